Source: an optimization exercise on an open RTL-to-GDS flow (aim: small area, a short achievable clock period and few clock cycles). Production flows keep margins and buffers that such runs may drop.
At most, simulation tests tie the RTL to the original design; equivalence was not proved.
The runs stand in the order in which they began. Some may have run side by side, so a run need not build on the results above it, and the first need not be the original design.
Some runs may be left out. An edit can pass the tests and still lose a function that they never use.
The RTL of runs 5, 6 and 12 to 14 was laid out without a check of its function.
No activity file was given, so power comes from the tool's default toggle rates.

**design/flow/design.v**
```verilog
`default_nettype none
module multicycle_core #(
  parameter int DATA_W     = 32,
  parameter int IMEM_DEPTH = 16,
  parameter int DMEM_DEPTH = 16,
  parameter int MAX_INSTR  = 256
) (
  input  logic                          clk,
  input  logic                          rst,
  input  logic                          start,
  output logic                          busy,
  output logic                          done,
  output logic                          err,
  input  logic                          imem_we,
  input  logic [$clog2(IMEM_DEPTH)-1:0] imem_addr,
  input  logic [33:0]                   imem_wdata,
  output logic [$clog2(IMEM_DEPTH)-1:0] pc,
  input  logic [4:0]                    probe_reg_addr,
  output logic [DATA_W-1:0]             probe_reg_data,
  input  logic [$clog2(DMEM_DEPTH)-1:0] probe_dm_addr,
  output logic [DATA_W-1:0]             probe_dm_data
);
  localparam int c_IMEM_AW = $clog2(IMEM_DEPTH);
  localparam int c_DMEM_AW = $clog2(DMEM_DEPTH);
  localparam int c_CNT_W   = $clog2(MAX_INSTR + 1);
  typedef enum logic [2:0] {
    S_IDLE   = 3'd0,
    S_FETCH  = 3'd1,
    S_DECODE = 3'd2,
    S_EXEC   = 3'd3,
    S_MEM    = 3'd4,
    S_WB     = 3'd5,
    S_HALT   = 3'd6
  } state_t;
  state_t                r_state;
  logic [c_IMEM_AW-1:0]  r_pc;
  logic [33:0]           r_ir;
  logic [DATA_W-1:0]     r_a;
  logic [DATA_W-1:0]     r_b;
  logic [DATA_W-1:0]     r_alu_out;
  logic [DATA_W-1:0]     r_mdr;
  logic [c_CNT_W-1:0]    r_cnt;
  logic                  r_busy;
  logic                  r_done;
  logic                  r_err;
  logic [DATA_W-1:0]     r_rf   [32];
  logic [DATA_W-1:0]     r_dmem [DMEM_DEPTH];
  logic [33:0]           r_imem [IMEM_DEPTH];
  logic                  w_reg_write;
  logic                  w_mem_write;
  logic                  w_reg_dst;
  logic                  w_alu_src;
  logic [2:0]            w_alu_ctl;
  logic                  w_mem_to_reg;
  logic [4:0]            w_rs;
  logic [4:0]            w_rt;
  logic [4:0]            w_dest;
  logic [DATA_W-1:0]     w_sign_imm;
  logic [DATA_W-1:0]     w_alu_b;
  logic [DATA_W-1:0]     w_alu_y;
  logic [DATA_W-1:0]     w_wb_data;
  logic [c_DMEM_AW-1:0]  w_dm_idx;
  assign w_reg_write  = r_ir[33];
  assign w_mem_write  = r_ir[32];
  assign w_reg_dst    = r_ir[31];
  assign w_alu_src    = r_ir[30];
  assign w_alu_ctl    = r_ir[29:27];
  assign w_mem_to_reg = r_ir[26];
  assign w_rs         = r_ir[25:21];
  assign w_rt         = r_ir[20:16];
  assign w_dest       = w_reg_dst ? r_ir[15:11] : r_ir[20:16];
  assign w_sign_imm   = DATA_W'($signed(r_ir[15:0]));
  assign w_alu_b      = w_alu_src ? w_sign_imm : r_b;
  assign w_dm_idx     = r_alu_out[c_DMEM_AW-1:0];
  assign w_wb_data    = (w_mem_to_reg && !w_mem_write) ? r_mdr : r_alu_out;
  always_comb begin
    w_alu_y = '0;
    case (w_alu_ctl)
      3'b000:  w_alu_y = r_a & w_alu_b;
      3'b001:  w_alu_y = r_a | w_alu_b;
      3'b010:  w_alu_y = r_a + w_alu_b;
      3'b110:  w_alu_y = r_a - w_alu_b;
      3'b111:  w_alu_y = {{(DATA_W-1){1'b0}}, ($signed(r_a) < $signed(w_alu_b))};
      default: w_alu_y = '0;
    endcase
  end
  always_ff @(posedge clk) begin
    if (imem_we && !r_busy) begin
      r_imem[imem_addr] <= imem_wdata;
    end
  end
  always_ff @(posedge clk or posedge rst) begin
    if (rst) begin
      r_state   <= S_IDLE;
      r_pc      <= '0;
      r_ir      <= '0;
      r_a       <= '0;
      r_b       <= '0;
      r_alu_out <= '0;
      r_mdr     <= '0;
      r_cnt     <= '0;
      r_busy    <= 1'b0;
      r_done    <= 1'b0;
      r_err     <= 1'b0;
      for (int i = 0; i < 32; i++) begin
        r_rf[i] <= '0;
      end
      for (int i = 0; i < DMEM_DEPTH; i++) begin
        r_dmem[i] <= '0;
      end
    end else begin
      case (r_state)
        S_IDLE, S_HALT: begin
          if (start) begin
            r_state <= S_FETCH;
            r_pc    <= '0;
            r_cnt   <= '0;
            r_err   <= 1'b0;
            r_busy  <= 1'b1;
            r_done  <= 1'b0;
          end
        end
        S_FETCH: begin
          r_ir    <= r_imem[r_pc];
          r_pc    <= r_pc + c_IMEM_AW'(1);
          r_state <= S_DECODE;
        end
        S_DECODE: begin
          r_a <= r_rf[w_rs];
          r_b <= r_rf[w_rt];
          if (r_ir == 34'd0) begin
            r_state <= S_HALT;
            r_busy  <= 1'b0;
            r_done  <= 1'b1;
          end else if (r_cnt == c_CNT_W'(MAX_INSTR)) begin
            r_state <= S_HALT;
            r_busy  <= 1'b0;
            r_done  <= 1'b1;
            r_err   <= 1'b1;
          end else begin
            r_state <= S_EXEC;
          end
        end
        S_EXEC: begin
          r_alu_out <= w_alu_y;
          if (w_mem_write || w_mem_to_reg) begin
            r_state <= S_MEM;
          end else if (w_reg_write) begin
            r_state <= S_WB;
          end else begin
            r_state <= S_FETCH;
            r_cnt   <= r_cnt + c_CNT_W'(1);
          end
        end
        S_MEM: begin
          if (w_mem_write) begin
            r_dmem[w_dm_idx] <= r_b;
            if (w_reg_write) begin
              r_state <= S_WB;
            end else begin
              r_state <= S_FETCH;
              r_cnt   <= r_cnt + c_CNT_W'(1);
            end
          end else begin
            r_mdr   <= r_dmem[w_dm_idx];
            r_state <= S_WB;
          end
        end
        S_WB: begin
          if (w_reg_write && (w_dest != 5'd0)) begin
            r_rf[w_dest] <= w_wb_data;
          end
          r_cnt   <= r_cnt + c_CNT_W'(1);
          r_state <= S_FETCH;
        end
        default: begin
          r_state <= S_IDLE;
          r_busy  <= 1'b0;
          r_done  <= 1'b0;
        end
      endcase
    end
  end
  assign busy           = r_busy;
  assign done           = r_done;
  assign err            = r_err;
  assign pc             = r_pc;
  assign probe_reg_data = (probe_reg_addr == 5'd0) ? '0 : r_rf[probe_reg_addr];
  assign probe_dm_data  = r_dmem[probe_dm_addr];
endmodule
`default_nettype wire
```
**design/flow/run.sh**
```bash
#!/bin/bash
# synth_recipe.tcl (not shown) runs the flow's synth.tcl, then flattens the netlist and writes it again
# the make line also repeats each setting of config.mk as NAME=value (left out here)
make -C /OpenROAD-flow-scripts/flow DESIGN_CONFIG=/design/flow/config.mk WORK_HOME=/design/flow/orfs CLKGATE_MAP_FILE= SYNTH_SCRIPT=/design/flow/synth_recipe.tcl finish
```
**design/flow/config.mk**
```make
export PLATFORM = sky130hd
export DESIGN_NAME = multicycle_core
export DESIGN_NICKNAME = multicycle_core
export VERILOG_FILES = /design/flow/design.v
export SDC_FILE = /design/flow/constraint.sdc
export NUM_CORES = 4
export LEC_CHECK = 0
export CAP_MARGIN = 20
export CELL_PAD_IN_SITES_GLOBAL_PLACEMENT = 2
export CORE_MARGIN = 2
export CORE_UTILIZATION = 25
export PLACE_DENSITY = 0.35
export SLEW_MARGIN = 20
```
**design/flow/constraint.sdc**
```tcl
create_clock -name core_clock -period 12.0 [get_ports {clk}]
set_input_delay 2.4000 -clock core_clock [delete_from_list [all_inputs] [get_ports {clk}]]
set_output_delay 2.4000 -clock core_clock [all_outputs]
set_load 0.01 [all_outputs]
```
==> run_results.csv, run 1 <==
group,metric,value,unit
worst_setup_path,worst-setup-path-type,"primary input to output pin",
hold_path,hold_class,"flop to flop",
cells_and_area,stdcell_area,0.1295,mm^2
logic_synthesis,async_reset_ff_frac,0.7594,
global_route,antenna_found_initial,66,
cells_and_area,fin_cells,16210,
run_status,status,"complete, no violations",
worst_setup_path,cp-end-kind,"output pin",
placement,pre_cts_ws,2.778,ns
cells_and_area,mostFrequentLayoutCell,"dfrtp_1",
clocking,cts_tree,"built",
clocking,insertion_delay,0.97,ns
placement,io_buffer_count,121,
sta,finalSetupViolCount,0,
sta,hold_viol,0,
clocking,hold_buffers,0,
route,ant_nets,0,
logic_synthesis,synth-main-ff-cell,"dfrtp_1",
cells_and_area,fin_util,0.2953,
clocking,htree_levels,5,
logic_synthesis,synth.distinct_cells,85,
floorplanning,io_pins,122,
route,drt_iter0_drc,13980,
sta,fin_crit_sh,0.7968,
sta,worst_slew_pin_slew,1.346,ns
pwr,p_int,15.40,mW
worst_setup_path,critPathSlowestCell,"nor2_4",
clocking,cts.sinks,2261,
pwr,powerDensity,200.0,mW/mm^2
floorplanning,die_y,668,um
global_route,first_global_vias,96500,
pwr,clockPowerShare,0.346,
sta,rsz0062_at_grt,"false",
route,route.detailed.drc,0,
pwr,p_comb_frac,0.296,
worst_setup_path,cp-start-kind,"primary input",
worst_setup_path,slowest_delay,0.86,ns
logic_synthesis,synth_area,0.1102,mm^2
hold_path,min_from,"r_rf[0][2]",
route,vias,99970,
route,vias_per_cell,6.166,
logic_synthesis,synth_edf_count,544,
pwr,swShare,0.4053,
global_route,grt_usage,0.3203,
sta,hold_slack,0.4148,ns
clocking,cts_root_buffer,"clkbuf_16",
worst_setup_path,startpoint,"probe_reg_addr[3]",
cells_and_area,drive_gt1_frac,0.1653,
floorplanning,die_w,668,um
worst_setup_path,worstPathRequired,9.60,ns
cells_and_area,area_delta_synth_final,17.48,%
worst_setup_path,crit_chain,"clkdlybuf4s50_1 -> or3b_2 -> nor2_4 -> buf_4 -> a22o_1 -> a221oi_1 -> nand4_1 -> nor3_1 -> nor2_1 -> clkdlybuf4s50_1",
clocking,cts.clk_slew.worst_paths,0.05,ns
clocking,post-cts-setup-buffer-count,0,
logic_synthesis,ys_seq_area_frac,0.5380,
worst_setup_path,crit_fanout,20,
route,drt_pass1_iterations,14,
worst_setup_path,cp_common_cell,"clkdlybuf4s50_1",
pwr,power_switching,10.50,mW
placement,placed_area,0.1199,mm^2
floorplanning,start_util,0.2514,
sta,worst_slack,2.438,ns
logic_synthesis,synth_seq_cells,2261,
pwr,peakVddDrop,0.1305,mV
worst_setup_path,cp.arrival,7.16,ns
floorplanning,core_region_area,0.4384,mm^2
sta,fin_crit,9.562,ns
sta,max-slew-margin-rel,0.1024,
placement,placed_cells,15670,
floorplanning,placementRows,243,
sta,maxSlewViolCount,0,
clocking,cts.repair.resized,0,
logic_synthesis,synth_fp_nets,10460,
logic_synthesis,syn_inst,10300,
placement,dp_hpwl,451.8,mm
logic_synthesis,syn_avg_cell_area,10.70,um^2
floorplanning,die_area,0.4462,mm^2
cells_and_area,final_cell_mix,"1,711 x dfrtp_1, 1,124 x nand2_1, 1,031 x o21ai_0",
worst_setup_path,crit_buf_inv,3,
sta,tns,0,ns
job,max-cap-violations,0,
worst_setup_path,path_delay_family,"simple AND/OR/NAND/NOR gates",
worst_setup_path,r2r_start,"r_b[1]",
cells_and_area,nNetsFinal,10240,
clocking,cts_made_buffers,295,
global_route,grt_first_pass_wirelength,965.4,mm
clocking,clockBufferDepth,4,
placement,gp_congestion,0.9265,
route,wirelength,735.0,mm
pwr,power_leakage,51.17,nW
logic_synthesis,synth_warnings,3,
sta,fin_skew,0.06523,ns
pwr,p_seq_frac,0.358,
route,wl_per_cell,45.33,um
pwr,power,25.90,mW
global_route,grt-ovfl-total,0,
sta,fmax,0.1046,GHz
global_route,grt_max_degree,130,
## sequential cells by signal, indices dropped and copies added (netlist names)
| name | cells |
|---|---|
| r_mdr | 32 |
| r_done | 1 |
| r_cnt | 9 |
| r_busy | 1 |
| r_dmem | 512 |
| r_err | 1 |
| r_a | 32 |
| r_pc | 4 |
| r_ir | 34 |
| r_alu_out | 32 |
| r_b | 32 |
| r_rf | 1024 |
| r_imem | 544 |
| r_state | 3 |
## cells in the mapped netlist, types with 15 or more instances
cell type / number / share of area
dfrtp_1: 1717 / 0.39
nand2_1: 1168 / 0.040
o21ai_0: 1031 / 0.047
clkbuf_1: 852 / 0.029
a22oi_1: 815 / 0.056
edfxtp_1: 544 / 0.15
a221oi_1: 530 / 0.042
a22o_1: 517 / 0.041
mux2_2: 513 / 0.052
nor2_1: 481 / 0.016
a21oi_1: 405 / 0.018
nand4_1: 268 / 0.015
mux2i_1: 193 / 0.018
nand3_1: 174 / 0.0079
buf_1: 131 / 0.0045
ha_1: 102 / 0.012
inv_1: 98 / 0.0033
o21ai_1: 96 / 0.0044
o221ai_1: 72 / 0.0057
mux4_2: 68 / 0.014
o32ai_1: 60 / 0.0048
nor3_1: 59 / 0.0027
nand2b_1: 42 / 0.0024
o22ai_1: 41 / 0.0023
a222oi_1: 32 / 0.0029
o22a_1: 31 / 0.0025
xnor2_1: 23 / 0.0018
nor2b_1: 16 / 0.00091
nor4_1: 15 / 0.00085
## worst register-to-register path, cell delays in order (launching register included)
cell and delay (ns):
dfrtp_1 0.88, mux2i_1 0.38, ha_1 0.42, a211o_1 0.28
a311oi_1 0.67, a2111oi_0 0.27, buf_4 0.20, o31a_1 0.31
o21ai_1 0.37, o41ai_1 0.16, a221oi_1 0.48, xor2_1 0.18
o21ai_1 0.06
## per-layer routing
layer	GRT usage	wire length (um)	up-vias
met3	0.08761	61990	2044
met4	0.1390	39300	40
met1	0.4387	324300	52310
met5	0.004775	414	-
li1	-	-	39050
met2	0.4705	309000	6525
## final cells by class
class                   count  area (um^2)
repair buffers            492         4202
fillers                 45060       308900
inverters                 102        387.9
well taps                5880         7357
clock buffers             415         8541
clock inverters            97        934.6
multi-input cells        6936        48670
flip-flops and latches   2261        59320
diodes                     30        75.07
## cell families (layout without fill, tap and decap cells)
logic type      Yosys count  after routing  synth area share
compound gates         3719           3719            0.2332
simple gates           2306           2306           0.09137
flops                  2261           2261            0.5380
buf+inv                1105           1106           0.03899
mux                     774            774           0.08383
fa+ha+maj               104            104           0.01194
xor+xnor                 33             33          0.002622
other cells               0             30                 0
## power groups by stage
stage	Clock [mW]	Combinational, mW	Sequential (mW)
floorplan	0	3.67	8.75
global placement	0	7.52	9.40
detailed placement	0	7.53	9.39
CTS	9.19	7.55	9.25
global route	9.47	7.96	9.30
finish	8.96	7.67	9.27
## final timing paths
check                                     to  slack (ns)  cells past startpoint
setup / recovery           probe_reg_data[9]        2.44                     10
hold / removal                    r_rf[0][2]        0.41                      0
setup reg to reg               r_alu_out[31]        7.18                     12
hold reg to reg                   r_rf[0][2]        0.41                      0
max in group asynchronous       r_rf[14][26]        7.57                      5
min in group asynchronous      r_dmem[12][6]        1.95                      2
Testbench counts, summed over its fixed seeds: cycles 110,418.
==> run 2: changes to the inputs <==
==> design/flow/design.v (replaced) <==
`default_nettype none
module multicycle_core #(
  parameter int DATA_W     = 32,
  parameter int IMEM_DEPTH = 16,
  parameter int DMEM_DEPTH = 16,
  parameter int MAX_INSTR  = 256
) (
  input  logic                          clk,
  input  logic                          rst,
  input  logic                          start,
  output logic                          busy,
  output logic                          done,
  output logic                          err,
  input  logic                          imem_we,
  input  logic [$clog2(IMEM_DEPTH)-1:0] imem_addr,
  input  logic [33:0]                   imem_wdata,
  output logic [$clog2(IMEM_DEPTH)-1:0] pc,
  input  logic [4:0]                    probe_reg_addr,
  output logic [DATA_W-1:0]             probe_reg_data,
  input  logic [$clog2(DMEM_DEPTH)-1:0] probe_dm_addr,
  output logic [DATA_W-1:0]             probe_dm_data
);
  localparam int c_IMEM_AW = $clog2(IMEM_DEPTH);
  localparam int c_DMEM_AW = $clog2(DMEM_DEPTH);
  localparam int c_CNT_W   = $clog2(MAX_INSTR + 1);
  logic                  r_busy;
  logic                  r_done;
  logic                  r_err;
  logic [c_IMEM_AW-1:0]  r_pc;      
  logic [c_CNT_W-1:0]    r_cnt;     
  logic [33:0]           r_ir;      
  logic                  r_go;      
  logic                  r_halt;    
  logic                  r_e_go;
  logic                  r_e_wen;       
  logic                  r_e_mem_write;
  logic                  r_e_load;      
  logic [2:0]            r_e_alu_ctl;
  logic [4:0]            r_e_dest;
  logic [DATA_W-1:0]     r_e_a;
  logic [DATA_W-1:0]     r_e_b;         
  logic [DATA_W-1:0]     r_e_st;        
  logic [33:0]           r_imem [IMEM_DEPTH];
  logic [DATA_W-1:0]     r_rf   [1:31];
  logic [31:1]           r_rf_v;
  logic [DATA_W-1:0]     r_dmem [DMEM_DEPTH];
  logic [DMEM_DEPTH-1:0] r_dm_v;
  logic [c_IMEM_AW-1:0]  w_fetch_addr;
  logic [33:0]           w_fetch;
  logic                  w_fetch_halt;
  always_ff @(posedge clk) begin
    if (imem_we && !r_busy) begin
      r_imem[imem_addr] <= imem_wdata;
    end
  end
  assign w_fetch_addr = r_busy ? r_pc : '0;
  logic [IMEM_DEPTH-1:0] w_sel_f;
  always_comb begin
    for (int j = 0; j < IMEM_DEPTH; j++) begin
      w_sel_f[j] = (w_fetch_addr == c_IMEM_AW'(j));
    end
  end
  for (genvar b = 0; b < 34; b++) begin : g_im_rd
    logic [IMEM_DEPTH-1:0] w_col;
    always_comb begin
      for (int j = 0; j < IMEM_DEPTH; j++) w_col[j] = r_imem[j][b];
    end
    ao_mux #(.N(IMEM_DEPTH)) u_rd (.d(w_col), .s(w_sel_f), .y(w_fetch[b]));
  end
  assign w_fetch_halt = (w_fetch == 34'd0);
  logic [4:0]            w_rs;
  logic [4:0]            w_rt;
  logic [4:0]            w_dest;
  logic [4:0]            w_ra_addr;
  logic [DATA_W-1:0]     w_ra;
  logic [DATA_W-1:0]     w_rb;
  logic [DATA_W-1:0]     w_wb_data;
  logic [DATA_W-1:0]     w_opa;
  logic [DATA_W-1:0]     w_opb;
  assign w_rs      = r_ir[25:21];
  assign w_rt      = r_ir[20:16];
  assign w_dest    = r_ir[31] ? r_ir[15:11] : r_ir[20:16];
  assign w_ra_addr = r_busy ? w_rs : probe_reg_addr;
  logic [31:1]           w_sel_a;
  logic [31:1]           w_sel_b;
  always_comb begin
    for (int i = 1; i < 32; i++) begin
      w_sel_a[i] = r_rf_v[i] && (w_ra_addr == 5'(i));
      w_sel_b[i] = r_rf_v[i] && (w_rt == 5'(i));
    end
  end
  for (genvar b = 0; b < DATA_W; b++) begin : g_rf_rd
    logic [31:1] w_col;
    always_comb begin
      for (int i = 1; i < 32; i++) w_col[i] = r_rf[i][b];
    end
    ao_mux #(.N(31)) u_ra (.d(w_col), .s(w_sel_a), .y(w_ra[b]));
    ao_mux #(.N(31)) u_rb (.d(w_col), .s(w_sel_b), .y(w_rb[b]));
  end
  assign w_opa = (r_e_go && r_e_wen && (r_e_dest == w_rs)) ? w_wb_data : w_ra;
  assign w_opb = (r_e_go && r_e_wen && (r_e_dest == w_rt)) ? w_wb_data : w_rb;
  logic [DATA_W-1:0]     w_sum;
  logic                  w_lt;
  logic [DATA_W-1:0]     w_alu_y;
  logic                  w_is_slt;
  assign w_sum    = r_e_a + (r_e_alu_ctl[2] ? ~r_e_b : r_e_b) + DATA_W'(r_e_alu_ctl[2]);
  assign w_lt     = (r_e_a[DATA_W-1] != r_e_b[DATA_W-1]) ? r_e_a[DATA_W-1] : w_sum[DATA_W-1];
  assign w_is_slt = (r_e_alu_ctl == 3'b111);
  always_comb begin
    case (r_e_alu_ctl)
      3'b000:  w_alu_y = r_e_a & r_e_b;
      3'b001:  w_alu_y = r_e_a | r_e_b;
      3'b010:  w_alu_y = w_sum;
      3'b110:  w_alu_y = w_sum;
      3'b111:  w_alu_y = {{(DATA_W-1){1'b0}}, w_lt};
      default: w_alu_y = '0;
    endcase
  end
  logic [c_DMEM_AW-1:0]  w_dm_addr_fast;
  logic [c_DMEM_AW-1:0]  w_dm_raddr;
  logic [DATA_W-1:0]     w_dm_rd;
  logic [DATA_W-1:0]     w_dm_word1;
  logic [DATA_W-1:0]     w_load;
  logic [c_DMEM_AW-1:0]  w_dm_idx;
  always_comb begin
    case (r_e_alu_ctl)
      3'b000:  w_dm_addr_fast = r_e_a[c_DMEM_AW-1:0] & r_e_b[c_DMEM_AW-1:0];
      3'b001:  w_dm_addr_fast = r_e_a[c_DMEM_AW-1:0] | r_e_b[c_DMEM_AW-1:0];
      3'b010:  w_dm_addr_fast = w_sum[c_DMEM_AW-1:0];
      3'b110:  w_dm_addr_fast = w_sum[c_DMEM_AW-1:0];
      default: w_dm_addr_fast = '0;
    endcase
  end
  assign w_dm_raddr = r_busy ? w_dm_addr_fast : probe_dm_addr;
  logic [DMEM_DEPTH-1:0] w_sel_d;
  always_comb begin
    for (int j = 0; j < DMEM_DEPTH; j++) begin
      w_sel_d[j] = r_dm_v[j] && (w_dm_raddr == c_DMEM_AW'(j));
    end
  end
  for (genvar b = 0; b < DATA_W; b++) begin : g_dm_rd
    logic [DMEM_DEPTH-1:0] w_col;
    always_comb begin
      for (int j = 0; j < DMEM_DEPTH; j++) w_col[j] = r_dmem[j][b];
    end
    ao_mux #(.N(DMEM_DEPTH)) u_rd (.d(w_col), .s(w_sel_d), .y(w_dm_rd[b]));
  end
  assign w_dm_word1 = r_dmem[1] & {DATA_W{r_dm_v[1]}};
  assign w_load     = (w_is_slt && w_lt) ? w_dm_word1 : w_dm_rd;
  assign w_dm_idx   = w_alu_y[c_DMEM_AW-1:0];
  assign w_wb_data  = r_e_load ? w_load : w_alu_y;
  always_ff @(posedge clk) begin
    for (int i = 1; i < 32; i++) begin
      if (r_e_go && r_e_wen && (r_e_dest == 5'(i))) begin
        r_rf[i] <= w_wb_data;
      end
    end
    for (int j = 0; j < DMEM_DEPTH; j++) begin
      if (r_e_go && r_e_mem_write && (w_dm_idx == c_DMEM_AW'(j))) begin
        r_dmem[j] <= r_e_st;
      end
    end
  end
  always_ff @(posedge clk or posedge rst) begin
    if (rst) begin
      r_rf_v <= '0;
      r_dm_v <= '0;
    end else begin
      for (int i = 1; i < 32; i++) begin
        if (r_e_go && r_e_wen && (r_e_dest == 5'(i))) begin
          r_rf_v[i] <= 1'b1;
        end
      end
      for (int j = 0; j < DMEM_DEPTH; j++) begin
        if (r_e_go && r_e_mem_write && (w_dm_idx == c_DMEM_AW'(j))) begin
          r_dm_v[j] <= 1'b1;
        end
      end
    end
  end
  always_ff @(posedge clk) begin
    r_e_a         <= w_opa;
    r_e_b         <= r_ir[30] ? DATA_W'($signed(r_ir[15:0])) : w_opb;
    r_e_st        <= w_opb;
    r_e_wen       <= r_ir[33] && (w_dest != 5'd0);
    r_e_mem_write <= r_ir[32];
    r_e_load      <= r_ir[26] && !r_ir[32];
    r_e_alu_ctl   <= r_ir[29:27];
    r_e_dest      <= w_dest;
  end
  always_ff @(posedge clk or posedge rst) begin
    if (rst) begin
      r_busy <= 1'b0;
      r_done <= 1'b0;
      r_err  <= 1'b0;
      r_pc   <= '0;
      r_cnt  <= '0;
      r_ir   <= '0;
      r_go   <= 1'b0;
      r_halt <= 1'b0;
      r_e_go <= 1'b0;
    end else if (!r_busy) begin
      r_e_go <= 1'b0;
      if (start) begin
        r_busy <= 1'b1;
        r_done <= 1'b0;
        r_err  <= 1'b0;
        r_pc   <= c_IMEM_AW'(1);
        r_cnt  <= '0;
        r_ir   <= w_fetch;
        r_halt <= w_fetch_halt;
        r_go   <= !w_fetch_halt;
      end
    end else if (r_go) begin
      r_e_go <= 1'b1;
      r_pc   <= r_pc + c_IMEM_AW'(1);
      r_cnt  <= r_cnt + c_CNT_W'(1);
      r_ir   <= w_fetch;
      r_halt <= w_fetch_halt;
      r_go   <= !w_fetch_halt && (r_cnt != c_CNT_W'(MAX_INSTR - 1));
    end else begin
      r_e_go <= 1'b0;
      r_busy <= 1'b0;
      r_done <= 1'b1;
      r_err  <= !r_halt;
    end
  end
  assign busy           = r_busy;
  assign done           = r_done;
  assign err            = r_err;
  assign pc             = r_pc;
  assign probe_reg_data = w_ra;
  assign probe_dm_data  = w_dm_rd;
endmodule
module ao_mux #(
  parameter int N = 16
) (
  input  logic [N-1:0] d,
  input  logic [N-1:0] s,
  output logic         y
);
  assign y = |(d & s);
endmodule
`default_nettype wire
--- a/design/flow/config.mk
+++ b/design/flow/config.mk
@@ -11,3 +11,5 @@
 export CORE_UTILIZATION = 25
 export PLACE_DENSITY = 0.35
 export SLEW_MARGIN = 20
+export SYNTH_HIERARCHICAL = 1
+export SYNTH_MINIMUM_KEEP_SIZE = 0
==> run 2 against run 1 <==
Against the previous run: sequential cell count shrank 6; clock skew shrank 0.022 ns; design area shrank 16%; sequential share of layout area grew 15 points; largest power group unchanged; via count shrank 40%; sequential power grew 22%; global-route usage shrank 8.3 points; highest routed layer unchanged; die area shrank 18%; hold slack lost 0.045 ns; non-clock buffer count shrank 148.
==> run_results.csv, run 2 <==
group,metric,value,unit
pwr,power_leakage,35.22,nW
cells_and_area,nNetsFinal,6016,
cells_and_area,area_delta_synth_final,20.51,%
sta,fin_crit_sh,0.7568,
logic_synthesis,ys_seq_area_frac,0.7316,
logic_synthesis,syn_inst,5361,
logic_synthesis,synth_most_common_cell,"edfxtp_1",
global_route,grt-ovfl-total,0,
sta,finalSetupViolCount,0,
pwr,p_int,18.53,mW
worst_setup_path,crit_buf_inv,3,
placement,pre_cts_ws,2.815,ns
logic_synthesis,async_reset_ff_frac,0.04435,
pwr,peakVddDrop,0.1473,mV
clocking,cts_tree,"built",
clocking,cts_made_buffers,291,
logic_synthesis,synth.distinct_cells,78,
sta,fmax,0.1101,GHz
route,wirelength,443.9,mm
route,wl_per_cell,40.59,um
clocking,hold_buffers,0,
worst_setup_path,cp_common_cell,"clkdlybuf4s50_1",
global_route,grt_first_pass_wirelength,582.5,mm
route,drt_pass1_iterations,8,
sta,rsz0062_at_grt,"false",
sta,tns,0,ns
clocking,post-cts-setup-buffer-count,0,
route,ant_nets,0,
pwr,powerDensity,275.4,mW/mm^2
global_route,first_global_vias,59820,
sta,worst_slack,2.918,ns
logic_synthesis,synth.top_cells.by_count,"2,048 x edfxtp_1, 779 x a22oi_1, 333 x a22o_1, 328 x a221oi_2, 213 x nand4_1",
clocking,clockBufferDepth,4,
cells_and_area,regMostFlops,"r_rf",
sta,fin_skew,0.04371,ns
logic_synthesis,syn_avg_cell_area,16.86,um^2
pwr,clockPowerShare,0.283,
sta,maxSlewViolCount,0,
worst_setup_path,crit_chain,"clkdlybuf4s50_1 -> o32ai_1 -> and3_4 -> buf_4 -> a22oi_1 -> nand4_1 -> or4_1 -> clkdlybuf4s50_1",
pwr,p_seq_frac,0.377,
pwr,power,30.01,mW
hold_path,hold_class,"flop to flop",
cells_and_area,biggestRegsByFlops,"r_rf x992, r_imem x544, r_dmem x512",
placement,io_buffer_count,121,
route,drt_iter0_drc,6623,
pwr,power_switching,11.48,mW
pwr,swShare,0.3825,
logic_synthesis,synth_top_area_share,0.6802,
sta,fin_crit,9.082,ns
sta,hold_slack,0.3695,ns
sta,max-slew-margin-rel,0.2415,
floorplanning,die_area,0.3665,mm^2
placement,placed_area,0.09982,mm^2
sta,hold_viol,0,
cells_and_area,largest_reg_flops,992,
route,vias_per_cell,5.444,
pwr,p_comb_frac,0.340,
worst_setup_path,crit_fanout,20,
worst_setup_path,cp.arrival,6.68,ns
run_status,status,"complete, no violations",
floorplanning,core_region_area,0.3595,mm^2
logic_synthesis,synth_fp_nets,5453,
cells_and_area,stdcell_area,0.1090,mm^2
cells_and_area,final_cell_mix,"2,048 x edfxtp_1, 779 x a22oi_1, 333 x a22o_1",
worst_setup_path,cp-start-kind,"primary input",
global_route,antenna_found_initial,37,
route,vias,59530,
logic_synthesis,synth_seq_cells,2255,
global_route,grt_usage,0.2376,
clocking,cts.repair.resized,0,
cells_and_area,drive_gt1_frac,0.2011,
cells_and_area,mostFrequentLayoutCell,"edfxtp_1",
route,route.detailed.drc,0,
logic_synthesis,synth_area,0.09041,mm^2
worst_setup_path,worst-setup-path-type,"primary input to output pin",
clocking,htree_levels,5,
floorplanning,die_y,605.4,um
logic_synthesis,synth_warnings,9,
floorplanning,die_w,605.4,um
logic_synthesis,yosys.area.top_type,"edfxtp_1",
placement,gp_congestion,0.7823,
logic_synthesis,synth_edf_count,2048,
sta,worst_slew_pin_slew,1.138,ns
floorplanning,io_pins,122,
logic_synthesis,synth-main-ff-cell,"edfxtp_1",
worst_setup_path,slowest_delay,1.01,ns
worst_setup_path,cp-end-kind,"output pin",
clocking,insertion_delay,0.91,ns
worst_setup_path,critPathSlowestCell,"o32ai_1",
clocking,cts.sinks,2255,
global_route,grt_max_degree,52,
floorplanning,placementRows,220,
clocking,cts_root_buffer,"clkbuf_16",
floorplanning,start_util,0.2515,
logic_synthesis,synth_area_leaders,"edfxtp_1 68%, a22oi_1 6.5%, a221oi_2 5.4%",
placement,dp_hpwl,266.2,mm
worst_setup_path,path_delay_family,"buffers and inverters",
worst_setup_path,worstPathRequired,9.60,ns
clocking,cts.clk_slew.worst_paths,0.05,ns
job,max-cap-violations,0,
-- run 2: changes by cell type in the layout (fill, tap and decap cells not counted), sizes merged, moves of 107 or more --
cell | before | now
a21oi | 405 | 65
a221oi | 531 | 333
a22o | 517 | 333
buf | 371 | 223
dfrtp | 1717 | 100
dfxtp | 0 | 107
edfxtp | 544 | 2048
mux2 | 513 | 76
mux2i | 193 | 11
nand2 | 1170 | 153
nor2 | 482 | 161
o21ai | 1128 | 68
-- run 2: kinds of logic after synthesis --
| logic type | share of synthesized area |
|---|---|
| flops | 0.7316 |
| compound gates | 0.1778 |
| simple gates | 0.05860 |
| buf+inv | 0.005134 |
| mux | 0.01089 |
| xor+xnor | 0.007169 |
| fa+ha+maj | 0.008747 |
-- run 2: worst paths after layout --
check	start	endpoint	slack, ns	cells past startpoint
hold reg to reg	r_ir[29]	r_e_alu_ctl[2]	0.37	0
setup / recovery	probe_reg_addr[2]	probe_reg_data[12]	2.92	8
hold / removal	r_ir[29]	r_e_alu_ctl[2]	0.37	0
setup reg to reg	r_e_alu_ctl[2]	r_rf[13][6]	4.71	18
min in group asynchronous	rst	r_done	1.97	2
max in group asynchronous	rst	r_ir[30]	8.54	3
-- run 2: layer usage --
| metal | track usage | vias up | part of all wire |
|---|---|---|---|
| met4 | 0.06871 | 6 | 0.031 |
| met2 | 0.3683 | 2266 | 0.45 |
| met1 | 0.3434 | 32230 | 0.47 |
| met3 | 0.03399 | 555 | 0.052 |
| li1 | - | 24480 | - |
| met5 | 0 | - | 0.000083 |
-- run 2: power groups by stage --
stage               clock network, mW  logic (mW)  registers [mW]
floorplan                           0        4.65            11.2
global placement                    0        10.5            11.5
detailed placement                  0        10.5            11.5
CTS                              8.77        10.5            11.3
global route                     9.03        10.8            11.4
finish                           8.50        10.2            11.3
-- run 2: area by class of cell --
type                    instances  area, um^2
clock buffers                 388        7909
fillers                     35620      250500
repair buffers                344        2960
well taps                    4773        5972
flip-flops and latches       2255       66150
clock inverters               132        1117
diodes                         12       30.03
multi-input cells            2988       24640
inverters                      44       167.7
-- run 2: metrics by stage --
stage               utilization  instances
floorplan                     -       5361
global placement         0.2775      10400
detailed placement       0.2777      10400
CTS                      0.3028      10920
global route             0.3030      10930
finish                   0.3031      10940
-- run 2: worst register-to-register path, stage by stage (launching register included) --
cell and delay, ns:
dfxtp_2 0.48, buf_4 0.59, xor2_1 0.26, inv_1 0.08
fa_1 0.41, nand2b_1 0.21, a32oi_1 0.61, a21o_1 0.24
nor2_1 0.08, and3_2 0.54, buf_4 0.40, a22o_1 0.22
a221oi_2 0.20, nand4_1 0.25, nand2_1 0.15, a21oi_1 0.05
a31oi_1 0.57, and2_1 0.42, clkinv_1 0.91
Testbench counts for the RTL of run 2, summed over its fixed seeds: cycles 31,375.
==> run 3: changes to the inputs <==
--- a/design/flow/config.mk
+++ b/design/flow/config.mk
@@ -10,6 +10,7 @@
 export CORE_MARGIN = 2
 export CORE_UTILIZATION = 25
 export PLACE_DENSITY = 0.35
+export SETUP_SLACK_MARGIN = 3
 export SLEW_MARGIN = 20
 export SYNTH_HIERARCHICAL = 1
 export SYNTH_MINIMUM_KEEP_SIZE = 0
==> run 3 against run 2 <==
Against the previous run: total power grew 0.12%; critical path depth grew 1; hold slack is essentially flat; sequential cell count is the same; combinational power is essentially flat; largest cell class unchanged.
==> run_results.csv, run 3 <==
group,metric,value,unit
run_status,status,"complete, no violations",
clocking,hold_buffers,0,
cells_and_area,biggestRegsByFlops,"r_rf x992, r_imem x544, r_dmem x512",
cells_and_area,mostFrequentLayoutCell,"edfxtp_1",
clocking,cts_tree,"built",
placement,gp_congestion,0.7823,
floorplanning,die_y,605.4,um
clocking,htree_levels,5,
logic_synthesis,ys_seq_area_frac,0.7316,
worst_setup_path,crit_fanout,19,
logic_synthesis,syn_avg_cell_area,16.86,um^2
placement,placed_cells,10400,
route,drt_pass1_iterations,6,
route,route.detailed.drc,0,
placement,pre_cts_ws,2.815,ns
worst_setup_path,slowest_delay,0.75,ns
worst_setup_path,cp-start-kind,"primary input",
sta,fin_crit,8.926,ns
cells_and_area,final_cell_mix,"2,048 x edfxtp_1, 779 x a22oi_1, 333 x a22o_1",
global_route,grt_max_degree,52,
global_route,first_global_vias,59820,
global_route,grt_first_pass_wirelength,582.5,mm
floorplanning,die_w,605.4,um
floorplanning,io_pins,122,
clocking,clockBufferDepth,4,
route,wirelength,444.2,mm
global_route,antenna_found_initial,37,
logic_synthesis,synth.distinct_cells,78,
logic_synthesis,yosys.area.top_type,"edfxtp_1",
global_route,grt_usage,0.2376,
worst_setup_path,r2r_cells,13,
worst_setup_path,worstPathRequired,9.60,ns
route,drt_iter0_drc,6525,
clocking,cts_root_buffer,"clkbuf_16",
cells_and_area,largest_reg_flops,992,
sta,maxSlewViolCount,0,
logic_synthesis,synth_edf_count,2048,
cells_and_area,nNetsFinal,6015,
route,vias_per_cell,5.447,
cells_and_area,n_fill_cell,35620,
pwr,power_leakage,35.20,nW
cells_and_area,regArea,0.06615,mm^2
pwr,powerDensity,275.6,mW/mm^2
placement,dp_hpwl,266.2,mm
cells_and_area,fin_cells,10940,
placement,io_buffer_count,121,
sta,hold_viol,0,
cells_and_area,area_delta_synth_final,20.55,%
logic_synthesis,async_reset_ff_frac,0.04435,
pwr,peakVddDrop,0.1481,mV
logic_synthesis,synth_area,0.09041,mm^2
worst_setup_path,worst-setup-path-type,"primary input to output pin",
sta,tns,0,ns
logic_synthesis,synth.top_cells.by_count,"2,048 x edfxtp_1, 779 x a22oi_1, 333 x a22o_1, 328 x a221oi_2, 213 x nand4_1",
sta,worst_slack,3.074,ns
hold_path,hold_depth,0,
job,max-cap-violations,0,
sta,max-slew-margin-rel,0.2323,
cells_and_area,multi_input_area,0.02470,mm^2
sta,fin_crit_sh,0.7438,
route,ant_nets,0,
cells_and_area,drive_gt1_frac,0.2015,
clocking,cts_made_buffers,291,
route,vias,59560,
clocking,cts.sinks,2255,
global_route,grt-ovfl-total,0,
floorplanning,core_region_area,0.3595,mm^2
logic_synthesis,synth_seq_cells,2255,
worst_setup_path,cp_common_cell,"clkdlybuf4s50_1",
logic_synthesis,synth_top_area_share,0.6802,
sta,worst_slew_pin_slew,1.152,ns
logic_synthesis,synth_fp_nets,5453,
logic_synthesis,synth_warnings,9,
route,wl_per_cell,40.62,um
cells_and_area,regMostFlops,"r_rf",
sta,rsz0062_at_grt,"false",
floorplanning,placementRows,220,
sta,finalSetupViolCount,0,
worst_setup_path,path_delay_family,"buffers and inverters",
worst_setup_path,crit_buf_inv,3,
worst_setup_path,cp-end-kind,"output pin",
sta,fmax,0.1120,GHz
logic_synthesis,synth-main-ff-cell,"edfxtp_1",
hold_path,hold_class,"flop to flop",
logic_synthesis,syn_inst,5361,
worst_setup_path,critical_path_cell_count,9,
logic_synthesis,synth_most_common_cell,"edfxtp_1",
logic_synthesis,synth_area_leaders,"edfxtp_1 68%, a22oi_1 6.5%, a221oi_2 5.4%",
worst_setup_path,crit_chain,"clkdlybuf4s50_1 -> nand2b_1 -> o22ai_1 -> and3_4 -> buf_4 -> a22oi_1 -> nand4_1 -> or4_1 -> clkdlybuf4s50_1",
worst_setup_path,cp.arrival,6.53,ns
floorplanning,die_area,0.3665,mm^2
sta,fin_skew,0.04427,ns
clocking,cts.clk_slew.worst_paths,0.05,ns
floorplanning,start_util,0.2515,
clocking,insertion_delay,0.91,ns
worst_setup_path,critPathSlowestCell,"and3_4",
[run 3: logic make-up after synthesis]
family          share of synthesized area
mux                               0.01089
flops                              0.7316
compound gates                     0.1778
fa+ha+maj                        0.008747
simple gates                      0.05860
xor+xnor                         0.007169
buf+inv                          0.005134
[run 3: path summary, 6_finish.rpt]
check,from,end,slack [ns]
max reg2reg,r_e_alu_ctl[2],r_rf[23][16],4.75
max in group asynchronous,rst,r_ir[30],8.53
min,r_ir[29],r_e_alu_ctl[2],0.37
max,probe_reg_addr[2],probe_reg_data[20],3.07
min reg2reg,r_ir[29],r_e_alu_ctl[2],0.37
min in group asynchronous,rst,r_done,1.98
[run 3: per-stage QoR]
stage          total power [mW]  area [um^2]  hold slack (ns)    util
6_report                  30.04       109000           0.3696  0.3032
5_1_grt                   31.31       109000           0.3846  0.3031
4_1_cts                   30.63       108900           0.3722  0.3029
3_5_place_dp              21.98        99820           0.3604  0.2777
3_3_place_gp              22.03        99760           0.3607  0.2775
2_1_floorplan             15.80        90410           0.3436       -
[run 3: metal layers]
layer | vias up | wire (um) | GRT usage
met5 | - | 37 | 0
met4 | 6 | 13850 | 0.06874
met3 | 564 | 23670 | 0.03399
met2 | 2222 | 198600 | 0.3683
met1 | 32280 | 208000 | 0.3435
li1 | 24490 | - | -
[run 3: power by group]
part	switching [mW]	internal, mW
registers	0.654	10.7
logic	7.33	2.89
clock network	3.52	4.99
[run 3: area by class of cell]
cell class              instances  area share
clock inverters               132     0.01025
clock buffers                 388     0.07257
repair buffers                343     0.02694
multi-input cells            2988      0.2267
well taps                    4773     0.05480
flip-flops and latches       2255      0.6070
inverters                      44    0.001538
diodes                         12   0.0002755
[run 3: timing repair]
action,in CTS,in global routing
resized for setup,8,6
setup buffers,0,0
setup endpoints to repair,44,4
==> run 4: changes to the inputs <==
--- a/design/flow/config.mk
+++ b/design/flow/config.mk
@@ -10,7 +10,7 @@
 export CORE_MARGIN = 2
 export CORE_UTILIZATION = 25
 export PLACE_DENSITY = 0.35
-export SETUP_SLACK_MARGIN = 3
+export SETUP_SLACK_MARGIN = 5
 export SLEW_MARGIN = 20
 export SYNTH_HIERARCHICAL = 1
 export SYNTH_MINIMUM_KEEP_SIZE = 0
==> run 4 against run 3 <==
Against the previous run: first-iteration DRC count increased by 19%; register-to-register slack improved by 0.66 ns; routed wire length increased by 6.5%; combinational power increased by 14%; critical path type unchanged; highest routed layer unchanged.
==> run_results.csv, run 4 <==
group,metric,value,unit
run_status,status,"complete, no violations",
logic_synthesis,synth_fp_nets,5453,
logic_synthesis,synth.distinct_cells,78,
cells_and_area,fin_cells,11240,
route,wl_per_cell,42.08,um
floorplanning,die_y,605.4,um
floorplanning,core_region_area,0.3595,mm^2
worst_setup_path,cp.arrival,5.19,ns
logic_synthesis,syn_avg_cell_area,16.86,um^2
placement,placed_cells,10400,
route,wl_met2,204.5,mm
logic_synthesis,synth-main-ff-cell,"edfxtp_1",
placement,gp_congestion,0.7823,
worst_setup_path,cp-start-kind,"primary input",
clocking,htree_levels,5,
cells_and_area,regMostFlops,"r_rf",
floorplanning,die_area,0.3665,mm^2
route,wl_met3,30.02,mm
sta,finalSetupViolCount,0,
sta,fin_crit_sh,0.6325,
sta,maxSlewViolCount,0,
floorplanning,start_util,0.2515,
cells_and_area,final_cell_mix,"2,048 x edfxtp_1, 749 x a22oi_1, 356 x buf_4",
clocking,insertion_delay,0.91,ns
clocking,cts.sinks,2255,
sta,fin_skew,0.04440,ns
placement,dp_hpwl,266.2,mm
sta,fin_crit,7.590,ns
sta,max-slew-margin-rel,0.2253,
global_route,grt_max_degree,52,
cells_and_area,largest_reg_flops,992,
pwr,power_leakage,37.45,nW
sta,fmax,0.1318,GHz
route,route.detailed.drc,0,
global_route,first_global_vias,60950,
worst_setup_path,worst-setup-path-type,"primary input to output pin",
floorplanning,io_pins,122,
clocking,cts.clk_slew.worst_paths,0.05,ns
clocking,cts_root_buffer,"clkbuf_16",
cells_and_area,drive_gt1_frac,0.2641,
logic_synthesis,syn_inst,5361,
sta,hold_viol,0,
logic_synthesis,synth_top_area_share,0.6802,
logic_synthesis,synth_seq_cells,2255,
pwr,powerDensity,277.8,mW/mm^2
pwr,peakVddDrop,0.1484,mV
global_route,grt_usage,0.2527,
logic_synthesis,synth_most_common_cell,"edfxtp_1",
cells_and_area,area_delta_synth_final,25.51,%
logic_synthesis,async_reset_ff_frac,0.04435,
logic_synthesis,synth_edf_count,2048,
route,drt_iter0_drc,7758,
cells_and_area,mostFrequentLayoutCell,"edfxtp_1",
clocking,cts_tree,"built",
logic_synthesis,synth_area_leaders,"edfxtp_1 68%, a22oi_1 6.5%, a221oi_2 5.4%",
global_route,antenna_found_initial,60,
hold_path,hold_class,"flop to flop",
clocking,clockBufferDepth,4,
sta,worst_slew_pin_slew,1.162,ns
route,vias,61910,
global_route,grt-ovfl-total,0,
sta,rsz0062_at_grt,"true",
cells_and_area,nNetsFinal,6317,
global_route,grt_first_pass_wirelength,613.6,mm
floorplanning,placementRows,220,
worst_setup_path,worstPathRequired,9.60,ns
logic_synthesis,synth_area,0.09041,mm^2
route,wirelength_met1,223.2,mm
route,top_layer_used,"met5",
logic_synthesis,synth.top_cells.by_count,"2,048 x edfxtp_1, 779 x a22oi_1, 333 x a22o_1, 328 x a221oi_2, 213 x nand4_1",
sta,tns,0,ns
route,wirelength,473.0,mm
route,vias_per_cell,5.508,
logic_synthesis,ys_seq_area_frac,0.7316,
worst_setup_path,cp-end-kind,"output pin",
logic_synthesis,synth_warnings,9,
cells_and_area,biggestRegsByFlops,"r_rf x992, r_imem x544, r_dmem x512",
placement,io_buffer_count,121,
route,drt_pass1_iterations,7,
clocking,cts_made_buffers,291,
floorplanning,die_w,605.4,um
worst_setup_path,crit_fanout,6,
route,ant_nets,0,
job,max-cap-violations,0,
logic_synthesis,yosys.area.top_type,"edfxtp_1",
==> run 4: cell counts after synthesis <==
No cell type changed its count.
==> run 4: final cells by class <==
class	count	area (um^2)
antenna	15	37.54
clock inverter	132	1117
multi-input combinational	3008	25650
tap	4773	5972
inverter	44	173.9
clock buffer	388	7909
timing repair buffer	625	6455
fill	35360	246000
sequential	2255	66150
==> run 4: logic make-up after synthesis <==
| family | after synthesis | synth area share |
|---|---|---|
| flops | 2255 | 0.7316 |
| compound gates | 1775 | 0.1778 |
| simple gates | 984 | 0.05860 |
| buf+inv | 118 | 0.005134 |
| mux | 87 | 0.01089 |
| xor+xnor | 74 | 0.007169 |
| fa+ha+maj | 68 | 0.008747 |
==> run 4: layer usage <==
metal  global-route usage  up-vias
met4              0.07498       18
li1                     -    25130
met5                    0        -
met1               0.3711    33530
met2               0.3776     2620
met3              0.04424      618
==> run 4: final timing paths <==
check | start | end | slack [ns] | cells past startpoint
setup / recovery | probe_reg_addr[0] | probe_reg_data[11] | 4.41 | 18
hold / removal | r_ir[29] | r_e_alu_ctl[2] | 0.37 | 0
setup reg to reg | r_e_alu_ctl[2] | r_rf[23][16] | 5.41 | 14
hold reg to reg | r_ir[29] | r_e_alu_ctl[2] | 0.37 | 0
max in group asynchronous | rst | r_ir[30] | 8.53 | 3
min in group asynchronous | rst | r_done | 1.98 | 2
==> run 4: where the power goes <==
group          internal (mW)  leakage, nW  switching, mW
logic                   3.70         12.2           7.88
registers               10.7         20.8          0.764
clock network           4.99         4.41           3.54
==> run 4: repair_timing <==
action / CTS / global route
resized for setup: 489 / 108
setup buffers: 228 / 49
cloned: 23 / 1
hold buffers: 0 / 0
endpoints found under the hold margin: 0 / 0
setup endpoints to repair: 375 / 93
pin swaps: 111 / 82
==> run 4: critical path, cell delays in order <==
cell and delay [ns]:
buf_8 0.10, nand2_4 0.06, nor2_4 0.04, a31oi_4 0.24
buf_6 0.13, buf_6 0.09, nor2_4 0.04, and3_4 0.15
buf_12 0.14, buf_12 0.14, buf_16 0.14, buf_12 0.15
buf_12 0.14, buf_6 0.10, a22oi_2 0.16, nand4_1 0.16
or4_4 0.58, buf_6 0.16
==> run 4: per-stage QoR <==
step | power (mW) | hold WS [ns] | cell area, um^2 | utilization | worst slack (ns)
2_1_floorplan | 15.80 | 0.3436 | 90410 | - | 5.182
3_3_place_gp | 22.03 | 0.3607 | 99760 | 0.2775 | 3.030
3_5_place_dp | 21.98 | 0.3604 | 99820 | 0.2777 | 2.815
4_1_cts | 31.87 | 0.3716 | 112600 | 0.3133 | 4.128
5_1_grt | 32.76 | 0.3843 | 113400 | 0.3156 | 4.382
6_report | 31.52 | 0.3705 | 113500 | 0.3156 | 4.410
==> run 5: changes to the inputs <==
--- a/design/flow/design.v
+++ b/design/flow/design.v
@@ -188,41 +188,46 @@
     r_e_alu_ctl   <= r_ir[29:27];
     r_e_dest      <= w_dest;
   end
+  logic w_issue;    
+  logic w_load_ir;  
+  assign w_issue   = r_busy && r_go;
+  assign w_load_ir = w_issue || (!r_busy && start);
   always_ff @(posedge clk or posedge rst) begin
     if (rst) begin
       r_busy <= 1'b0;
       r_done <= 1'b0;
       r_err  <= 1'b0;
       r_pc   <= '0;
-      r_cnt  <= '0;
-      r_ir   <= '0;
-      r_go   <= 1'b0;
-      r_halt <= 1'b0;
       r_e_go <= 1'b0;
-    end else if (!r_busy) begin
-      r_e_go <= 1'b0;
-      if (start) begin
-        r_busy <= 1'b1;
-        r_done <= 1'b0;
-        r_err  <= 1'b0;
-        r_pc   <= c_IMEM_AW'(1);
-        r_cnt  <= '0;
-        r_ir   <= w_fetch;
-        r_halt <= w_fetch_halt;
-        r_go   <= !w_fetch_halt;
-      end
-    end else if (r_go) begin
-      r_e_go <= 1'b1;
-      r_pc   <= r_pc + c_IMEM_AW'(1);
-      r_cnt  <= r_cnt + c_CNT_W'(1);
+    end else begin
+      r_e_go <= w_issue;
+      if (!r_busy) begin
+        if (start) begin
+          r_busy <= 1'b1;
+          r_done <= 1'b0;
+          r_err  <= 1'b0;
+          r_pc   <= c_IMEM_AW'(1);
+        end
+      end else if (r_go) begin
+        r_pc   <= r_pc + c_IMEM_AW'(1);
+      end else begin
+        r_busy <= 1'b0;
+        r_done <= 1'b1;
+        r_err  <= !r_halt;
+      end
+    end
+  end
+  always_ff @(posedge clk) begin
+    if (w_load_ir) begin
       r_ir   <= w_fetch;
       r_halt <= w_fetch_halt;
-      r_go   <= !w_fetch_halt && (r_cnt != c_CNT_W'(MAX_INSTR - 1));
-    end else begin
-      r_e_go <= 1'b0;
-      r_busy <= 1'b0;
-      r_done <= 1'b1;
-      r_err  <= !r_halt;
+    end
+    if (!r_busy) begin
+      r_cnt <= '0;
+      r_go  <= !w_fetch_halt;
+    end else if (r_go) begin
+      r_cnt <= r_cnt + c_CNT_W'(1);
+      r_go  <= !w_fetch_halt && (r_cnt != c_CNT_W'(MAX_INSTR - 1));
     end
   end
   assign busy           = r_busy;
--- a/design/flow/config.mk
+++ b/design/flow/config.mk
@@ -5,11 +5,12 @@
 export SDC_FILE = /design/flow/constraint.sdc
 export NUM_CORES = 4
 export LEC_CHECK = 0
+export ABC_CLOCK_PERIOD_IN_PS = 5000
 export CAP_MARGIN = 20
 export CELL_PAD_IN_SITES_GLOBAL_PLACEMENT = 2
 export CORE_MARGIN = 2
-export CORE_UTILIZATION = 25
-export PLACE_DENSITY = 0.35
+export CORE_UTILIZATION = 45
+export PLACE_DENSITY = 0.6
 export SETUP_SLACK_MARGIN = 5
 export SLEW_MARGIN = 20
 export SYNTH_HIERARCHICAL = 1
==> run 5 against run 4 <==
Against the previous run: register-to-register slack better by 0.89 ns; design area down 4.8%; via count down 3.5%; synthesized cell count down 2.4%; sequential power about the same; cell count down 22%; maximum frequency up 3.2%; critical path type unchanged; largest power group is now registers.
==> run_results.csv, run 5 <==
group,metric,value,unit
cells_and_area,n_fill_cell,16000,
global_route,grt_max_degree,56,
worst_setup_path,crit_fanout,13,
logic_synthesis,syn_inst,5235,
sta,finalSetupViolCount,0,
logic_synthesis,synth.distinct_cells,81,
placement,pre_cts_ws,3.363,ns
clocking,cts_tree,"built",
worst_setup_path,worst-setup-path-type,"primary input to output pin",
global_route,grt-ovfl-total,0,
logic_synthesis,synth.top_cells.by_count,"2,083 x edfxtp_1, 775 x a22oi_1, 330 x a22o_1, 329 x a221oi_2, 213 x nand4_1",
global_route,grt_use_met3,0.07175,
floorplanning,io_pins,122,
cells_and_area,multi_input_area,0.02491,mm^2
clocking,hold_buffers,0,
global_route,grt_first_pass_wirelength,469.5,mm
pwr,peakVddDrop,0.1910,mV
logic_synthesis,synth_warnings,9,
logic_synthesis,yosys.area.top_type,"edfxtp_1",
floorplanning,placementRows,164,
clocking,htree_levels,4,
cells_and_area,largest_reg_flops,992,
clocking,cts.clk_slew.worst_paths,0.06,ns
cells_and_area,nNetsFinal,6027,
logic_synthesis,syn_avg_cell_area,17.20,um^2
sta,tns,0,ns
logic_synthesis,synth_fp_nets,5324,
worst_setup_path,ff2ff_setup_slack,6.30,ns
sta,maxSlewViolCount,0,
cells_and_area,area_delta_synth_final,19.93,%
sta,fin_crit_sh,0.6130,
route,drt_iter0_drc,7913,
job,max-cap-violations,0,
global_route,grt_use_met1,0.4689,
logic_synthesis,synth_most_common_cell,"edfxtp_1",
logic_synthesis,synth_area,0.09002,mm^2
sta,hold_slack,0.3398,ns
sta,worst_slew_pin_slew,1.025,ns
global_route,grt_usage,0.3314,
clocking,cts.sinks,2255,
logic_synthesis,async_reset_ff_frac,0.02439,
sta,rsz0062_at_grt,"true",
floorplanning,die_area,0.2036,mm^2
sta,fin_crit,7.356,ns
placement,gp_congestion,0.8358,
worst_setup_path,r2r_start,"r_e_alu_ctl[2]",
logic_synthesis,synth_edf_count,2083,
route,vias,59730,
cells_and_area,drive_gt1_frac,0.2492,
global_route,grt_busiest_layer,"met2",
sta,fmax,0.1359,GHz
global_route,grtUsageMet2,0.5091,
hold_path,hold_depth,0,
run_status,status,"complete, no violations",
placement,io_buffer_count,121,
sta,hold_viol,0,
route,ant_nets,0,
placement,dp_hpwl,186.3,mm
floorplanning,die_w,451.3,um
cells_and_area,regMostFlops,"r_rf",
clocking,insertion_delay,0.89,ns
hold_path,hold_class,"flop to flop",
clocking,cts_made_buffers,235,
route,drt_pass1_iterations,8,
cells_and_area,biggestRegsByFlops,"r_rf x992, r_imem x544, r_dmem x512",
cells_and_area,stdcell_area,0.1080,mm^2
placement,placed_area,0.09645,mm^2
worst_setup_path,cp-end-kind,"output pin",
worst_setup_path,worstPathRequired,9.60,ns
hold_path,min_from,"r_ir[27]",
cells_and_area,final_cell_mix,"2,083 x edfxtp_1, 752 x a22oi_1, 329 x a22o_1",
route,vias_per_cell,6.789,
sta,fin_skew,0.04280,ns
pwr,power_leakage,35.88,nW
route,wl_per_cell,39.35,um
logic_synthesis,synth_area_leaders,"edfxtp_1 69%, a22oi_1 6.5%, a221oi_2 5.5%",
cells_and_area,regArea,0.06628,mm^2
route,route.detailed.drc,0,
logic_synthesis,ys_seq_area_frac,0.7361,
global_route,antenna_found_initial,26,
worst_setup_path,startpoint,"probe_reg_addr[0]",
clocking,clockBufferDepth,3,
worst_setup_path,cp.arrival,4.96,ns
logic_synthesis,synth_top_area_share,0.6948,
clocking,cts_root_buffer,"clkbuf_16",
logic_synthesis,synth_seq_cells,2255,
sta,max-slew-margin-rel,0.3103,
cells_and_area,mostFrequentLayoutCell,"edfxtp_1",
global_route,first_global_vias,57490,
route,wirelength,346.2,mm
worst_setup_path,r2r_cells,14,
pwr,powerDensity,264.1,mW/mm^2
floorplanning,start_util,0.4518,
floorplanning,die_y,451.3,um
floorplanning,core_region_area,0.1992,mm^2
logic_synthesis,synth-main-ff-cell,"edfxtp_1",
worst_setup_path,cp-start-kind,"primary input",
sta,worst_slack,4.644,ns
## run 5: changes by cell type in the layout (fill, tap and decap cells not counted), moves of 19 or more
cell and change:
a221o_1 +19, dfrtp_1 -44, o211ai_1 -20, buf_4 -90, and3_4 -36, clkbuf_16 -58
nand2_1 -46, clkinv_1 -22, edfxtp_1 +35
## run 5: logic make-up after synthesis
kind of cell,Yosys count,share of synthesized area
simple gates,932,0.05690
fa+ha+maj,62,0.008034
xor+xnor,64,0.006227
mux,77,0.009715
compound gates,1754,0.1786
buf+inv,91,0.004420
flops,2255,0.7361
## run 5: metal layers
metal	routed length [um]	vias to the layer above
met5	139	-
met4	12400	22
met3	34720	554
met2	157400	3345
met1	141500	31410
li1	-	24400
## run 5: critical path, stage by stage
cell and delay [ns]:
buf_8 0.10, nor3b_4 0.14, a31oi_2 0.21, buf_4 0.16
nor2_4 0.05, and3_4 0.23, buf_16 0.20, buf_4 0.15
a222oi_1 0.33, nand3_1 0.17, or4_4 0.60, buf_2 0.17
## run 5: path summary, 6_finish.rpt
path | endpoint
worst min-delay path | r_e_alu_ctl[0]
max in group asynchronous | r_busy
min in group asynchronous | r_pc[3]
worst max-delay path | probe_reg_data[15]
worst max register to register | r_e_a[1]
worst min register to register | r_e_alu_ctl[0]
## run 5: final cells by class
cell class	instances	share of cell area
timing repair buffer	521	0.05335
sequential	2255	0.6139
clock inverter	106	0.009943
tap	2656	0.03078
multi-input combinational	2895	0.2307
antenna	7	0.0001622
inverter	30	0.001043
clock buffer	328	0.06011
## run 5: metrics by stage
step / instances / power [mW] / utilization
after floorplan: 5235 / 15.54 / -
after global placement: 8147 / 20.24 / 0.4841
after detailed placement: 8147 / 20.30 / 0.4841
after CTS: 8742 / 28.43 / 0.5384
after global routing: 8793 / 29.42 / 0.5418
final: 8798 / 28.51 / 0.5419
## run 5: power by group
| part | internal [mW] | leakage [nW] | switching, mW |
|---|---|---|---|
| sequential | 10.7 | 20.7 | 0.626 |
| clock | 4.14 | 3.71 | 3.08 |
| combinational | 3.32 | 11.4 | 6.60 |
| total | 18.2 | 35.9 | 10.3 |
## run 5: what timing repair did
action                     CTS  global route
cloned                      27             6
gates resized for setup    512           103
setup buffers              134            43
setup endpoints to repair   64            64
pin swaps                  168           105
==> run 6: changes to the inputs <==
--- a/design/flow/config.mk
+++ b/design/flow/config.mk
@@ -5,12 +5,14 @@
 export SDC_FILE = /design/flow/constraint.sdc
 export NUM_CORES = 4
 export LEC_CHECK = 0
-export ABC_CLOCK_PERIOD_IN_PS = 5000
 export CAP_MARGIN = 20
 export CELL_PAD_IN_SITES_GLOBAL_PLACEMENT = 2
 export CORE_MARGIN = 2
-export CORE_UTILIZATION = 45
-export PLACE_DENSITY = 0.6
+export CORE_UTILIZATION = 25
+export CTS_BUF_LIST = sky130_fd_sc_hd__clkbuf_8
+export CTS_CLUSTER_DIAMETER = 60
+export CTS_CLUSTER_SIZE = 24
+export PLACE_DENSITY = 0.35
 export SETUP_SLACK_MARGIN = 5
 export SLEW_MARGIN = 20
 export SYNTH_HIERARCHICAL = 1
==> run 6 against run 5 <==
Against the previous run: still clean on timing, DRC and antenna; non-clock buffer count rose by 61; combinational power rose by 12%; register-to-register slack got worse by 0.51 ns; sequential power barely moved; maximum frequency fell by 0.25%; core utilization fell by 23 points; area after synthesis did not move; clock skew rose by 0.062 ns; routed wire length rose by 36%; first-iteration DRC count fell by 7.7%; global-route usage fell by 8.1 points.
==> run_results.csv, run 6 <==
group,metric,value,unit
logic_synthesis,synth_area_leaders,"edfxtp_1 69%, a22oi_1 6.5%, a221oi_2 5.5%",
logic_synthesis,syn_inst,5235,
clocking,cts_root_buffer,"clkbuf_8",
logic_synthesis,syn_avg_cell_area,17.20,um^2
cells_and_area,mostFrequentLayoutCell,"edfxtp_1",
pwr,powerDensity,263.8,mW/mm^2
cells_and_area,drive_gt1_frac,0.2800,
worst_setup_path,r2r_start,"r_e_alu_ctl[2]",
cells_and_area,area_delta_synth_final,22.98,%
global_route,grt_first_pass_wirelength,605.6,mm
sta,worst_slack,4.626,ns
pwr,power_leakage,35.99,nW
pwr,power_switching,11.96,mW
sta,finalSetupViolCount,0,
worst_setup_path,cp-end-kind,"output pin",
logic_synthesis,synth_fp_nets,5324,
pwr,p_int,17.24,mW
route,drt_iter0_drc,7305,
logic_synthesis,synth_seq_cells,2255,
floorplanning,die_area,0.3649,mm^2
logic_synthesis,synth_warnings,9,
floorplanning,start_util,0.2510,
logic_synthesis,ys_seq_area_frac,0.7361,
logic_synthesis,synth.distinct_cells,81,
clocking,cts_tree,"built",
placement,dp_hpwl,250.0,mm
floorplanning,core_region_area,0.3587,mm^2
global_route,grt_max_degree,43,
sta,max-slew-margin-rel,0.2122,
route,wl_per_cell,42.37,um
placement,io_buffer_count,121,
floorplanning,placementRows,220,
sta,fin_crit_sh,0.6145,
route,vias,60920,
cells_and_area,nNetsFinal,6158,
clocking,clockBufferDepth,4,
cells_and_area,final_cell_mix,"2,083 x edfxtp_1, 765 x a22oi_1, 329 x a22o_1",
sta,hold_viol,0,
logic_synthesis,synth_top_area_share,0.6948,
sta,fin_crit,7.374,ns
floorplanning,io_pins,122,
worst_setup_path,worst-setup-path-type,"primary input to output pin",
clocking,htree_levels,5,
logic_synthesis,yosys.area.top_type,"edfxtp_1",
pwr,swShare,0.4097,
route,ant_nets,0,
hold_path,hold_class,"flop to flop",
pwr,p_comb_frac,0.380,
floorplanning,die_w,604.1,um
cells_and_area,regMostFlops,"r_rf",
sta,rsz0062_at_grt,"true",
pwr,peakVddDrop,0.1725,mV
floorplanning,die_y,604.1,um
logic_synthesis,synth_edf_count,2083,
clocking,insertion_delay,1.10,ns
route,wirelength,470.0,mm
route,vias_per_cell,5.492,
pwr,clockPowerShare,0.223,
clocking,cts.sinks,2255,
worst_setup_path,startpoint,"probe_reg_addr[0]",
run_status,status,"complete, no violations",
global_route,first_global_vias,59730,
route,route.detailed.drc,0,
placement,pre_cts_ws,3.238,ns
sta,maxSlewViolCount,0,
hold_path,min_from,"r_ir[27]",
global_route,grt_usage,0.2500,
sta,tns,0,ns
cells_and_area,biggestRegsByFlops,"r_rf x992, r_imem x544, r_dmem x512",
placement,placed_cells,10270,
sta,fmax,0.1356,GHz
clocking,hold_buffers,0,
cells_and_area,largest_reg_flops,992,
pwr,p_seq_frac,0.397,
worst_setup_path,worstPathRequired,9.60,ns
worst_setup_path,cp-start-kind,"primary input",
placement,gp_congestion,0.7592,
worst_setup_path,crit_fanout,5,
clocking,cts.clk_slew.worst_paths,0.08,ns
global_route,antenna_found_initial,71,
logic_synthesis,synth.top_cells.by_count,"2,083 x edfxtp_1, 775 x a22oi_1, 330 x a22o_1, 329 x a221oi_2, 213 x nand4_1",
job,max-cap-violations,0,
logic_synthesis,synth_most_common_cell,"edfxtp_1",
sta,fin_skew,0.1047,ns
logic_synthesis,synth_area,0.09002,mm^2
sta,worst_slew_pin_slew,1.182,ns
logic_synthesis,synth-main-ff-cell,"edfxtp_1",
global_route,grt-ovfl-total,0,
route,drt_pass1_iterations,7,
worst_setup_path,cp.arrival,4.97,ns
cells_and_area,fin_cells,11090,
clocking,cts_made_buffers,287,
logic_synthesis,async_reset_ff_frac,0.02439,
## run 6: cell type report
class | count | area [um^2]
multi-input cells | 2913 | 25400
inverters | 30 | 112.6
well taps | 4773 | 5972
flip-flops and latches | 2255 | 66280
fillers | 35230 | 248000
diodes | 17 | 42.54
clock buffers | 304 | 4184
repair buffers | 582 | 6605
clock inverters | 219 | 2117
## run 6: what timing repair did
item                       CTS  global route
setup endpoints to repair   96            64
pin swaps                  207            72
gates resized for setup    574            30
gates cloned                43             3
setup buffers              225            16
## run 6: power by group through the flow
stage / logic (mW) / clock network (mW) / registers (mW)
detailed placement: 9.98 / 0 / 11.6
global route: 11.7 / 7.01 / 11.7
CTS: 11.3 / 6.76 / 11.6
finish: 11.1 / 6.51 / 11.6
floorplan: 4.31 / 0 / 11.2
global placement: 10.0 / 0 / 11.6
## run 6: routing by layer
| layer | share of wire | GRT usage |
|---|---|---|
| met1 | 0.46 | 0.3625 |
| met4 | 0.024 | 0.05820 |
| met2 | 0.44 | 0.3809 |
| met5 | 0.00090 | 0.002114 |
| met3 | 0.072 | 0.05033 |
## run 6: per-stage QoR
| stage | hold WS (ns) | power (mW) | cell area [um^2] | utilization |
|---|---|---|---|---|
| after floorplan | 0.3233 | 15.54 | 90020 | - |
| after global placement | 0.3308 | 21.63 | 99300 | 0.2769 |
| after detailed placement | 0.3361 | 21.58 | 99320 | 0.2769 |
| after CTS | 0.3468 | 29.63 | 110300 | 0.3074 |
| after global routing | 0.3501 | 30.35 | 110700 | 0.3086 |
| final | 0.3417 | 29.20 | 110700 | 0.3087 |
## run 6: path summary, 6_finish.rpt
| check | to | cells after the start | slack [ns] |
|---|---|---|---|
| worst max-delay path | probe_reg_data[21] | 13 | 4.63 |
| worst min-delay path | r_e_alu_ctl[0] | 0 | 0.34 |
| worst max register to register | r_e_a[1] | 13 | 5.79 |
| worst min register to register | r_e_alu_ctl[0] | 0 | 0.34 |
| max in group asynchronous | r_rf_v[27] | 3 | 9.14 |
| min in group asynchronous | r_done | 2 | 1.77 |
## run 6: cell families after synthesis
family | count (synthesis) | share of synthesized area
adders and majority gates | 62 | 0.008034
muxes | 77 | 0.009715
xor gates and xnor gates | 64 | 0.006227
and+or+nand+nor | 932 | 0.05690
buffers and inverters | 91 | 0.004420
AOI/OAI and AO/OA | 1754 | 0.1786
DFF | 2255 | 0.7361
## run 6: worst max-delay path, stage by stage
cell and delay [ns]:
buf_8 0.10, nor3b_4 0.15, a31oi_4 0.25, nor2_4 0.09, buf_6 0.13, and3_4 0.23
buf_12 0.17, buf_12 0.14, a22o_1 0.21, a221oi_2 0.22, nand3_2 0.15, or4_4 0.56
buf_6 0.15
==> run 7: changes to the inputs <==
--- a/design/flow/design.v
+++ b/design/flow/design.v
@@ -40,6 +40,7 @@
   logic [DATA_W-1:0]     r_e_a;
   logic [DATA_W-1:0]     r_e_b;         
   logic [DATA_W-1:0]     r_e_st;        
+  logic [c_DMEM_AW-1:0]  r_e_dm_addr;   
   logic [33:0]           r_imem [IMEM_DEPTH];
   logic [DATA_W-1:0]     r_rf   [1:31];
   logic [31:1]           r_rf_v;
@@ -48,13 +49,13 @@
   logic [c_IMEM_AW-1:0]  w_fetch_addr;
   logic [33:0]           w_fetch;
   logic                  w_fetch_halt;
+  logic [IMEM_DEPTH-1:0] w_sel_f;
   always_ff @(posedge clk) begin
     if (imem_we && !r_busy) begin
       r_imem[imem_addr] <= imem_wdata;
     end
   end
   assign w_fetch_addr = r_busy ? r_pc : '0;
-  logic [IMEM_DEPTH-1:0] w_sel_f;
   always_comb begin
     for (int j = 0; j < IMEM_DEPTH; j++) begin
       w_sel_f[j] = (w_fetch_addr == c_IMEM_AW'(j));
@@ -65,27 +66,31 @@
     always_comb begin
       for (int j = 0; j < IMEM_DEPTH; j++) w_col[j] = r_imem[j][b];
     end
-    ao_mux #(.N(IMEM_DEPTH)) u_rd (.d(w_col), .s(w_sel_f), .y(w_fetch[b]));
+    mc_ao16 u_rd (.d(w_col), .s(w_sel_f), .y(w_fetch[b]));
   end
   assign w_fetch_halt = (w_fetch == 34'd0);
   logic [4:0]            w_rs;
   logic [4:0]            w_rt;
   logic [4:0]            w_dest;
-  logic [4:0]            w_ra_addr;
   logic [DATA_W-1:0]     w_ra;
   logic [DATA_W-1:0]     w_rb;
   logic [DATA_W-1:0]     w_wb_data;
   logic [DATA_W-1:0]     w_opa;
   logic [DATA_W-1:0]     w_opb;
-  assign w_rs      = r_ir[25:21];
-  assign w_rt      = r_ir[20:16];
-  assign w_dest    = r_ir[31] ? r_ir[15:11] : r_ir[20:16];
-  assign w_ra_addr = r_busy ? w_rs : probe_reg_addr;
+  logic [DATA_W-1:0]     w_bop;
   logic [31:1]           w_sel_a;
   logic [31:1]           w_sel_b;
-  always_comb begin
+  logic [3:0]            w_pa_lo;   
+  logic [7:0]            w_pa_hi;   
+  assign w_rs   = r_ir[25:21];
+  assign w_rt   = r_ir[20:16];
+  assign w_dest = r_ir[31] ? r_ir[15:11] : r_ir[20:16];
+  always_comb begin
+    for (int k = 0; k < 4; k++) w_pa_lo[k] = (probe_reg_addr[1:0] == 2'(k));
+    for (int k = 0; k < 8; k++) w_pa_hi[k] = (probe_reg_addr[4:2] == 3'(k));
     for (int i = 1; i < 32; i++) begin
-      w_sel_a[i] = r_rf_v[i] && (w_ra_addr == 5'(i));
+      w_sel_a[i] = (r_rf_v[i] && r_busy && (w_rs == 5'(i))) ||
+                   (r_rf_v[i] && !r_busy && w_pa_lo[i % 4] && w_pa_hi[i / 4]);
       w_sel_b[i] = r_rf_v[i] && (w_rt == 5'(i));
     end
   end
@@ -94,11 +99,22 @@
     always_comb begin
       for (int i = 1; i < 32; i++) w_col[i] = r_rf[i][b];
     end
-    ao_mux #(.N(31)) u_ra (.d(w_col), .s(w_sel_a), .y(w_ra[b]));
-    ao_mux #(.N(31)) u_rb (.d(w_col), .s(w_sel_b), .y(w_rb[b]));
+    mc_ao31_fast u_ra (.d(w_col), .s(w_sel_a), .y(w_ra[b]));
+    mc_ao31      u_rb (.d(w_col), .s(w_sel_b), .y(w_rb[b]));
   end
   assign w_opa = (r_e_go && r_e_wen && (r_e_dest == w_rs)) ? w_wb_data : w_ra;
   assign w_opb = (r_e_go && r_e_wen && (r_e_dest == w_rt)) ? w_wb_data : w_rb;
+  assign w_bop = r_ir[30] ? DATA_W'($signed(r_ir[15:0])) : w_opb;
+  logic [c_DMEM_AW-1:0]  w_d_dm_addr;
+  always_comb begin
+    case (r_ir[29:27])
+      3'b000:  w_d_dm_addr = w_opa[c_DMEM_AW-1:0] & w_bop[c_DMEM_AW-1:0];
+      3'b001:  w_d_dm_addr = w_opa[c_DMEM_AW-1:0] | w_bop[c_DMEM_AW-1:0];
+      3'b010:  w_d_dm_addr = w_opa[c_DMEM_AW-1:0] + w_bop[c_DMEM_AW-1:0];
+      3'b110:  w_d_dm_addr = w_opa[c_DMEM_AW-1:0] - w_bop[c_DMEM_AW-1:0];
+      default: w_d_dm_addr = '0;
+    endcase
+  end
   logic [DATA_W-1:0]     w_sum;
   logic                  w_lt;
   logic [DATA_W-1:0]     w_alu_y;
@@ -116,23 +132,13 @@
       default: w_alu_y = '0;
     endcase
   end
-  logic [c_DMEM_AW-1:0]  w_dm_addr_fast;
   logic [c_DMEM_AW-1:0]  w_dm_raddr;
   logic [DATA_W-1:0]     w_dm_rd;
   logic [DATA_W-1:0]     w_dm_word1;
   logic [DATA_W-1:0]     w_load;
   logic [c_DMEM_AW-1:0]  w_dm_idx;
-  always_comb begin
-    case (r_e_alu_ctl)
-      3'b000:  w_dm_addr_fast = r_e_a[c_DMEM_AW-1:0] & r_e_b[c_DMEM_AW-1:0];
-      3'b001:  w_dm_addr_fast = r_e_a[c_DMEM_AW-1:0] | r_e_b[c_DMEM_AW-1:0];
-      3'b010:  w_dm_addr_fast = w_sum[c_DMEM_AW-1:0];
-      3'b110:  w_dm_addr_fast = w_sum[c_DMEM_AW-1:0];
-      default: w_dm_addr_fast = '0;
-    endcase
-  end
-  assign w_dm_raddr = r_busy ? w_dm_addr_fast : probe_dm_addr;
   logic [DMEM_DEPTH-1:0] w_sel_d;
+  assign w_dm_raddr = r_busy ? r_e_dm_addr : probe_dm_addr;
   always_comb begin
     for (int j = 0; j < DMEM_DEPTH; j++) begin
       w_sel_d[j] = r_dm_v[j] && (w_dm_raddr == c_DMEM_AW'(j));
@@ -143,11 +149,11 @@
     always_comb begin
       for (int j = 0; j < DMEM_DEPTH; j++) w_col[j] = r_dmem[j][b];
     end
-    ao_mux #(.N(DMEM_DEPTH)) u_rd (.d(w_col), .s(w_sel_d), .y(w_dm_rd[b]));
+    mc_ao16 u_rd (.d(w_col), .s(w_sel_d), .y(w_dm_rd[b]));
   end
   assign w_dm_word1 = r_dmem[1] & {DATA_W{r_dm_v[1]}};
   assign w_load     = (w_is_slt && w_lt) ? w_dm_word1 : w_dm_rd;
-  assign w_dm_idx   = w_alu_y[c_DMEM_AW-1:0];
+  assign w_dm_idx   = w_is_slt ? c_DMEM_AW'(w_lt) : r_e_dm_addr;
   assign w_wb_data  = r_e_load ? w_load : w_alu_y;
   always_ff @(posedge clk) begin
     for (int i = 1; i < 32; i++) begin
@@ -180,8 +186,9 @@
   end
   always_ff @(posedge clk) begin
     r_e_a         <= w_opa;
-    r_e_b         <= r_ir[30] ? DATA_W'($signed(r_ir[15:0])) : w_opb;
+    r_e_b         <= w_bop;
     r_e_st        <= w_opb;
+    r_e_dm_addr   <= w_d_dm_addr;
     r_e_wen       <= r_ir[33] && (w_dest != 5'd0);
     r_e_mem_write <= r_ir[32];
     r_e_load      <= r_ir[26] && !r_ir[32];
@@ -237,13 +244,80 @@
   assign probe_reg_data = w_ra;
   assign probe_dm_data  = w_dm_rd;
 endmodule
-module ao_mux #(
-  parameter int N = 16
-) (
-  input  logic [N-1:0] d,
-  input  logic [N-1:0] s,
-  output logic         y
+module mc_ao31_fast (
+  input  logic [30:0] d,
+  input  logic [30:0] s,
+  output logic        y
 );
-  assign y = |(d & s);
+  logic [15:0] l1;
+  logic [3:0]  l2;
+  logic [1:0]  l3;
+  for (genvar k = 0; k < 15; k++) begin : g_l1
+    mc_aoi22 u (.a1(d[2*k]), .a2(s[2*k]), .b1(d[2*k+1]), .b2(s[2*k+1]), .y(l1[k]));
+  end
+  mc_nand2 u_l1_last (.a(d[30]), .b(s[30]), .y(l1[15]));
+  for (genvar k = 0; k < 4; k++) begin : g_l2
+    mc_nand4 u (.a(l1[4*k]), .b(l1[4*k+1]), .c(l1[4*k+2]), .d(l1[4*k+3]), .y(l2[k]));
+  end
+  mc_nor2  u_l3_0 (.a(l2[0]), .b(l2[1]), .y(l3[0]));
+  mc_nor2  u_l3_1 (.a(l2[2]), .b(l2[3]), .y(l3[1]));
+  mc_nand2 u_l4   (.a(l3[0]), .b(l3[1]), .y(y));
+endmodule
+module mc_ao31 (
+  input  logic [30:0] d,
+  input  logic [30:0] s,
+  output logic        y
+);
+  logic [10:0] l1;
+  logic [2:0]  l2;
+  for (genvar k = 0; k < 10; k++) begin : g_l1
+    mc_aoi222 u (.a1(d[3*k]), .a2(s[3*k]), .b1(d[3*k+1]), .b2(s[3*k+1]),
+                 .c1(d[3*k+2]), .c2(s[3*k+2]), .y(l1[k]));
+  end
+  mc_nand2 u_l1_last (.a(d[30]), .b(s[30]), .y(l1[10]));
+  mc_nand4 u_l2_0 (.a(l1[0]), .b(l1[1]), .c(l1[2]), .d(l1[3]), .y(l2[0]));
+  mc_nand4 u_l2_1 (.a(l1[4]), .b(l1[5]), .c(l1[6]), .d(l1[7]), .y(l2[1]));
+  mc_nand3 u_l2_2 (.a(l1[8]), .b(l1[9]), .c(l1[10]), .y(l2[2]));
+  mc_or3   u_l3   (.a(l2[0]), .b(l2[1]), .c(l2[2]), .y(y));
+endmodule
+module mc_ao16 (
+  input  logic [15:0] d,
+  input  logic [15:0] s,
+  output logic        y
+);
+  logic [5:0] l1;
+  logic [1:0] l2;
+  for (genvar k = 0; k < 5; k++) begin : g_l1
+    mc_aoi222 u (.a1(d[3*k]), .a2(s[3*k]), .b1(d[3*k+1]), .b2(s[3*k+1]),
+                 .c1(d[3*k+2]), .c2(s[3*k+2]), .y(l1[k]));
+  end
+  mc_nand2 u_l1_last (.a(d[15]), .b(s[15]), .y(l1[5]));
+  mc_nand3 u_l2_0 (.a(l1[0]), .b(l1[1]), .c(l1[2]), .y(l2[0]));
+  mc_nand3 u_l2_1 (.a(l1[3]), .b(l1[4]), .c(l1[5]), .y(l2[1]));
+  mc_or2   u_l3   (.a(l2[0]), .b(l2[1]), .y(y));
+endmodule
+module mc_aoi22 (input logic a1, a2, b1, b2, output logic y);
+  assign y = !((a1 && a2) || (b1 && b2));
+endmodule
+module mc_aoi222 (input logic a1, a2, b1, b2, c1, c2, output logic y);
+  assign y = !((a1 && a2) || (b1 && b2) || (c1 && c2));
+endmodule
+module mc_nand2 (input logic a, b, output logic y);
+  assign y = !(a && b);
+endmodule
+module mc_nand3 (input logic a, b, c, output logic y);
+  assign y = !(a && b && c);
+endmodule
+module mc_nand4 (input logic a, b, c, d, output logic y);
+  assign y = !(a && b && c && d);
+endmodule
+module mc_nor2 (input logic a, b, output logic y);
+  assign y = !(a || b);
+endmodule
+module mc_or2 (input logic a, b, output logic y);
+  assign y = a || b;
+endmodule
+module mc_or3 (input logic a, b, c, output logic y);
+  assign y = a || b || c;
 endmodule
 `default_nettype wire
==> design/flow/config.mk (replaced) <==
export PLATFORM = sky130hd
export DESIGN_NAME = multicycle_core
export DESIGN_NICKNAME = multicycle_core
export VERILOG_FILES = /design/flow/design.v
export SDC_FILE = /design/flow/constraint.sdc
export NUM_CORES = 4
export LEC_CHECK = 0
export ABC_CLOCK_PERIOD_IN_PS = 5000
export CAP_MARGIN = 20
export CELL_PAD_IN_SITES_GLOBAL_PLACEMENT = 2
export CORE_MARGIN = 2
export CORE_UTILIZATION = 45
export PLACE_DENSITY = 0.6
export SETUP_SLACK_MARGIN = 5
export SLEW_MARGIN = 20
export SYNTH_HIERARCHICAL = 1
export SYNTH_MINIMUM_KEEP_SIZE = 0
==> run 7 against run 6 <==
Against the previous run: synthesized cell count up 0.86%; sequential share of layout area up 1.6 points; area after synthesis grew 0.20%; highest routed layer unchanged.
==> run_results.csv, run 7 <==
group,metric,value,unit
worst_setup_path,critPathSlowestCell,"or3b_4",
cells_and_area,largest_reg_flops,992,
route,wl_per_cell,36.93,um
global_route,first_global_vias,57400,
pwr,p_seq_frac,0.403,
clocking,insertion_delay,0.88,ns
clocking,cts.sinks,2259,
route,wirelength,326.7,mm
floorplanning,placementRows,164,
sta,fin_crit,7.070,ns
route,route.detailed.drc,0,
logic_synthesis,synth_fp_nets,5376,
global_route,antenna_found_initial,19,
global_route,grt_usage,0.3139,
sta,fmax,0.1414,GHz
logic_synthesis,synth.distinct_cells,89,
route,drt_pass1_iterations,12,
clocking,cts.clk_slew.worst_paths,0.06,ns
job,max-cap-violations,0,
sta,fin_skew,0.03526,ns
cells_and_area,fin_cells,8846,
pwr,peakVddDrop,0.1922,mV
cells_and_area,regMostFlops,"r_rf",
clocking,cts_made_buffers,231,
logic_synthesis,synth_warnings,9,
worst_setup_path,cp.arrival,7.80,ns
cells_and_area,n_fill_cell,16150,
worst_setup_path,cp-start-kind,"primary input",
route,vias,59790,
worst_setup_path,worstPathRequired,12.73,ns
route,ant_nets,0,
logic_synthesis,synth_top_area_share,0.6935,
logic_synthesis,yosys.area.top_type,"edfxtp_1",
pwr,swShare,0.3647,
cells_and_area,multi_input_area,0.02466,mm^2
route,vias_per_cell,6.759,
pwr,p_comb_frac,0.342,
cells_and_area,mostFrequentLayoutCell,"edfxtp_1",
clocking,cts_root_buffer,"clkbuf_16",
logic_synthesis,synth-main-ff-cell,"edfxtp_1",
placement,io_buffer_count,121,
logic_synthesis,synth.top_cells.by_count,"2,083 x edfxtp_1, 650 x a222oi_1, 481 x a22oi_2, 257 x nand2_1, 212 x nand3_1",
sta,tns,0,ns
logic_synthesis,synth_edf_count,2083,
floorplanning,io_pins,122,
logic_synthesis,synth_area,0.09020,mm^2
global_route,grt_first_pass_wirelength,452.6,mm
hold_path,hold_class,"flop to flop",
floorplanning,die_y,451.7,um
sta,max-slew-margin-rel,0.2163,
pwr,power_switching,10.17,mW
pwr,power_leakage,35.50,nW
worst_setup_path,worst-setup-path-type,"primary input to flop",
pwr,p_int,17.71,mW
sta,fin_crit_sh,0.5892,
cells_and_area,drive_gt1_frac,0.2730,
sta,maxSlewViolCount,0,
global_route,grt_max_degree,56,
logic_synthesis,syn_avg_cell_area,17.08,um^2
sta,finalSetupViolCount,0,
worst_setup_path,crit_fanout,8,
logic_synthesis,synth_seq_cells,2259,
floorplanning,die_w,451.7,um
sta,worst_slew_pin_slew,1.168,ns
global_route,grt-ovfl-total,0,
sta,rsz0062_at_grt,"true",
pwr,powerDensity,258.3,mW/mm^2
placement,dp_hpwl,189.1,mm
clocking,hold_buffers,0,
sta,hold_viol,0,
logic_synthesis,synth_most_common_cell,"edfxtp_1",
clocking,cts_tree,"built",
worst_setup_path,cp_common_cell,"buf_4",
clocking,htree_levels,4,
run_status,status,"complete, no violations",
placement,gp_congestion,0.8390,
logic_synthesis,synth_area_leaders,"edfxtp_1 69%, a222oi_1 7.2%, a22oi_2 6.7%",
cells_and_area,area_delta_synth_final,19.65,%
floorplanning,core_region_area,0.1995,mm^2
worst_setup_path,slowest_delay,0.33,ns
route,drt_iter0_drc,10520,
logic_synthesis,async_reset_ff_frac,0.02435,
floorplanning,start_util,0.4522,
clocking,clockBufferDepth,3,
cells_and_area,regArea,0.06635,mm^2
worst_setup_path,cp-end-kind,"flop",
floorplanning,die_area,0.2040,mm^2
placement,placed_cells,8202,
cells_and_area,nNetsFinal,6092,
pwr,clockPowerShare,0.255,
logic_synthesis,syn_inst,5280,
cells_and_area,final_cell_mix,"2,083 x edfxtp_1, 650 x a222oi_1, 481 x a22oi_2",
cells_and_area,biggestRegsByFlops,"r_rf x992, r_imem x544, r_dmem x512",
logic_synthesis,ys_seq_area_frac,0.7356,
run 7: changes by cell type after synthesis, sizes merged, moves of 58 or more:
cell	previous run	this run
a221oi	332	1
nand3	148	213
a22o	330	10
a222oi	68	650
a22oi	775	499
or4	65	3
o21ai	57	115
or2	53	119
nand2	105	257
run 7: final timing paths:
path	start	to	slack [ns]	cells after the start
setup / recovery	probe_reg_addr[1]	r_e_a[14]	4.93	38
max in group asynchronous	rst	r_dm_v[6]	9.23	3
hold reg to reg	r_ir[32]	r_e_mem_write	0.39	0
hold / removal	r_ir[32]	r_e_mem_write	0.39	0
min in group asynchronous	rst	r_busy	2.13	3
setup reg to reg	r_busy	r_e_a[14]	5.57	37
run 7: kinds of logic after synthesis:
family | synth area share
adders and majority gates | 0.009752
muxes | 0.008850
and+or+nand+nor | 0.07083
AOI/OAI and AO/OA | 0.1625
DFF | 0.7356
xor gates and xnor gates | 0.007005
buffers and inverters | 0.005465
run 7: critical path, delay by kind of cell:
family                 cells  cell delay (ns)
muxes                      1             0.33
AOI/OAI and AO/OA          2             0.19
and+or+nand+nor            5             1.06
buffers and inverters     30             3.79
run 7: per-layer routing:
layer / wire (um) / track usage / part of all wire / vias to the layer above
met5: 111 / 0 / 0.00034 / -
met4: 10270 / 0.09203 / 0.031 / 18
met3: 31730 / 0.05450 / 0.097 / 482
met2: 144900 / 0.4691 / 0.44 / 3330
met1: 139600 / 0.4707 / 0.43 / 31330
li1: - / - / - / 24630
run 7: cell type report:
class / instances / area share
Sequential cell: 2259 / 0.6148
Multi-Input combinational cell: 2901 / 0.2285
Clock buffer: 300 / 0.05768
Timing Repair Buffer: 548 / 0.05517
Tap cell: 2656 / 0.03079
Clock inverter: 124 / 0.01105
Inverter: 55 / 0.001913
Antenna cell: 3 / 0.00006956
run 7: repair_timing:
item | in CTS | in global routing
pin swaps | 173 | 88
gates cloned | 32 | 2
setup endpoints to repair | 65 | 60
setup buffers | 170 | 13
gates resized for setup | 511 | 61
run 7: per-module statistics from Yosys, one instance, submodules excluded, a selection:
module,cell area (um^2),flops+latches
mc_aoi222,10.01,0
mc_nand3,5.005,0
mc_aoi22,12.51,0
mc_or3,6.256,0
mc_nand2,3.754,0
multicycle_core,74200,2259
mc_or2,6.256,0
mc_nor2,3.754,0
mc_nand4,6.256,0
run 7: metrics by stage:
step | worst slack (ns) | power [mW] | instance area (um^2) | hold WS [ns] | util
floorplan | 5.036 | 15.59 | 90200 | 0.3487 | -
global placement | 3.543 | 20.10 | 96750 | 0.3829 | 0.4851
detailed placement | 3.535 | 20.14 | 96810 | 0.3868 | 0.4854
CTS | 4.902 | 27.89 | 107800 | 0.3937 | 0.5404
global route | 4.932 | 28.84 | 107900 | 0.4177 | 0.5411
finish | 4.930 | 27.87 | 107900 | 0.3856 | 0.5411
run 7: power groups by stage:
stage / clock, mW / combinational (mW) / sequential, mW
2_1_floorplan: 0 / 4.52 / 11.1
3_3_place_gp: 0 / 8.74 / 11.4
3_5_place_dp: 0 / 8.77 / 11.4
4_1_cts: 7.20 / 9.46 / 11.2
5_1_grt: 7.51 / 10.0 / 11.3
6_report: 7.11 / 9.52 / 11.2
Testbench counts for the RTL of run 7, summed over its fixed seeds: cycles 31,375.
==> run 8: changes to the inputs <==
--- a/design/flow/config.mk
+++ b/design/flow/config.mk
@@ -9,8 +9,11 @@
 export CAP_MARGIN = 20
 export CELL_PAD_IN_SITES_GLOBAL_PLACEMENT = 2
 export CORE_MARGIN = 2
-export CORE_UTILIZATION = 45
-export PLACE_DENSITY = 0.6
+export CORE_UTILIZATION = 50
+export CTS_BUF_LIST = sky130_fd_sc_hd__clkbuf_16
+export CTS_CLUSTER_DIAMETER = 100
+export CTS_CLUSTER_SIZE = 30
+export PLACE_DENSITY = 0.65
 export SETUP_SLACK_MARGIN = 5
 export SLEW_MARGIN = 20
 export SYNTH_HIERARCHICAL = 1
==> run 8 against run 7 <==
Against the previous run: clock skew up 0.018 ns; synthesized cell count unchanged; global-route usage is 2.0 points higher; total power shrank 13%; register-to-register slack improved by 0.17 ns; combinational power is 2.6% lower; routed wire length is 3.8% lower; sequential power hardly changed; area after synthesis unchanged; via count is 1.6% lower.
==> run_results.csv, run 8 <==
group,metric,value,unit
run_status,status,"complete, no violations",
global_route,grt_usage,0.3342,
clocking,cts_made_buffers,86,
worst_setup_path,worstPathRequired,9.60,ns
logic_synthesis,async_reset_ff_frac,0.02435,
sta,fin_crit_sh,0.5812,
job,max-cap-violations,0,
cells_and_area,nNetsFinal,5896,
clocking,cts_tree,"built",
route,drt_iter0_drc,10940,
pwr,peakVddDrop,0.2247,mV
cells_and_area,biggestRegsByFlops,"r_rf x992, r_imem x544, r_dmem x512",
worst_setup_path,worst-setup-path-type,"primary input to output pin",
cells_and_area,area_delta_synth_final,13.30,%
clocking,hold_buffers,0,
hold_path,hold_class,"flop to flop",
cells_and_area,largest_reg_flops,992,
logic_synthesis,synth.distinct_cells,89,
cells_and_area,mostFrequentLayoutCell,"edfxtp_1",
route,ant_nets,0,
sta,fin_skew,0.05346,ns
cells_and_area,regMostFlops,"r_rf",
cells_and_area,final_cell_mix,"2,083 x edfxtp_1, 650 x a222oi_1, 481 x a22oi_2",
cells_and_area,fin_util,0.5715,
worst_setup_path,r2r_cells,22,
floorplanning,placementRows,155,
pwr,power,24.22,mW
placement,io_buffer_count,121,
sta,worst_slew_pin_slew,1.095,ns
sta,rsz0062_at_grt,"true",
clocking,clockBufferDepth,3,
route,vias,58810,
pwr,powerDensity,237.0,mW/mm^2
logic_synthesis,synth_edf_count,2083,
cells_and_area,n_fill_cell,13860,
hold_path,hold_depth,0,
logic_synthesis,synth_top_area_share,0.6935,
global_route,grt_max_degree,56,
route,wirelength,314.2,mm
sta,fin_crit,6.974,ns
worst_setup_path,cp-end-kind,"output pin",
floorplanning,start_util,0.5044,
clocking,insertion_delay,0.79,ns
floorplanning,io_pins,122,
cells_and_area,drive_gt1_frac,0.2352,
floorplanning,die_area,0.1838,mm^2
logic_synthesis,synth.top_cells.by_count,"2,083 x edfxtp_1, 650 x a222oi_1, 481 x a22oi_2, 257 x nand2_1, 212 x nand3_1",
logic_synthesis,synth_area_leaders,"edfxtp_1 69%, a222oi_1 7.2%, a22oi_2 6.7%",
sta,fmax,0.1434,GHz
sta,hold_viol,0,
clocking,cts.clk_slew.worst_paths,0.10,ns
sta,maxSlewViolCount,0,
placement,dp_hpwl,181.1,mm
placement,gp_congestion,0.8693,
logic_synthesis,syn_inst,5280,
logic_synthesis,synth_warnings,9,
sta,finalSetupViolCount,0,
worst_setup_path,cp.arrival,4.57,ns
global_route,antenna_found_initial,9,
global_route,grt-ovfl-total,0,
clocking,cts_root_buffer,"clkbuf_16",
route,wl_per_cell,38.18,um
logic_synthesis,synth_most_common_cell,"edfxtp_1",
clocking,htree_levels,3,
logic_synthesis,ys_seq_area_frac,0.7356,
logic_synthesis,synth_seq_cells,2259,
sta,max-slew-margin-rel,0.2632,
logic_synthesis,synth_fp_nets,5376,
logic_synthesis,syn_avg_cell_area,17.08,um^2
sta,hold_slack,0.3782,ns
global_route,grt_first_pass_wirelength,434.6,mm
pwr,power_leakage,33.04,nW
logic_synthesis,synth-main-ff-cell,"edfxtp_1",
worst_setup_path,crit_fanout,11,
floorplanning,die_y,428.7,um
worst_setup_path,cp-start-kind,"primary input",
global_route,first_global_vias,55980,
sta,tns,0,ns
logic_synthesis,yosys.area.top_type,"edfxtp_1",
floorplanning,die_w,428.7,um
route,drt_pass1_iterations,11,
cells_and_area,regArea,0.06635,mm^2
logic_synthesis,synth_area,0.09020,mm^2
floorplanning,core_region_area,0.1788,mm^2
clocking,cts.sinks,2259,
route,vias_per_cell,7.146,
cells_and_area,multi_input_area,0.02451,mm^2
route,route.detailed.drc,0,
[run 8: cell counts after synthesis]
No cell type changed its count.
[run 8: modules after synthesis, one instance, submodules excluded, excerpt]
module,times used,flops+latches
mc_nand2,162,0
mc_nand3,164,0
mc_aoi22,480,0
mc_or2,66,0
mc_aoi222,650,0
mc_nand4,192,0
mc_or3,32,0
multicycle_core,1,2259
mc_nor2,64,0
[run 8: cell families (layout without fill, tap and decap cells)]
logic type      Yosys count  count (layout)  synth area share
other cells               0               7                 0
xor+xnor                 70              70          0.007005
flops                  2259            2259            0.7356
mux                      71              71          0.008850
simple gates           1226            1227           0.07083
compound gates         1457            1457            0.1625
fa+ha+maj                75              75          0.009752
buf+inv                 122             709          0.005465
[run 8: timing repair]
item,in CTS,in global routing
gates resized for setup,508,32
pin swaps,179,18
setup endpoints to repair,64,35
endpoints found under the hold margin,0,0
setup buffers,110,10
gates cloned,37,2
[run 8: worst paths after layout]
| path | start | to | slack [ns] |
|---|---|---|---|
| min in group asynchronous | rst | r_err | 2.19 |
| worst max-delay path | probe_reg_addr[2] | probe_reg_data[2] | 5.03 |
| worst max register to register | r_e_alu_ctl[2] | r_e_dm_addr[3] | 5.74 |
| worst min register to register | r_ir[32] | r_e_mem_write | 0.38 |
| worst min-delay path | r_ir[32] | r_e_mem_write | 0.38 |
| max in group asynchronous | rst | r_dm_v[9] | 9.16 |
[run 8: worst max-delay path, cell delays in order]
cell	delay (ns)
clkdlybuf4s15_2	0.24
nand3b_1	0.31
buf_4	0.21
o21ai_2	0.10
and3_4	0.23
buf_12	0.13
buf_16	0.18
buf_12	0.16
a22oi_2	0.06
nand4_1	0.11
nor2_2	0.06
nand2_4	0.11
clkdlybuf4s15_2	0.24
[run 8: cell type report]
| class | count | share of cell area |
|---|---|---|
| clock inverters | 70 | 0.004310 |
| flip-flops and latches | 2259 | 0.6493 |
| multi-input cells | 2900 | 0.2398 |
| inverters | 55 | 0.002020 |
| repair buffers | 498 | 0.05454 |
| well taps | 2355 | 0.02883 |
| clock buffers | 86 | 0.02106 |
| diodes | 7 | 0.0001714 |
[run 8: report_power, final]
part | leakage (nW) | switching [mW] | internal [mW] | total, mW
clock | 1.46 | 2.37 | 1.41 | 3.78
sequential | 20.8 | 0.645 | 10.5 | 11.2
combinational | 10.8 | 6.28 | 2.99 | 9.27
total | 33.0 | 9.29 | 14.9 | 24.2
[run 8: per-layer routing]
layer | share of wire | wire length (um) | up-vias | global-route usage
met1 | 0.41 | 129200 | 30640 | 0.4978
met2 | 0.44 | 138000 | 3685 | 0.4977
met3 | 0.12 | 36370 | 388 | 0.06551
li1 | - | - | 24090 | -
met4 | 0.034 | 10580 | 10 | 0.1025
met5 | 0.00018 | 56 | - | 0
[run 8: per-stage QoR]
stage                     setup slack (ns)  std cells  instance area, um^2
after floorplan                      5.036       5280                90200
after global placement               3.601       7908                96430
after detailed placement             3.565       7908                96430
after CTS                            4.937       8211               102000
after global routing                 4.990       8224               102200
final                                5.026       8230               102200
==> run 9: changes to the inputs <==
--- a/design/flow/config.mk
+++ b/design/flow/config.mk
@@ -11,8 +11,8 @@
 export CORE_MARGIN = 2
 export CORE_UTILIZATION = 50
 export CTS_BUF_LIST = sky130_fd_sc_hd__clkbuf_16
-export CTS_CLUSTER_DIAMETER = 100
-export CTS_CLUSTER_SIZE = 30
+export CTS_CLUSTER_DIAMETER = 80
+export CTS_CLUSTER_SIZE = 20
 export PLACE_DENSITY = 0.65
 export SETUP_SLACK_MARGIN = 5
 export SLEW_MARGIN = 20
==> run 9 against run 8 <==
Against the previous run: first-iteration DRC count up 0.87%; critical path type unchanged; routed wire length up 0.53%; via count up 0.68%; design area up 2.0%; sequential share of layout area down 1.3 points; largest cell class unchanged; critical path depth down 3; largest power group unchanged.
==> run_results.csv, run 9 <==
group,metric,value,unit
pwr,p_int,15.96,mW
global_route,antenna_found_initial,12,
cells_and_area,final_cell_mix,"2,083 x edfxtp_1, 650 x a222oi_1, 481 x a22oi_2",
sta,fmax,0.1427,GHz
logic_synthesis,synth.top_cells.by_count,"2,083 x edfxtp_1, 650 x a222oi_1, 481 x a22oi_2, 257 x nand2_1, 212 x nand3_1",
worst_setup_path,startpoint,"probe_reg_addr[2]",
clocking,cts.clk_slew.worst_paths,0.08,ns
worst_setup_path,endpoint,"probe_reg_data[25]",
sta,hold_viol,0,
floorplanning,io_pins,122,
placement,gp_congestion,0.8693,
pwr,p_seq_frac,0.438,
route,drt_iter0_drc,11030,
logic_synthesis,synth_area_leaders,"edfxtp_1 69%, a222oi_1 7.2%, a22oi_2 6.7%",
pwr,p_comb_frac,0.362,
route,wl_per_cell,37.94,um
worst_setup_path,crit_fanout,32,
global_route,grt_first_pass_wirelength,436.6,mm
cells_and_area,area_delta_synth_final,15.53,%
pwr,peakVddDrop,0.2345,mV
logic_synthesis,async_reset_ff_frac,0.02435,
logic_synthesis,synth_fp_nets,5376,
logic_synthesis,synth_top_area_share,0.6935,
clocking,cts_root_buffer,"clkbuf_16",
global_route,grt_use_met3,0.08043,
logic_synthesis,synth_area,0.09020,mm^2
worst_setup_path,reg2reg_to,"r_e_dm_addr[3]",
sta,fin_crit_sh,0.5842,
worst_setup_path,crit_buf_inv,3,
placement,io_buffer_count,121,
run_status,status,"complete, no violations",
sta,max-slew-margin-rel,0.2796,
logic_synthesis,synth_warnings,9,
logic_synthesis,yosys.area.top_type,"edfxtp_1",
worst_setup_path,r2r_start,"r_e_alu_ctl[2]",
floorplanning,placementRows,155,
sta,rsz0062_at_grt,"true",
worst_setup_path,slowest_delay,0.30,ns
worst_setup_path,path_delay_family,"simple AND/OR/NAND/NOR gates",
worst_setup_path,crit_chain,"clkdlybuf4s15_2 -> nand3_1 -> o21ai_0 -> and3_2 -> buf_12 -> a22oi_2 -> nand4_1 -> nor2_2 -> nand2_2 -> dlygate4sd2_1",
floorplanning,die_w,428.7,um
job,max-cap-violations,0,
pwr,power_leakage,33.99,nW
worst_setup_path,cp-end-kind,"output pin",
cells_and_area,fin_cells,8326,
logic_synthesis,syn_avg_cell_area,17.08,um^2
hold_path,hold_class,"flop to flop",
route,ant_nets,0,
route,vias_per_cell,7.112,
worst_setup_path,cp-start-kind,"primary input",
clocking,htree_levels,4,
global_route,grtUsageMet2,0.4956,
clocking,cts_tree,"built",
floorplanning,start_util,0.5044,
logic_synthesis,synth.distinct_cells,89,
sta,worst_slew_pin_slew,1.071,ns
cells_and_area,biggestRegsByFlops,"r_rf x992, r_imem x544, r_dmem x512",
floorplanning,die_y,428.7,um
logic_synthesis,synth_edf_count,2083,
sta,finalSetupViolCount,0,
cells_and_area,largest_reg_flops,992,
worst_setup_path,worstPathRequired,9.60,ns
logic_synthesis,synth_seq_cells,2259,
placement,dp_hpwl,181.1,mm
floorplanning,core_region_area,0.1788,mm^2
global_route,grt_use_met1,0.4919,
logic_synthesis,synth-main-ff-cell,"edfxtp_1",
clocking,insertion_delay,0.83,ns
pwr,swShare,0.3743,
worst_setup_path,cp.arrival,4.61,ns
cells_and_area,drive_gt1_frac,0.2486,
global_route,grt_usage,0.3361,
global_route,grt-ovfl-total,0,
worst_setup_path,worst-setup-path-type,"primary input to output pin",
clocking,hold_buffers,0,
sta,tns,0,ns
route,drt_pass1_iterations,14,
placement,placed_cells,7908,
worst_setup_path,ff2ff_setup_slack,5.74,ns
clocking,clockBufferDepth,3,
floorplanning,die_area,0.1838,mm^2
pwr,power_switching,9.548,mW
sta,fin_crit,7.010,ns
logic_synthesis,syn_inst,5280,
logic_synthesis,synth_most_common_cell,"edfxtp_1",
pwr,clockPowerShare,0.200,
worst_setup_path,critical_path_cell_count,10,
sta,maxSlewViolCount,0,
global_route,grt_busiest_layer,"met2",
clocking,cts_made_buffers,142,
sta,fin_skew,0.03372,ns
clocking,cts.sinks,2259,
cells_and_area,mostFrequentLayoutCell,"edfxtp_1",
global_route,grt_max_degree,56,
worst_setup_path,critPathSlowestCell,"dlygate4sd2_1",
route,route.detailed.drc,0,
logic_synthesis,ys_seq_area_frac,0.7356,
global_route,first_global_vias,56720,
cells_and_area,nNetsFinal,5960,
pwr,powerDensity,244.8,mW/mm^2
route,wirelength,315.9,mm
worst_setup_path,r2r_cells,22,
route,vias,59210,
cells_and_area,regMostFlops,"r_rf",
run 9: cell count changes in the layout (fill, tap and decap cells not counted), moves of 6 or more:
cell,before,now
buf_12,61,69
buf_6,24,17
clkbuf_16,88,152
clkbuf_2,5,11
clkinv_1,2,11
clkinv_2,1,8
inv_1,107,94
inv_6,2,9
run 9: layout make-up:
| class | count | area [um^2] |
|---|---|---|
| diodes | 6 | 15.01 |
| clock buffers | 149 | 3729 |
| clock inverters | 96 | 739.5 |
| fillers | 13720 | 74600 |
| inverters | 55 | 206.4 |
| multi-input cells | 2900 | 24500 |
| flip-flops and latches | 2259 | 66350 |
| well taps | 2355 | 2947 |
| repair buffers | 506 | 5720 |
run 9: metrics by stage:
step           setup WS (ns)  instance area (um^2)  power [mW]    util  hold WS, ns
3_5_place_dp           3.565                 96430       19.97  0.5393       0.3564
4_1_cts                4.961                104000       25.49  0.5814       0.3755
2_1_floorplan          5.036                 90200       15.59       -       0.3487
3_3_place_gp           3.601                 96430       19.92  0.5393       0.3591
6_report               4.990                104200       25.51  0.5828       0.3742
5_1_grt                4.958                104200       26.40  0.5827       0.3935
run 9: what timing repair did:
action | in CTS | in global routing
endpoints found under the setup margin | 64 | 55
cloned | 33 | 3
pin swaps | 156 | 40
setup buffers | 120 | 11
resized for setup | 470 | 50
run 9: routing by layer:
metal,vias to the layer above,wire length (um)
met3,446,38430
met4,8,10750
met1,30650,128600
met2,3830,138000
li1,24270,-
met5,-,48
run 9: worst min path at each step:
| stage | startpoint | to | slack, ns | cells past startpoint |
|---|---|---|---|---|
| final | r_ir[32] | r_e_mem_write | 0.37 | 0 |
| after detailed placement | r_ir[32] | r_e_mem_write | 0.36 | 0 |
| after global placement | r_ir[32] | r_e_mem_write | 0.36 | 0 |
| after global routing | r_ir[32] | r_e_mem_write | 0.39 | 0 |
| after CTS | r_ir[32] | r_e_mem_write | 0.38 | 0 |
| after floorplan | r_ir[32] | r_e_mem_write | 0.35 | 0 |
run 9: kinds of logic after synthesis:
family	after synthesis	synth area share
DFF	2259	0.7356
AOI/OAI and AO/OA	1457	0.1625
and+or+nand+nor	1226	0.07083
buffers and inverters	122	0.005465
adders and majority gates	75	0.009752
muxes	71	0.008850
xor gates and xnor gates	70	0.007005
run 9: worst reg2reg max path, cell delays in order (launching register included):
cell and delay (ns):
dfxtp_2 0.33, buf_4 0.59, xor2_1 0.23, ha_1 0.44, nand4_1 0.33, inv_1 0.08
a21oi_1 0.21, nand2_1 0.28, a32oi_1 0.57, nand3_2 0.12, buf_4 0.33, a21oi_1 0.23
nand2_1 0.08, buf_4 0.23, mux2i_2 0.64, ha_1 0.32, inv_1 0.05, a21o_1 0.16
a21oi_1 0.18, xnor2_1 0.15, xor2_1 0.30, a32oi_1 0.17, o31ai_2 0.11
run 9: per-module statistics from Yosys (local to each module, per instance), a selection:
module	times used	cell area, um^2
multicycle_core	1	74200
mc_or3	32	6.256
mc_nor2	64	3.754
mc_nand3	164	5.005
mc_aoi222	650	10.01
mc_nand2	162	3.754
mc_aoi22	480	12.51
mc_nand4	192	6.256
mc_or2	66	6.256
run 9: power groups by stage:
stage	Sequential (mW)	Combinational [mW]	Clock (mW)
CTS	11.2	9.15	5.17
floorplan	11.1	4.52	0
global route	11.3	9.69	5.46
finish	11.2	9.22	5.10
global placement	11.3	8.60	0
detailed placement	11.3	8.64	0
==> run 10: changes to the inputs <==
==> design/flow/flow/run.sh (new file) <==
#!/bin/bash
set -euo pipefail
MARGIN=${MARGIN:-6.5}
bash standard.sh SETUP_SLACK_MARGIN=$MARGIN MATCH_CELL_FOOTPRINT=0 finish > standard.log 2>&1
==> design/flow/standard.sh (new file) <==
#!/bin/bash
# synth_recipe.tcl (not shown) runs the flow's synth.tcl, then flattens the netlist and writes it again
# the make line also repeats each setting of config.mk as NAME=value (left out here)
make -C /OpenROAD-flow-scripts/flow DESIGN_CONFIG=/design/flow/config.mk WORK_HOME=/design/flow/orfs CLKGATE_MAP_FILE= SYNTH_SCRIPT=/design/flow/synth_recipe.tcl "${@:-finish}"
--- a/design/flow/config.mk
+++ b/design/flow/config.mk
@@ -14,7 +14,6 @@
 export CTS_CLUSTER_DIAMETER = 80
 export CTS_CLUSTER_SIZE = 20
 export PLACE_DENSITY = 0.65
-export SETUP_SLACK_MARGIN = 5
 export SLEW_MARGIN = 20
 export SYNTH_HIERARCHICAL = 1
 export SYNTH_MINIMUM_KEEP_SIZE = 0
removed: design/flow/run.sh
==> run 10 against run 9 <==
Against the previous run: critical endpoint is now r_e_a[19]; area after synthesis unchanged; first-iteration DRC count up 6.0%; largest power group unchanged; sequential share of layout area down 1.8 points; design area up 2.9%; via count up 4.8%; critical path type is now primary input to flop; clock power about the same; clock skew down 0.0076 ns; non-clock buffer count up 186.
==> run_results.csv, run 10 <==
group,metric,value,unit
logic_synthesis,synth_top_area_share,0.6935,
hold_path,hold_class,"flop to flop",
floorplanning,io_pins,122,
global_route,grt_first_pass_wirelength,462.1,mm
pwr,power_leakage,35.42,nW
cells_and_area,area_delta_synth_final,18.93,%
floorplanning,placementRows,155,
worst_setup_path,worst-setup-path-type,"primary input to flop",
logic_synthesis,synth_area,0.09020,mm^2
route,drt_iter0_drc,11690,
clocking,cts_tree,"built",
clocking,cts_made_buffers,142,
worst_setup_path,cp.arrival,7.56,ns
pwr,power,26.85,mW
logic_synthesis,syn_inst,5280,
logic_synthesis,synth_seq_cells,2259,
sta,fmax,0.1459,GHz
logic_synthesis,synth_warnings,9,
floorplanning,die_w,428.7,um
worst_setup_path,cp-start-kind,"primary input",
logic_synthesis,synth_fp_nets,5376,
floorplanning,core_region_area,0.1788,mm^2
run_status,status,"complete, no violations",
pwr,powerDensity,250.3,mW/mm^2
sta,finalSetupViolCount,0,
global_route,grt_max_degree,56,
clocking,cts.sinks,2259,
sta,hold_viol,0,
clocking,clockBufferDepth,3,
placement,gp_congestion,0.8931,
cells_and_area,fin_util,0.5999,
logic_synthesis,synth_area_leaders,"edfxtp_1 69%, a222oi_1 7.2%, a22oi_2 6.7%",
logic_synthesis,synth_edf_count,2083,
cells_and_area,biggestRegsByFlops,"r_rf x992, r_imem x544, r_dmem x512",
route,vias_per_cell,7.240,
route,route.detailed.drc,0,
clocking,cts_root_buffer,"clkbuf_16",
global_route,first_global_vias,58100,
route,ant_nets,0,
global_route,grt_usage,0.3588,
sta,fin_crit_sh,0.5712,
sta,fin_crit,6.854,ns
logic_synthesis,synth-main-ff-cell,"edfxtp_1",
placement,io_buffer_count,121,
logic_synthesis,yosys.area.top_type,"edfxtp_1",
cells_and_area,drive_gt1_frac,0.2906,
route,wirelength,338.8,mm
worst_setup_path,slowest_delay,0.29,ns
sta,rsz0062_at_grt,"true",
floorplanning,start_util,0.5044,
route,wl_per_cell,39.54,um
clocking,insertion_delay,0.83,ns
route,drt_pass1_iterations,14,
worst_setup_path,cp_common_cell,"buf_4",
cells_and_area,regMostFlops,"r_rf",
logic_synthesis,synth.top_cells.by_count,"2,083 x edfxtp_1, 650 x a222oi_1, 481 x a22oi_2, 257 x nand2_1, 212 x nand3_1",
clocking,htree_levels,4,
cells_and_area,mostFrequentLayoutCell,"edfxtp_1",
sta,maxSlewViolCount,0,
worst_setup_path,crit_fanout,8,
logic_synthesis,ys_seq_area_frac,0.7356,
global_route,antenna_found_initial,43,
cells_and_area,largest_reg_flops,992,
sta,max-slew-margin-rel,0.2188,
clocking,cts.clk_slew.worst_paths,0.09,ns
cells_and_area,final_cell_mix,"2,083 x edfxtp_1, 650 x a222oi_1, 481 x a22oi_2",
worst_setup_path,critPathSlowestCell,"nand4_1",
sta,worst_slew_pin_slew,1.164,ns
floorplanning,die_area,0.1838,mm^2
cells_and_area,nNetsFinal,6192,
cells_and_area,n_fill_cell,13470,
placement,dp_hpwl,178.0,mm
sta,fin_skew,0.02613,ns
logic_synthesis,synth.distinct_cells,89,
sta,tns,0,ns
logic_synthesis,synth_most_common_cell,"edfxtp_1",
worst_setup_path,worstPathRequired,12.70,ns
worst_setup_path,cp-end-kind,"flop",
job,max-cap-violations,0,
route,vias,62040,
floorplanning,die_y,428.7,um
logic_synthesis,syn_avg_cell_area,17.08,um^2
global_route,grt-ovfl-total,0,
pwr,peakVddDrop,0.2096,mV
logic_synthesis,async_reset_ff_frac,0.02435,
-- run 10: cell counts after synthesis --
No cell type changed its count.
-- run 10: final cells by class --
class	instances	area (um^2)	area share
sequential	2259	66360	0.6186
multi-input combinational	2946	25680	0.2394
timing repair buffer	692	7567	0.07054
clock buffer	150	3754	0.03499
tap	2355	2947	0.02747
clock inverter	99	720.7	0.006718
inverter	55	214.0	0.001994
antenna	13	32.53	0.0003033
-- run 10: worst max-delay path: cells and delay by family --
kind                   cells  cell delay, ns
AO/OA/AOI/OAI              3            0.29
buffers and inverters     28            3.60
AND/OR/NAND/NOR            6            1.28
-- run 10: through the flow --
step,cells,hold WS [ns],setup WS (ns),instance area [um^2]
after global routing,8557,0.4524,5.145,107200
after detailed placement,7861,0.4307,3.798,96280
after floorplan,5280,0.3487,5.789,90450
final,8569,0.4487,5.146,107300
after CTS,8522,0.4477,5.213,106500
after global placement,7861,0.4292,3.775,96280
-- run 10: layer usage --
| layer | GRT usage | wire length (um) | part of all wire | up-vias |
|---|---|---|---|---|
| li1 | - | - | - | 24810 |
| met1 | 0.5227 | 134500 | 0.40 | 31990 |
| met2 | 0.5198 | 145500 | 0.43 | 4532 |
| met3 | 0.09667 | 45140 | 0.13 | 671 |
| met4 | 0.1261 | 13450 | 0.040 | 34 |
| met5 | 0 | 209 | 0.00062 | - |
-- run 10: timing repair --
item	in CTS	in global routing
hold buffers	0	0
endpoints found under the setup margin	175	181
setup buffers	361	29
resized for setup	549	126
pin swaps	260	155
gates cloned	51	4
-- run 10: path summary, 6_finish.rpt --
kind,from,cells past startpoint,end,slack (ns)
max in group asynchronous,rst,3,r_busy,9.16
worst max-delay path,probe_reg_addr[3],37,r_e_a[19],5.15
min in group asynchronous,rst,3,r_pc[2],2.16
worst max register to register,r_busy,37,r_e_a[19],5.54
worst min register to register,r_ir[32],0,r_e_mem_write,0.45
worst min-delay path,r_ir[32],0,r_e_mem_write,0.45
-- run 10: cells by family after synthesis --
logic type               synth area share
multiplexers                     0.008850
buffers and inverters            0.005465
flip-flops                         0.7356
XOR/XNOR                         0.007005
adder cells (fa/ha/maj)          0.009752
AND/OR/NAND/NOR                   0.07083
AO/OA/AOI/OAI                      0.1625
-- run 10: per-module statistics from Yosys (local to each module, per instance), a selection --
module	copies in the design	flip-flops and latches	cell area (um^2)	cells inside
mc_aoi22	480	0	12.51	1
mc_nor2	64	0	3.754	1
mc_or3	32	0	6.256	1
mc_nand3	164	0	5.005	1
mc_nand2	162	0	3.754	1
mc_or2	66	0	6.256	1
mc_nand4	192	0	6.256	1
multicycle_core	1	2259	74200	3470
mc_aoi222	650	0	10.01	1
-- run 10: power breakdown --
group          internal [mW]  switching, mW
sequential              10.5          0.832
clock                   2.45           2.69
combinational           3.58           6.77
==> run 11: changes to the inputs <==
--- a/design/flow/design.v
+++ b/design/flow/design.v
@@ -38,8 +38,10 @@
   logic [2:0]            r_e_alu_ctl;
   logic [4:0]            r_e_dest;
   logic [DATA_W-1:0]     r_e_a;
+  logic [DATA_W-1:0]     r_e_rt;        
+  logic                  r_e_alu_src;   
+  logic [15:0]           r_e_imm;
   logic [DATA_W-1:0]     r_e_b;         
-  logic [DATA_W-1:0]     r_e_st;        
   logic [c_DMEM_AW-1:0]  r_e_dm_addr;   
   logic [33:0]           r_imem [IMEM_DEPTH];
   logic [DATA_W-1:0]     r_rf   [1:31];
@@ -119,6 +121,7 @@
   logic                  w_lt;
   logic [DATA_W-1:0]     w_alu_y;
   logic                  w_is_slt;
+  assign r_e_b    = r_e_alu_src ? DATA_W'($signed(r_e_imm)) : r_e_rt;
   assign w_sum    = r_e_a + (r_e_alu_ctl[2] ? ~r_e_b : r_e_b) + DATA_W'(r_e_alu_ctl[2]);
   assign w_lt     = (r_e_a[DATA_W-1] != r_e_b[DATA_W-1]) ? r_e_a[DATA_W-1] : w_sum[DATA_W-1];
   assign w_is_slt = (r_e_alu_ctl == 3'b111);
@@ -163,7 +166,7 @@
     end
     for (int j = 0; j < DMEM_DEPTH; j++) begin
       if (r_e_go && r_e_mem_write && (w_dm_idx == c_DMEM_AW'(j))) begin
-        r_dmem[j] <= r_e_st;
+        r_dmem[j] <= r_e_rt;
       end
     end
   end
@@ -186,8 +189,9 @@
   end
   always_ff @(posedge clk) begin
     r_e_a         <= w_opa;
-    r_e_b         <= w_bop;
-    r_e_st        <= w_opb;
+    r_e_rt        <= w_opb;
+    r_e_alu_src   <= r_ir[30];
+    r_e_imm       <= r_ir[15:0];
     r_e_dm_addr   <= w_d_dm_addr;
     r_e_wen       <= r_ir[33] && (w_dest != 5'd0);
     r_e_mem_write <= r_ir[32];
@@ -249,20 +253,30 @@
   input  logic [30:0] s,
   output logic        y
 );
-  logic [15:0] l1;
-  logic [3:0]  l2;
-  logic [1:0]  l3;
-  for (genvar k = 0; k < 15; k++) begin : g_l1
-    mc_aoi22 u (.a1(d[2*k]), .a2(s[2*k]), .b1(d[2*k+1]), .b2(s[2*k+1]), .y(l1[k]));
-  end
-  mc_nand2 u_l1_last (.a(d[30]), .b(s[30]), .y(l1[15]));
-  for (genvar k = 0; k < 4; k++) begin : g_l2
-    mc_nand4 u (.a(l1[4*k]), .b(l1[4*k+1]), .c(l1[4*k+2]), .d(l1[4*k+3]), .y(l2[k]));
+  logic [3:0] l2;
+  logic [1:0] l3;
+  for (genvar k = 0; k < 3; k++) begin : g_l2
+    mc_ao8 u (.d(d[8*k +: 8]), .s(s[8*k +: 8]), .y(l2[k]));
   end
+  mc_ao7   u_l2_3 (.d(d[30:24]), .s(s[30:24]), .y(l2[3]));
   mc_nor2  u_l3_0 (.a(l2[0]), .b(l2[1]), .y(l3[0]));
   mc_nor2  u_l3_1 (.a(l2[2]), .b(l2[3]), .y(l3[1]));
   mc_nand2 u_l4   (.a(l3[0]), .b(l3[1]), .y(y));
 endmodule
+module mc_ao8 (
+  input  logic [7:0] d,
+  input  logic [7:0] s,
+  output logic       y
+);
+  assign y = |(d & s);
+endmodule
+module mc_ao7 (
+  input  logic [6:0] d,
+  input  logic [6:0] s,
+  output logic       y
+);
+  assign y = |(d & s);
+endmodule
 module mc_ao31 (
   input  logic [30:0] d,
   input  logic [30:0] s,
@@ -296,9 +310,6 @@
   mc_nand3 u_l2_1 (.a(l1[3]), .b(l1[4]), .c(l1[5]), .y(l2[1]));
   mc_or2   u_l3   (.a(l2[0]), .b(l2[1]), .y(y));
 endmodule
-module mc_aoi22 (input logic a1, a2, b1, b2, output logic y);
-  assign y = !((a1 && a2) || (b1 && b2));
-endmodule
 module mc_aoi222 (input logic a1, a2, b1, b2, c1, c2, output logic y);
   assign y = !((a1 && a2) || (b1 && b2) || (c1 && c2));
 endmodule
==> design/flow/run.sh (new file) <==
#!/bin/bash
# synth_recipe.tcl (not shown) runs the flow's synth.tcl, then flattens the netlist and writes it again
# the make line also repeats each setting of config.mk as NAME=value (left out here)
make -C /OpenROAD-flow-scripts/flow DESIGN_CONFIG=/design/flow/config.mk WORK_HOME=/design/flow/orfs CLKGATE_MAP_FILE= SYNTH_SCRIPT=/design/flow/synth_recipe.tcl finish
--- a/design/flow/config.mk
+++ b/design/flow/config.mk
@@ -14,6 +14,7 @@
 export CTS_CLUSTER_DIAMETER = 80
 export CTS_CLUSTER_SIZE = 20
 export PLACE_DENSITY = 0.65
+export SETUP_SLACK_MARGIN = 5
 export SLEW_MARGIN = 20
 export SYNTH_HIERARCHICAL = 1
 export SYNTH_MINIMUM_KEEP_SIZE = 0
removed: design/flow/flow/run.sh
removed: design/flow/standard.sh
==> run 11 against run 10 <==
Against the previous run: still clean on timing, DRC and antenna; first-iteration DRC count increased by 7.0%; design area decreased by 6.6%; routed wire length decreased by 9.8%; cell count decreased by 4.6%; synthesized cell count decreased by 0.81%; sequential cell count decreased by 15; largest cell class unchanged; largest power group unchanged; highest routed layer unchanged.
==> run_results.csv, run 11 <==
group,metric,value,unit
clocking,cts.sinks,2244,
clocking,hold_buffers,0,
global_route,grt_usage,0.3315,
sta,tns,0,ns
run_status,status,"complete, no violations",
clocking,htree_levels,4,
floorplanning,die_w,421.5,um
sta,finalSetupViolCount,0,
logic_synthesis,synth_area_leaders,"edfxtp_1 72%, a222oi_1 7.8%, a22oi_1 4.0%",
pwr,power,25.17,mW
global_route,grt-ovfl-total,0,
cells_and_area,drive_gt1_frac,0.1632,
logic_synthesis,synth.top_cells.by_count,"2,083 x edfxtp_1, 683 x a222oi_1, 468 x a22oi_1, 256 x nand2_1, 232 x nand3_1",
logic_synthesis,synth_edf_count,2083,
logic_synthesis,synth-main-ff-cell,"edfxtp_1",
clocking,insertion_delay,0.83,ns
clocking,cts_made_buffers,140,
pwr,powerDensity,251.2,mW/mm^2
floorplanning,die_y,421.5,um
cells_and_area,largest_reg_flops,992,
worst_setup_path,crit_fanout,32,
sta,hold_viol,0,
worst_setup_path,cp-start-kind,"primary input",
hold_path,hold_depth,0,
logic_synthesis,synth_area,0.08715,mm^2
route,route.detailed.drc,0,
clocking,clockBufferDepth,3,
sta,fmax,0.1425,GHz
floorplanning,io_pins,122,
placement,placed_area,0.09324,mm^2
placement,io_buffer_count,121,
cells_and_area,stdcell_area,0.1002,mm^2
worst_setup_path,cp.arrival,4.62,ns
sta,fin_crit_sh,0.5848,
sta,worst_slew_pin_slew,1.224,ns
pwr,peakVddDrop,0.1751,mV
route,drt_iter0_drc,12510,
sta,fin_skew,0.03865,ns
logic_synthesis,synth.distinct_cells,80,
cells_and_area,mostFrequentLayoutCell,"edfxtp_1",
floorplanning,core_region_area,0.1734,mm^2
logic_synthesis,yosys.area.top_type,"edfxtp_1",
sta,rsz0062_at_grt,"true",
sta,maxSlewViolCount,0,
global_route,antenna_found_initial,26,
sta,max-slew-margin-rel,0.1843,
cells_and_area,final_cell_mix,"2,083 x edfxtp_1, 683 x a222oi_1, 467 x a22oi_1",
worst_setup_path,r2r_cells,26,
global_route,first_global_vias,55510,
global_route,grt_first_pass_wirelength,419.5,mm
floorplanning,placementRows,153,
worst_setup_path,worstPathRequired,9.60,ns
route,vias_per_cell,7.202,
hold_path,hold_class,"flop to flop",
pwr,power_leakage,33.02,nW
job,max-cap-violations,0,
logic_synthesis,synth_top_area_share,0.7177,
route,wl_per_cell,37.38,um
cells_and_area,biggestRegsByFlops,"r_rf x992, r_imem x544, r_dmem x512",
clocking,cts_tree,"built",
logic_synthesis,syn_avg_cell_area,16.64,um^2
cells_and_area,fin_util,0.5778,
placement,gp_congestion,0.9142,
route,ant_nets,0,
clocking,cts.clk_slew.worst_paths,0.08,ns
floorplanning,start_util,0.5025,
placement,dp_hpwl,174.8,mm
placement,pre_cts_ws,3.435,ns
logic_synthesis,ys_seq_area_frac,0.7578,
worst_setup_path,worst-setup-path-type,"primary input to output pin",
logic_synthesis,synth_seq_cells,2244,
logic_synthesis,syn_inst,5237,
logic_synthesis,synth_fp_nets,5333,
floorplanning,die_area,0.1777,mm^2
global_route,grt_max_degree,56,
route,vias,58860,
route,drt_pass1_iterations,13,
sta,worst_slack,4.982,ns
cells_and_area,nNetsFinal,5854,
route,wirelength,305.5,mm
logic_synthesis,synth_most_common_cell,"edfxtp_1",
logic_synthesis,synth_warnings,9,
cells_and_area,area_delta_synth_final,14.98,%
clocking,cts_root_buffer,"clkbuf_16",
cells_and_area,regMostFlops,"r_rf",
sta,fin_crit,7.018,ns
logic_synthesis,async_reset_ff_frac,0.02451,
worst_setup_path,cp-end-kind,"output pin",
-- run 11: what timing repair did --
item	CTS	global route
endpoints found under the setup margin	66	51
resized for setup	460	62
endpoints found under the hold margin	0	0
setup buffers	78	24
pin swaps	171	66
gates cloned	21	6
-- run 11: path summary, 6_finish.rpt --
check / startpoint / to / slack (ns)
setup / recovery: probe_dm_addr[0] / probe_dm_data[17] / 4.98
hold / removal: r_ir[5] / r_e_imm[5] / 0.35
setup reg to reg: r_e_alu_src / r_e_dm_addr[3] / 5.35
hold reg to reg: r_ir[5] / r_e_imm[5] / 0.35
max in group asynchronous: rst / r_done / 9.22
min in group asynchronous: rst / r_busy / 2.16
-- run 11: modules after synthesis, one instance, submodules excluded, excerpt --
module    cell area [um^2]  flip-flops and latches  cells inside
mc_nand3             5.005                       0             1
mc_nand4             6.256                       0             1
mc_or3               6.256                       0             1
mc_nor2              3.754                       0             1
mc_nand2             3.754                       0             1
mc_or2               6.256                       0             1
mc_ao8               36.28                       0             5
-- run 11: worst max-delay path, stage by stage --
cell	delay, ns
buf_2	0.11
nor2_1	0.07
a22o_2	0.33
buf_4	0.15
and3_1	0.19
buf_12	0.18
a222oi_1	0.35
nand3_1	0.22
or2_4	0.31
dlygate4sd2_1	0.28
-- run 11: through the flow --
step	hold slack, ns	instances
after CTS	0.3499	8126
after global placement	0.3288	7798
after floorplan	0.3233	5237
final	0.3480	8172
after global routing	0.3558	8166
after detailed placement	0.3307	7803
-- run 11: cell families (layout without fill, tap and decap cells) --
| logic type | count (synthesis) | after routing | synth area share |
|---|---|---|---|
| xor+xnor | 77 | 77 | 0.007738 |
| fa+ha+maj | 67 | 67 | 0.009159 |
| simple gates | 1198 | 1209 | 0.07061 |
| compound gates | 1456 | 1456 | 0.1404 |
| buf+inv | 126 | 718 | 0.005570 |
| flops | 2244 | 2244 | 0.7578 |
| other cells | 0 | 7 | 0 |
| mux | 69 | 69 | 0.008686 |
-- run 11: report_power, final --
part / internal, mW / total (mW) / switching (mW)
clock network: 2.33 / 4.95 / 2.62
registers: 10.5 / 11.2 / 0.733
logic: 2.87 / 8.98 / 6.11
total: 15.7 / 25.2 / 9.46
-- run 11: final cells by class --
type	count	area, um^2
Antenna cell	7	17.52
Clock buffer	150	3754
Clock inverter	74	518.0
Fill cell	13400	73230
Inverter	55	209.0
Multi-Input combinational cell	2878	22030
Sequential cell	2244	66060
Tap cell	2325	2909
Timing Repair Buffer	439	4711
-- run 11: layer usage --
| metal | global-route usage | share of wire | vias up |
|---|---|---|---|
| met3 | 0.08396 | 0.13 | 569 |
| met4 | 0.1164 | 0.037 | 16 |
| met5 | 0.001882 | 0.00041 | - |
| met1 | 0.4842 | 0.39 | 29930 |
| met2 | 0.4844 | 0.44 | 4355 |
| li1 | - | - | 23990 |
Testbench counts for the RTL of run 11, summed over its fixed seeds: cycles 31,375.
==> run 12: changes to the inputs <==
--- a/design/flow/design.v
+++ b/design/flow/design.v
@@ -80,7 +80,10 @@
   logic [DATA_W-1:0]     w_opa;
   logic [DATA_W-1:0]     w_opb;
   logic [DATA_W-1:0]     w_bop;
-  logic [31:1]           w_sel_a;
+  logic [31:1]           w_sel_a_lo;    
+  logic [31:1]           w_sel_a_hi;    
+  logic [31:1]           w_gr_a;        
+  logic [31:1]           w_gp_a;        
   logic [31:1]           w_sel_b;
   logic [3:0]            w_pa_lo;   
   logic [7:0]            w_pa_hi;   
@@ -91,17 +94,23 @@
     for (int k = 0; k < 4; k++) w_pa_lo[k] = (probe_reg_addr[1:0] == 2'(k));
     for (int k = 0; k < 8; k++) w_pa_hi[k] = (probe_reg_addr[4:2] == 3'(k));
     for (int i = 1; i < 32; i++) begin
-      w_sel_a[i] = (r_rf_v[i] && r_busy && (w_rs == 5'(i))) ||
-                   (r_rf_v[i] && !r_busy && w_pa_lo[i % 4] && w_pa_hi[i / 4]);
+      w_gr_a[i]  = r_rf_v[i] && r_busy && (w_rs == 5'(i));
+      w_gp_a[i]  = r_rf_v[i] && !r_busy;
       w_sel_b[i] = r_rf_v[i] && (w_rt == 5'(i));
     end
   end
+  for (genvar i = 1; i < 32; i++) begin : g_sel_a
+    mc_a31o u_lo (.a1(w_pa_lo[i % 4]), .a2(w_pa_hi[i / 4]), .a3(w_gp_a[i]), .b1(w_gr_a[i]),
+                  .y(w_sel_a_lo[i]));
+    mc_a31o u_hi (.a1(w_pa_lo[i % 4]), .a2(w_pa_hi[i / 4]), .a3(w_gp_a[i]), .b1(w_gr_a[i]),
+                  .y(w_sel_a_hi[i]));
+  end
   for (genvar b = 0; b < DATA_W; b++) begin : g_rf_rd
     logic [31:1] w_col;
     always_comb begin
       for (int i = 1; i < 32; i++) w_col[i] = r_rf[i][b];
     end
-    mc_ao31_fast u_ra (.d(w_col), .s(w_sel_a), .y(w_ra[b]));
+    mc_ao31_fast u_ra (.d(w_col), .s((b < DATA_W / 2) ? w_sel_a_lo : w_sel_a_hi), .y(w_ra[b]));
     mc_ao31      u_rb (.d(w_col), .s(w_sel_b), .y(w_rb[b]));
   end
   assign w_opa = (r_e_go && r_e_wen && (r_e_dest == w_rs)) ? w_wb_data : w_ra;
@@ -140,19 +149,32 @@
   logic [DATA_W-1:0]     w_dm_word1;
   logic [DATA_W-1:0]     w_load;
   logic [c_DMEM_AW-1:0]  w_dm_idx;
-  logic [DMEM_DEPTH-1:0] w_sel_d;
-  assign w_dm_raddr = r_busy ? r_e_dm_addr : probe_dm_addr;
+  logic [DMEM_DEPTH-1:0] w_sel_d_lo;    
+  logic [DMEM_DEPTH-1:0] w_sel_d_hi;    
+  logic [DMEM_DEPTH-1:0] w_gr_d;        
+  logic [DMEM_DEPTH-1:0] w_gp_d;        
+  logic [3:0]            w_pd_lo;       
+  logic [3:0]            w_pd_hi;       
   always_comb begin
+    for (int k = 0; k < 4; k++) w_pd_lo[k] = (probe_dm_addr[1:0] == 2'(k));
+    for (int k = 0; k < 4; k++) w_pd_hi[k] = (probe_dm_addr[3:2] == 2'(k));
     for (int j = 0; j < DMEM_DEPTH; j++) begin
-      w_sel_d[j] = r_dm_v[j] && (w_dm_raddr == c_DMEM_AW'(j));
+      w_gr_d[j] = r_dm_v[j] && r_busy && (r_e_dm_addr == c_DMEM_AW'(j));
+      w_gp_d[j] = r_dm_v[j] && !r_busy;
     end
   end
+  for (genvar j = 0; j < DMEM_DEPTH; j++) begin : g_sel_d
+    mc_a31o u_lo (.a1(w_pd_lo[j % 4]), .a2(w_pd_hi[j / 4]), .a3(w_gp_d[j]), .b1(w_gr_d[j]),
+                  .y(w_sel_d_lo[j]));
+    mc_a31o u_hi (.a1(w_pd_lo[j % 4]), .a2(w_pd_hi[j / 4]), .a3(w_gp_d[j]), .b1(w_gr_d[j]),
+                  .y(w_sel_d_hi[j]));
+  end
   for (genvar b = 0; b < DATA_W; b++) begin : g_dm_rd
     logic [DMEM_DEPTH-1:0] w_col;
     always_comb begin
       for (int j = 0; j < DMEM_DEPTH; j++) w_col[j] = r_dmem[j][b];
     end
-    mc_ao16 u_rd (.d(w_col), .s(w_sel_d), .y(w_dm_rd[b]));
+    mc_ao16_fast u_rd (.d(w_col), .s((b < DATA_W / 2) ? w_sel_d_lo : w_sel_d_hi), .y(w_dm_rd[b]));
   end
   assign w_dm_word1 = r_dmem[1] & {DATA_W{r_dm_v[1]}};
   assign w_load     = (w_is_slt && w_lt) ? w_dm_word1 : w_dm_rd;
@@ -263,6 +285,16 @@
   mc_nor2  u_l3_1 (.a(l2[2]), .b(l2[3]), .y(l3[1]));
   mc_nand2 u_l4   (.a(l3[0]), .b(l3[1]), .y(y));
 endmodule
+module mc_ao16_fast (
+  input  logic [15:0] d,
+  input  logic [15:0] s,
+  output logic        y
+);
+  logic [1:0] l2;
+  mc_ao8 u_l2_0 (.d(d[7:0]),  .s(s[7:0]),  .y(l2[0]));
+  mc_ao8 u_l2_1 (.d(d[15:8]), .s(s[15:8]), .y(l2[1]));
+  mc_or2 u_l3   (.a(l2[0]), .b(l2[1]), .y(y));
+endmodule
 module mc_ao8 (
   input  logic [7:0] d,
   input  logic [7:0] s,
@@ -313,6 +345,9 @@
 module mc_aoi222 (input logic a1, a2, b1, b2, c1, c2, output logic y);
   assign y = !((a1 && a2) || (b1 && b2) || (c1 && c2));
 endmodule
+module mc_a31o (input logic a1, a2, a3, b1, output logic y);
+  assign y = (a1 && a2 && a3) || b1;
+endmodule
 module mc_nand2 (input logic a, b, output logic y);
   assign y = !(a && b);
 endmodule
==> run 12 against run 11 <==
Against the previous run: still clean on timing, DRC and antenna; clock skew grew 0.0064 ns; register-to-register slack got worse by 0.19 ns; combinational power shrank 16%; design area up 0.56%; critical endpoint is now probe_reg_data[7]; largest power group unchanged.
==> run_results.csv, run 12 <==
group,metric,value,unit
logic_synthesis,synth_xor_area_frac,0.008434,
placement,io_buffer_count,121,
route,vias_per_cell,7.110,
route,wl_per_cell,36.01,um
placement,placed_area,0.09401,mm^2
cells_and_area,final_cell_mix,"2,083 x edfxtp_1, 691 x a22oi_1, 523 x a222oi_1",
logic_synthesis,synth_area,0.08827,mm^2
hold_path,hold_class,"flop to flop",
logic_synthesis,async_reset_ff_frac,0.02451,
sta,worst_slew_pin_slew,1.152,ns
pwr,power_leakage,33.35,nW
floorplanning,die_y,424.2,um
pwr,powerDensity,232.4,mW/mm^2
cells_and_area,mostFrequentLayoutCell,"edfxtp_1",
hold_path,hold_depth,0,
logic_synthesis,ys_seq_area_frac,0.7483,
logic_synthesis,synth_most_common_cell,"edfxtp_1",
clocking,cts_made_buffers,139,
pwr,peakVddDrop,0.1742,mV
placement,pre_cts_ws,3.498,ns
floorplanning,die_w,424.2,um
sta,hold_viol,0,
clocking,cts_tree,"built",
worst_setup_path,cp-end-kind,"output pin",
route,drt_pass1_iterations,13,
floorplanning,io_pins,122,
route,vias,59070,
floorplanning,die_area,0.1799,mm^2
clocking,cts.sinks,2244,
global_route,grt_usage,0.3248,
sta,fin_crit,6.981,ns
placement,gp_congestion,0.9300,
sta,max-slew-margin-rel,0.2304,
logic_synthesis,syn_avg_cell_area,16.32,um^2
cells_and_area,biggestRegsByFlops,"r_rf x992, r_imem x544, r_dmem x512",
logic_synthesis,synth_comb_area_leader,"compound AO/OA/AOI/OAI gates",
logic_synthesis,synth.distinct_cells,74,
worst_setup_path,worst-setup-path-type,"primary input to output pin",
sta,rsz0062_at_grt,"true",
run_status,status,"complete, no violations",
clocking,htree_levels,4,
logic_synthesis,synth_top_area_share,0.7086,
sta,tns,0,ns
worst_setup_path,r2r_start,"r_e_alu_src",
job,max-cap-violations,0,
clocking,cts_root_buffer,"clkbuf_16",
floorplanning,start_util,0.5023,
floorplanning,placementRows,154,
logic_synthesis,synth_warnings,9,
worst_setup_path,ff2ff_setup_slack,5.16,ns
route,route.detailed.drc,0,
logic_synthesis,yosys.area.top_type,"edfxtp_1",
sta,finalSetupViolCount,0,
sta,maxSlewViolCount,0,
cells_and_area,largest_reg_flops,992,
sta,fin_skew,0.04507,ns
logic_synthesis,synth_seq_cells,2244,
logic_synthesis,synth_fp_nets,5505,
logic_synthesis,synth_area_leaders,"edfxtp_1 71%, a22oi_1 6.1%, a222oi_1 5.9%",
global_route,first_global_vias,56180,
placement,placed_cells,7964,
cells_and_area,area_delta_synth_final,14.15,%
cells_and_area,drive_gt1_frac,0.1512,
sta,worst_slack,5.019,ns
logic_synthesis,synth.top_cells.by_count,"2,083 x edfxtp_1, 718 x a22oi_1, 523 x a222oi_1, 253 x nand2_1, 239 x nand4_1",
global_route,grt_first_pass_wirelength,417.3,mm
logic_synthesis,synth_mux_area_frac,0.008065,
route,drt_iter0_drc,10760,
route,wirelength,299.1,mm
logic_synthesis,synth_edf_count,2083,
hold_path,whs_endpoint,"r_e_imm[8]",
cells_and_area,regMostFlops,"r_rf",
global_route,antenna_found_initial,11,
logic_synthesis,synth_compound_area_frac,0.1469,
global_route,grt_max_degree,56,
cells_and_area,nNetsFinal,5965,
cells_and_area,stdcell_area,0.1008,mm^2
worst_setup_path,cp-start-kind,"primary input",
logic_synthesis,synth-main-ff-cell,"edfxtp_1",
clocking,hold_buffers,0,
sta,fin_crit_sh,0.5818,
worst_setup_path,reg2reg_to,"r_e_dm_addr[3]",
placement,dp_hpwl,179.6,mm
logic_synthesis,synthAdderAreaFrac,0.009157,
hold_path,min_from,"r_ir[8]",
logic_synthesis,synth-simple-area-share,0.07399,
worst_setup_path,crit_fanout,11,
route,ant_nets,0,
worst_setup_path,worstPathRequired,9.60,ns
global_route,grt-ovfl-total,0,
logic_synthesis,syn_inst,5409,
worst_setup_path,cp.arrival,4.58,ns
floorplanning,core_region_area,0.1757,mm^2
clocking,cts.clk_slew.worst_paths,0.08,ns
cells_and_area,fin_cells,8308,
clocking,insertion_delay,0.83,ns
worst_setup_path,r2r_cells,22,
clocking,clockBufferDepth,3,
sta,fmax,0.1432,GHz
==> run 12: changes by cell type after synthesis, sizes merged, moves of 16 or more <==
| cell | previous run | this run |
|---|---|---|
| a22oi | 468 | 718 |
| a222oi | 683 | 523 |
| a31o | 1 | 101 |
| nand4 | 170 | 239 |
| nand3 | 232 | 174 |
| nor2b | 17 | 64 |
| o21ai | 118 | 92 |
| nor2 | 177 | 198 |
| o22ai | 21 | 2 |
| a21oi | 70 | 54 |
==> run 12: logic make-up (layout without fill, tap and decap cells) <==
family          Yosys count  in the layout
buf+inv                 119            653
fa+ha+maj                68             68
xor+xnor                 85             85
flops                  2244           2244
compound gates         1573           1588
simple gates           1257           1258
other cells               0              9
mux                      63             63
==> run 12: layout make-up <==
type	instances	area, um^2
Multi-Input combinational cell	3062	24010
Clock buffer	140	3503
Fill cell	13710	74960
Antenna cell	9	22.52
Inverter	53	198.9
Tap cell	2340	2928
Clock inverter	91	696.9
Timing Repair Buffer	369	3351
Sequential cell	2244	66060
==> run 12: where the power goes <==
part           leakage (nW)  internal, mW  total, mW  switching (mW)
Clock                  2.23          2.24       4.86            2.63
Sequential             20.7          10.4       11.0           0.634
Combinational          10.5          2.30       7.57            5.27
Total                  33.3          14.9       23.4            8.53
==> run 12: worst max path at each step <==
stage | slack [ns] | startpoint | depth (start not counted) | end
6_report | 5.02 | probe_reg_addr[2] | 10 | probe_reg_data[7]
5_1_grt | 4.94 | r_e_alu_src | 22 | r_e_dm_addr[3]
4_1_cts | 4.94 | probe_dm_addr[3] | 8 | probe_dm_data[31]
3_5_place_dp | 3.50 | probe_reg_addr[3] | 8 | probe_reg_data[3]
3_3_place_gp | 3.51 | probe_reg_addr[3] | 8 | probe_reg_data[3]
2_1_floorplan | 5.70 | probe_reg_addr[1] | 6 | probe_reg_data[3]
==> run 12: metal layers <==
layer,wire length [um],share of wire,track usage,vias up
met5,34,0.00011,0,-
met4,10730,0.036,0.1098,6
met3,30960,0.10,0.05046,516
met2,137000,0.46,0.5013,3910
met1,120400,0.40,0.4737,30180
li1,-,-,-,24460
==> run 12: stage by stage <==
stage                 util  total power, mW  hold WS [ns]
floorplan                -            14.69        0.3233
global placement    0.5348            18.38        0.3266
detailed placement  0.5350            18.44        0.3329
CTS                 0.5721            23.38        0.3453
global route        0.5733            24.26        0.3566
finish              0.5734            23.42        0.3424
==> run 12: critical path, cell delays in order <==
cell and delay, ns:
buf_2 0.21, nor3b_4 0.20, buf_12 0.17, a31o_4 0.31, buf_12 0.16, a22oi_1 0.21, nand4_1 0.23, nor2_2 0.22
nand2_1 0.13, dlygate4sd2_1 0.31
==> run 12: timing repair <==
action / CTS / global route
resized for setup: 423 / 56
setup buffers: 79 / 6
gates cloned: 16 / 2
endpoints found under the setup margin: 65 / 41
pin swaps: 115 / 53
==> run 12: Yosys stat by module (local to each module, per instance), excerpt <==
module,cells,copies in the design,flops+latches,area (um^2)
mc_or2,1,66,0,6.256
mc_aoi222,1,490,0,10.01
mc_nand2,1,98,0,3.754
multicycle_core,3473,1,2244,73650
mc_nand4,1,64,0,6.256
mc_ao7,4,32,0,30.03
mc_nor2,1,64,0,3.754
mc_or3,1,32,0,6.256
==> run 13: changes to the inputs <==
==> design/flow/flow/run.sh (new file) <==
#!/bin/bash
set -euo pipefail
MARGIN=${MARGIN:-6.0}
bash standard.sh SETUP_SLACK_MARGIN=$MARGIN MATCH_CELL_FOOTPRINT=0 finish > standard.log 2>&1
==> design/flow/standard.sh (new file) <==
#!/bin/bash
# synth_recipe.tcl (not shown) runs the flow's synth.tcl, then flattens the netlist and writes it again
# the make line also repeats each setting of config.mk as NAME=value (left out here)
make -C /OpenROAD-flow-scripts/flow DESIGN_CONFIG=/design/flow/config.mk WORK_HOME=/design/flow/orfs CLKGATE_MAP_FILE= SYNTH_SCRIPT=/design/flow/synth_recipe.tcl "${@:-finish}"
--- a/design/flow/config.mk
+++ b/design/flow/config.mk
@@ -14,7 +14,6 @@
 export CTS_CLUSTER_DIAMETER = 80
 export CTS_CLUSTER_SIZE = 20
 export PLACE_DENSITY = 0.65
-export SETUP_SLACK_MARGIN = 5
 export SLEW_MARGIN = 20
 export SYNTH_HIERARCHICAL = 1
 export SYNTH_MINIMUM_KEEP_SIZE = 0
removed: design/flow/run.sh
==> run 13 against run 12 <==
Against the previous run: register-to-register slack improved by 0.68 ns; global-route usage rose by 1.1 points; maximum frequency rose by 3.7%; clock-buffer cell count rose by 4; critical endpoint is now probe_reg_data[6]; largest cell class unchanged; clock skew fell by 0.012 ns; largest power group unchanged; core utilization rose by 2.4 points.
==> run_results.csv, run 13 <==
group,metric,value,unit
floorplanning,die_area,0.1799,mm^2
clocking,cts_root_buffer,"clkbuf_16",
sta,maxSlewViolCount,0,
cells_and_area,mostFrequentLayoutCell,"edfxtp_1",
logic_synthesis,synth.distinct_cells,74,
sta,finalSetupViolCount,0,
sta,worst_slew_pin_slew,1.228,ns
logic_synthesis,async_reset_ff_frac,0.02451,
worst_setup_path,reg2reg_to,"r_e_a[27]",
cells_and_area,area_delta_synth_final,18.95,%
floorplanning,placementRows,154,
worst_setup_path,crit_buf_inv,5,
logic_synthesis,synth_top_area_share,0.7086,
route,wl_per_cell,36.63,um
sta,max-slew-margin-rel,0.1799,
sta,fin_crit_sh,0.5612,
pwr,peakVddDrop,0.1657,mV
floorplanning,start_util,0.5023,
logic_synthesis,synth.top_cells.by_count,"2,083 x edfxtp_1, 718 x a22oi_1, 523 x a222oi_1, 253 x nand2_1, 239 x nand4_1",
clocking,cts_made_buffers,142,
global_route,grt_first_pass_wirelength,429.8,mm
placement,dp_hpwl,182.0,mm
logic_synthesis,synth_area_leaders,"edfxtp_1 71%, a22oi_1 6.1%, a222oi_1 5.9%",
worst_setup_path,r2r_cells,36,
sta,fin_crit,6.735,ns
worst_setup_path,cp-end-kind,"output pin",
cells_and_area,nNetsFinal,6215,
logic_synthesis,ys_seq_area_frac,0.7483,
worst_setup_path,r2r_start,"r_busy",
global_route,antenna_found_initial,13,
hold_path,whs_endpoint,"r_e_imm[6]",
route,route.detailed.drc,0,
clocking,clockBufferDepth,3,
worst_setup_path,ff2ff_setup_slack,5.84,ns
global_route,grt_max_degree,56,
worst_setup_path,cp-start-kind,"primary input",
sta,hold_viol,0,
cells_and_area,regMostFlops,"r_rf",
route,wirelength,313.1,mm
logic_synthesis,synth_most_common_cell,"edfxtp_1",
cells_and_area,largest_reg_flops,992,
route,drt_iter0_drc,12420,
run_status,status,"complete, no violations",
logic_synthesis,yosys.area.top_type,"edfxtp_1",
floorplanning,die_w,424.2,um
global_route,first_global_vias,57620,
clocking,htree_levels,4,
logic_synthesis,synth_edf_count,2083,
logic_synthesis,synth_fp_nets,5505,
logic_synthesis,syn_inst,5409,
route,ant_nets,0,
hold_path,hold_class,"flop to flop",
route,vias,60910,
worst_setup_path,critPathSlowestCell,"a31o_4",
placement,io_buffer_count,121,
logic_synthesis,syn_avg_cell_area,16.32,um^2
floorplanning,core_region_area,0.1757,mm^2
clocking,cts.clk_slew.worst_paths,0.08,ns
global_route,grt-ovfl-total,0,
sta,rsz0062_at_grt,"true",
pwr,power,24.27,mW
route,drt_pass1_iterations,13,
cells_and_area,n_fill_cell,13340,
cells_and_area,biggestRegsByFlops,"r_rf x992, r_imem x544, r_dmem x512",
clocking,insertion_delay,0.83,ns
cells_and_area,final_cell_mix,"2,083 x edfxtp_1, 527 x a22oi_1, 523 x a222oi_1",
worst_setup_path,crit_chain,"buf_8 -> nor2b_4 -> buf_12 -> buf_8 -> a31o_4 -> buf_6 -> a22oi_2 -> nand4_1 -> nor2_4 -> nand2_4 -> buf_6",
logic_synthesis,synth_area,0.08827,mm^2
job,max-cap-violations,0,
worst_setup_path,path_delay_family,"simple AND/OR/NAND/NOR gates",
route,vias_per_cell,7.126,
worst_setup_path,crit_fanout,7,
floorplanning,io_pins,122,
sta,fin_skew,0.03259,ns
hold_path,hold_depth,0,
logic_synthesis,synth_warnings,9,
clocking,cts_tree,"built",
logic_synthesis,synth_seq_cells,2244,
placement,gp_congestion,0.9069,
sta,tns,0,ns
worst_setup_path,cp.arrival,4.33,ns
worst_setup_path,worst-setup-path-type,"primary input to output pin",
worst_setup_path,startpoint,"probe_reg_addr[0]",
global_route,grt_usage,0.3355,
floorplanning,die_y,424.2,um
hold_path,min_from,"r_ir[6]",
logic_synthesis,synth-main-ff-cell,"edfxtp_1",
pwr,powerDensity,231.1,mW/mm^2
clocking,cts.sinks,2244,
pwr,power_leakage,34.97,nW
cells_and_area,drive_gt1_frac,0.2336,
worst_setup_path,slowest_delay,0.30,ns
worst_setup_path,worstPathRequired,9.60,ns
sta,fmax,0.1485,GHz
run 13: cell counts after synthesis:
No cell type changed its count.
run 13: worst max path at each step:
stage	to	slack, ns	cells past startpoint
2_1_floorplan	probe_reg_data[3]	5.99	6
3_3_place_gp	probe_reg_data[4]	3.57	9
3_5_place_dp	probe_reg_data[4]	3.58	9
4_1_cts	probe_reg_data[6]	5.34	11
5_1_grt	probe_reg_data[6]	5.29	11
6_report	probe_reg_data[6]	5.27	11
run 13: per-module statistics from Yosys (local to each module, per instance), a selection:
module	times used	flip-flops and latches	cells inside	cell area [um^2]
mc_nand4	64	0	1	6.256
mc_or3	32	0	1	6.256
mc_ao8	160	0	5	36.28
mc_aoi222	490	0	1	10.01
multicycle_core	1	2244	3473	73650
mc_nand3	100	0	1	5.005
mc_or2	66	0	1	6.256
run 13: final cells by class:
| type | instances | area [um^2] | area share |
|---|---|---|---|
| clock inverters | 80 | 623.1 | 0.005934 |
| diodes | 8 | 20.02 | 0.0001907 |
| repair buffers | 594 | 6047 | 0.05759 |
| flip-flops and latches | 2244 | 66090 | 0.6294 |
| clock buffers | 144 | 3603 | 0.03432 |
| multi-input cells | 3084 | 25490 | 0.2428 |
| inverters | 53 | 198.9 | 0.001895 |
| well taps | 2340 | 2928 | 0.02788 |
run 13: cells by family after synthesis:
logic type      after synthesis  synth area share
compound gates             1573            0.1469
xor+xnor                     85          0.008434
fa+ha+maj                    68          0.009157
buf+inv                     119          0.005202
flops                      2244            0.7483
mux                          63          0.008065
simple gates               1257           0.07399
run 13: power by group:
| part | switching (mW) | internal (mW) |
|---|---|---|
| logic | 5.56 | 2.79 |
| clock network | 2.64 | 2.25 |
| registers | 0.669 | 10.4 |
run 13: through the flow:
step | area, um^2 | worst slack [ns] | hold slack (ns) | cells | utilization
floorplan | 88290 | 5.993 | 0.3233 | 5409 | -
global placement | 93970 | 3.571 | 0.3282 | 7959 | 0.5348
detailed placement | 94010 | 3.578 | 0.3269 | 7960 | 0.5350
CTS | 103800 | 5.336 | 0.3473 | 8487 | 0.5907
global route | 105000 | 5.289 | 0.3537 | 8542 | 0.5974
finish | 105000 | 5.265 | 0.3451 | 8547 | 0.5975
run 13: metal layers:
metal | global-route usage | wire length [um]
met1 | 0.4898 | 125600
met2 | 0.5040 | 138600
met3 | 0.06602 | 36230
met4 | 0.1193 | 12560
met5 | 0 | 69
run 13: worst reg2reg max path: cells and delay by family, from the launching register on:
kind,cells,cell delay (ns)
buffers and inverters,26,3.23
DFF,1,0.65
AOI/OAI and AO/OA,3,0.61
and+or+nand+nor,7,1.52
run 13: timing repair:
item / 4_1_cts / 5_1_grt
setup buffers: 267 / 33
endpoints found under the setup margin: 472 / 160
gates cloned: 36 / 14
hold endpoints to repair: 0 / 0
hold buffers: 0 / 0
pin swaps: 286 / 163
gates resized for setup: 890 / 140
==> run 14: changes to the inputs <==
==> design/flow/flow/run.sh (replaced) <==
#!/bin/bash
set -euo pipefail
MARGIN=${MARGIN:-6.8}
bash standard.sh SETUP_SLACK_MARGIN=$MARGIN MATCH_CELL_FOOTPRINT=0 finish > standard.log 2>&1
==> run 14 against run 13 <==
Against the previous run: via count increased by 1.0%; sequential power about the same; largest power group unchanged; clock power about the same; die area unchanged; maximum frequency decreased by 4.1%; clock skew increased by 0.0012 ns; highest routed layer unchanged; register-to-register slack got worse by 0.52 ns; largest cell class unchanged; setup slack got worse by 0.29 ns; still clean on timing, DRC and antenna; hold slack improved by 0.0011 ns; synthesized cell count unchanged.
==> run_results.csv, run 14 <==
group,metric,value,unit
clocking,hold_buffers,0,
sta,rsz0062_at_grt,"true",
logic_synthesis,synth_seq_cells,2244,
cells_and_area,biggestRegsByFlops,"r_rf x992, r_imem x544, r_dmem x512",
logic_synthesis,synth-main-ff-cell,"edfxtp_1",
global_route,grt_usage,0.3515,
sta,hold_viol,0,
route,route.detailed.drc,0,
route,vias_per_cell,7.084,
job,max-cap-violations,0,
clocking,clockBufferDepth,3,
pwr,power_leakage,35.63,nW
worst_setup_path,cp-start-kind,"primary input",
logic_synthesis,synth_warnings,9,
cells_and_area,fin_util,0.6037,
global_route,grt_max_degree,49,
route,top_layer_used,"met5",
cells_and_area,largest_reg_flops,992,
placement,dp_hpwl,186.8,mm
placement,gp_congestion,0.8850,
worst_setup_path,worst-setup-path-type,"primary input to flop",
clocking,cts_root_buffer,"clkbuf_16",
logic_synthesis,syn_avg_cell_area,16.32,um^2
placement,io_buffer_count,121,
logic_synthesis,synth_top_area_share,0.7086,
sta,fin_skew,0.03379,ns
cells_and_area,drive_gt1_frac,0.2440,
cells_and_area,area_delta_synth_final,20.19,%
logic_synthesis,yosys.area.top_type,"edfxtp_1",
sta,fmax,0.1424,GHz
route,drt_pass1_iterations,13,
clocking,htree_levels,4,
worst_setup_path,cp.arrival,7.73,ns
route,drt_iter0_drc,11350,
cells_and_area,nNetsFinal,6354,
sta,maxSlewViolCount,0,
global_route,grt_first_pass_wirelength,448.8,mm
logic_synthesis,synth.distinct_cells,74,
sta,max-slew-margin-rel,0.1874,
floorplanning,start_util,0.5023,
route,wl_met2,144.6,mm
logic_synthesis,synth_area,0.08827,mm^2
clocking,cts_made_buffers,138,
logic_synthesis,synth.top_cells.by_count,"2,083 x edfxtp_1, 718 x a22oi_1, 523 x a222oi_1, 253 x nand2_1, 239 x nand4_1",
pwr,power,25.63,mW
logic_synthesis,synth_fp_nets,5505,
logic_synthesis,ys_seq_area_frac,0.7483,
logic_synthesis,synth_edf_count,2083,
logic_synthesis,syn_inst,5409,
global_route,antenna_found_initial,12,
hold_path,hold_class,"flop to flop",
floorplanning,placementRows,154,
route,wirelength_met1,126.8,mm
cells_and_area,mostFrequentLayoutCell,"edfxtp_1",
run_status,status,"complete, no violations",
logic_synthesis,async_reset_ff_frac,0.02451,
worst_setup_path,worstPathRequired,12.71,ns
pwr,peakVddDrop,0.1483,mV
cells_and_area,regMostFlops,"r_rf",
route,vias,61530,
clocking,cts.sinks,2244,
sta,tns,0,ns
global_route,grt-ovfl-total,0,
worst_setup_path,crit_fanout,8,
floorplanning,core_region_area,0.1757,mm^2
clocking,insertion_delay,0.84,ns
pwr,powerDensity,241.6,mW/mm^2
floorplanning,die_area,0.1799,mm^2
worst_setup_path,cp_common_cell,"buf_4",
route,wirelength,325.2,mm
sta,finalSetupViolCount,0,
route,wl_per_cell,37.44,um
floorplanning,die_y,424.2,um
cells_and_area,final_cell_mix,"2,083 x edfxtp_1, 545 x a22oi_1, 523 x a222oi_1",
clocking,cts.clk_slew.worst_paths,0.08,ns
worst_setup_path,slowest_delay,0.43,ns
sta,fin_crit_sh,0.5851,
floorplanning,io_pins,122,
global_route,first_global_vias,58150,
sta,fin_crit,7.021,ns
route,wl_met3,41.75,mm
floorplanning,die_w,424.2,um
worst_setup_path,critPathSlowestCell,"nand4_1",
logic_synthesis,synth_most_common_cell,"edfxtp_1",
logic_synthesis,synth_area_leaders,"edfxtp_1 71%, a22oi_1 6.1%, a222oi_1 5.9%",
sta,worst_slew_pin_slew,1.216,ns
clocking,cts_tree,"built",
worst_setup_path,cp-end-kind,"flop",
route,ant_nets,0,
-- run 14: changes by cell type in the layout (fill, tap and decap cells not counted), moves of 8 or more --
cell / previous run / this run
clkinvlp_4: 2 / 26
nor2_4: 91 / 76
buf_4: 333 / 411
buf_6: 121 / 197
clkbuf_16: 156 / 147
nor2_2: 29 / 9
nand2_1: 217 / 225
nor2_1: 79 / 113
a22oi_1: 527 / 545
a22oi_2: 191 / 173
-- run 14: per-module statistics from Yosys, one instance, submodules excluded, excerpt --
module	cells inside	flip-flops and latches	copies in the design	area [um^2]
mc_or3	1	0	32	6.256
mc_ao7	4	0	32	30.03
mc_a31o	1	0	94	8.758
mc_nand2	1	0	98	3.754
mc_or2	1	0	66	6.256
mc_ao8	5	0	160	36.28
mc_nor2	1	0	64	3.754
mc_nand3	1	0	100	5.005
multicycle_core	3473	2244	1	73650
mc_aoi222	1	0	490	10.01
mc_nand4	1	0	64	6.256
-- run 14: layout make-up --
class | count | area, um^2
Clock inverter | 82 | 631.9
Fill cell | 13110 | 69640
Antenna cell | 3 | 7.507
Timing Repair Buffer | 731 | 7171
Sequential cell | 2244 | 66070
Clock buffer | 143 | 3578
Timing Repair inverter | 11 | 82.58
Multi-Input combinational cell | 3079 | 25370
Inverter | 53 | 247.7
Tap cell | 2340 | 2928
-- run 14: logic make-up (layout without fill, tap and decap cells) --
family	Yosys count	count (layout)	synth area share
flip-flops	2244	2244	0.7483
AO/OA/AOI/OAI	1573	1605	0.1469
AND/OR/NAND/NOR	1257	1258	0.07399
buffers and inverters	119	1020	0.005202
XOR/XNOR	85	85	0.008434
adder cells (fa/ha/maj)	68	68	0.009157
multiplexers	63	63	0.008065
other	0	3	0
-- run 14: worst paths after layout --
| check | startpoint | endpoint | slack (ns) | depth (start not counted) |
|---|---|---|---|---|
| max | probe_reg_addr[2] | r_e_a[4] | 4.98 | 38 |
| min | r_ir[8] | r_e_imm[8] | 0.35 | 0 |
| max reg2reg | r_busy | r_e_a[4] | 5.32 | 36 |
| min reg2reg | r_ir[8] | r_e_imm[8] | 0.35 | 0 |
| max in group asynchronous | rst | r_rf_v[18] | 8.98 | 3 |
| min in group asynchronous | rst | r_pc[2] | 1.81 | 2 |
-- run 14: where the power goes --
group	switching, mW	internal, mW
sequential	0.649	10.3
combinational	6.15	3.57
clock	2.60	2.32
-- run 14: what timing repair did --
item,CTS,global route
gates resized for setup,697,264
cloned,43,5
pin swaps,219,211
setup buffers,370,85
endpoints found under the setup margin,783,515
-- run 14: routing by layer --
metal / up-vias / track usage
met5: - / 0
met4: 6 / 0.1147
met3: 625 / 0.1121
met2: 4227 / 0.5264
met1: 31390 / 0.4895
li1: 25290 / -
-- run 14: through the flow --
stage	hold slack, ns	cells	area, um^2	setup slack [ns]
floorplan	0.3233	5409	88880	6.124
global placement	0.3290	7954	94530	3.736
detailed placement	0.3286	7954	94530	3.705
CTS	0.3497	8592	104200	5.216
global route	0.3578	8683	106100	4.998
finish	0.3461	8686	106100	4.979
-- run 14: worst max-delay path: cells and delay by family --
kind	cells	cell delay [ns]
AO/OA/AOI/OAI	2	0.40
buffers and inverters	30	3.74
multiplexers	1	0.28
AND/OR/NAND/NOR	5	0.90
==> run 15: changes to the inputs <==
--- a/design/flow/design.v
+++ b/design/flow/design.v
@@ -38,10 +38,8 @@
   logic [2:0]            r_e_alu_ctl;
   logic [4:0]            r_e_dest;
   logic [DATA_W-1:0]     r_e_a;
-  logic [DATA_W-1:0]     r_e_rt;        
-  logic                  r_e_alu_src;   
-  logic [15:0]           r_e_imm;
   logic [DATA_W-1:0]     r_e_b;         
+  logic [DATA_W-1:0]     r_e_st;        
   logic [c_DMEM_AW-1:0]  r_e_dm_addr;   
   logic [33:0]           r_imem [IMEM_DEPTH];
   logic [DATA_W-1:0]     r_rf   [1:31];
@@ -113,24 +111,36 @@
     mc_ao31_fast u_ra (.d(w_col), .s((b < DATA_W / 2) ? w_sel_a_lo : w_sel_a_hi), .y(w_ra[b]));
     mc_ao31      u_rb (.d(w_col), .s(w_sel_b), .y(w_rb[b]));
   end
-  assign w_opa = (r_e_go && r_e_wen && (r_e_dest == w_rs)) ? w_wb_data : w_ra;
-  assign w_opb = (r_e_go && r_e_wen && (r_e_dest == w_rt)) ? w_wb_data : w_rb;
+  logic                  w_fwd_a;
+  logic                  w_fwd_b;
+  assign w_fwd_a = r_e_go && r_e_wen && (r_e_dest == w_rs);
+  assign w_fwd_b = r_e_go && r_e_wen && (r_e_dest == w_rt);
+  assign w_opa   = w_fwd_a ? w_wb_data : w_ra;
+  assign w_opb   = w_fwd_b ? w_wb_data : w_rb;
   assign w_bop = r_ir[30] ? DATA_W'($signed(r_ir[15:0])) : w_opb;
   logic [c_DMEM_AW-1:0]  w_d_dm_addr;
+  logic [c_DMEM_AW-1:0]  w_d_dm_addr_lt [2];
   always_comb begin
-    case (r_ir[29:27])
-      3'b000:  w_d_dm_addr = w_opa[c_DMEM_AW-1:0] & w_bop[c_DMEM_AW-1:0];
-      3'b001:  w_d_dm_addr = w_opa[c_DMEM_AW-1:0] | w_bop[c_DMEM_AW-1:0];
-      3'b010:  w_d_dm_addr = w_opa[c_DMEM_AW-1:0] + w_bop[c_DMEM_AW-1:0];
-      3'b110:  w_d_dm_addr = w_opa[c_DMEM_AW-1:0] - w_bop[c_DMEM_AW-1:0];
-      default: w_d_dm_addr = '0;
-    endcase
+    for (int v = 0; v < 2; v++) begin
+      logic [c_DMEM_AW-1:0] a_lo;
+      logic [c_DMEM_AW-1:0] b_lo;
+      a_lo = w_fwd_a ? w_wb_lo_lt[v] : w_ra[c_DMEM_AW-1:0];
+      b_lo = r_ir[30] ? r_ir[c_DMEM_AW-1:0] :
+             (w_fwd_b ? w_wb_lo_lt[v] : w_rb[c_DMEM_AW-1:0]);
+      case (r_ir[29:27])
+        3'b000:  w_d_dm_addr_lt[v] = a_lo & b_lo;
+        3'b001:  w_d_dm_addr_lt[v] = a_lo | b_lo;
+        3'b010:  w_d_dm_addr_lt[v] = a_lo + b_lo;
+        3'b110:  w_d_dm_addr_lt[v] = a_lo - b_lo;
+        default: w_d_dm_addr_lt[v] = '0;
+      endcase
+    end
   end
+  assign w_d_dm_addr = w_lt ? w_d_dm_addr_lt[1] : w_d_dm_addr_lt[0];
   logic [DATA_W-1:0]     w_sum;
   logic                  w_lt;
   logic [DATA_W-1:0]     w_alu_y;
   logic                  w_is_slt;
-  assign r_e_b    = r_e_alu_src ? DATA_W'($signed(r_e_imm)) : r_e_rt;
   assign w_sum    = r_e_a + (r_e_alu_ctl[2] ? ~r_e_b : r_e_b) + DATA_W'(r_e_alu_ctl[2]);
   assign w_lt     = (r_e_a[DATA_W-1] != r_e_b[DATA_W-1]) ? r_e_a[DATA_W-1] : w_sum[DATA_W-1];
   assign w_is_slt = (r_e_alu_ctl == 3'b111);
@@ -180,6 +190,24 @@
   assign w_load     = (w_is_slt && w_lt) ? w_dm_word1 : w_dm_rd;
   assign w_dm_idx   = w_is_slt ? c_DMEM_AW'(w_lt) : r_e_dm_addr;
   assign w_wb_data  = r_e_load ? w_load : w_alu_y;
+  logic [c_DMEM_AW-1:0]  w_wb_lo_lt [2];
+  logic [c_DMEM_AW-1:0]  w_alu_lo_nslt;
+  always_comb begin
+    case (r_e_alu_ctl)
+      3'b000:  w_alu_lo_nslt = r_e_a[c_DMEM_AW-1:0] & r_e_b[c_DMEM_AW-1:0];
+      3'b001:  w_alu_lo_nslt = r_e_a[c_DMEM_AW-1:0] | r_e_b[c_DMEM_AW-1:0];
+      3'b010:  w_alu_lo_nslt = w_sum[c_DMEM_AW-1:0];
+      3'b110:  w_alu_lo_nslt = w_sum[c_DMEM_AW-1:0];
+      default: w_alu_lo_nslt = '0;
+    endcase
+    for (int v = 0; v < 2; v++) begin
+      if (r_e_load) begin
+        w_wb_lo_lt[v] = (w_is_slt && v == 1) ? w_dm_word1[c_DMEM_AW-1:0] : w_dm_rd[c_DMEM_AW-1:0];
+      end else begin
+        w_wb_lo_lt[v] = w_is_slt ? c_DMEM_AW'(v) : w_alu_lo_nslt;
+      end
+    end
+  end
   always_ff @(posedge clk) begin
     for (int i = 1; i < 32; i++) begin
       if (r_e_go && r_e_wen && (r_e_dest == 5'(i))) begin
@@ -188,7 +216,7 @@
     end
     for (int j = 0; j < DMEM_DEPTH; j++) begin
       if (r_e_go && r_e_mem_write && (w_dm_idx == c_DMEM_AW'(j))) begin
-        r_dmem[j] <= r_e_rt;
+        r_dmem[j] <= r_e_st;
       end
     end
   end
@@ -211,9 +239,8 @@
   end
   always_ff @(posedge clk) begin
     r_e_a         <= w_opa;
-    r_e_rt        <= w_opb;
-    r_e_alu_src   <= r_ir[30];
-    r_e_imm       <= r_ir[15:0];
+    r_e_b         <= w_bop;
+    r_e_st        <= w_opb;
     r_e_dm_addr   <= w_d_dm_addr;
     r_e_wen       <= r_ir[33] && (w_dest != 5'd0);
     r_e_mem_write <= r_ir[32];
@@ -280,7 +307,7 @@
   for (genvar k = 0; k < 3; k++) begin : g_l2
     mc_ao8 u (.d(d[8*k +: 8]), .s(s[8*k +: 8]), .y(l2[k]));
   end
-  mc_ao7   u_l2_3 (.d(d[30:24]), .s(s[30:24]), .y(l2[3]));
+  mc_ao8   u_l2_3 (.d({d[30], d[30:24]}), .s({1'b0, s[30:24]}), .y(l2[3]));
   mc_nor2  u_l3_0 (.a(l2[0]), .b(l2[1]), .y(l3[0]));
   mc_nor2  u_l3_1 (.a(l2[2]), .b(l2[3]), .y(l3[1]));
   mc_nand2 u_l4   (.a(l3[0]), .b(l3[1]), .y(y));
@@ -301,13 +328,6 @@
   output logic       y
 );
   assign y = |(d & s);
-endmodule
-module mc_ao7 (
-  input  logic [6:0] d,
-  input  logic [6:0] s,
-  output logic       y
-);
-  assign y = |(d & s);
 endmodule
 module mc_ao31 (
   input  logic [30:0] d,
==> design/flow/run.sh (new file) <==
#!/bin/bash
# synth_recipe.tcl (not shown) runs the flow's synth.tcl, then flattens the netlist and writes it again
# the make line also repeats each setting of config.mk as NAME=value (left out here)
make -C /OpenROAD-flow-scripts/flow DESIGN_CONFIG=/design/flow/config.mk WORK_HOME=/design/flow/orfs CLKGATE_MAP_FILE= SYNTH_SCRIPT=/design/flow/synth_recipe.tcl finish
--- a/design/flow/config.mk
+++ b/design/flow/config.mk
@@ -14,6 +14,7 @@
 export CTS_CLUSTER_DIAMETER = 80
 export CTS_CLUSTER_SIZE = 20
 export PLACE_DENSITY = 0.65
+export SETUP_SLACK_MARGIN = 5
 export SLEW_MARGIN = 20
 export SYNTH_HIERARCHICAL = 1
 export SYNTH_MINIMUM_KEEP_SIZE = 0
removed: design/flow/flow/run.sh
removed: design/flow/standard.sh
==> run 15 against run 14 <==
Against the previous run: die area rose by 1.7%; sequential power rose by 5%; first-iteration DRC count rose by 1.5%; clock skew fell by 0.0075 ns; setup slack got worse by 0.019 ns; hold slack improved by 0.091 ns; total power rose by 1.4%; cell count fell by 1.4%; sequential cell count rose by 15; critical path depth fell by 26; clock power rose by 3%; critical path type is now primary input to output pin.
==> run_results.csv, run 15 <==
group,metric,value,unit
route,drt_iter0_drc,11530,
worst_setup_path,cp-start-kind,"primary input",
logic_synthesis,synth_top_area_share,0.6964,
sta,hold_slack,0.4369,ns
sta,tns,0,ns
sta,fin_crit,7.040,ns
floorplanning,start_util,0.5034,
global_route,grt-ovfl-total,0,
floorplanning,die_y,427.8,um
sta,fmax,0.1420,GHz
global_route,grtUsageMet2,0.5271,
route,route.detailed.drc,0,
placement,dp_hpwl,195.1,mm
logic_synthesis,synth_seq_cells,2259,
placement,placed_area,0.09603,mm^2
cells_and_area,biggestRegsByFlops,"r_rf x992, r_imem x544, r_dmem x512",
logic_synthesis,ys_seq_area_frac,0.7387,
global_route,antenna_found_initial,18,
clocking,cts_made_buffers,141,
placement,gp_congestion,0.8985,
logic_synthesis,synth-main-ff-cell,"edfxtp_1",
logic_synthesis,synth.top_cells.by_count,"2,083 x edfxtp_1, 779 x a22oi_1, 490 x a222oi_1, 273 x nand4_1, 241 x nor2_1",
floorplanning,core_region_area,0.1784,mm^2
cells_and_area,area_delta_synth_final,13.97,%
logic_synthesis,synth_most_common_cell,"edfxtp_1",
clocking,cts.clk_slew.worst_paths,0.08,ns
sta,hold_viol,0,
clocking,insertion_delay,0.83,ns
sta,finalSetupViolCount,0,
sta,fin_skew,0.02627,ns
logic_synthesis,yosys.area.top_type,"edfxtp_1",
placement,io_buffer_count,121,
floorplanning,placementRows,155,
global_route,grt_max_degree,62,
logic_synthesis,syn_inst,5633,
logic_synthesis,synth_warnings,11,
cells_and_area,largest_reg_flops,992,
cells_and_area,regMostFlops,"r_rf",
clocking,clockBufferDepth,3,
floorplanning,io_pins,122,
worst_setup_path,worst-setup-path-type,"primary input to output pin",
pwr,p_int,16.09,mW
placement,pre_cts_ws,3.662,ns
worst_setup_path,cp.arrival,4.64,ns
sta,rsz0062_at_grt,"true",
route,ant_nets,0,
global_route,grt_use_met3,0.06855,
route,vias,61810,
clocking,htree_levels,4,
logic_synthesis,syn_avg_cell_area,15.94,um^2
pwr,p_comb_frac,0.364,
pwr,power_leakage,33.92,nW
pwr,p_seq_frac,0.441,
pwr,swShare,0.3810,
floorplanning,die_area,0.1830,mm^2
global_route,grt_first_pass_wirelength,446.9,mm
global_route,first_global_vias,59150,
logic_synthesis,synth_area_leaders,"edfxtp_1 70%, a22oi_1 6.5%, a222oi_1 5.5%",
run_status,status,"complete, no violations",
logic_synthesis,synth_fp_nets,5736,
global_route,grt_use_met1,0.4803,
pwr,power_switching,9.902,mW
clocking,cts_tree,"built",
worst_setup_path,endpoint,"probe_reg_data[29]",
logic_synthesis,synth_edf_count,2083,
job,max-cap-violations,0,
logic_synthesis,synth_area,0.08982,mm^2
route,wl_per_cell,37.58,um
worst_setup_path,cp-end-kind,"output pin",
hold_path,hold_depth,0,
cells_and_area,stdcell_area,0.1024,mm^2
hold_path,hold_class,"flop to flop",
logic_synthesis,async_reset_ff_frac,0.02435,
pwr,peakVddDrop,0.3022,mV
worst_setup_path,worstPathRequired,9.60,ns
sta,maxSlewViolCount,0,
worst_setup_path,r2r_cells,19,
worst_setup_path,r2r_start,"r_ir[20]",
route,wirelength,321.9,mm
global_route,grt_busiest_layer,"met2",
sta,worst_slack,4.960,ns
pwr,powerDensity,253.9,mW/mm^2
worst_setup_path,crit_fanout,8,
cells_and_area,fin_util,0.5738,
logic_synthesis,synth.distinct_cells,83,
floorplanning,die_w,427.8,um
pwr,clockPowerShare,0.195,
route,vias_per_cell,7.216,
cells_and_area,nNetsFinal,6216,
sta,fin_crit_sh,0.5867,
sta,max-slew-margin-rel,0.2424,
cells_and_area,final_cell_mix,"2,083 x edfxtp_1, 769 x a22oi_1, 490 x a222oi_1",
global_route,grt_usage,0.3425,
clocking,hold_buffers,0,
clocking,cts_root_buffer,"clkbuf_16",
sta,worst_slew_pin_slew,1.136,ns
cells_and_area,drive_gt1_frac,0.1415,
route,drt_pass1_iterations,11,
worst_setup_path,ff2ff_setup_slack,5.47,ns
worst_setup_path,startpoint,"probe_reg_addr[4]",
worst_setup_path,reg2reg_to,"r_e_dm_addr[3]",
clocking,cts.sinks,2259,
cells_and_area,mostFrequentLayoutCell,"edfxtp_1",
[run 15: cell types whose count changed after synthesis, moves of 18 or more]
cell,previous run,this run
nand2_1,253,234
a222oi_1,523,490
clkbuf_1,55,77
conb_1,0,32
nand4_1,239,273
nand3_1,174,125
nor2_1,198,241
a22oi_1,718,779
a31oi_1,6,24
a21oi_1,53,71
[run 15: critical path: stages]
cell and delay, ns:
clkbuf_4 0.18, nand2_2 0.10, nor2_4 0.05, buf_12 0.14, buf_4 0.17, a31o_4 0.29
buf_4 0.18, a22oi_1 0.18, nand4_1 0.22, nor2_4 0.29, nand2_2 0.13, dlygate4sd2_1 0.30
[run 15: through the flow]
| stage | cells | total power [mW] |
|---|---|---|
| after floorplan | 5633 | 16.12 |
| after global placement | 8250 | 20.66 |
| after detailed placement | 8253 | 20.73 |
| after CTS | 8542 | 25.90 |
| after global routing | 8558 | 26.88 |
| final | 8565 | 25.99 |
[run 15: per-layer routing]
layer	up-vias	share of wire
met1	31380	0.39
met4	8	0.046
met2	4459	0.45
met3	650	0.11
met5	-	0.00018
li1	25310	-
[run 15: layout make-up]
cell class | instances | area [um^2]
fillers | 13920 | 76050
well taps | 2355 | 2947
inverters | 47 | 176.4
repair buffers | 414 | 3850
clock buffers | 151 | 3779
clock inverters | 76 | 626.9
flip-flops and latches | 2259 | 66350
multi-input cells | 3250 | 24600
diodes | 13 | 32.53
[run 15: worst min-delay path by stage]
stage / start / to
6_report: r_ir[32] / r_e_mem_write
5_1_grt: r_ir[32] / r_e_mem_write
4_1_cts: r_ir[32] / r_e_mem_write
3_5_place_dp: r_halt / r_err
3_3_place_gp: r_halt / r_err
2_1_floorplan: r_ir[32] / r_e_mem_write
[run 15: cells by family after synthesis]
group	share of synthesized area
buf+inv	0.005600
fa+ha+maj	0.01039
compound gates	0.1534
simple gates	0.07646
mux	0.007146
flops	0.7387
xor+xnor	0.006979
other cells	0.001337
[run 15: power groups by stage]
stage	combinational, mW	clock, mW	sequential [mW]
floorplan	4.83	0	11.3
global placement	9.05	0	11.6
detailed placement	9.10	0	11.6
CTS	9.33	5.12	11.4
global route	9.95	5.40	11.5
finish	9.47	5.06	11.5
[run 15: timing repair]
item,CTS,global route
pin swaps,99,48
gates cloned,8,1
setup buffers,54,8
setup endpoints to repair,65,40
resized for setup,370,44
[run 15: Yosys stat by module (local to each module, per instance), excerpt]
module	cells	flops+latches	times used
mc_or3	1	0	32
mc_or2	1	0	66
mc_nor2	1	0	64
mc_nand4	1	0	64
mc_aoi222	1	0	490
mc_a31o	1	0	94
mc_ao8	5	0	192
multicycle_core	3633	2259	1
mc_nand3	1	0	100
mc_nand2	1	0	98
mc_ao31_fast	1	0	32
Testbench counts for the RTL of run 15, summed over its fixed seeds: cycles 31,375.
==> run 16: changes to the inputs <==
--- a/design/flow/config.mk
+++ b/design/flow/config.mk
@@ -9,11 +9,11 @@
 export CAP_MARGIN = 20
 export CELL_PAD_IN_SITES_GLOBAL_PLACEMENT = 2
 export CORE_MARGIN = 2
-export CORE_UTILIZATION = 50
+export CORE_UTILIZATION = 60
 export CTS_BUF_LIST = sky130_fd_sc_hd__clkbuf_16
-export CTS_CLUSTER_DIAMETER = 80
-export CTS_CLUSTER_SIZE = 20
-export PLACE_DENSITY = 0.65
+export CTS_CLUSTER_DIAMETER = 95
+export CTS_CLUSTER_SIZE = 26
+export PLACE_DENSITY = 0.75
 export SETUP_SLACK_MARGIN = 5
 export SLEW_MARGIN = 20
 export SYNTH_HIERARCHICAL = 1
==> run 16 against run 15 <==
Against the previous run: still clean; clock power fell by 23%; sequential share of layout area rose by 1.4 points; sequential cell count did not move; combinational power fell by 2%; hold slack got worse by 0.027 ns; die area fell by 17%; critical path depth fell by 2; critical path type unchanged; largest power group unchanged; highest routed layer unchanged.
==> run_results.csv, run 16 <==
group,metric,value,unit
pwr,power,24.72,mW
worst_setup_path,cp.arrival,4.60,ns
logic_synthesis,synth.distinct_cells,83,
worst_setup_path,worstPathRequired,9.60,ns
sta,fin_crit_sh,0.5830,
logic_synthesis,synth_area,0.08982,mm^2
sta,max-slew-margin-rel,0.2175,
worst_setup_path,crit_fanout,14,
sta,fmax,0.1429,GHz
cells_and_area,drive_gt1_frac,0.1288,
cells_and_area,biggestRegsByFlops,"r_rf x992, r_imem x544, r_dmem x512",
floorplanning,io_pins,122,
floorplanning,die_y,390.9,um
global_route,grt-ovfl-total,0,
sta,tns,0,ns
cells_and_area,fin_cells,8036,
floorplanning,die_area,0.1528,mm^2
clocking,hold_buffers,0,
logic_synthesis,synth_warnings,11,
job,max-cap-violations,0,
clocking,cts.sinks,2259,
clocking,cts_made_buffers,98,
global_route,grt_max_degree,58,
logic_synthesis,synth-simple-area-share,0.07646,
cells_and_area,n_fill_cell,10070,
sta,fin_crit,6.997,ns
global_route,grt_usage,0.3827,
floorplanning,core_region_area,0.1482,mm^2
cells_and_area,final_cell_mix,"2,083 x edfxtp_1, 763 x a22oi_1, 490 x a222oi_1",
route,ant_nets,0,
logic_synthesis,synth_comb_area_leader,"compound AO/OA/AOI/OAI gates",
worst_setup_path,cp-start-kind,"primary input",
logic_synthesis,synth_seq_cells,2259,
clocking,cts.clk_slew.worst_paths,0.11,ns
clocking,clockBufferDepth,3,
logic_synthesis,ys_seq_area_frac,0.7387,
logic_synthesis,synth_compound_area_frac,0.1534,
sta,maxSlewViolCount,0,
global_route,first_global_vias,58820,
clocking,htree_levels,3,
cells_and_area,mostFrequentLayoutCell,"edfxtp_1",
global_route,grt_first_pass_wirelength,418.4,mm
logic_synthesis,synth_area_leaders,"edfxtp_1 70%, a22oi_1 6.5%, a222oi_1 5.5%",
route,vias_per_cell,7.622,
cells_and_area,largest_reg_flops,992,
floorplanning,die_w,390.9,um
route,route.detailed.drc,0,
cells_and_area,area_delta_synth_final,11.55,%
sta,worst_slew_pin_slew,1.163,ns
logic_synthesis,syn_avg_cell_area,15.94,um^2
sta,finalSetupViolCount,0,
sta,hold_viol,0,
sta,fin_skew,0.05622,ns
sta,rsz0062_at_grt,"true",
logic_synthesis,synth-main-ff-cell,"edfxtp_1",
logic_synthesis,synth_fp_nets,5736,
global_route,antenna_found_initial,25,
clocking,insertion_delay,0.79,ns
worst_setup_path,worst-setup-path-type,"primary input to output pin",
placement,pre_cts_ws,3.439,ns
route,wirelength,295.7,mm
sta,worst_slack,5.003,ns
cells_and_area,fin_util,0.6761,
route,wl_per_cell,36.80,um
placement,dp_hpwl,188.2,mm
pwr,powerDensity,246.8,mW/mm^2
clocking,cts_tree,"built",
route,vias,61250,
placement,placed_cells,7772,
pwr,power_leakage,33.06,nW
logic_synthesis,synth_most_common_cell,"edfxtp_1",
placement,gp_congestion,0.9911,
pwr,peakVddDrop,0.2348,mV
logic_synthesis,synth_top_area_share,0.6964,
cells_and_area,regMostFlops,"r_rf",
logic_synthesis,synth_edf_count,2083,
logic_synthesis,synthAdderAreaFrac,0.01039,
route,drt_iter0_drc,12430,
floorplanning,placementRows,141,
route,drt_pass1_iterations,11,
cells_and_area,nNetsFinal,6120,
logic_synthesis,async_reset_ff_frac,0.02435,
placement,io_buffer_count,121,
logic_synthesis,yosys.area.top_type,"edfxtp_1",
logic_synthesis,syn_inst,5633,
clocking,cts_root_buffer,"clkbuf_16",
worst_setup_path,cp-end-kind,"output pin",
run_status,status,"complete, no violations",
logic_synthesis,synth_mux_area_frac,0.007146,
logic_synthesis,synth_xor_area_frac,0.006979,
hold_path,hold_class,"flop to flop",
logic_synthesis,synth.top_cells.by_count,"2,083 x edfxtp_1, 779 x a22oi_1, 490 x a222oi_1, 273 x nand4_1, 241 x nor2_1",
floorplanning,start_util,0.6061,
## run 16: metrics by stage
step | hold slack (ns) | cell area [um^2]
6_report | 0.4100 | 100200
5_1_grt | 0.4228 | 100200
4_1_cts | 0.4171 | 99980
3_5_place_dp | 0.3921 | 95070
3_3_place_gp | 0.3726 | 95020
2_1_floorplan | 0.3487 | 89820
## run 16: worst max-delay path: stages
cell           delay, ns
buf_2               0.17
nor2b_4             0.16
buf_12              0.16
buf_4               0.20
a31o_4              0.29
a22oi_1             0.19
nand4_1             0.27
nor2_4              0.24
nand2_2             0.16
dlygate4sd2_1       0.33
## run 16: final cells by class
type                    instances  area (um^2)  share of cell area
repair buffers                362         3289             0.03283
inverters                      47        176.4            0.001761
multi-input cells            3249        25030              0.2498
well taps                    1930         2415             0.02410
diodes                          3        7.507          0.00007493
clock inverters                88        465.4            0.004646
flip-flops and latches       2259        66350              0.6623
clock buffers                  98         2452             0.02448
## run 16: modules after synthesis (local to each module, per instance), excerpt
module        flip-flops and latches  times used
mc_nand4                           0          64
mc_or3                             0          32
mc_ao31_fast                       0          32
mc_a31o                            0          94
mc_nand3                           0         100
mc_aoi222                          0         490
## run 16: cells by family after synthesis
group,count (synthesis)
compound gates,1691
other cells,32
simple gates,1313
buf+inv,132
flops,2259
xor+xnor,70
mux,58
fa+ha+maj,78
## run 16: path summary, 6_finish.rpt
kind | from | to | slack [ns] | cells after the start
min | r_ir[32] | r_e_mem_write | 0.41 | 0
max reg2reg | r_busy | r_e_dm_addr[3] | 6.06 | 23
min reg2reg | r_ir[32] | r_e_mem_write | 0.41 | 0
min in group asynchronous | rst | r_dm_v[5] | 2.26 | 3
max in group asynchronous | rst | r_busy | 9.04 | 3
max | probe_reg_addr[0] | probe_reg_data[15] | 5.00 | 10
## run 16: metal layers
metal / part of all wire / wire length [um] / GRT usage / vias to the layer above
met4: 0.054 / 15860 / 0.1756 / 24
met2: 0.44 / 130500 / 0.5642 / 4934
li1: - / - / - / 25080
met1: 0.37 / 108200 / 0.5456 / 30470
met3: 0.14 / 40990 / 0.09014 / 745
met5: 0.00049 / 146 / 0 / -
## run 16: power breakdown
| group | switching, mW | internal [mW] | total (mW) |
|---|---|---|---|
| Combinational | 6.48 | 2.80 | 9.29 |
| Sequential | 0.723 | 10.8 | 11.5 |
| Clock | 2.39 | 1.53 | 3.92 |
## run 16: timing repair
| action | CTS | global route |
|---|---|---|
| cloned | 6 | 1 |
| gates resized for setup | 401 | 47 |
| pin swaps | 74 | 38 |
| setup buffers | 55 | 11 |
| setup endpoints to repair | 65 | 49 |
==> run 17: changes to the inputs <==
==> design/flow/design.v: back to that of run 11 <==
==> run 17 against run 16 <==
Against the previous run: still clean on timing, DRC and antenna; non-clock buffer count rose by 37; via count is 4.8% lower; clock power is 2% lower; die area decreased by 2.9%; maximum frequency is 0.37% higher; cell count shrank 4.6%; global-route usage down 1.0 points; synthesized cell count is 7.0% lower; routed wire length fell by 4.9%; clock-buffer cell count fell by 1; hold slack lost 0.062 ns; core utilization rose by 0.26 points; highest routed layer unchanged.
==> run_results.csv, run 17 <==
group,metric,value,unit
logic_synthesis,synth_most_common_cell,"edfxtp_1",
cells_and_area,area_delta_synth_final,12.01,%
floorplanning,io_pins,122,
worst_setup_path,cp-end-kind,"output pin",
floorplanning,die_area,0.1483,mm^2
worst_setup_path,cp-start-kind,"primary input",
sta,worst_slack,5.029,ns
logic_synthesis,synth_edf_count,2083,
worst_setup_path,reg2reg_to,"r_e_dm_addr[3]",
logic_synthesis,synth.distinct_cells,80,
logic_synthesis,synth_warnings,9,
worst_setup_path,ff2ff_setup_slack,5.37,ns
placement,placed_cells,7373,
route,vias,58310,
logic_synthesis,synth_fp_nets,5333,
sta,hold_viol,0,
clocking,htree_levels,3,
cells_and_area,drive_gt1_frac,0.1328,
route,drt_pass1_iterations,13,
clocking,cts_tree,"built",
clocking,cts.clk_slew.worst_paths,0.11,ns
cells_and_area,fin_util,0.6787,
floorplanning,placementRows,139,
job,max-cap-violations,0,
route,drt_iter0_drc,12380,
worst_setup_path,crit_fanout,16,
worst_setup_path,worstPathRequired,9.60,ns
global_route,grt_max_degree,56,
sta,max-slew-margin-rel,0.1671,
global_route,first_global_vias,55050,
floorplanning,core_region_area,0.1438,mm^2
hold_path,min_from,"r_ir[9]",
route,wl_per_cell,36.70,um
route,ant_nets,0,
global_route,grt_usage,0.3724,
sta,hold_slack,0.3483,ns
logic_synthesis,synth_seq_cells,2244,
sta,fmax,0.1435,GHz
sta,maxSlewViolCount,0,
logic_synthesis,synth_area,0.08715,mm^2
worst_setup_path,r2r_cells,25,
pwr,power,23.73,mW
cells_and_area,regMostFlops,"r_rf",
global_route,grt-ovfl-total,0,
pwr,power_leakage,32.23,nW
cells_and_area,n_fill_cell,9753,
hold_path,whs_endpoint,"r_e_imm[9]",
logic_synthesis,synth.top_cells.by_count,"2,083 x edfxtp_1, 683 x a222oi_1, 468 x a22oi_1, 256 x nand2_1, 232 x nand3_1",
cells_and_area,fin_cells,7664,
logic_synthesis,syn_inst,5237,
cells_and_area,stdcell_area,0.09762,mm^2
logic_synthesis,synth_area_leaders,"edfxtp_1 72%, a222oi_1 7.8%, a22oi_1 4.0%",
logic_synthesis,async_reset_ff_frac,0.02451,
clocking,clockBufferDepth,3,
placement,placed_area,0.09253,mm^2
route,wirelength,281.3,mm
floorplanning,die_w,385.1,um
logic_synthesis,ys_seq_area_frac,0.7578,
hold_path,hold_class,"flop to flop",
cells_and_area,biggestRegsByFlops,"r_rf x992, r_imem x544, r_dmem x512",
placement,gp_congestion,0.9202,
clocking,insertion_delay,0.78,ns
sta,worst_slew_pin_slew,1.249,ns
sta,fin_crit_sh,0.5809,
sta,finalSetupViolCount,0,
hold_path,hold_depth,0,
cells_and_area,mostFrequentLayoutCell,"edfxtp_1",
sta,rsz0062_at_grt,"true",
cells_and_area,final_cell_mix,"2,083 x edfxtp_1, 683 x a222oi_1, 467 x a22oi_1",
run_status,status,"complete, no violations",
worst_setup_path,cp.arrival,4.57,ns
clocking,cts_made_buffers,97,
logic_synthesis,synth_top_area_share,0.7177,
cells_and_area,nNetsFinal,5765,
sta,tns,0,ns
floorplanning,start_util,0.6059,
placement,dp_hpwl,164.5,mm
logic_synthesis,syn_avg_cell_area,16.64,um^2
global_route,antenna_found_initial,22,
global_route,grt_first_pass_wirelength,393.3,mm
placement,io_buffer_count,121,
worst_setup_path,worst-setup-path-type,"primary input to output pin",
worst_setup_path,r2r_start,"r_e_rt[11]",
floorplanning,die_y,385.1,um
sta,fin_crit,6.971,ns
logic_synthesis,yosys.area.top_type,"edfxtp_1",
placement,pre_cts_ws,3.684,ns
route,vias_per_cell,7.608,
logic_synthesis,synth-main-ff-cell,"edfxtp_1",
cells_and_area,largest_reg_flops,992,
clocking,cts_root_buffer,"clkbuf_16",
clocking,cts.sinks,2244,
route,route.detailed.drc,0,
sta,fin_skew,0.03474,ns
pwr,peakVddDrop,0.1884,mV
pwr,powerDensity,243.0,mW/mm^2
==> run 17: cell types whose count changed in the layout (fill, tap and decap cells not counted), moves of 32 or more <==
cell	previous run	this run
a222oi_1	490	683
a31o_4	92	0
nor2b_1	61	17
a22oi_1	763	467
conb_1	32	0
nor2_1	139	91
nand3_1	124	228
nand4_1	273	170
==> run 17: layer usage <==
metal	global-route usage	routed length, um	up-vias
li1	-	-	23800
met1	0.5339	102600	29060
met2	0.5500	124400	4761
met3	0.09866	41260	660
met4	0.1437	12670	22
met5	0.007472	415	-
==> run 17: worst max-delay path by stage <==
stage	startpoint	end	slack, ns	depth (start not counted)
after floorplan	probe_dm_addr[0]	r_e_dm_addr[3]	5.22	17
after global placement	probe_reg_addr[0]	probe_reg_data[3]	3.67	10
after detailed placement	probe_reg_addr[2]	probe_reg_data[3]	3.68	9
after CTS	probe_dm_addr[2]	probe_dm_data[20]	5.00	9
after global routing	r_e_rt[20]	r_e_dm_addr[3]	4.90	26
final	probe_dm_addr[2]	probe_dm_data[5]	5.03	9
==> run 17: area by class of cell <==
cell class,instances,area [um^2],share of cell area
sequential,2244,66050,0.6766
multi-input combinational,2872,21840,0.2238
timing repair buffer,399,4224,0.04327
clock buffer,97,2427,0.02487
tap,1903,2381,0.02439
clock inverter,85,457.9,0.004691
inverter,55,209.0,0.002140
antenna,9,22.52,0.0002307
==> run 17: modules after synthesis, one instance, submodules excluded, excerpt <==
module	cells	flip-flops and latches
mc_nor2	1	0
mc_aoi222	1	0
mc_or3	1	0
multicycle_core	3459	2244
mc_or2	1	0
mc_nand2	1	0
mc_ao8	5	0
mc_nand3	1	0
mc_ao7	4	0
mc_nand4	1	0
==> run 17: worst max-delay path, stage by stage <==
cell	delay, ns
buf_2	0.12
nor2_1	0.07
a22o_4	0.26
and3_4	0.22
bufbuf_16	0.30
a222oi_1	0.48
nand3_1	0.16
or2_4	0.30
clkdlybuf4s15_1	0.23
==> run 17: power by group <==
| part | switching (mW) | leakage (nW) | internal [mW] |
|---|---|---|---|
| sequential | 0.681 | 20.7 | 10.5 |
| clock | 2.35 | 1.68 | 1.51 |
| combinational | 5.89 | 9.90 | 2.78 |
| total | 8.92 | 32.2 | 14.8 |
==> run 17: cells by family (layout without fill, tap and decap cells) <==
logic type | count (synthesis) | after routing | share of synthesized area
AOI/OAI and AO/OA | 1456 | 1456 | 0.1404
xor gates and xnor gates | 77 | 77 | 0.007738
adders and majority gates | 67 | 67 | 0.009159
buffers and inverters | 126 | 636 | 0.005570
DFF | 2244 | 2244 | 0.7578
muxes | 69 | 69 | 0.008686
other | 0 | 9 | 0
and+or+nand+nor | 1198 | 1203 | 0.07061
==> run 17: what timing repair did <==
item                                    CTS  global route
setup buffers                            58             9
resized for setup                       396            75
hold endpoints to repair                  0             0
pin swaps                               132            67
hold buffers                              0             0
gates cloned                             19             3
endpoints found under the setup margin   65            53
Testbench counts for the RTL of run 17, summed over its fixed seeds: cycles 31,375.
==> run 18: changes to the inputs <==
--- a/design/flow/design.v
+++ b/design/flow/design.v
@@ -29,8 +29,6 @@
   logic [c_IMEM_AW-1:0]  r_pc;      
   logic [c_CNT_W-1:0]    r_cnt;     
   logic [33:0]           r_ir;      
-  logic                  r_go;      
-  logic                  r_halt;    
   logic                  r_e_go;
   logic                  r_e_wen;       
   logic                  r_e_mem_write;
@@ -57,7 +55,7 @@
       r_imem[imem_addr] <= imem_wdata;
     end
   end
-  assign w_fetch_addr = r_busy ? r_pc : '0;
+  assign w_fetch_addr = r_pc;
   always_comb begin
     for (int j = 0; j < IMEM_DEPTH; j++) begin
       w_sel_f[j] = (w_fetch_addr == c_IMEM_AW'(j));
@@ -71,6 +69,7 @@
     mc_ao16 u_rd (.d(w_col), .s(w_sel_f), .y(w_fetch[b]));
   end
   assign w_fetch_halt = (w_fetch == 34'd0);
+  assign r_ir         = w_fetch;
   logic [4:0]            w_rs;
   logic [4:0]            w_rt;
   logic [4:0]            w_dest;
@@ -199,10 +198,10 @@
     r_e_alu_ctl   <= r_ir[29:27];
     r_e_dest      <= w_dest;
   end
+  logic w_go;       
   logic w_issue;    
-  logic w_load_ir;  
-  assign w_issue   = r_busy && r_go;
-  assign w_load_ir = w_issue || (!r_busy && start);
+  assign w_go      = !w_fetch_halt && (r_cnt != c_CNT_W'(MAX_INSTR));
+  assign w_issue   = r_busy && w_go;
   always_ff @(posedge clk or posedge rst) begin
     if (rst) begin
       r_busy <= 1'b0;
@@ -217,28 +216,23 @@
           r_busy <= 1'b1;
           r_done <= 1'b0;
           r_err  <= 1'b0;
-          r_pc   <= c_IMEM_AW'(1);
+          r_pc   <= '0;
         end
-      end else if (r_go) begin
-        r_pc   <= r_pc + c_IMEM_AW'(1);
       end else begin
-        r_busy <= 1'b0;
-        r_done <= 1'b1;
-        r_err  <= !r_halt;
+        r_pc   <= r_pc + c_IMEM_AW'(1);
+        if (!w_go) begin
+          r_busy <= 1'b0;
+          r_done <= 1'b1;
+          r_err  <= !w_fetch_halt;
+        end
       end
     end
   end
   always_ff @(posedge clk) begin
-    if (w_load_ir) begin
-      r_ir   <= w_fetch;
-      r_halt <= w_fetch_halt;
-    end
     if (!r_busy) begin
       r_cnt <= '0;
-      r_go  <= !w_fetch_halt;
-    end else if (r_go) begin
+    end else if (w_go) begin
       r_cnt <= r_cnt + c_CNT_W'(1);
-      r_go  <= !w_fetch_halt && (r_cnt != c_CNT_W'(MAX_INSTR - 1));
     end
   end
   assign busy           = r_busy;
==> run 18 against run 17 <==
Against the previous run: still clean on timing, DRC and antenna; hold slack better by 0.12 ns; design area rose by 1.6%; critical path depth increased by 11; clock-buffer cell count is 1 lower; cell count increased by 1.3%; sequential share of layout area shrank 2.1 points; die area shrank 1.1%; maximum frequency is 1.5% lower; routed wire length rose by 8.4%; sequential cell count is 36 lower; non-clock buffer count up 151; via count increased by 3.5%; critical path type is now flop to output pin; largest cell class unchanged.
==> run_results.csv, run 18 <==
group,metric,value,unit
sta,fin_crit_sh,0.5899,
job,max-cap-violations,0,
sta,worst_slack,4.921,ns
clocking,cts_made_buffers,96,
global_route,first_global_vias,56560,
logic_synthesis,synth_most_common_cell,"edfxtp_1",
worst_setup_path,r2r_start,"r_pc[1]",
route,wl_met2,133.1,mm
logic_synthesis,synth.distinct_cells,78,
logic_synthesis,synth_warnings,9,
sta,fmax,0.1413,GHz
worst_setup_path,startpoint,"r_pc[0]",
route,vias,60330,
sta,rsz0062_at_grt,"true",
global_route,grt-ovfl-total,0,
route,vias_per_cell,7.771,
route,ant_nets,0,
global_route,grt_usage,0.4034,
worst_setup_path,worst-setup-path-type,"flop to output pin",
logic_synthesis,synth-main-ff-cell,"edfxtp_1",
route,top_layer_used,"met5",
logic_synthesis,synth.top_cells.by_count,"2,048 x edfxtp_1, 682 x a222oi_1, 463 x a22oi_1, 236 x nand2_1, 225 x nand3_1",
pwr,powerDensity,259.6,mW/mm^2
hold_path,hold_class,"flop to flop",
logic_synthesis,syn_inst,5193,
worst_setup_path,cp.arrival,4.68,ns
route,wirelength_met1,104.7,mm
pwr,power_leakage,32.99,nW
clocking,hold_buffers,0,
floorplanning,die_area,0.1467,mm^2
cells_and_area,mostFrequentLayoutCell,"edfxtp_1",
logic_synthesis,synth_area,0.08620,mm^2
floorplanning,io_pins,122,
worst_setup_path,r2r_cells,35,
worst_setup_path,cp-end-kind,"output pin",
logic_synthesis,synth_fp_nets,5292,
worst_setup_path,ff2ff_setup_slack,5.09,ns
clocking,clockBufferDepth,3,
cells_and_area,biggestRegsByFlops,"r_rf x992, r_imem x544, r_dmem x512",
floorplanning,start_util,0.6022,
worst_setup_path,reg2reg_to,"r_e_dm_addr[3]",
worst_setup_path,worstPathRequired,9.60,ns
global_route,antenna_found_initial,24,
worst_setup_path,crit_fanout,8,
clocking,htree_levels,3,
cells_and_area,nNetsFinal,5870,
cells_and_area,drive_gt1_frac,0.1820,
logic_synthesis,yosys.area.top_type,"edfxtp_1",
sta,tns,0,ns
cells_and_area,area_delta_synth_final,15.03,%
clocking,cts_tree,"built",
route,drt_pass1_iterations,15,
cells_and_area,final_cell_mix,"2,048 x edfxtp_1, 682 x a222oi_1, 445 x a22oi_1",
sta,worst_slew_pin_slew,1.102,ns
clocking,cts_root_buffer,"clkbuf_16",
clocking,cts.clk_slew.worst_paths,0.10,ns
route,route.detailed.drc,0,
cells_and_area,regMostFlops,"r_rf",
sta,fin_skew,0.05315,ns
logic_synthesis,ys_seq_area_frac,0.7538,
logic_synthesis,synth_area_leaders,"edfxtp_1 71%, a222oi_1 7.9%, a22oi_1 4.0%",
placement,pre_cts_ws,3.549,ns
logic_synthesis,synth_top_area_share,0.7134,
sta,finalSetupViolCount,0,
route,drt_iter0_drc,13230,
logic_synthesis,synth_seq_cells,2208,
route,wirelength,305.0,mm
cells_and_area,largest_reg_flops,992,
logic_synthesis,syn_avg_cell_area,16.60,um^2
logic_synthesis,async_reset_ff_frac,0.02491,
floorplanning,die_w,383.0,um
route,wl_met3,48.70,mm
placement,io_buffer_count,121,
cells_and_area,n_fill_cell,9386,
worst_setup_path,cp-start-kind,"flop",
clocking,cts.sinks,2208,
global_route,grt_first_pass_wirelength,418.3,mm
sta,hold_viol,0,
floorplanning,die_y,383.0,um
floorplanning,core_region_area,0.1431,mm^2
clocking,insertion_delay,0.79,ns
sta,max-slew-margin-rel,0.2445,
worst_setup_path,endpoint,"probe_reg_data[7]",
route,wl_per_cell,39.28,um
pwr,peakVddDrop,0.3513,mV
floorplanning,placementRows,139,
run_status,status,"complete, no violations",
global_route,grt_max_degree,56,
sta,fin_crit,7.079,ns
logic_synthesis,synth_edf_count,2048,
sta,maxSlewViolCount,0,
placement,dp_hpwl,164.0,mm
placement,gp_congestion,0.9181,
-- run 18: worst max-delay path, cell delays in order, from the launching register on --
cell,delay (ns)
dfrtp_2,0.44
buf_6,0.14
inv_8,0.04
ha_4,0.16
and2_4,0.16
buf_12,0.15
a222oi_1,0.37
nand3_1,0.15
or2_4,0.30
nand2b_4,0.16
or3_4,0.40
o22ai_2,0.19
and2_4,0.27
buf_6,0.13
buf_12,0.16
buf_6,0.11
a22oi_2,0.06
nand4_1,0.13
nor2_2,0.09
nand2_4,0.15
buf_6,0.12
-- run 18: area by class of cell --
cell class                 instances  area, um^2  share of cell area
clock buffer                      96        2402             0.02423
sequential                      2208       64990              0.6554
multi-input combinational       2858       22360              0.2255
tap                             1903        2381             0.02401
clock inverter                    77       436.7            0.004404
antenna                           14       35.03           0.0003533
timing repair buffer             550        6336             0.06390
inverter                          57       221.5            0.002233
-- run 18: metal layers --
layer,vias to the layer above,GRT usage
li1,23910,-
met1,29960,0.5454
met4,36,0.1844
met2,5419,0.5913
met3,1004,0.1392
met5,-,0.02050
-- run 18: worst min path at each step --
stage                     from  cells past startpoint    endpoint  slack [ns]
floorplan            r_dm_v[0]                      1   r_dm_v[0]        0.43
global placement     r_dm_v[4]                      1   r_dm_v[4]        0.44
detailed placement   r_dm_v[0]                      1   r_dm_v[0]        0.44
CTS                  r_dm_v[5]                      1   r_dm_v[5]        0.47
global route         r_dm_v[5]                      1   r_dm_v[5]        0.48
finish              r_dm_v[12]                      1  r_dm_v[12]        0.47
-- run 18: per-module statistics from Yosys, one instance, submodules excluded, excerpt --
module           flip-flops and latches  cells  copies in the design  cell area [um^2]
mc_or3                                0      1                    32             6.256
mc_ao7                                0      4                    32             30.03
mc_nand4                              0      1                    64             6.256
mc_nand3                              0      1                   164             5.005
mc_ao8                                0      5                    96             36.28
mc_nor2                               0      1                    64             3.754
mc_aoi222                             0      1                   650             10.01
mc_nand2                              0      1                   130             3.754
multicycle_core                    2208   3415                     1             72690
mc_or2                                0      1                    66             6.256
-- run 18: cell families (layout without fill, tap and decap cells) --
family	after synthesis	count (layout)	synth area share
DFF	2208	2208	0.7538
AOI/OAI and AO/OA	1446	1446	0.1407
and+or+nand+nor	1181	1184	0.07130
buffers and inverters	130	780	0.006053
muxes	79	79	0.01044
xor gates and xnor gates	78	78	0.007925
adders and majority gates	71	71	0.009827
other	0	14	0
-- run 18: stage by stage --
| stage | instance area [um^2] | total power, mW | hold slack [ns] | std cells | util |
|---|---|---|---|---|---|
| 2_1_floorplan | 86210 | 15.43 | 0.4302 | 5193 | - |
| 3_3_place_gp | 91610 | 19.98 | 0.4422 | 7342 | 0.6401 |
| 3_5_place_dp | 91670 | 20.09 | 0.4433 | 7345 | 0.6404 |
| 4_1_cts | 97960 | 24.71 | 0.4684 | 7683 | 0.6844 |
| 5_1_grt | 99130 | 26.36 | 0.4772 | 7751 | 0.6925 |
| 6_report | 99160 | 25.74 | 0.4669 | 7763 | 0.6927 |
-- run 18: report_power, final --
part	switching, mW	leakage, nW	internal (mW)
clock network	2.36	1.62	1.50
logic	7.43	11.1	3.88
registers	0.493	20.2	10.1
total	10.3	33.0	15.5
-- run 18: what timing repair did --
action	4_1_cts	5_1_grt
endpoints found under the setup margin	65	56
resized for setup	582	222
cloned	38	8
setup buffers	127	54
pin swaps	190	202
Testbench counts for the RTL of run 18, summed over its fixed seeds: cycles 31,375.
==> run 19: changes to the inputs <==
--- a/design/flow/design.v
+++ b/design/flow/design.v
@@ -29,6 +29,8 @@
   logic [c_IMEM_AW-1:0]  r_pc;      
   logic [c_CNT_W-1:0]    r_cnt;     
   logic [33:0]           r_ir;      
+  logic                  r_go;      
+  logic                  r_halt;    
   logic                  r_e_go;
   logic                  r_e_wen;       
   logic                  r_e_mem_write;
@@ -55,7 +57,7 @@
       r_imem[imem_addr] <= imem_wdata;
     end
   end
-  assign w_fetch_addr = r_pc;
+  assign w_fetch_addr = r_busy ? r_pc : '0;
   always_comb begin
     for (int j = 0; j < IMEM_DEPTH; j++) begin
       w_sel_f[j] = (w_fetch_addr == c_IMEM_AW'(j));
@@ -69,7 +71,6 @@
     mc_ao16 u_rd (.d(w_col), .s(w_sel_f), .y(w_fetch[b]));
   end
   assign w_fetch_halt = (w_fetch == 34'd0);
-  assign r_ir         = w_fetch;
   logic [4:0]            w_rs;
   logic [4:0]            w_rt;
   logic [4:0]            w_dest;
@@ -100,7 +101,7 @@
     always_comb begin
       for (int i = 1; i < 32; i++) w_col[i] = r_rf[i][b];
     end
-    mc_ao31_fast u_ra (.d(w_col), .s(w_sel_a), .y(w_ra[b]));
+    mc_ao31      u_ra (.d(w_col), .s(w_sel_a), .y(w_ra[b]));
     mc_ao31      u_rb (.d(w_col), .s(w_sel_b), .y(w_rb[b]));
   end
   assign w_opa = (r_e_go && r_e_wen && (r_e_dest == w_rs)) ? w_wb_data : w_ra;
@@ -198,10 +199,10 @@
     r_e_alu_ctl   <= r_ir[29:27];
     r_e_dest      <= w_dest;
   end
-  logic w_go;       
   logic w_issue;    
-  assign w_go      = !w_fetch_halt && (r_cnt != c_CNT_W'(MAX_INSTR));
-  assign w_issue   = r_busy && w_go;
+  logic w_load_ir;  
+  assign w_issue   = r_busy && r_go;
+  assign w_load_ir = w_issue || (!r_busy && start);
   always_ff @(posedge clk or posedge rst) begin
     if (rst) begin
       r_busy <= 1'b0;
@@ -216,23 +217,28 @@
           r_busy <= 1'b1;
           r_done <= 1'b0;
           r_err  <= 1'b0;
-          r_pc   <= '0;
+          r_pc   <= c_IMEM_AW'(1);
         end
-      end else begin
+      end else if (r_go) begin
         r_pc   <= r_pc + c_IMEM_AW'(1);
-        if (!w_go) begin
-          r_busy <= 1'b0;
-          r_done <= 1'b1;
-          r_err  <= !w_fetch_halt;
-        end
+      end else begin
+        r_busy <= 1'b0;
+        r_done <= 1'b1;
+        r_err  <= !r_halt;
       end
     end
   end
   always_ff @(posedge clk) begin
+    if (w_load_ir) begin
+      r_ir   <= w_fetch;
+      r_halt <= w_fetch_halt;
+    end
     if (!r_busy) begin
       r_cnt <= '0;
-    end else if (w_go) begin
+      r_go  <= !w_fetch_halt;
+    end else if (r_go) begin
       r_cnt <= r_cnt + c_CNT_W'(1);
+      r_go  <= !w_fetch_halt && (r_cnt != c_CNT_W'(MAX_INSTR - 1));
     end
   end
   assign busy           = r_busy;
@@ -242,35 +248,6 @@
   assign probe_reg_data = w_ra;
   assign probe_dm_data  = w_dm_rd;
 endmodule
-module mc_ao31_fast (
-  input  logic [30:0] d,
-  input  logic [30:0] s,
-  output logic        y
-);
-  logic [3:0] l2;
-  logic [1:0] l3;
-  for (genvar k = 0; k < 3; k++) begin : g_l2
-    mc_ao8 u (.d(d[8*k +: 8]), .s(s[8*k +: 8]), .y(l2[k]));
-  end
-  mc_ao7   u_l2_3 (.d(d[30:24]), .s(s[30:24]), .y(l2[3]));
-  mc_nor2  u_l3_0 (.a(l2[0]), .b(l2[1]), .y(l3[0]));
-  mc_nor2  u_l3_1 (.a(l2[2]), .b(l2[3]), .y(l3[1]));
-  mc_nand2 u_l4   (.a(l3[0]), .b(l3[1]), .y(y));
-endmodule
-module mc_ao8 (
-  input  logic [7:0] d,
-  input  logic [7:0] s,
-  output logic       y
-);
-  assign y = |(d & s);
-endmodule
-module mc_ao7 (
-  input  logic [6:0] d,
-  input  logic [6:0] s,
-  output logic       y
-);
-  assign y = |(d & s);
-endmodule
 module mc_ao31 (
   input  logic [30:0] d,
   input  logic [30:0] s,
@@ -316,9 +293,6 @@
 module mc_nand4 (input logic a, b, c, d, output logic y);
   assign y = !(a && b && c && d);
 endmodule
-module mc_nor2 (input logic a, b, output logic y);
-  assign y = !(a || b);
-endmodule
 module mc_or2 (input logic a, b, output logic y);
   assign y = a || b;
 endmodule
==> run 19 against run 18 <==
Against the previous run: clock power is essentially flat; cell count shrank 3.9%; critical path depth shrank 11; maximum frequency shrank 1.1%; sequential share of layout area grew 2.3 points; sequential power grew 5%; clock skew shrank 0.010 ns; core utilization shrank 1.4 points; total power shrank 7.3%; critical endpoint is now probe_reg_data[27]; highest routed layer unchanged.
==> run_results.csv, run 19 <==
group,metric,value,unit
cells_and_area,regMostFlops,"r_rf",
pwr,powerDensity,245.1,mW/mm^2
logic_synthesis,synth_top_area_share,0.7237,
worst_setup_path,crit_chain,"buf_8 -> or3b_4 -> o32ai_4 -> and2_4 -> buf_12 -> a222oi_1 -> nand4_1 -> or3_4 -> buf_6",
logic_synthesis,yosys.area.top_type,"edfxtp_1",
placement,dp_hpwl,163.0,mm
logic_synthesis,async_reset_ff_frac,0.02451,
sta,fin_crit,7.157,ns
sta,tns,0,ns
cells_and_area,drive_gt1_frac,0.1413,
sta,maxSlewViolCount,0,
global_route,grt_usage,0.3878,
sta,rsz0062_at_grt,"true",
logic_synthesis,synth_fp_nets,5109,
worst_setup_path,slowest_delay,0.48,ns
sta,fin_skew,0.04282,ns
clocking,htree_levels,3,
floorplanning,io_pins,122,
pwr,power_leakage,32.29,nW
logic_synthesis,ys_seq_area_frac,0.7642,
floorplanning,start_util,0.6031,
floorplanning,die_y,383.5,um
route,wl_met2,126.3,mm
route,drt_pass1_iterations,17,
logic_synthesis,syn_inst,5013,
route,route.detailed.drc,0,
logic_synthesis,synth-main-ff-cell,"edfxtp_1",
floorplanning,core_region_area,0.1433,mm^2
sta,hold_viol,0,
global_route,first_global_vias,54610,
route,wl_met3,46.69,mm
route,wirelength,292.2,mm
logic_synthesis,synth_area_leaders,"edfxtp_1 72%, a222oi_1 11%, dfxtp_1 2.5%",
floorplanning,placementRows,139,
global_route,grt_first_pass_wirelength,403.4,mm
clocking,cts_tree,"built",
route,ant_nets,0,
cells_and_area,fin_util,0.6792,
sta,fmax,0.1397,GHz
worst_setup_path,critPathSlowestCell,"or3_4",
clocking,cts_root_buffer,"clkbuf_16",
placement,placed_area,0.09185,mm^2
worst_setup_path,cp-end-kind,"output pin",
clocking,clockBufferDepth,3,
logic_synthesis,syn_avg_cell_area,17.24,um^2
cells_and_area,multi_input_area,0.02105,mm^2
clocking,cts.sinks,2244,
global_route,grt_max_degree,56,
worst_setup_path,worst-setup-path-type,"primary input to output pin",
placement,gp_congestion,0.9289,
route,vias,58440,
cells_and_area,biggestRegsByFlops,"r_rf x992, r_imem x544, r_dmem x512",
clocking,cts.clk_slew.worst_paths,0.11,ns
sta,worst_slew_pin_slew,1.112,ns
logic_synthesis,synth.distinct_cells,80,
run_status,status,"complete, no violations",
worst_setup_path,path_delay_family,"simple AND/OR/NAND/NOR gates",
cells_and_area,regArea,0.06606,mm^2
route,top_layer_used,"met5",
logic_synthesis,synth_seq_cells,2244,
cells_and_area,stdcell_area,0.09733,mm^2
sta,max-slew-margin-rel,0.2561,
route,vias_per_cell,7.834,
logic_synthesis,synth_area,0.08643,mm^2
clocking,cts_made_buffers,96,
logic_synthesis,synth.top_cells.by_count,"2,083 x edfxtp_1, 971 x a222oi_1, 256 x nand2_1, 232 x nand3_1, 138 x nand4_1",
placement,io_buffer_count,121,
worst_setup_path,cp.arrival,4.76,ns
logic_synthesis,synth_warnings,9,
clocking,hold_buffers,0,
floorplanning,die_area,0.1471,mm^2
route,drt_iter0_drc,13680,
worst_setup_path,crit_fanout,8,
worst_setup_path,crit_buf_inv,3,
logic_synthesis,synth_edf_count,2083,
cells_and_area,area_delta_synth_final,12.61,%
worst_setup_path,cp-start-kind,"primary input",
cells_and_area,nNetsFinal,5562,
global_route,antenna_found_initial,24,
route,wirelength_met1,103.1,mm
route,wl_per_cell,39.17,um
sta,finalSetupViolCount,0,
pwr,peakVddDrop,0.2374,mV
logic_synthesis,synth_most_common_cell,"edfxtp_1",
cells_and_area,mostFrequentLayoutCell,"edfxtp_1",
cells_and_area,final_cell_mix,"2,083 x edfxtp_1, 971 x a222oi_1, 254 x nand2_1",
cells_and_area,largest_reg_flops,992,
floorplanning,die_w,383.5,um
cells_and_area,n_fill_cell,9730,
worst_setup_path,worstPathRequired,9.60,ns
global_route,grt-ovfl-total,0,
clocking,insertion_delay,0.77,ns
hold_path,hold_class,"flop to flop",
sta,fin_crit_sh,0.5964,
job,max-cap-violations,0,
[run 19: changes by cell type in the layout (fill, tap and decap cells not counted), sizes merged, moves of 36 or more]
cell	previous run	this run
nor2	172	113
buf	456	341
a22oi	463	20
nand4	174	138
a222oi	682	971
or3	42	80
[run 19: Yosys stat by module (local to each module, per instance), a selection]
| module | flops+latches | copies in the design | cell area (um^2) |
|---|---|---|---|
| multicycle_core | 2244 | 1 | 73640 |
| mc_aoi222 | 0 | 970 | 10.01 |
| mc_or3 | 0 | 64 | 6.256 |
| mc_nand2 | 0 | 130 | 3.754 |
| mc_or2 | 0 | 66 | 6.256 |
| mc_nand4 | 0 | 128 | 6.256 |
[run 19: worst paths after layout]
path	startpoint	cells after the start	slack (ns)	end
setup / recovery	probe_reg_addr[4]	9	4.84	probe_reg_data[27]
hold / removal	r_ir[10]	0	0.33	r_e_imm[10]
max in group asynchronous	rst	3	9.07	r_busy
hold reg to reg	r_ir[10]	0	0.33	r_e_imm[10]
min in group asynchronous	rst	3	2.18	r_rf_v[9]
setup reg to reg	r_e_alu_src	27	5.25	r_e_dm_addr[3]
[run 19: metal layers]
metal	track usage	vias up
met5	0.001300	-
met4	0.1800	20
met3	0.1205	803
met2	0.5620	5025
met1	0.5419	29200
li1	-	23390
[run 19: area by class of cell]
cell class              instances  share of cell area
well taps                    1903             0.02446
multi-input cells            2643              0.2163
clock buffers                  99             0.02545
clock inverters                81            0.003432
inverters                      55            0.002198
flip-flops and latches       2244              0.6787
repair buffers                426             0.04926
diodes                          9           0.0002314
[run 19: logic make-up after synthesis]
logic type               share of synthesized area
flip-flops                                  0.7642
AO/OA/AOI/OAI                               0.1360
AND/OR/NAND/NOR                            0.06841
buffers and inverters                     0.005617
XOR/XNOR                                  0.007803
multiplexers                              0.008758
adder cells (fa/ha/maj)                   0.009236
[run 19: timing repair]
item,in CTS,in global routing
setup buffers,55,22
resized for setup,485,87
pin swaps,278,151
setup endpoints to repair,65,52
gates cloned,25,4
[run 19: power by group]
group	internal, mW	switching (mW)
clock network	1.52	2.33
registers	10.5	0.650
logic	2.94	5.94
total	14.9	8.92
[run 19: metrics by stage]
stage,setup slack (ns),cells,hold slack [ns],total power [mW]
2_1_floorplan,5.225,5013,0.3233,15.33
3_3_place_gp,3.364,7158,0.3299,19.18
3_5_place_dp,3.338,7158,0.3294,19.30
4_1_cts,4.955,7418,0.3436,23.44
5_1_grt,4.849,7454,0.3466,24.55
6_report,4.843,7460,0.3342,23.85
Testbench counts for the RTL of run 19, summed over its fixed seeds: cycles 31,375.
==> run 20: changes to the inputs <==
--- a/design/flow/design.v
+++ b/design/flow/design.v
@@ -101,7 +101,7 @@
     always_comb begin
       for (int i = 1; i < 32; i++) w_col[i] = r_rf[i][b];
     end
-    mc_ao31      u_ra (.d(w_col), .s(w_sel_a), .y(w_ra[b]));
+    mc_ao31_fast u_ra (.d(w_col), .s(w_sel_a), .y(w_ra[b]));
     mc_ao31      u_rb (.d(w_col), .s(w_sel_b), .y(w_rb[b]));
   end
   assign w_opa = (r_e_go && r_e_wen && (r_e_dest == w_rs)) ? w_wb_data : w_ra;
@@ -248,6 +248,35 @@
   assign probe_reg_data = w_ra;
   assign probe_dm_data  = w_dm_rd;
 endmodule
+module mc_ao31_fast (
+  input  logic [30:0] d,
+  input  logic [30:0] s,
+  output logic        y
+);
+  logic [3:0] l2;
+  logic [1:0] l3;
+  for (genvar k = 0; k < 3; k++) begin : g_l2
+    mc_ao8 u (.d(d[8*k +: 8]), .s(s[8*k +: 8]), .y(l2[k]));
+  end
+  mc_ao7   u_l2_3 (.d(d[30:24]), .s(s[30:24]), .y(l2[3]));
+  mc_nor2  u_l3_0 (.a(l2[0]), .b(l2[1]), .y(l3[0]));
+  mc_nor2  u_l3_1 (.a(l2[2]), .b(l2[3]), .y(l3[1]));
+  mc_nand2 u_l4   (.a(l3[0]), .b(l3[1]), .y(y));
+endmodule
+module mc_ao8 (
+  input  logic [7:0] d,
+  input  logic [7:0] s,
+  output logic       y
+);
+  assign y = |(d & s);
+endmodule
+module mc_ao7 (
+  input  logic [6:0] d,
+  input  logic [6:0] s,
+  output logic       y
+);
+  assign y = |(d & s);
+endmodule
 module mc_ao31 (
   input  logic [30:0] d,
   input  logic [30:0] s,
@@ -293,6 +322,9 @@
 module mc_nand4 (input logic a, b, c, d, output logic y);
   assign y = !(a && b && c && d);
 endmodule
+module mc_nor2 (input logic a, b, output logic y);
+  assign y = !(a || b);
+endmodule
 module mc_or2 (input logic a, b, output logic y);
   assign y = a || b;
 endmodule
--- a/design/flow/config.mk
+++ b/design/flow/config.mk
@@ -11,8 +11,8 @@
 export CORE_MARGIN = 2
 export CORE_UTILIZATION = 60
 export CTS_BUF_LIST = sky130_fd_sc_hd__clkbuf_16
-export CTS_CLUSTER_DIAMETER = 95
-export CTS_CLUSTER_SIZE = 26
+export CTS_CLUSTER_DIAMETER = 100
+export CTS_CLUSTER_SIZE = 28
 export PLACE_DENSITY = 0.75
 export SETUP_SLACK_MARGIN = 5
 export SLEW_MARGIN = 20
==> run 20 against run 19 <==
Against the previous run: still clean; design area is 0.30% higher; clock skew is 0.011 ns higher; area after synthesis is 0.83% higher; setup slack better by 0.13 ns; combinational power is 0.7% lower; global-route usage is 1.5 points lower; hold slack better by 0.011 ns; register-to-register slack better by 0.06 ns; sequential share of layout area is 0.21 points lower; die area is 0.83% higher; sequential power hardly changed; maximum frequency is 1.9% higher; critical endpoint is now probe_reg_data[20]; largest power group unchanged.
==> run_results.csv, run 20 <==
group,metric,value,unit
sta,hold_viol,0,
route,wl_per_cell,36.97,um
worst_setup_path,worstPathRequired,9.60,ns
logic_synthesis,syn_avg_cell_area,16.64,um^2
placement,placed_cells,7373,
sta,fin_skew,0.05409,ns
floorplanning,die_area,0.1483,mm^2
worst_setup_path,crit_chain,"buf_4 -> or3_4 -> o21ai_4 -> and3_4 -> buf_6 -> buf_4 -> a22oi_1 -> nand4_1 -> nor2_4 -> nand2_2 -> buf_2",
worst_setup_path,cp-start-kind,"primary input",
cells_and_area,biggestRegsByFlops,"r_rf x992, r_imem x544, r_dmem x512",
pwr,powerDensity,243.3,mW/mm^2
cells_and_area,largest_reg_flops,992,
worst_setup_path,crit_buf_inv,4,
logic_synthesis,synth_most_common_cell,"edfxtp_1",
global_route,grt-ovfl-total,0,
clocking,insertion_delay,0.77,ns
worst_setup_path,critPathSlowestCell,"or3_4",
logic_synthesis,synth_top_area_share,0.7177,
logic_synthesis,synth_xor_area_frac,0.007738,
logic_synthesis,yosys.area.top_type,"edfxtp_1",
worst_setup_path,crit_fanout,8,
sta,maxSlewViolCount,0,
route,vias_per_cell,7.614,
floorplanning,die_y,385.1,um
clocking,cts_root_buffer,"clkbuf_16",
logic_synthesis,synth_area,0.08715,mm^2
logic_synthesis,async_reset_ff_frac,0.02451,
clocking,clockBufferDepth,3,
logic_synthesis,synth_area_leaders,"edfxtp_1 72%, a222oi_1 7.8%, a22oi_1 4.0%",
cells_and_area,area_delta_synth_final,12.02,%
logic_synthesis,synth-simple-area-share,0.07061,
logic_synthesis,ys_seq_area_frac,0.7578,
sta,tns,0,ns
hold_path,hold_class,"flop to flop",
logic_synthesis,synth.top_cells.by_count,"2,083 x edfxtp_1, 683 x a222oi_1, 468 x a22oi_1, 256 x nand2_1, 232 x nand3_1",
clocking,cts_tree,"built",
sta,fin_crit_sh,0.5853,
worst_setup_path,cp_common_cell,"buf_4",
global_route,first_global_vias,54900,
logic_synthesis,synth_fp_nets,5333,
sta,rsz0062_at_grt,"true",
clocking,cts_made_buffers,91,
cells_and_area,fin_cells,7664,
sta,fin_crit,7.024,ns
floorplanning,core_region_area,0.1438,mm^2
placement,gp_congestion,0.9202,
logic_synthesis,syn_inst,5237,
worst_setup_path,worst-setup-path-type,"primary input to output pin",
cells_and_area,mostFrequentLayoutCell,"edfxtp_1",
route,ant_nets,0,
clocking,htree_levels,3,
clocking,hold_buffers,0,
route,vias,58360,
pwr,power_leakage,32.22,nW
sta,worst_slew_pin_slew,1.277,ns
job,max-cap-violations,0,
route,drt_pass1_iterations,13,
route,wirelength,283.3,mm
cells_and_area,final_cell_mix,"2,083 x edfxtp_1, 683 x a222oi_1, 467 x a22oi_1",
logic_synthesis,synth_warnings,9,
sta,fmax,0.1424,GHz
cells_and_area,nNetsFinal,5780,
global_route,antenna_found_initial,14,
run_status,status,"complete, no violations",
pwr,power,23.75,mW
logic_synthesis,synth_seq_cells,2244,
worst_setup_path,cp.arrival,4.62,ns
logic_synthesis,synthAdderAreaFrac,0.009159,
cells_and_area,regMostFlops,"r_rf",
pwr,peakVddDrop,0.2167,mV
floorplanning,placementRows,139,
logic_synthesis,synth-main-ff-cell,"edfxtp_1",
worst_setup_path,slowest_delay,0.43,ns
logic_synthesis,synth_comb_area_leader,"compound AO/OA/AOI/OAI gates",
floorplanning,io_pins,122,
route,drt_iter0_drc,13200,
global_route,grt_first_pass_wirelength,394.2,mm
clocking,cts.clk_slew.worst_paths,0.11,ns
clocking,cts.sinks,2244,
route,route.detailed.drc,0,
logic_synthesis,synth_compound_area_frac,0.1404,
floorplanning,start_util,0.6059,
logic_synthesis,synth.distinct_cells,80,
sta,max-slew-margin-rel,0.1490,
placement,io_buffer_count,121,
worst_setup_path,path_delay_family,"simple AND/OR/NAND/NOR gates",
floorplanning,die_w,385.1,um
global_route,grt_max_degree,56,
logic_synthesis,synth_edf_count,2083,
logic_synthesis,synth_mux_area_frac,0.008686,
cells_and_area,drive_gt1_frac,0.1390,
global_route,grt_usage,0.3733,
placement,dp_hpwl,164.5,mm
sta,finalSetupViolCount,0,
worst_setup_path,cp-end-kind,"output pin",
==> run 20: cell count changes after synthesis, sizes merged <==
cell	before	now
a222oi	971	683
a22oi	20	468
nor2	113	177
or3	80	48
nand4	138	170
==> run 20: metal layers <==
| metal | vias up | wire length, um | track usage |
|---|---|---|---|
| li1 | 23810 | - | - |
| met1 | 28990 | 102700 | 0.5435 |
| met2 | 4880 | 126100 | 0.5557 |
| met3 | 656 | 42410 | 0.08779 |
| met4 | 16 | 11870 | 0.1345 |
| met5 | - | 205 | 0.002924 |
==> run 20: Yosys stat by module, one instance, submodules excluded, excerpt <==
module,cells inside,copies in the design,area (um^2),flip-flops and latches
mc_ao7,4,32,30.03,0
mc_ao8,5,96,36.28,0
mc_aoi222,1,650,10.01,0
mc_nand2,1,130,3.754,0
mc_nand3,1,164,5.005,0
mc_nand4,1,64,6.256,0
mc_nor2,1,64,3.754,0
mc_or3,1,32,6.256,0
multicycle_core,3459,1,73640,2244
==> run 20: cells by family after synthesis <==
family                     Yosys count
muxes                               69
DFF                               2244
and+or+nand+nor                   1198
adders and majority gates           67
buffers and inverters              126
xor gates and xnor gates            77
AOI/OAI and AO/OA                 1456
==> run 20: through the flow <==
| stage | util | worst slack (ns) | hold slack (ns) | area [um^2] |
|---|---|---|---|---|
| finish | 0.6788 | 4.976 | 0.3452 | 97620 |
| global route | 0.6787 | 4.918 | 0.3708 | 97620 |
| CTS | 0.6751 | 4.914 | 0.3468 | 97090 |
| detailed placement | 0.6433 | 3.684 | 0.3269 | 92530 |
| global placement | 0.6430 | 3.668 | 0.3264 | 92490 |
| floorplan | - | 5.225 | 0.3233 | 87150 |
==> run 20: timing repair <==
item | 4_1_cts | 5_1_grt
pin swaps | 123 | 56
setup buffers | 75 | 11
setup endpoints to repair | 65 | 49
gates resized for setup | 439 | 81
cloned | 19 | 4
==> run 20: final timing paths <==
path | start | endpoint | slack (ns) | cells past startpoint
setup / recovery | probe_reg_addr[4] | probe_reg_data[20] | 4.98 | 11
hold / removal | r_ir[9] | r_e_imm[9] | 0.35 | 0
setup reg to reg | r_e_rt[11] | r_e_dm_addr[3] | 5.31 | 25
hold reg to reg | r_ir[9] | r_e_imm[9] | 0.35 | 0
max in group asynchronous | rst | r_rf_v[3] | 9.20 | 3
min in group asynchronous | rst | r_err | 2.18 | 3
==> run 20: where the power goes <==
| group | internal [mW] | switching, mW | total [mW] |
|---|---|---|---|
| Combinational | 2.87 | 5.95 | 8.82 |
| Clock | 1.44 | 2.30 | 3.74 |
| Sequential | 10.5 | 0.683 | 11.2 |
==> run 20: area by class of cell <==
type,instances,area [um^2]
Multi-Input combinational cell,2872,21870
Inverter,55,209.0
Tap cell,1903,2381
Clock buffer,93,2327
Sequential cell,2244,66050
Fill cell,9707,46200
Antenna cell,5,12.51
Timing Repair Buffer,420,4418
Clock inverter,72,355.3
Testbench counts for the RTL of run 20, summed over its fixed seeds: cycles 31,375.
==> run 21: changes to the inputs <==
--- a/design/flow/design.v
+++ b/design/flow/design.v
@@ -104,19 +104,32 @@
     mc_ao31_fast u_ra (.d(w_col), .s(w_sel_a), .y(w_ra[b]));
     mc_ao31      u_rb (.d(w_col), .s(w_sel_b), .y(w_rb[b]));
   end
-  assign w_opa = (r_e_go && r_e_wen && (r_e_dest == w_rs)) ? w_wb_data : w_ra;
-  assign w_opb = (r_e_go && r_e_wen && (r_e_dest == w_rt)) ? w_wb_data : w_rb;
+  logic                  w_fwd_a;
+  logic                  w_fwd_b;
+  assign w_fwd_a = r_e_go && r_e_wen && (r_e_dest == w_rs);
+  assign w_fwd_b = r_e_go && r_e_wen && (r_e_dest == w_rt);
+  assign w_opa   = w_fwd_a ? w_wb_data : w_ra;
+  assign w_opb   = w_fwd_b ? w_wb_data : w_rb;
   assign w_bop = r_ir[30] ? DATA_W'($signed(r_ir[15:0])) : w_opb;
   logic [c_DMEM_AW-1:0]  w_d_dm_addr;
+  logic [c_DMEM_AW-1:0]  w_d_dm_addr_lt [2];
   always_comb begin
-    case (r_ir[29:27])
-      3'b000:  w_d_dm_addr = w_opa[c_DMEM_AW-1:0] & w_bop[c_DMEM_AW-1:0];
-      3'b001:  w_d_dm_addr = w_opa[c_DMEM_AW-1:0] | w_bop[c_DMEM_AW-1:0];
-      3'b010:  w_d_dm_addr = w_opa[c_DMEM_AW-1:0] + w_bop[c_DMEM_AW-1:0];
-      3'b110:  w_d_dm_addr = w_opa[c_DMEM_AW-1:0] - w_bop[c_DMEM_AW-1:0];
-      default: w_d_dm_addr = '0;
-    endcase
+    for (int v = 0; v < 2; v++) begin
+      logic [c_DMEM_AW-1:0] a_lo;
+      logic [c_DMEM_AW-1:0] b_lo;
+      a_lo = w_fwd_a ? w_wb_lo_lt[v] : w_ra[c_DMEM_AW-1:0];
+      b_lo = r_ir[30] ? r_ir[c_DMEM_AW-1:0] :
+             (w_fwd_b ? w_wb_lo_lt[v] : w_rb[c_DMEM_AW-1:0]);
+      case (r_ir[29:27])
+        3'b000:  w_d_dm_addr_lt[v] = a_lo & b_lo;
+        3'b001:  w_d_dm_addr_lt[v] = a_lo | b_lo;
+        3'b010:  w_d_dm_addr_lt[v] = a_lo + b_lo;
+        3'b110:  w_d_dm_addr_lt[v] = a_lo - b_lo;
+        default: w_d_dm_addr_lt[v] = '0;
+      endcase
+    end
   end
+  assign w_d_dm_addr = w_lt ? w_d_dm_addr_lt[1] : w_d_dm_addr_lt[0];
   logic [DATA_W-1:0]     w_sum;
   logic                  w_lt;
   logic [DATA_W-1:0]     w_alu_y;
@@ -158,6 +171,24 @@
   assign w_load     = (w_is_slt && w_lt) ? w_dm_word1 : w_dm_rd;
   assign w_dm_idx   = w_is_slt ? c_DMEM_AW'(w_lt) : r_e_dm_addr;
   assign w_wb_data  = r_e_load ? w_load : w_alu_y;
+  logic [c_DMEM_AW-1:0]  w_wb_lo_lt [2];
+  logic [c_DMEM_AW-1:0]  w_alu_lo_nslt;
+  always_comb begin
+    case (r_e_alu_ctl)
+      3'b000:  w_alu_lo_nslt = r_e_a[c_DMEM_AW-1:0] & r_e_b[c_DMEM_AW-1:0];
+      3'b001:  w_alu_lo_nslt = r_e_a[c_DMEM_AW-1:0] | r_e_b[c_DMEM_AW-1:0];
+      3'b010:  w_alu_lo_nslt = w_sum[c_DMEM_AW-1:0];
+      3'b110:  w_alu_lo_nslt = w_sum[c_DMEM_AW-1:0];
+      default: w_alu_lo_nslt = '0;
+    endcase
+    for (int v = 0; v < 2; v++) begin
+      if (r_e_load) begin
+        w_wb_lo_lt[v] = (w_is_slt && v == 1) ? w_dm_word1[c_DMEM_AW-1:0] : w_dm_rd[c_DMEM_AW-1:0];
+      end else begin
+        w_wb_lo_lt[v] = w_is_slt ? c_DMEM_AW'(v) : w_alu_lo_nslt;
+      end
+    end
+  end
   always_ff @(posedge clk) begin
     for (int i = 1; i < 32; i++) begin
       if (r_e_go && r_e_wen && (r_e_dest == 5'(i))) begin
--- a/design/flow/config.mk
+++ b/design/flow/config.mk
@@ -11,8 +11,8 @@
 export CORE_MARGIN = 2
 export CORE_UTILIZATION = 60
 export CTS_BUF_LIST = sky130_fd_sc_hd__clkbuf_16
-export CTS_CLUSTER_DIAMETER = 100
-export CTS_CLUSTER_SIZE = 28
+export CTS_CLUSTER_DIAMETER = 95
+export CTS_CLUSTER_SIZE = 26
 export PLACE_DENSITY = 0.75
 export SETUP_SLACK_MARGIN = 5
 export SLEW_MARGIN = 20
==> run 21 against run 20 <==
Against the previous run: global-route usage grew 0.79 points; setup slack better by 0.00080 ns; design area increased by 0.19%; non-clock buffer count fell by 15; critical path depth fell by 1; via count grew 1.1%; still clean on timing, DRC and antenna; die area up 0.50%; first-iteration DRC count is 4.7% lower; cell count grew 0.68%; clock-buffer cell count is 3 higher.
==> run_results.csv, run 21 <==
group,metric,value,unit
run_status,status,"complete, no violations",
floorplanning,die_w,386.1,um
cells_and_area,area_delta_synth_final,11.67,%
placement,dp_hpwl,168.7,mm
cells_and_area,mostFrequentLayoutCell,"edfxtp_1",
cells_and_area,drive_gt1_frac,0.1335,
clocking,insertion_delay,0.78,ns
logic_synthesis,synth_area,0.08759,mm^2
logic_synthesis,synth_fp_nets,5391,
worst_setup_path,cp-start-kind,"primary input",
global_route,grt_max_degree,56,
route,wirelength,289.8,mm
floorplanning,placementRows,140,
cells_and_area,fin_cells,7716,
floorplanning,core_region_area,0.1452,mm^2
route,vias_per_cell,7.650,
placement,gp_congestion,0.9173,
pwr,peakVddDrop,0.2663,mV
logic_synthesis,synth.top_cells.by_count,"2,083 x edfxtp_1, 682 x a222oi_1, 464 x a22oi_1, 262 x nand2_1, 224 x nand3_1",
route,route.detailed.drc,0,
worst_setup_path,slowest_delay,0.45,ns
sta,tns,0,ns
worst_setup_path,crit_fanout,16,
cells_and_area,final_cell_mix,"2,083 x edfxtp_1, 682 x a222oi_1, 464 x a22oi_1",
worst_setup_path,crit_chain,"buf_2 -> or3_1 -> o21ai_0 -> and3_4 -> buf_12 -> a22oi_1 -> nand4_1 -> nor2_4 -> nand2_2 -> dlygate4sd2_1",
cells_and_area,regMostFlops,"r_rf",
floorplanning,io_pins,122,
worst_setup_path,worst-setup-path-type,"primary input to output pin",
floorplanning,die_area,0.1491,mm^2
logic_synthesis,synth_area_leaders,"edfxtp_1 71%, a222oi_1 7.8%, a22oi_1 4.0%",
logic_synthesis,synth_warnings,11,
cells_and_area,largest_reg_flops,992,
global_route,first_global_vias,55700,
cells_and_area,stdcell_area,0.09781,mm^2
clocking,clockBufferDepth,3,
logic_synthesis,syn_inst,5290,
sta,hold_viol,0,
pwr,power_leakage,32.16,nW
route,wl_per_cell,37.55,um
sta,fin_crit,7.023,ns
job,max-cap-violations,0,
route,vias,59030,
logic_synthesis,syn_avg_cell_area,16.56,um^2
worst_setup_path,cp-end-kind,"output pin",
logic_synthesis,synth_seq_cells,2244,
worst_setup_path,critPathSlowestCell,"or3_1",
clocking,cts.sinks,2244,
placement,pre_cts_ws,3.670,ns
global_route,grt_first_pass_wirelength,401.3,mm
global_route,grt-ovfl-total,0,
hold_path,hold_class,"flop to flop",
route,drt_pass1_iterations,13,
global_route,antenna_found_initial,23,
clocking,cts_tree,"built",
global_route,grt_usage,0.3812,
sta,maxSlewViolCount,0,
logic_synthesis,synth_top_area_share,0.7141,
logic_synthesis,yosys.area.top_type,"edfxtp_1",
sta,rsz0062_at_grt,"true",
logic_synthesis,async_reset_ff_frac,0.02451,
cells_and_area,nNetsFinal,5822,
clocking,cts_root_buffer,"clkbuf_16",
sta,worst_slack,4.977,ns
clocking,cts.clk_slew.worst_paths,0.10,ns
sta,finalSetupViolCount,0,
clocking,hold_buffers,0,
cells_and_area,fin_util,0.6736,
logic_synthesis,ys_seq_area_frac,0.7541,
sta,fin_skew,0.03966,ns
logic_synthesis,synth_most_common_cell,"edfxtp_1",
sta,worst_slew_pin_slew,1.243,ns
logic_synthesis,synth-main-ff-cell,"edfxtp_1",
pwr,powerDensity,253.3,mW/mm^2
floorplanning,die_y,386.1,um
sta,fin_crit_sh,0.5853,
logic_synthesis,synth_edf_count,2083,
placement,placed_area,0.09305,mm^2
route,ant_nets,0,
placement,io_buffer_count,121,
sta,max-slew-margin-rel,0.1640,
clocking,cts_made_buffers,96,
route,drt_iter0_drc,12580,
clocking,htree_levels,3,
floorplanning,start_util,0.6032,
worst_setup_path,worstPathRequired,9.60,ns
cells_and_area,biggestRegsByFlops,"r_rf x992, r_imem x544, r_dmem x512",
logic_synthesis,synth.distinct_cells,82,
sta,fmax,0.1424,GHz
worst_setup_path,cp.arrival,4.62,ns
placement,placed_cells,7454,
## run 21: cell count changes after synthesis, sizes merged, moves of 10 or more
cell	change
nor2	+31
a221o	+15
xor2	+11
and3	-10
o22ai	-14
a21oi	+14
## run 21: area by class of cell
class | count | area [um^2]
flip-flops and latches | 2244 | 66050
fillers | 9919 | 47400
multi-input cells | 2922 | 22120
repair buffers | 405 | 4240
clock buffers | 96 | 2402
well taps | 1917 | 2399
clock inverters | 72 | 382.9
inverters | 52 | 195.2
diodes | 8 | 20.02
## run 21: path summary, 6_finish.rpt
| kind | startpoint | to | slack (ns) | cells past startpoint |
|---|---|---|---|---|
| min in group asynchronous | rst | r_rf_v[3] | 2.17 | 3 |
| min reg2reg | r_ir[7] | r_e_imm[7] | 0.35 | 0 |
| min | r_ir[7] | r_e_imm[7] | 0.35 | 0 |
| max in group asynchronous | rst | r_err | 9.20 | 3 |
| max | probe_reg_addr[4] | probe_reg_data[4] | 4.98 | 10 |
| max reg2reg | r_e_alu_src | r_rf[4][1] | 5.46 | 15 |
## run 21: repair_timing
item	in CTS	in global routing
resized for setup	452	69
pin swaps	177	54
setup buffers	58	4
cloned	20	2
setup endpoints to repair	65	77
## run 21: modules after synthesis, one instance, submodules excluded, excerpt
module,cell area [um^2],cells inside,copies in the design
multicycle_core,74080,3512,1
mc_aoi222,10.01,1,650
mc_ao7,30.03,4,32
mc_nand2,3.754,1,130
mc_or2,6.256,1,66
mc_or3,6.256,1,32
mc_nor2,3.754,1,64
mc_ao8,36.28,5,96
mc_nand3,5.005,1,164
mc_nand4,6.256,1,64
## run 21: metal layers
metal  wire, um  track usage
met5        167            0
met1     104000       0.5477
met3      45740       0.1027
met2     126100       0.5565
met4      13740       0.1575
## run 21: cells by family (layout without fill, tap and decap cells)
group | after synthesis | count (layout) | share of synthesized area
adders and majority gates | 72 | 72 | 0.009914
other | 0 | 8 | 0
muxes | 74 | 74 | 0.009328
xor gates and xnor gates | 80 | 80 | 0.008157
buffers and inverters | 124 | 625 | 0.005728
DFF | 2244 | 2244 | 0.7541
AOI/OAI and AO/OA | 1483 | 1483 | 0.1423
and+or+nand+nor | 1213 | 1213 | 0.07050
## run 21: critical path: cells and delay by family
| family | cells | cell delay, ns |
|---|---|---|
| and+or+nand+nor | 5 | 1.18 |
| buffers and inverters | 3 | 0.63 |
| AOI/OAI and AO/OA | 2 | 0.36 |
## run 21: stage by stage
stage	power (mW)	hold slack, ns
floorplan	16.13	0.3233
global placement	20.31	0.3295
detailed placement	20.44	0.3286
CTS	24.50	0.3500
global route	25.58	0.3595
finish	24.78	0.3464
## run 21: where the power goes
group / switching, mW / leakage [nW] / total, mW / internal (mW)
registers: 0.663 / 20.6 / 11.4 / 10.7
logic: 6.48 / 9.94 / 9.55 / 3.07
clock network: 2.34 / 1.59 / 3.83 / 1.49
total: 9.48 / 32.2 / 24.8 / 15.3
Testbench counts for the RTL of run 21, summed over its fixed seeds: cycles 31,375.

port drivers added, routing unchanged:
In the flow no input, the clock included, has a driving cell. The finished layouts below were timed again as built, in two steps.
Step 1: set_driving_cell puts a clkbuf_16 on clk and a buf_2 on each other input, an assumption about the parent block.
Step 2 moves the port delays by t, midway between the first and last clock arrival at a register: inputs arrive t later, outputs are due t later. That takes back most of the time a late clock gives input paths.
a / b / c = no drivers / after step 1 / after step 2; a / b = the first two.
run | shift t [ns] | setup WS [ns] | cell pins on the clock port's net
run 1 | 1.050 | 2.438 / 2.356 / 2.356 | 1
run 2 | 0.986 | 2.918 / 2.895 / 2.895 | 1
run 3 | 0.986 | 3.074 / 2.999 / 2.999 | 1
run 4 | 0.985 | 4.410 / 4.315 / 4.315 | 1
run 5 | 0.960 | 4.644 / 4.605 / 4.605 | 1
run 6 | 1.147 | 4.626 / 4.586 / 4.586 | 1
run 7 | 0.948 | 4.930 / 4.988 / 4.040 | 1
run 8 | 0.854 | 5.026 / 5.005 / 4.616 | 1
run 9 | 0.897 | 4.990 / 4.968 / 4.655 | 1
run 10 | 0.913 | 5.146 / 5.106 / 4.280 | 1
run 11 | 0.907 | 4.982 / 4.961 / 4.456 | 1
run 12 | 0.897 | 5.019 / 4.978 / 5.000 | 1
run 13 | 0.903 | 5.265 / 5.179 / 4.433 | 1
run 14 | 0.909 | 4.979 / 4.940 / 4.044 | 1
run 15 | 0.903 | 4.960 / 4.936 / 4.866 | 1
run 16 | 0.855 | 5.003 / 4.979 / 4.979 | 1
run 17 | 0.847 | 5.029 / 5.001 / 4.572 | 1
run 18 | 0.851 | 4.921 / 4.835 / 4.433 | 1
run 19 | 0.843 | 4.843 / 4.805 / 4.496 | 1
run 20 | 0.830 | 4.976 / 4.955 / 4.287 | 1
run 21 | 0.847 | 4.977 / 4.917 / 4.616 | 1
After both steps setup and hold are still met in every run listed. The setup slack of run 14, which loses most, moves by -0.039 ns with the drivers and by -0.935 ns with both steps.
